This is an optimization exercise on Yosys and OpenROAD, whose aim is a short achievable clock period and few clock cycles, not a production implementation.
Where RTL was checked, it was by simulation tests only, not by an equivalence proof against the original.
Runs are listed by start time; runs that overlapped did not see each other's results, and the first one shown may already differ from the original design.
Some runs may be left out. An edit can pass the tests and still lose a function that they never use.
No functional check of the RTL was part of runs 2 to 6.

[flow/config.mk]
export PLATFORM = sky130hd
export DESIGN_NAME = pipelineTop
export DESIGN_NICKNAME = pipelineTop
export VERILOG_FILES = /design/flow/design.v
export SDC_FILE = /design/flow/constraint.sdc
export NUM_CORES = 4
export LEC_CHECK = 0
export CAP_MARGIN = 20
export CORE_MARGIN = 2
export CORE_UTILIZATION = 40
export SLEW_MARGIN = 20
[flow/constraint.sdc]
create_clock -name core_clock -period 3.6 [get_ports {CLK}]
set_input_delay 0.7200 -clock core_clock [delete_from_list [all_inputs] [get_ports {CLK}]]
set_output_delay 0.7200 -clock core_clock [all_outputs]
set_load 0.01 [all_outputs]
[flow/design.v]
package pipePkg;
	localparam int DATA_WIDTH = 16;
	localparam int REG_COUNT = 16;
	localparam int IMEM_DEPTH = 64;
	localparam int INSTR_WIDTH = 32;
	localparam int REG_ID_WIDTH = $clog2(REG_COUNT);
	localparam int PC_WIDTH = $clog2(IMEM_DEPTH);
	localparam int MOV_BIT = 31;
	localparam int SUB3_BIT = 30;
	localparam int ADD4_BIT = 29;
	localparam int ADD1_BIT = 28;
	localparam int DST_LSB = 4;
	localparam int SRC_LSB = 0;
	typedef logic [DATA_WIDTH-1:0] dataT;
	typedef logic [REG_ID_WIDTH-1:0] regIdT;
	typedef logic [PC_WIDTH-1:0] pcT;
	typedef logic [INSTR_WIDTH-1:0] instrT;
	localparam dataT SUB_AMOUNT = dataT'(3);
	localparam dataT ADD_AMOUNT = dataT'(4);
	typedef struct packed {
		logic mov;
		logic sub3;
		logic add4;
		logic add1;
	} opFlagsT;
	typedef struct packed {
		opFlagsT ops;
		regIdT dst;
		dataT srcData;
		logic matchEx1;
		logic matchEx2;
	} idEx1T;
	typedef struct packed {
		opFlagsT ops;
		regIdT dst;
		dataT data;
		logic matchEx1;
	} ex1Ex2T;
	typedef struct packed {
		logic write;
		regIdT dst;
		dataT data;
	} wbT;
endpackage
`timescale 1ns/1ns
module fetchStage (
	input logic CLK,
	input logic RSTB,
	input logic imemWrite,
	input pipePkg::pcT imemAddr,
	input pipePkg::instrT imemData,
	input logic run,
	input logic stall,
	output pipePkg::opFlagsT idOps,
	output pipePkg::regIdT idSrc,
	output pipePkg::regIdT idDst
);
	pipePkg::instrT imem [pipePkg::IMEM_DEPTH];
	pipePkg::pcT pc;
	pipePkg::instrT fetchWord;
	always_ff @(posedge CLK)
	begin
		if (imemWrite)
			imem[imemAddr] <= imemData;
	end
	assign fetchWord = imem[pc];
	always_ff @(posedge CLK or negedge RSTB)
	begin
		if (!RSTB)
		begin
			pc <= '0;
			idOps <= '0;
			idSrc <= '0;
			idDst <= '0;
		end
		else if (!run)
		begin
			idOps <= '0;
		end
		else if (!stall)
		begin
			pc <= pc + 1'b1;
			idOps.mov <= fetchWord[pipePkg::MOV_BIT];
			idOps.sub3 <= fetchWord[pipePkg::SUB3_BIT];
			idOps.add4 <= fetchWord[pipePkg::ADD4_BIT];
			idOps.add1 <= fetchWord[pipePkg::ADD1_BIT];
			idSrc <= fetchWord[pipePkg::SRC_LSB +: pipePkg::REG_ID_WIDTH];
			idDst <= fetchWord[pipePkg::DST_LSB +: pipePkg::REG_ID_WIDTH];
		end
	end
endmodule
`timescale 1ns/1ns
module decodeStage (
	input logic CLK,
	input logic RSTB,
	input pipePkg::opFlagsT idOps,
	input pipePkg::regIdT idSrc,
	input pipePkg::regIdT idDst,
	input pipePkg::ex1Ex2T ex2,
	input pipePkg::wbT wb,
	output logic stall,
	output pipePkg::idEx1T ex1
);
	pipePkg::dataT regFile [pipePkg::REG_COUNT];
	pipePkg::dataT srcData;
	logic matchEx1;
	logic matchEx2;
	always_ff @(posedge CLK or negedge RSTB)
	begin
		if (!RSTB)
		begin
			for (int i = 0; i < pipePkg::REG_COUNT; i++)
				regFile[i] <= '0;
		end
		else if (wb.write)
		begin
			regFile[wb.dst] <= wb.data;
		end
	end
	always_comb
	begin
		if (wb.write && (wb.dst == idSrc))
			srcData = wb.data;
		else
			srcData = regFile[idSrc];
	end
	assign matchEx1 = (idSrc == ex1.dst);
	assign matchEx2 = (idSrc == ex2.dst);
	assign stall = matchEx1 && (idOps.sub3 || idOps.add1)
		&& (ex1.ops.add4 || ex1.ops.add1);
	always_ff @(posedge CLK or negedge RSTB)
	begin
		if (!RSTB)
		begin
			ex1 <= '0;
		end
		else
		begin
			ex1.ops <= stall ? '0 : idOps;
			ex1.dst <= idDst;
			ex1.srcData <= srcData;
			ex1.matchEx1 <= matchEx1;
			ex1.matchEx2 <= matchEx2;
		end
	end
endmodule
`timescale 1ns/1ns
module ex1Stage (
	input logic CLK,
	input logic RSTB,
	input pipePkg::idEx1T ex1,
	input pipePkg::dataT ex2ForwardData,
	input pipePkg::wbT wb,
	output pipePkg::ex1Ex2T ex2
);
	logic takeEx2;
	logic takeWb;
	pipePkg::dataT operand;
	pipePkg::dataT result;
	assign takeEx2 = ex1.matchEx1 && (ex2.ops.sub3 || ex2.ops.mov);
	assign takeWb = ex1.matchEx2 && wb.write;
	always_comb
	begin
		if (takeEx2)
			operand = ex2ForwardData;
		else if (takeWb)
			operand = wb.data;
		else
			operand = ex1.srcData;
	end
	always_comb
	begin
		if (ex1.ops.sub3 || ex1.ops.add1)
			result = operand - pipePkg::SUB_AMOUNT;
		else
			result = operand;
	end
	always_ff @(posedge CLK or negedge RSTB)
	begin
		if (!RSTB)
		begin
			ex2 <= '0;
		end
		else
		begin
			ex2.ops <= ex1.ops;
			ex2.dst <= ex1.dst;
			ex2.data <= result;
			ex2.matchEx1 <= ex1.matchEx1;
		end
	end
endmodule
`timescale 1ns/1ns
module ex2Stage (
	input logic CLK,
	input logic RSTB,
	input pipePkg::ex1Ex2T ex2,
	input pipePkg::wbT wb,
	output pipePkg::dataT ex2ForwardData,
	output pipePkg::wbT wbOut
);
	logic takeWb;
	pipePkg::dataT result;
	assign takeWb = ex2.matchEx1 && (ex2.ops.add4 || ex2.ops.mov) && wb.write;
	assign ex2ForwardData = takeWb ? wb.data : ex2.data;
	always_comb
	begin
		if (ex2.ops.add4 || ex2.ops.add1)
			result = ex2ForwardData + pipePkg::ADD_AMOUNT;
		else
			result = ex2ForwardData;
	end
	always_ff @(posedge CLK or negedge RSTB)
	begin
		if (!RSTB)
		begin
			wbOut <= '0;
		end
		else
		begin
			wbOut.write <= |ex2.ops;
			wbOut.dst <= ex2.dst;
			wbOut.data <= result;
		end
	end
endmodule
`timescale 1ns/1ns
module pipelineTop (
	input logic CLK,
	input logic RSTB,
	input logic imemWrite,
	input logic [5:0] imemAddr,
	input logic [31:0] imemData,
	input logic run,
	output logic wbWrite,
	output logic [3:0] wbDst,
	output logic [15:0] wbData
);
	pipePkg::opFlagsT idOps;
	pipePkg::regIdT idSrc;
	pipePkg::regIdT idDst;
	pipePkg::idEx1T ex1;
	pipePkg::ex1Ex2T ex2;
	pipePkg::wbT wb;
	logic stall;
	pipePkg::dataT ex2ForwardData;
	assign wbWrite = wb.write;
	assign wbDst = wb.dst;
	assign wbData = wb.data;
	fetchStage i_fetchStage (
		.CLK(CLK),
		.RSTB(RSTB),
		.imemWrite(imemWrite),
		.imemAddr(imemAddr),
		.imemData(imemData),
		.run(run),
		.stall(stall),
		.idOps(idOps),
		.idSrc(idSrc),
		.idDst(idDst)
	);
	decodeStage i_decodeStage (
		.CLK(CLK),
		.RSTB(RSTB),
		.idOps(idOps),
		.idSrc(idSrc),
		.idDst(idDst),
		.ex2(ex2),
		.wb(wb),
		.stall(stall),
		.ex1(ex1)
	);
	ex1Stage i_ex1Stage (
		.CLK(CLK),
		.RSTB(RSTB),
		.ex1(ex1),
		.ex2ForwardData(ex2ForwardData),
		.wb(wb),
		.ex2(ex2)
	);
	ex2Stage i_ex2Stage (
		.CLK(CLK),
		.RSTB(RSTB),
		.ex2(ex2),
		.wb(wb),
		.ex2ForwardData(ex2ForwardData),
		.wbOut(wb)
	);
endmodule
[flow/run.sh]
#!/bin/bash
# synth_recipe.tcl (not shown) runs the flow's synth.tcl, then flattens the netlist and writes it again
# the make line also repeats each setting of config.mk as NAME=value (left out here)
make -C /OpenROAD-flow-scripts/flow DESIGN_CONFIG=/design/flow/config.mk WORK_HOME=/design/flow/orfs CLKGATE_MAP_FILE= SYNTH_SCRIPT=/design/flow/synth_recipe.tcl finish
==> impl_metrics.json, run 1 <==
{
  "outcome": "complete, no violations",
  "antenna_found_initial": 6,
  "htree_num_levels": 3,
  "io_buffers": 42,
  "io-pin-count": 63,
  "yosysTopAreaCell": "edfxtp_1",
  "fin_skew_ns": 0.0748,
  "synth_ff_type": "edfxtp_1",
  "cp_max_fo": 18,
  "clk_latency_ns": 0.72,
  "clock_sinks": 1114,
  "async_reset_ff_frac": 0.311,
  "finalCritPeriodShare": 0.887,
  "fin_crit_ns": 3.19,
  "detail-route-antenna-nets": 0,
  "drtIter0Drc": 2194,
  "fin_tns_setup_ns": 0,
  "endpoint_kind": "register",
  "critPathSlowestCell": "o21ai_2",
  "clk_pin_slew_ns": 0.06,
  "root_buffer": "clkbuf_16",
  "max_freq_mhz": 313,
  "syn_area_um2": 45600,
  "drive_gt1_frac": 0.320,
  "crit_chain": "o21ai_2 > nand2_1 > buf_4 > o221a_2 > ha_1 > nor2_1 > nor4b_4 > nand3_1 > xnor2_1",
  "cts_tree": "built",
  "rrSetupSlack_ns": 0.41,
  "seq_area_frac_synth": 0.696,
  "hold_viol_final": 0,
  "worstMarginPinSlew_ns": 1.09,
  "postCtsHoldBufs": 0,
  "grt_first_pass_wirelength_mm": 167,
  "start_util": 0.404,
  "avgSynthCellArea_um2": 17.8,
  "viasPerCell": 5.67,
  "drt-total-wl_mm": 112,
  "layout_commonest_cell": "edfxtp_1",
  "grt_overflow": 0,
  "coreArea_um2": 113000,
  "required_ns": 4.14,
  "die_height_um": 342,
  "synth.area.top_cells": "edfxtp_1 (51%), dfrtp_1 (19%), mux4_2 (11%), mux2_2 (6.9%), mux2i_1 (1.2%)",
  "cp_slowest_stage_delay_ns": 0.62,
  "cts_setup_buffers": 0,
  "crit_type": "reg2reg",
  "synth_top_area_share": 0.506,
  "setup_viol": 0,
  "start_kind": "register",
  "die_area_um2": 117000,
  "slew_violations": 0,
  "final_cell_mix": "edfxtp_1 (768), dfrtp_1 (338), mux2_2 (278)",
  "drc": 0,
  "clk_path_buf_depth": 3,
  "track_usage": 0.193,
  "final_util": 0.462,
  "area_delta_synth_final_pct": 14.2,
  "vias": 24400,
  "rsz0062_at_grt": "false",
  "yosysWarnings": 5,
  "rows": 123,
  "dp_hpwl_mm": 70.8,
  "nets": 2748,
  "cap_violations": 0,
  "num-fill-cells": 9561,
  "relSlewSlack": 0.269,
  "ys_seq_elements": 1114,
  "synth_edf_count": 768,
  "grt_max_degree": 96,
  "first_global_vias": 25400,
  "gp_congestion": 0.848,
  "wl_per_cell_um": 26.0,
  "hold_path_class": "in2async",
  "first_pass_iters": 5,
  "cts_made_buffers": 113,
  "cts_resized": 0,
  "syn_inst": 2563,
  "worstPathArrival_ns": 3.73,
  "syn_nets": 2607,
  "synth_cell_types": 75,
  "die_width_um": 342
}
==> final timing paths <==
kind | startpoint | end | cells past startpoint
max in group asynchronous | RSTB | i_decodeStage.regFile[15][12] | 2
min in group core_clock | i_fetchStage.idDst[1] | i_decodeStage.ex1[19] | 0
setup reg to reg | i_ex1Stage.ex2[24] | i_ex1Stage.ex2[15] | 9
hold reg to reg | i_fetchStage.idDst[1] | i_decodeStage.ex1[19] | 0
hold / removal | RSTB | i_decodeStage.regFile[4][14] | 1
setup / recovery | i_ex1Stage.ex2[24] | i_ex1Stage.ex2[15] | 9
==> flip-flops by register name (all words and copies together), names as in the netlist <==
register	count
i_decodeStage.regFile	256
i_decodeStage.ex1	26
i_fetchStage.idDst	4
i_ex1Stage.ex2	25
i_fetchStage.idOps	4
i_fetchStage.pc	6
i_ex2Stage.wbOut	21
i_fetchStage.imem	768
i_fetchStage.idSrc	4
==> synth_stat cells (all sizes together) (13+ instances only) <==
master  instances
nor3           14
o211ai         15
nand4          25
dfrtp         346
mux4          213
mux2i          55
clkbuf         89
nor2b          26
xor2           23
xnor2          26
and2           13
a221oi         15
edfxtp        768
a22o           18
nand2b         14
nor2          122
a21oi          26
mux2          279
buf            94
o22ai          14
o221a          13
nand3          41
or3            16
nand2          84
o21ai          31
a22oi          44
==> cells by family after synthesis <==
group                      Yosys count  share of synthesized area
muxes                              547                      0.186
adders and majority gates            2                   0.000549
xor gates and xnor gates            49                    0.00942
and+or+nand+nor                    413                     0.0468
AOI/OAI and AO/OA                  249                     0.0413
buffers and inverters              189                     0.0196
DFF                               1114                      0.696
==> metrics by stage <==
step           hold WS [ns]  cell area (um^2)  cells  setup slack, ns
2_1_floorplan         0.331             45600   2563            0.831
3_3_place_gp          0.341             48400   4089            0.585
3_5_place_dp          0.335             48400   4089            0.547
4_1_cts              0.0213             52000   4301            0.476
5_1_grt              0.0624             52100   4302            0.209
6_report             0.0308             52100   4302            0.406
==> worst max-delay path, delay by kind of cell, from the launching register on <==
kind,cells,cell delay (ns)
adder cells (fa/ha/maj),1,0.20
XOR/XNOR,1,0.16
buffers and inverters,1,0.29
AND/OR/NAND/NOR,4,1.12
AO/OA/AOI/OAI,2,0.90
flip-flops,1,0.41
==> routing by layer <==
layer / wire length, um / track usage / up-vias
li1: - / - / 10400
met4: 3710 / 0.0670 / 6
met5: 35 / 0 / -
met3: 6170 / 0.0338 / 181
met2: 54600 / 0.315 / 689
met1: 47500 / 0.262 / 13100
==> layout make-up <==
cell class                 count  area [um^2]  share of cell area
tap                         1500         1880              0.0360
antenna                        1         2.50           0.0000481
inverter                       6         22.5            0.000433
timing repair buffer         209         1760              0.0338
clock inverter                77          658              0.0126
sequential                  1114        31700               0.610
clock buffer                 135         2970              0.0571
multi-input combinational   1260        13000               0.250
Testbench counts, summed over its fixed seeds: cycles 7,880.
Power of run 1 is not shown: the default activity estimate is doubtful for this run.
==> run 2: changes to the inputs <==
==> flow/design.v (replaced) <==
package pipePkg;
	localparam int DATA_WIDTH = 16;
	localparam int REG_COUNT = 16;
	localparam int IMEM_DEPTH = 64;
	localparam int INSTR_WIDTH = 32;
	localparam int REG_ID_WIDTH = $clog2(REG_COUNT);
	localparam int PC_WIDTH = $clog2(IMEM_DEPTH);
	localparam int MOV_BIT = 31;
	localparam int SUB3_BIT = 30;
	localparam int ADD4_BIT = 29;
	localparam int ADD1_BIT = 28;
	localparam int DST_LSB = 4;
	localparam int SRC_LSB = 0;
	localparam int SKIP_WINDOW = 4;
	typedef logic [DATA_WIDTH-1:0] dataT;
	typedef logic [REG_ID_WIDTH-1:0] regIdT;
	typedef logic [REG_COUNT-1:0] regMaskT;
	typedef logic [PC_WIDTH-1:0] pcT;
	typedef logic [INSTR_WIDTH-1:0] instrT;
	typedef struct packed {
		logic sub;
		logic add;
		regIdT src;
		regIdT dst;
	} opT;
	localparam int OP_WIDTH = 2 + 2 * REG_ID_WIDTH;
endpackage
`timescale 1ns/1ns
module fetchStage (
	input logic CLK,
	input logic RSTB,
	input logic imemWrite,
	input pipePkg::pcT imemAddr,
	input pipePkg::instrT imemData,
	input logic run,
	output logic fValid,
	output pipePkg::opT fOp
);
	localparam int N = pipePkg::IMEM_DEPTH;
	localparam int K = pipePkg::SKIP_WINDOW;
	logic [N-1:0] valid;
	logic [N-1:0][pipePkg::OP_WIDTH-1:0] mem;
	pipePkg::opT newOp;
	assign newOp.sub = imemData[pipePkg::SUB3_BIT] | imemData[pipePkg::ADD1_BIT];
	assign newOp.add = imemData[pipePkg::ADD4_BIT] | imemData[pipePkg::ADD1_BIT];
	assign newOp.src = imemData[pipePkg::SRC_LSB +: pipePkg::REG_ID_WIDTH];
	assign newOp.dst = imemData[pipePkg::DST_LSB +: pipePkg::REG_ID_WIDTH];
	always_ff @(posedge CLK)
	begin
		for (int i = 0; i < N; i++)
		begin
			if (imemWrite && (imemAddr == pipePkg::pcT'(i)))
			begin
				valid[i] <= |imemData[pipePkg::ADD1_BIT +: 4];
				mem[i] <= newOp;
			end
		end
	end
	logic [N-1:0] pc;
	logic [N-1:0] pick;
	logic [N-1:0] pickNext;
	logic [N-1:0] pcNext;
	for (genvar i = 0; i < N; i++)
	begin : g_pick
		logic [K:0] clear;
		logic [K-1:0] hit;
		assign clear[0] = 1'b1;
		for (genvar m = 1; m <= K; m++)
		begin : g_clear
			assign clear[m] = clear[m-1] & ~valid[(i - m + N) % N];
		end
		for (genvar m = 0; m < K; m++)
		begin : g_hit
			assign hit[m] = pc[(i - m + N) % N] & clear[m];
		end
		assign pickNext[i] = valid[i] & (|hit);
		assign pcNext[i] = pickNext[(i - 1 + N) % N] | (pc[(i - K + N) % N] & clear[K]);
	end
	always_ff @(posedge CLK or negedge RSTB)
	begin
		if (!RSTB)
		begin
			pc <= N'(1);
			pick <= '0;
		end
		else if (run)
		begin
			pc <= pcNext;
			pick <= pickNext;
		end
		else
		begin
			pick <= '0;
		end
	end
	localparam int G = 8;
	logic [N/G-1:0][pipePkg::OP_WIDTH-1:0] grpWord;
	logic [N/G-1:0][pipePkg::OP_WIDTH-1:0] grpOp;
	logic grpValid;
	pipePkg::opT word;
	always_comb
	begin
		for (int g = 0; g < N / G; g++)
		begin
			grpWord[g] = '0;
			for (int i = g * G; i < (g + 1) * G; i++)
				grpWord[g] |= mem[i] & {pipePkg::OP_WIDTH{pick[i]}};
		end
	end
	always_comb
	begin
		word = '0;
		for (int g = 0; g < N / G; g++)
			word |= grpOp[g];
	end
	always_ff @(posedge CLK or negedge RSTB)
	begin
		if (!RSTB)
		begin
			grpValid <= 1'b0;
			fValid <= 1'b0;
		end
		else
		begin
			grpValid <= |pick;
			fValid <= grpValid;
		end
	end
	always_ff @(posedge CLK)
	begin
		grpOp <= grpWord;
		fOp <= word;
	end
endmodule
`timescale 1ns/1ns
module decodeStage (
	input logic CLK,
	input logic RSTB,
	input logic fValid,
	input pipePkg::opT fOp,
	input logic aValid,
	input logic aSub,
	input logic aAdd,
	input pipePkg::regMaskT aSrc1h,
	input pipePkg::regIdT aDst,
	output logic dValid,
	output logic dSub,
	output logic dAdd,
	output pipePkg::regMaskT dSrc1h,
	output pipePkg::regIdT dDst,
	output logic dChain,
	output pipePkg::regMaskT dRead1h,
	output logic dInc1,
	output logic dInc2,
	output logic dSub1,
	output logic dAdd1,
	output logic dSub2,
	output logic dAdd2
);
	logic match1;
	logic match2;
	logic fromA;
	logic fromD;
	pipePkg::regMaskT src1h;
	pipePkg::regMaskT read1h;
	assign match1 = dValid && (dDst == fOp.src);
	assign match2 = aValid && (aDst == fOp.src);
	assign fromA = match1 ? dChain : match2;
	assign fromD = match1 && !dChain;
	assign src1h = pipePkg::regMaskT'(1) << fOp.src;
	always_comb
	begin
		if (fromA)
			read1h = aSrc1h;
		else if (fromD)
			read1h = dSrc1h;
		else
			read1h = src1h;
	end
	always_ff @(posedge CLK or negedge RSTB)
	begin
		if (!RSTB)
			dValid <= 1'b0;
		else
			dValid <= fValid;
	end
	always_ff @(posedge CLK)
	begin
		dSub <= fOp.sub;
		dAdd <= fOp.add;
		dSrc1h <= src1h;
		dDst <= fOp.dst;
		dChain <= match1;
		dRead1h <= read1h;
		dInc1 <= match1;
		dInc2 <= fromA;
		dSub1 <= dSub;
		dAdd1 <= dAdd;
		dSub2 <= aSub;
		dAdd2 <= aAdd;
	end
endmodule
`timescale 1ns/1ns
module ex1Stage (
	input logic CLK,
	input logic RSTB,
	input logic dValid,
	input logic dSub,
	input logic dAdd,
	input pipePkg::regMaskT dSrc1h,
	input pipePkg::regIdT dDst,
	input pipePkg::regMaskT dRead1h,
	input logic dInc1,
	input logic dInc2,
	input logic dSub1,
	input logic dAdd1,
	input logic dSub2,
	input logic dAdd2,
	input logic [pipePkg::REG_COUNT-1:0][pipePkg::DATA_WIDTH-1:0] regs,
	output logic aValid,
	output logic aSub,
	output logic aAdd,
	output pipePkg::regMaskT aSrc1h,
	output pipePkg::regIdT aDst,
	output pipePkg::dataT aOperand,
	output logic [4:0] aConst
);
	pipePkg::dataT operand;
	logic [1:0] nSub;
	logic [1:0] nAdd;
	always_comb
	begin
		operand = '0;
		for (int r = 0; r < pipePkg::REG_COUNT; r++)
			operand |= regs[r] & {pipePkg::DATA_WIDTH{dRead1h[r]}};
	end
	assign nSub = 2'(dSub) + 2'(dInc1 & dSub1) + 2'(dInc2 & dSub2);
	assign nAdd = 2'(dAdd) + 2'(dInc1 & dAdd1) + 2'(dInc2 & dAdd2);
	always_ff @(posedge CLK or negedge RSTB)
	begin
		if (!RSTB)
			aValid <= 1'b0;
		else
			aValid <= dValid;
	end
	always_ff @(posedge CLK)
	begin
		aSub <= dSub;
		aAdd <= dAdd;
		aSrc1h <= dSrc1h;
		aDst <= dDst;
		aOperand <= operand;
		aConst <= 5'(4 * nAdd) - 5'(3 * nSub);
	end
endmodule
`timescale 1ns/1ns
module ex2Stage (
	input logic CLK,
	input logic RSTB,
	input logic aValid,
	input pipePkg::regIdT aDst,
	input pipePkg::dataT aOperand,
	input logic [4:0] aConst,
	output logic [pipePkg::REG_COUNT-1:0][pipePkg::DATA_WIDTH-1:0] regs,
	output logic wbWrite,
	output pipePkg::regIdT wbDst,
	output pipePkg::dataT wbData
);
	localparam int W = pipePkg::DATA_WIDTH;
	logic bValid;
	pipePkg::regIdT bDst;
	pipePkg::regMaskT bDst1h;
	logic [3:0] bLow;
	logic [W-5:0] bHigh;
	logic [W-5:0] bHighUp;
	logic [W-5:0] bHighDown;
	logic bUp;
	logic bDown;
	logic [4:0] lowSum;
	logic [W-5:0] high;
	pipePkg::dataT result;
	assign lowSum = 5'(aOperand[3:0]) + 5'(aConst[3:0]);
	always_ff @(posedge CLK or negedge RSTB)
	begin
		if (!RSTB)
			bValid <= 1'b0;
		else
			bValid <= aValid;
	end
	always_ff @(posedge CLK)
	begin
		bDst <= aDst;
		bDst1h <= pipePkg::regMaskT'(1) << aDst;
		bLow <= lowSum[3:0];
		bHigh <= aOperand[W-1:4];
		bHighUp <= aOperand[W-1:4] + 1'b1;
		bHighDown <= aOperand[W-1:4] - 1'b1;
		bUp <= lowSum[4] & ~aConst[4];
		bDown <= ~lowSum[4] & aConst[4];
	end
	always_comb
	begin
		if (bUp)
			high = bHighUp;
		else if (bDown)
			high = bHighDown;
		else
			high = bHigh;
	end
	assign result = {high, bLow};
	always_ff @(posedge CLK or negedge RSTB)
	begin
		if (!RSTB)
		begin
			for (int r = 0; r < pipePkg::REG_COUNT; r++)
				regs[r] <= '0;
		end
		else
		begin
			for (int r = 0; r < pipePkg::REG_COUNT; r++)
				if (bValid && bDst1h[r])
					regs[r] <= result;
		end
	end
	always_ff @(posedge CLK or negedge RSTB)
	begin
		if (!RSTB)
			wbWrite <= 1'b0;
		else
			wbWrite <= bValid;
	end
	always_ff @(posedge CLK)
	begin
		wbDst <= bDst;
		wbData <= result;
	end
endmodule
`timescale 1ns/1ns
module pipelineTop (
	input logic CLK,
	input logic RSTB,
	input logic imemWrite,
	input logic [5:0] imemAddr,
	input logic [31:0] imemData,
	input logic run,
	output logic wbWrite,
	output logic [3:0] wbDst,
	output logic [15:0] wbData
);
	logic fValid;
	pipePkg::opT fOp;
	logic dValid;
	logic dSub;
	logic dAdd;
	pipePkg::regMaskT dSrc1h;
	pipePkg::regIdT dDst;
	logic dChain;
	pipePkg::regMaskT dRead1h;
	logic dInc1;
	logic dInc2;
	logic dSub1;
	logic dAdd1;
	logic dSub2;
	logic dAdd2;
	logic aValid;
	logic aSub;
	logic aAdd;
	pipePkg::regMaskT aSrc1h;
	pipePkg::regIdT aDst;
	pipePkg::dataT aOperand;
	logic [4:0] aConst;
	logic [pipePkg::REG_COUNT-1:0][pipePkg::DATA_WIDTH-1:0] regs;
	fetchStage i_fetchStage (
		.CLK(CLK),
		.RSTB(RSTB),
		.imemWrite(imemWrite),
		.imemAddr(imemAddr),
		.imemData(imemData),
		.run(run),
		.fValid(fValid),
		.fOp(fOp)
	);
	decodeStage i_decodeStage (
		.CLK(CLK),
		.RSTB(RSTB),
		.fValid(fValid),
		.fOp(fOp),
		.aValid(aValid),
		.aSub(aSub),
		.aAdd(aAdd),
		.aSrc1h(aSrc1h),
		.aDst(aDst),
		.dValid(dValid),
		.dSub(dSub),
		.dAdd(dAdd),
		.dSrc1h(dSrc1h),
		.dDst(dDst),
		.dChain(dChain),
		.dRead1h(dRead1h),
		.dInc1(dInc1),
		.dInc2(dInc2),
		.dSub1(dSub1),
		.dAdd1(dAdd1),
		.dSub2(dSub2),
		.dAdd2(dAdd2)
	);
	ex1Stage i_ex1Stage (
		.CLK(CLK),
		.RSTB(RSTB),
		.dValid(dValid),
		.dSub(dSub),
		.dAdd(dAdd),
		.dSrc1h(dSrc1h),
		.dDst(dDst),
		.dRead1h(dRead1h),
		.dInc1(dInc1),
		.dInc2(dInc2),
		.dSub1(dSub1),
		.dAdd1(dAdd1),
		.dSub2(dSub2),
		.dAdd2(dAdd2),
		.regs(regs),
		.aValid(aValid),
		.aSub(aSub),
		.aAdd(aAdd),
		.aSrc1h(aSrc1h),
		.aDst(aDst),
		.aOperand(aOperand),
		.aConst(aConst)
	);
	ex2Stage i_ex2Stage (
		.CLK(CLK),
		.RSTB(RSTB),
		.aValid(aValid),
		.aDst(aDst),
		.aOperand(aOperand),
		.aConst(aConst),
		.regs(regs),
		.wbWrite(wbWrite),
		.wbDst(wbDst),
		.wbData(wbData)
	);
endmodule
--- a/flow/config.mk
+++ b/flow/config.mk
@@ -8,4 +8,5 @@
 export CAP_MARGIN = 20
 export CORE_MARGIN = 2
 export CORE_UTILIZATION = 40
+export SETUP_SLACK_MARGIN = 1.6
 export SLEW_MARGIN = 20
==> run 2 against run 1 <==
  * Clock skew is 0.033 ns lower
  * Clock-buffer cell count is 72 higher
  * Area after synthesis is 7.0% higher
  * Die area is 6.9% higher
  * Setup slack better by 1.2 ns
  * Core utilization is 0.30 points higher
  * Sequential cell count is 236 higher
  * Non-clock buffer count is 48 lower
  * Synthesized cell count is 35% higher
  * Wire length is 12% higher
  * Critical path depth is 6 lower
  * Sequential share of layout area is 3.0 points higher
  * Largest cell class unchanged
==> impl_metrics.json, run 2 <==
{
  "seq_area_frac_synth": 0.739,
  "dp_hpwl_mm": 76.3,
  "final.setup.worst_slack_ns": 1.62,
  "largest_registers": "i_fetchStage.mem x640, i_ex2Stage.regs x256, i_fetchStage.grpOp x80",
  "holdWs_ns": 0.326,
  "grt_max_degree": 96,
  "relSlewSlack": 0.180,
  "area_delta_synth_final_pct": 15.6,
  "drtIter0Drc": 2837,
  "vias": 29600,
  "synth_edf_count": 704,
  "yosysTopAreaCell": "edfxtp_1",
  "layout_commonest_cell": "edfxtp_1",
  "drt-total-wl_mm": 125,
  "synth_cell_types": 49,
  "synth_top_area_share": 0.433,
  "worstMarginPinSlew_ns": 1.23,
  "track_usage": 0.198,
  "finalCritPeriodShare": 0.549,
  "place_ws_ns": 0.566,
  "drive_gt1_frac": 0.145,
  "synth.area.top_cells": "edfxtp_1 (43%), dfrtp_1 (20%), dfxtp_1 (11%), a22oi_1 (4.9%), o21ai_0 (2.4%)",
  "num-fill-cells": 10900,
  "worstPathArrival_ns": 2.57,
  "crit_chain": "nor4_1 > nand4_1 > or4_1",
  "clk_path_buf_depth": 3,
  "rows": 128,
  "syn_inst": 3468,
  "yosysWarnings": 4,
  "path_buf_inv": 0,
  "root_buffer": "clkbuf_16",
  "cp_max_fo": 11,
  "detail-route-antenna-nets": 0,
  "die_width_um": 353,
  "top_register": "i_fetchStage.mem",
  "avgSynthCellArea_um2": 14.1,
  "cts_tree": "built",
  "grt_overflow": 0,
  "wl_per_cell_um": 23.5,
  "clk_latency_ns": 0.73,
  "io_buffers": 42,
  "setup_viol": 0,
  "cp_slowest_stage_delay_ns": 0.56,
  "first_global_vias": 29000,
  "io-pin-count": 63,
  "required_ns": 4.20,
  "fin_crit_ns": 1.98,
  "die_height_um": 353,
  "critical_path.top_delay_family": "simple AND/OR/NAND/NOR gates",
  "fin_skew_ns": 0.0418,
  "die_area_um2": 125000,
  "yosysMostFrequentCell": "edfxtp_1",
  "nets": 3638,
  "syn_area_um2": 48800,
  "outcome": "complete, no violations",
  "viasPerCell": 5.55,
  "crit_type": "reg2reg",
  "antenna_found_initial": 2,
  "max_freq_mhz": 506,
  "grt_first_pass_wirelength_mm": 188,
  "coreArea_um2": 121000,
  "endpoint_kind": "register",
  "drc": 0,
  "top_usage_layer": "met2",
  "clk_pin_slew_ns": 0.06,
  "start_kind": "register",
  "gp_congestion": 0.842,
  "critPathSlowestCell": "dfrtp_1",
  "syn_nets": 3524,
  "hold_path_class": "reg2reg",
  "grt_use_met3": 0.0289,
  "cap_violations": 0,
  "final_cell_mix": "edfxtp_1 (704), dfrtp_1 (382), a22oi_1 (320)",
  "grt_use_met1": 0.275,
  "htree_num_levels": 4,
  "clock_sinks": 1350,
  "slew_violations": 0,
  "synth_ff_type": "edfxtp_1",
  "ys_top_cells_by_count": "edfxtp_1 (704), dfrtp_1 (389), a22oi_1 (320)",
  "use_met2": 0.322,
  "hold_viol_final": 0,
  "cts_made_buffers": 139,
  "async_reset_ff_frac": 0.289,
  "antenna_cells": 0,
  "first_pass_iters": 6,
  "fin_tns_setup_ns": 0,
  "largest_register_ffs": 640,
  "start_util": 0.402,
  "rsz0062_at_grt": "true",
  "ys_seq_elements": 1350
}
==> run 2: changes by cell type after synthesis, moves of 87 or more <==
cell	delta
mux4_2	-213
a22oi_1	+276
nand2_1	+203
clkbuf_1	+89
dfxtp_1	+256
a21oi_1	+87
mux2_2	-202
o21ai_0	+209
==> run 2: stage by stage <==
step | instance area, um^2 | instances | util
floorplan | 48900 | 3468 | -
global placement | 51400 | 5054 | 0.424
detailed placement | 51400 | 5054 | 0.424
CTS | 56200 | 5319 | 0.463
global route | 56400 | 5324 | 0.465
finish | 56400 | 5324 | 0.465
==> run 2: final cells by class <==
cell class,instances,area (um^2),share of cell area
tap,1625,2030,0.0361
clock inverter,51,578,0.0103
sequential,1350,36100,0.639
clock buffer,207,4090,0.0724
multi-input combinational,1841,12000,0.212
inverter,89,334,0.00592
timing repair buffer,161,1330,0.0236
==> run 2: repair_timing <==
item                                   in CTS  in global routing
resized for setup                         121                 34
setup endpoints to repair                 411                618
gates cloned                                0                  2
endpoints found under the hold margin      13                  0
setup buffers                               6                  3
pin swaps                                   5                  3
hold buffers                                1                  0
==> run 2: worst reg2reg max path: cells and delay by family, from the launching register on <==
| family | cells | cell delay [ns] |
|---|---|---|
| simple gates | 3 | 1.29 |
| flops | 1 | 0.56 |
==> run 2: final timing paths <==
check	from	end	slack [ns]	depth (start not counted)
worst max register to register	i_fetchStage.pick[47]	i_fetchStage.grpValid	1.62	3
worst max-delay path	i_fetchStage.pick[47]	i_fetchStage.grpValid	1.62	3
max in group asynchronous	RSTB	i_ex2Stage.regs[210]	1.94	3
worst min register to register	i_ex2Stage.bDst[3]	i_ex2Stage.wbDst[3]	0.33	0
worst min-delay path	i_ex2Stage.bDst[3]	i_ex2Stage.wbDst[3]	0.33	0
min in group asynchronous	RSTB	i_ex2Stage.regs[104]	0.42	2
==> run 2: kinds of logic after synthesis <==
family | share of synthesized area
fa+ha+maj | 0.00405
buf+inv | 0.0225
simple gates | 0.0743
xor+xnor | 0.00587
mux | 0.0264
compound gates | 0.128
flops | 0.739
==> run 2: metal layers <==
metal | vias up | share of wire
li1 | 13300 | -
met1 | 15000 | 0.43
met2 | 987 | 0.48
met3 | 200 | 0.059
met4 | 2 | 0.027
met5 | - | 0.000088
Power of run 2 is not shown: the default activity estimate is doubtful for this run.
==> run 3: changes to the inputs <==
--- a/flow/config.mk
+++ b/flow/config.mk
@@ -7,6 +7,6 @@
 export LEC_CHECK = 0
 export CAP_MARGIN = 20
 export CORE_MARGIN = 2
-export CORE_UTILIZATION = 40
+export CORE_UTILIZATION = 60
 export SETUP_SLACK_MARGIN = 1.6
 export SLEW_MARGIN = 20
==> run 3 against run 2 <==
  * Core utilization grew 23 points
  * Cell count decreased by 11%
  * Setup slack got worse by 0.018 ns
  * Sequential share of layout area increased by 0.90 points
  * Maximum frequency shrank 0.90%
  * Register-to-register slack improved by 0.03 ns
  * Clock skew fell by 0.018 ns
==> impl_metrics.json, run 3 <==
{
  "die_width_um": 289,
  "layout_commonest_cell": "edfxtp_1",
  "hold_path_class": "reg2reg",
  "fin_skew_ns": 0.0243,
  "async_reset_ff_frac": 0.289,
  "root_buffer": "clkbuf_16",
  "rows": 104,
  "yosysWarnings": 4,
  "rsz0062_at_grt": "true",
  "clk_latency_ns": 0.73,
  "die_area_um2": 83600,
  "nets": 3641,
  "avgSynthCellArea_um2": 14.1,
  "area_delta_synth_final_pct": 14.0,
  "relSlewSlack": 0.176,
  "wl_per_cell_um": 26.4,
  "yosysMostFrequentCell": "edfxtp_1",
  "crit_chain": "clkbuf_2",
  "setup_viol": 0,
  "synth_edf_count": 704,
  "gp_congestion": 0.876,
  "io-pin-count": 63,
  "synth_top_area_share": 0.433,
  "first_pass_iters": 5,
  "dp_hpwl_mm": 79.2,
  "seq_area_frac_synth": 0.739,
  "finalCritPeriodShare": 0.554,
  "synth_cell_types": 49,
  "antenna_found_initial": 8,
  "htree_num_levels": 4,
  "num-fill-cells": 5535,
  "slew_violations": 0,
  "track_usage": 0.307,
  "io_buffers": 42,
  "worstPathArrival_ns": 1.28,
  "vias": 30300,
  "yosysTopAreaCell": "edfxtp_1",
  "detail-route-antenna-nets": 0,
  "grt_max_degree": 82,
  "cp_max_fo": 1,
  "drtIter0Drc": 3538,
  "cap_violations": 0,
  "clock_sinks": 1350,
  "grt_overflow": 0,
  "critPathSlowestCell": "dfrtp_1",
  "hold_viol_final": 0,
  "final_cell_mix": "edfxtp_1 (704), dfrtp_1 (379), a22oi_1 (320)",
  "crit_type": "reg2out",
  "syn_area_um2": 48800,
  "drt-total-wl_mm": 126,
  "worstMarginPinSlew_ns": 1.23,
  "critical_path.top_delay_family": "flip-flops",
  "ys_seq_elements": 1350,
  "required_ns": 2.88,
  "path_buf_inv": 1,
  "clk_path_buf_depth": 3,
  "grt_first_pass_wirelength_mm": 188,
  "fin_tns_setup_ns": 0,
  "max_freq_mhz": 501,
  "largest_register_ffs": 640,
  "first_global_vias": 29800,
  "syn_inst": 3468,
  "viasPerCell": 6.36,
  "synth_ff_type": "edfxtp_1",
  "cts_made_buffers": 138,
  "largest_registers": "i_fetchStage.mem x640, i_ex2Stage.regs x256, i_fetchStage.grpOp x80",
  "cts_tree": "built",
  "die_height_um": 289,
  "clk_pin_slew_ns": 0.06,
  "syn_nets": 3524,
  "start_util": 0.606,
  "endpoint_kind": "output port",
  "start_kind": "register",
  "coreArea_um2": 80500,
  "cp_slowest_stage_delay_ns": 0.41,
  "drc": 0,
  "ys_top_cells_by_count": "edfxtp_1 (704), dfrtp_1 (389), a22oi_1 (320)",
  "outcome": "complete, no violations",
  "top_register": "i_fetchStage.mem",
  "fin_crit_ns": 2.00,
  "synth.area.top_cells": "edfxtp_1 (43%), dfrtp_1 (20%), dfxtp_1 (11%), a22oi_1 (4.9%), o21ai_0 (2.4%)",
  "drive_gt1_frac": 0.144
}
## run 3: cell counts after synthesis
No cell type changed its count.
## run 3: routing by layer
metal / up-vias / wire length (um) / global-route usage / part of all wire
met2: 1340 / 61300 / 0.498 / 0.49
met3: 279 / 9750 / 0.0494 / 0.077
met5: - / 43 / 0 / 0.00034
met4: 8 / 4650 / 0.124 / 0.037
li1: 13400 / - / - / -
met1: 15300 / 50100 / 0.419 / 0.40
## run 3: final timing paths
| path | from | to | slack, ns | depth (start not counted) |
|---|---|---|---|---|
| worst max-delay path | i_ex2Stage.wbWrite | wbWrite | 1.60 | 1 |
| worst min-delay path | i_fetchStage.fOp[8] | i_decodeStage.dAdd | 0.32 | 0 |
| worst max register to register | i_fetchStage.pick[21] | i_fetchStage.grpValid | 1.65 | 4 |
| worst min register to register | i_fetchStage.fOp[8] | i_decodeStage.dAdd | 0.32 | 0 |
| max in group asynchronous | RSTB | i_fetchStage.pc[34] | 2.07 | 3 |
| min in group asynchronous | RSTB | i_ex2Stage.regs[43] | 0.57 | 2 |
## run 3: logic make-up (layout without fill, tap and decap cells)
family	Yosys count	after routing	share of synthesized area
fa+ha+maj	14	14	0.00405
flops	1350	1350	0.739
simple gates	773	773	0.0743
mux	109	109	0.0264
buf+inv	278	513	0.0225
compound gates	913	913	0.128
other cells	0	1	0
xor+xnor	31	31	0.00587
## run 3: what timing repair did
| action | in CTS | in global routing |
|---|---|---|
| gates resized for setup | 103 | 38 |
| endpoints found under the hold margin | 6 | 0 |
| endpoints found under the setup margin | 377 | 607 |
| pin swaps | 7 | 7 |
| setup buffers | 7 | 2 |
| hold buffers | 1 | 0 |
## run 3: area by class of cell
class | count | area (um^2) | share of cell area
Clock buffer | 199 | 3910 | 0.0703
Tap cell | 1060 | 1330 | 0.0239
Inverter | 89 | 334 | 0.00601
Sequential cell | 1350 | 36100 | 0.648
Timing Repair Buffer | 166 | 1400 | 0.0251
Multi-Input combinational cell | 1840 | 12000 | 0.215
Antenna cell | 1 | 2.50 | 0.0000450
Clock inverter | 59 | 619 | 0.0111
## run 3: through the flow
stage | hold slack [ns] | cell area, um^2 | worst slack [ns] | std cells | utilization
2_1_floorplan | 0.310 | 48900 | 1.52 | 3468 | -
3_3_place_gp | 0.313 | 50800 | 0.571 | 4495 | 0.630
3_5_place_dp | 0.313 | 50800 | 0.513 | 4495 | 0.631
4_1_cts | 0.326 | 55500 | 1.41 | 4761 | 0.689
5_1_grt | 0.333 | 55600 | 1.56 | 4764 | 0.690
6_report | 0.324 | 55600 | 1.60 | 4764 | 0.690
Power of run 3 is not shown: the default activity estimate is doubtful for this run.
==> run 4: changes to the inputs <==
--- a/flow/config.mk
+++ b/flow/config.mk
@@ -8,5 +8,5 @@
 export CAP_MARGIN = 20
 export CORE_MARGIN = 2
 export CORE_UTILIZATION = 60
-export SETUP_SLACK_MARGIN = 1.6
+export SETUP_SLACK_MARGIN = 2.2
 export SLEW_MARGIN = 20
==> run 4 against run 3 <==
  * Cell count grew 6.3%
  * Via count grew 11%
  * Critical path depth is the same
  * Wire length grew 23%
  * Sequential cell count is the same
  * Cell area grew 12%
  * Critical path type unchanged
  * Maximum frequency grew 1.4%
  * Sequential share of layout area shrank 6.7 points
  * Worst hold slack lost 0.39 ns
  * Highest routed layer unchanged
  * Register-to-register slack is essentially flat
  * Now fails the layout checks on negative hold slack
  * Clock-buffer cell count shrank 2
  * Global-route usage grew 3.9 points
==> impl_metrics.json, run 4 <==
{
  "outcome": "finished with violations",
  "violations": "negative hold slack",
  "use_met2": 0.579,
  "worstPathArrival_ns": 1.25,
  "dp_hpwl_mm": 79.8,
  "place_ws_ns": 0.587,
  "hold_path_class": "in2async",
  "endpoint_kind": "output port",
  "fin_tns_setup_ns": 0,
  "viasPerCell": 6.64,
  "area_delta_synth_final_pct": 27.8,
  "cap_violations": 0,
  "fin_skew_ns": 0.0371,
  "grt_overflow": 0,
  "hold_viol_final": 40,
  "top_usage_layer": "met2",
  "htree_num_levels": 4,
  "start_kind": "register",
  "die_area_um2": 83600,
  "syn_nets": 3524,
  "cts_made_buffers": 136,
  "required_ns": 2.88,
  "synth_cell_types": 49,
  "final.setup.worst_slack_ns": 1.63,
  "detail-route-antenna-nets": 0,
  "async_reset_ff_frac": 0.289,
  "holdWs_ns": -0.0698,
  "avgSynthCellArea_um2": 14.1,
  "nets": 3946,
  "seq_area_frac_synth": 0.739,
  "synth_ff_type": "edfxtp_1",
  "grt_first_pass_wirelength_mm": 209,
  "ys_seq_elements": 1350,
  "coreArea_um2": 80500,
  "grt_use_met3": 0.0667,
  "rrSetupSlack_ns": 1.65,
  "io-pin-count": 63,
  "finalCritPeriodShare": 0.547,
  "slew_violations": 0,
  "io_buffers": 42,
  "synth.area.top_cells": "edfxtp_1 (43%), dfrtp_1 (20%), dfxtp_1 (11%), a22oi_1 (4.9%), o21ai_0 (2.4%)",
  "worstMarginPinSlew_ns": 1.12,
  "ys_top_cells_by_count": "edfxtp_1 (704), dfrtp_1 (389), a22oi_1 (320)",
  "clk_pin_slew_ns": 0.07,
  "yosysWarnings": 4,
  "path_buf_inv": 1,
  "clock_sinks": 1350,
  "max_freq_mhz": 508,
  "relSlewSlack": 0.256,
  "setup_viol": 0,
  "cts_tree": "built",
  "placed_cell_area_um2": 51000,
  "final_util": 0.774,
  "yosysTopAreaCell": "edfxtp_1",
  "cp_max_fo": 1,
  "fin_crit_ns": 1.97,
  "syn_area_um2": 48800,
  "crit_type": "reg2out",
  "synth_edf_count": 704,
  "grt_max_degree": 82,
  "drt-total-wl_mm": 155,
  "layout_commonest_cell": "edfxtp_1",
  "clk_latency_ns": 0.74,
  "syn_inst": 3468,
  "first_pass_iters": 7,
  "grt_use_met1": 0.427,
  "start_util": 0.606,
  "yosysMostFrequentCell": "edfxtp_1",
  "vias": 33600,
  "die_height_um": 289,
  "critical_path.top_delay_family": "flip-flops",
  "wl_per_cell_um": 30.6,
  "gp_congestion": 0.887,
  "drive_gt1_frac": 0.304,
  "largest_register_ffs": 640,
  "synth_top_area_share": 0.433,
  "antenna_found_initial": 5,
  "final_cell_mix": "edfxtp_1 (704), dfrtp_1 (334), a22oi_1 (320)",
  "critPathSlowestCell": "dfrtp_1",
  "die_width_um": 289,
  "largest_registers": "i_fetchStage.mem x640, i_ex2Stage.regs x256, i_fetchStage.grpOp x80",
  "drc": 0,
  "multiInputGateArea_um2": 14400,
  "clk_path_buf_depth": 3,
  "rows": 104,
  "root_buffer": "clkbuf_16",
  "drtIter0Drc": 4219,
  "crit_chain": "buf_2",
  "seq_area_um2": 36200,
  "rsz0062_at_grt": "true",
  "top_register": "i_fetchStage.mem",
  "first_global_vias": 32000,
  "design_area_um2": 62300,
  "cp_slowest_stage_delay_ns": 0.37,
  "track_usage": 0.346,
  "num-fill-cells": 4553
}
## run 4: cell counts after synthesis
No cell type changed its count.
## run 4: cell families (layout without fill, tap and decap cells)
| group | after synthesis | count (layout) | synth area share |
|---|---|---|---|
| buffers and inverters | 278 | 790 | 0.0225 |
| XOR/XNOR | 31 | 31 | 0.00587 |
| flip-flops | 1350 | 1350 | 0.739 |
| multiplexers | 109 | 109 | 0.0264 |
| other | 0 | 2 | 0 |
| AO/OA/AOI/OAI | 913 | 913 | 0.128 |
| adder cells (fa/ha/maj) | 14 | 14 | 0.00405 |
| AND/OR/NAND/NOR | 773 | 794 | 0.0743 |
## run 4: through the flow
stage	cells	hold slack, ns
after CTS	4914	-0.0551
after floorplan	3468	0.310
after detailed placement	4448	0.316
final	5063	-0.0698
after global placement	4448	0.312
after global routing	5061	-0.0610
## run 4: cell type report
| type | count | share of cell area |
|---|---|---|
| Antenna cell | 2 | 0.0000803 |
| Timing Repair Buffer | 452 | 0.0900 |
| Clock buffer | 197 | 0.0638 |
| Clock inverter | 52 | 0.00725 |
| Multi-Input combinational cell | 1861 | 0.231 |
| Tap cell | 1060 | 0.0213 |
| Inverter | 89 | 0.00540 |
| Sequential cell | 1350 | 0.581 |
## run 4: worst paths after layout
| kind | depth (start not counted) | from | end |
|---|---|---|---|
| setup reg to reg | 6 | i_decodeStage.dDst[3] | i_decodeStage.dRead1h[3] |
| max in group asynchronous | 2 | RSTB | i_fetchStage.pick[61] |
| hold / removal | 1 | RSTB | i_ex2Stage.regs[168] |
| setup / recovery | 1 | i_ex2Stage.wbWrite | wbWrite |
| hold reg to reg | 0 | i_ex2Stage.bDst[3] | i_ex2Stage.wbDst[3] |
| min in group core_clock | 0 | i_ex2Stage.bDst[3] | i_ex2Stage.wbDst[3] |
## run 4: per-layer routing
layer	vias to the layer above	wire, um
met5	-	56
met1	17000	53500
met3	623	15100
met4	8	11500
met2	1992	74800
li1	14000	-
## run 4: repair_timing
action	4_1_cts	5_1_grt
gates resized for setup	472	409
endpoints found under the setup margin	1256	854
setup buffers	186	119
endpoints found under the hold margin	42	17
pin swaps	92	135
gates cloned	31	27
Power of run 4 is not shown: the default activity estimate is doubtful for this run.
==> run 5: changes to the inputs <==
--- a/flow/design.v
+++ b/flow/design.v
@@ -96,7 +96,7 @@
 	localparam int G = 8;
 	logic [N/G-1:0][pipePkg::OP_WIDTH-1:0] grpWord;
 	logic [N/G-1:0][pipePkg::OP_WIDTH-1:0] grpOp;
-	logic grpValid;
+	logic [N/G-1:0] grpValid;
 	pipePkg::opT word;
 	always_comb
 	begin
@@ -117,13 +117,14 @@
 	begin
 		if (!RSTB)
 		begin
-			grpValid <= 1'b0;
+			grpValid <= '0;
 			fValid <= 1'b0;
 		end
 		else
 		begin
-			grpValid <= |pick;
-			fValid <= grpValid;
+			for (int g = 0; g < N / G; g++)
+				grpValid[g] <= |pick[g * G +: G];
+			fValid <= |grpValid;
 		end
 	end
 	always_ff @(posedge CLK)
@@ -152,10 +153,7 @@
 	output pipePkg::regMaskT dRead1h,
 	output logic dInc1,
 	output logic dInc2,
-	output logic dSub1,
-	output logic dAdd1,
-	output logic dSub2,
-	output logic dAdd2
+	output logic [3:0][4:0] dConst
 );
 	logic match1;
 	logic match2;
@@ -168,6 +166,12 @@
 	assign fromA = match1 ? dChain : match2;
 	assign fromD = match1 && !dChain;
 	assign src1h = pipePkg::regMaskT'(1) << fOp.src;
+	logic [4:0] constF;
+	logic [4:0] constD;
+	logic [4:0] constA;
+	assign constF = (fOp.add ? 5'd4 : 5'd0) - (fOp.sub ? 5'd3 : 5'd0);
+	assign constD = (dAdd ? 5'd4 : 5'd0) - (dSub ? 5'd3 : 5'd0);
+	assign constA = (aAdd ? 5'd4 : 5'd0) - (aSub ? 5'd3 : 5'd0);
 	always_comb
 	begin
 		if (fromA)
@@ -194,10 +198,10 @@
 		dRead1h <= read1h;
 		dInc1 <= match1;
 		dInc2 <= fromA;
-		dSub1 <= dSub;
-		dAdd1 <= dAdd;
-		dSub2 <= aSub;
-		dAdd2 <= aAdd;
+		dConst[0] <= constF;
+		dConst[1] <= constF + constD;
+		dConst[2] <= constF + constA;
+		dConst[3] <= constF + constD + constA;
 	end
 endmodule
 `timescale 1ns/1ns
@@ -212,10 +216,7 @@
 	input pipePkg::regMaskT dRead1h,
 	input logic dInc1,
 	input logic dInc2,
-	input logic dSub1,
-	input logic dAdd1,
-	input logic dSub2,
-	input logic dAdd2,
+	input logic [3:0][4:0] dConst,
 	input logic [pipePkg::REG_COUNT-1:0][pipePkg::DATA_WIDTH-1:0] regs,
 	output logic aValid,
 	output logic aSub,
@@ -226,16 +227,12 @@
 	output logic [4:0] aConst
 );
 	pipePkg::dataT operand;
-	logic [1:0] nSub;
-	logic [1:0] nAdd;
 	always_comb
 	begin
 		operand = '0;
 		for (int r = 0; r < pipePkg::REG_COUNT; r++)
 			operand |= regs[r] & {pipePkg::DATA_WIDTH{dRead1h[r]}};
 	end
-	assign nSub = 2'(dSub) + 2'(dInc1 & dSub1) + 2'(dInc2 & dSub2);
-	assign nAdd = 2'(dAdd) + 2'(dInc1 & dAdd1) + 2'(dInc2 & dAdd2);
 	always_ff @(posedge CLK or negedge RSTB)
 	begin
 		if (!RSTB)
@@ -250,7 +247,7 @@
 		aSrc1h <= dSrc1h;
 		aDst <= dDst;
 		aOperand <= operand;
-		aConst <= 5'(4 * nAdd) - 5'(3 * nSub);
+		aConst <= dConst[{dInc2, dInc1}];
 	end
 endmodule
 `timescale 1ns/1ns
@@ -358,10 +355,7 @@
 	pipePkg::regMaskT dRead1h;
 	logic dInc1;
 	logic dInc2;
-	logic dSub1;
-	logic dAdd1;
-	logic dSub2;
-	logic dAdd2;
+	logic [3:0][4:0] dConst;
 	logic aValid;
 	logic aSub;
 	logic aAdd;
@@ -399,10 +393,7 @@
 		.dRead1h(dRead1h),
 		.dInc1(dInc1),
 		.dInc2(dInc2),
-		.dSub1(dSub1),
-		.dAdd1(dAdd1),
-		.dSub2(dSub2),
-		.dAdd2(dAdd2)
+		.dConst(dConst)
 	);
 	ex1Stage i_ex1Stage (
 		.CLK(CLK),
@@ -415,10 +406,7 @@
 		.dRead1h(dRead1h),
 		.dInc1(dInc1),
 		.dInc2(dInc2),
-		.dSub1(dSub1),
-		.dAdd1(dAdd1),
-		.dSub2(dSub2),
-		.dAdd2(dAdd2),
+		.dConst(dConst),
 		.regs(regs),
 		.aValid(aValid),
 		.aSub(aSub),
--- a/flow/config.mk
+++ b/flow/config.mk
@@ -8,5 +8,8 @@
 export CAP_MARGIN = 20
 export CORE_MARGIN = 2
 export CORE_UTILIZATION = 60
-export SETUP_SLACK_MARGIN = 2.2
+export CTS_CLUSTER_DIAMETER = 100
+export CTS_CLUSTER_SIZE = 24
+export HOLD_SLACK_MARGIN = 0.05
+export SETUP_SLACK_MARGIN = 2.0
 export SLEW_MARGIN = 20
==> run 5 against run 4 <==
  * Critical path depth grew 7
  * Clock skew shrank 0.0050 ns
  * Global-route usage down 4.7 points
  * Die area up 1.5%
  * Synthesized cell count increased by 1.4%
  * Setup slack improved by 0.041 ns
  * Cell area decreased by 11%
  * The run now finishes clean
==> impl_metrics.json, run 5 <==
{
  "coreArea_um2": 81800,
  "crit_chain": "inv_2 > fa_1 > inv_2 > ha_4 > ha_4 > a21o_1 > a21oi_2 > xnor2_1",
  "largest_register_ffs": 640,
  "required_ns": 4.18,
  "critical_path.top_delay_family": "adder cells",
  "rrSetupSlack_ns": 1.67,
  "ys_seq_elements": 1372,
  "yosysMostFrequentCell": "edfxtp_1",
  "endpoint_kind": "register",
  "first_pass_iters": 6,
  "synth_cell_types": 52,
  "io-pin-count": 63,
  "syn_area_um2": 49500,
  "start_kind": "register",
  "dp_hpwl_mm": 79.0,
  "postCtsHoldBufs": 0,
  "htree_num_levels": 3,
  "fin_crit_ns": 1.93,
  "nets": 3676,
  "setup_viol": 0,
  "die_area_um2": 84800,
  "cp_max_fo": 3,
  "vias": 30500,
  "top_register": "i_fetchStage.mem",
  "path_buf_inv": 2,
  "num-fill-cells": 5704,
  "syn_inst": 3518,
  "antenna_cells": 0,
  "relSlewSlack": 0.307,
  "drive_gt1_frac": 0.148,
  "yosysTopAreaCell": "edfxtp_1",
  "drt-total-wl_mm": 128,
  "die_width_um": 291,
  "synth_top_area_share": 0.427,
  "track_usage": 0.299,
  "rows": 105,
  "wl_per_cell_um": 27.1,
  "slew_violations": 0,
  "seq_area_frac_synth": 0.737,
  "die_height_um": 291,
  "detail-route-antenna-nets": 0,
  "final.setup.worst_slack_ns": 1.67,
  "grt_first_pass_wirelength_mm": 190,
  "start_util": 0.605,
  "antenna_found_initial": 2,
  "io_buffers": 42,
  "drc": 0,
  "critPathSlowestCell": "fa_1",
  "final_cell_mix": "edfxtp_1 (704), dfrtp_1 (395), a22oi_1 (320)",
  "synth.area.top_cells": "edfxtp_1 (43%), dfrtp_1 (20%), dfxtp_1 (11%), a22oi_1 (4.9%), o21ai_0 (2.5%)",
  "cap_violations": 0,
  "area_delta_synth_final_pct": 12.3,
  "grt_overflow": 0,
  "async_reset_ff_frac": 0.289,
  "layout_commonest_cell": "edfxtp_1",
  "gp_congestion": 0.853,
  "place_ws_ns": 0.484,
  "first_global_vias": 30300,
  "yosysWarnings": 4,
  "cts_tree": "built",
  "synth_edf_count": 704,
  "r2r_cells": 8,
  "rsz0062_at_grt": "true",
  "crit_type": "reg2reg",
  "cts_made_buffers": 67,
  "drtIter0Drc": 3303,
  "clk_pin_slew_ns": 0.09,
  "root_buffer": "clkbuf_16",
  "viasPerCell": 6.44,
  "synth_ff_type": "edfxtp_1",
  "outcome": "complete, no violations",
  "hold_path_class": "in2async",
  "clk_path_buf_depth": 3,
  "r2r_end": "i_decodeStage.dConst[19]",
  "clock_sinks": 1372,
  "fin_tns_setup_ns": 0,
  "fin_skew_ns": 0.0321,
  "grt_max_degree": 93,
  "cp_slowest_stage_delay_ns": 0.54,
  "worstPathArrival_ns": 2.51,
  "ys_top_cells_by_count": "edfxtp_1 (704), dfrtp_1 (396), a22oi_1 (320)",
  "finalCritPeriodShare": 0.535,
  "max_freq_mhz": 519,
  "syn_nets": 3582,
  "largest_registers": "i_fetchStage.mem x640, i_ex2Stage.regs x256, i_fetchStage.grpOp x80",
  "hold_viol_final": 0,
  "worstReg2RegStart": "i_decodeStage.dAdd",
  "avgSynthCellArea_um2": 14.1,
  "clk_latency_ns": 0.66,
  "worstMarginPinSlew_ns": 1.04
}
run 5: cell count changes in the layout (fill, tap and decap cells not counted), sizes merged, moves of 19 or more:
cell	delta
nand3	-31
mux2	-28
nor2	-33
a221o	+28
nor3	+19
a21oi	-30
and3	+28
clkbuf	-94
buf	-228
inv	+59
clkinv	-37
run 5: per-layer routing:
layer	wire [um]	up-vias	share of wire	track usage
li1	-	13400	-	-
met4	4430	2	0.035	0.104
met2	63500	1240	0.50	0.503
met1	51900	15600	0.41	0.407
met5	17	-	0.00013	0
met3	8300	252	0.065	0.0379
run 5: cell type report:
class	instances	area [um^2]	area share
sequential	1372	36600	0.657
multi-input combinational	1813	12800	0.229
timing repair buffer	208	2440	0.0438
clock buffer	116	1860	0.0335
tap	1070	1340	0.0241
inverter	150	564	0.0101
clock inverter	7	87.6	0.00157
run 5: worst max-delay path by stage:
| stage | start | endpoint | cells after the start |
|---|---|---|---|
| final | i_decodeStage.dAdd | i_decodeStage.dConst[19] | 8 |
| after CTS | i_decodeStage.dAdd | i_decodeStage.dConst[19] | 8 |
| after global routing | i_decodeStage.dAdd | i_decodeStage.dConst[19] | 8 |
| after global placement | imemAddr[0] | i_fetchStage.mem[298] | 4 |
| after detailed placement | imemAddr[1] | i_fetchStage.valid[12] | 4 |
| after floorplan | imemAddr[5] | i_fetchStage.mem[0] | 4 |
run 5: stage by stage:
step | utilization | area [um^2] | hold WS (ns) | std cells
after floorplan | - | 50300 | 0.310 | 3518
after global placement | 0.632 | 51700 | 0.311 | 4508
after detailed placement | 0.632 | 51700 | 0.312 | 4509
after CTS | 0.672 | 55000 | 0.123 | 4703
after global routing | 0.679 | 55600 | 0.113 | 4736
final | 0.679 | 55600 | 0.0801 | 4736
run 5: cell families after synthesis:
group,share of synthesized area
AOI/OAI and AO/OA,0.133
xor gates and xnor gates,0.00619
adders and majority gates,0.00632
buffers and inverters,0.0268
DFF,0.737
muxes,0.0193
and+or+nand+nor,0.0714
run 5: timing repair:
item                                    4_1_cts  5_1_grt
endpoints found under the setup margin     1074      722
pin swaps                                    48       15
cloned                                        5        9
resized for setup                           197       73
setup buffers                                66       24
Power of run 5 is not shown: the default activity estimate is doubtful for this run.
==> run 6: changes to the inputs <==
--- a/flow/config.mk
+++ b/flow/config.mk
@@ -8,8 +8,6 @@
 export CAP_MARGIN = 20
 export CORE_MARGIN = 2
 export CORE_UTILIZATION = 60
-export CTS_CLUSTER_DIAMETER = 100
-export CTS_CLUSTER_SIZE = 24
 export HOLD_SLACK_MARGIN = 0.05
 export SETUP_SLACK_MARGIN = 2.0
 export SLEW_MARGIN = 20
==> run 6 against run 5 <==
  * Global-route usage is 0.92 points higher
  * Maximum frequency shrank 2.4%
  * Worst hold slack worse by 0.049 ns
  * Clock-buffer cell count grew 88
  * Die area stayed put
  * First-iteration DRC count grew 3.1%
  * Clock skew fell by 0.012 ns
  * Sequential cell count did not move
  * Cell area increased by 4.3%
  * Largest cell class unchanged
  * Highest routed layer is now met4
==> impl_metrics.json, run 6 <==
{
  "seq_area_um2": 36600,
  "die_area_um2": 84800,
  "yosysWarnings": 4,
  "largest_registers": "i_fetchStage.mem x640, i_ex2Stage.regs x256, i_fetchStage.grpOp x80",
  "cts_tree": "built",
  "clock_sinks": 1372,
  "top_register": "i_fetchStage.mem",
  "finalCritPeriodShare": 0.549,
  "fin_skew_ns": 0.0199,
  "cap_violations": 0,
  "synth_top_area_share": 0.427,
  "wl_per_cell_um": 26.8,
  "relSlewSlack": 0.350,
  "async_reset_ff_frac": 0.289,
  "hold_path_class": "in2async",
  "start_util": 0.605,
  "antenna_found_initial": 2,
  "hold_viol_final": 0,
  "grt_first_pass_wirelength_mm": 195,
  "rrSetupSlack_ns": 1.68,
  "clk_path_buf_depth": 3,
  "cts_made_buffers": 138,
  "io_buffers": 42,
  "fin_crit_ns": 1.98,
  "crit_type": "reg2out",
  "syn_inst": 3518,
  "worstMarginPinSlew_ns": 0.975,
  "cp_slowest_stage_delay_ns": 0.40,
  "clk_pin_slew_ns": 0.06,
  "gp_congestion": 0.853,
  "yosysTopAreaCell": "edfxtp_1",
  "final.setup.worst_slack_ns": 1.62,
  "root_buffer": "clkbuf_16",
  "track_usage": 0.308,
  "synth_ff_type": "edfxtp_1",
  "grt_overflow": 0,
  "critPathSlowestCell": "dfrtp_1",
  "crit_cells": 1,
  "viasPerCell": 6.40,
  "vias": 31000,
  "synth.area.top_cells": "edfxtp_1 (43%), dfrtp_1 (20%), dfxtp_1 (11%), a22oi_1 (4.9%), o21ai_0 (2.5%)",
  "place_ws_ns": 0.484,
  "drt-total-wl_mm": 130,
  "drc": 0,
  "design_area_um2": 58000,
  "synth_cell_types": 52,
  "ys_seq_elements": 1372,
  "yosysMostFrequentCell": "edfxtp_1",
  "slew_violations": 0,
  "avgSynthCellArea_um2": 14.1,
  "worstPathArrival_ns": 1.26,
  "largest_register_ffs": 640,
  "syn_area_um2": 49500,
  "drive_gt1_frac": 0.174,
  "seq_area_frac_synth": 0.737,
  "setup_viol": 0,
  "start_kind": "register",
  "final_cell_mix": "edfxtp_1 (704), dfrtp_1 (395), a22oi_1 (320)",
  "layout_commonest_cell": "edfxtp_1",
  "detail-route-antenna-nets": 0,
  "die_height_um": 291,
  "required_ns": 2.88,
  "num-fill-cells": 5447,
  "cp_max_fo": 1,
  "max_freq_mhz": 506,
  "htree_num_levels": 4,
  "first_pass_iters": 8,
  "rsz0062_at_grt": "true",
  "synth_edf_count": 704,
  "crit_chain": "buf_2",
  "placed_cell_area_um2": 51700,
  "first_global_vias": 31200,
  "path_buf_inv": 1,
  "coreArea_um2": 81800,
  "ys_top_cells_by_count": "edfxtp_1 (704), dfrtp_1 (396), a22oi_1 (320)",
  "critical_path.top_delay_family": "flip-flops",
  "io-pin-count": 63,
  "rows": 105,
  "fin_tns_setup_ns": 0,
  "nets": 3724,
  "syn_nets": 3582,
  "grt_max_degree": 93,
  "drtIter0Drc": 3406,
  "r2r_cells": 8,
  "endpoint_kind": "output port",
  "clk_latency_ns": 0.71,
  "outcome": "complete, no violations",
  "die_width_um": 291,
  "area_delta_synth_final_pct": 17.1,
  "dp_hpwl_mm": 79.0,
  "multiInputGateArea_um2": 12800
}
## run 6: cell counts after synthesis
Identical to the previous run, type by type.
## run 6: final timing paths
kind / from / endpoint
max in group asynchronous: RSTB / i_ex2Stage.regs[69]
worst max-delay path: i_ex2Stage.wbWrite / wbWrite
worst min-delay path: RSTB / i_ex2Stage.regs[123]
worst min register to register: i_ex2Stage.bDst[2] / i_ex2Stage.wbDst[2]
worst max register to register: i_decodeStage.dAdd / i_decodeStage.dConst[19]
min in group core_clock: i_ex2Stage.bDst[2] / i_ex2Stage.wbDst[2]
## run 6: layer usage
metal	vias to the layer above	routed length, um	global-route usage
met5	-	0	0
li1	13600	-	-
met3	291	9270	0.0457
met2	1320	64700	0.517
met1	15800	51700	0.414
met4	0	4400	0.111
## run 6: timing repair
item | 4_1_cts | 5_1_grt
hold buffers | 0 | 0
setup buffers | 46 | 27
endpoints found under the setup margin | 1069 | 628
pin swaps | 37 | 22
cloned | 6 | 2
gates resized for setup | 202 | 51
## run 6: stage by stage
step                hold slack [ns]  utilization  instances
floorplan                     0.310            -       3518
global placement              0.311        0.632       4508
detailed placement            0.312        0.632       4509
CTS                          0.0601        0.701       4815
global route                 0.0694        0.708       4844
finish                       0.0311        0.708       4845
## run 6: area by class of cell
type / instances / area share
diodes: 1 / 0.0000432
clock buffers: 204 / 0.0703
clock inverters: 50 / 0.00790
inverters: 150 / 0.00973
multi-input cells: 1812 / 0.220
flip-flops and latches: 1372 / 0.631
well taps: 1070 / 0.0231
repair buffers: 186 / 0.0381
## run 6: kinds of logic after synthesis
kind of cell,Yosys count,share of synthesized area
flops,1372,0.737
compound gates,925,0.133
buf+inv,341,0.0268
fa+ha+maj,22,0.00632
simple gates,741,0.0714
mux,82,0.0193
xor+xnor,35,0.00619
Power of run 6 is not shown: the default activity estimate is doubtful for this run.
==> run 7: changes to the inputs <==
--- a/flow/design.v
+++ b/flow/design.v
@@ -33,8 +33,12 @@
 	input pipePkg::pcT imemAddr,
 	input pipePkg::instrT imemData,
 	input logic run,
+	input logic dValid,
+	input pipePkg::regIdT dDst,
 	output logic fValid,
-	output pipePkg::opT fOp
+	output pipePkg::opT fOp,
+	output logic fMatch1,
+	output logic fMatch2
 );
 	localparam int N = pipePkg::IMEM_DEPTH;
 	localparam int K = pipePkg::SKIP_WINDOW;
@@ -94,6 +98,7 @@
 		end
 	end
 	localparam int G = 8;
+	localparam int SRC_LSB = pipePkg::REG_ID_WIDTH;
 	logic [N/G-1:0][pipePkg::OP_WIDTH-1:0] grpWord;
 	logic [N/G-1:0][pipePkg::OP_WIDTH-1:0] grpOp;
 	logic [N/G-1:0] grpValid;
@@ -113,6 +118,20 @@
 		for (int g = 0; g < N / G; g++)
 			word |= grpOp[g];
 	end
+	logic match1;
+	logic match2;
+	always_comb
+	begin
+		match1 = 1'b0;
+		match2 = 1'b0;
+		for (int g = 0; g < N / G; g++)
+		begin
+			match1 |= grpValid[g] && (grpOp[g][SRC_LSB +: pipePkg::REG_ID_WIDTH] == fOp.dst);
+			match2 |= grpValid[g] && (grpOp[g][SRC_LSB +: pipePkg::REG_ID_WIDTH] == dDst);
+		end
+		match1 &= fValid;
+		match2 &= dValid;
+	end
 	always_ff @(posedge CLK or negedge RSTB)
 	begin
 		if (!RSTB)
@@ -131,6 +150,8 @@
 	begin
 		grpOp <= grpWord;
 		fOp <= word;
+		fMatch1 <= match1;
+		fMatch2 <= match2;
 	end
 endmodule
 `timescale 1ns/1ns
@@ -139,11 +160,11 @@
 	input logic RSTB,
 	input logic fValid,
 	input pipePkg::opT fOp,
-	input logic aValid,
+	input logic fMatch1,
+	input logic fMatch2,
 	input logic aSub,
 	input logic aAdd,
 	input pipePkg::regMaskT aSrc1h,
-	input pipePkg::regIdT aDst,
 	output logic dValid,
 	output logic dSub,
 	output logic dAdd,
@@ -153,25 +174,16 @@
 	output pipePkg::regMaskT dRead1h,
 	output logic dInc1,
 	output logic dInc2,
-	output logic [3:0][4:0] dConst
+	output logic [3:0][1:0] dNumAdd,
+	output logic [3:0][1:0] dNumSub
 );
-	logic match1;
-	logic match2;
 	logic fromA;
 	logic fromD;
 	pipePkg::regMaskT src1h;
 	pipePkg::regMaskT read1h;
-	assign match1 = dValid && (dDst == fOp.src);
-	assign match2 = aValid && (aDst == fOp.src);
-	assign fromA = match1 ? dChain : match2;
-	assign fromD = match1 && !dChain;
+	assign fromA = fMatch1 ? dChain : fMatch2;
+	assign fromD = fMatch1 && !dChain;
 	assign src1h = pipePkg::regMaskT'(1) << fOp.src;
-	logic [4:0] constF;
-	logic [4:0] constD;
-	logic [4:0] constA;
-	assign constF = (fOp.add ? 5'd4 : 5'd0) - (fOp.sub ? 5'd3 : 5'd0);
-	assign constD = (dAdd ? 5'd4 : 5'd0) - (dSub ? 5'd3 : 5'd0);
-	assign constA = (aAdd ? 5'd4 : 5'd0) - (aSub ? 5'd3 : 5'd0);
 	always_comb
 	begin
 		if (fromA)
@@ -194,14 +206,18 @@
 		dAdd <= fOp.add;
 		dSrc1h <= src1h;
 		dDst <= fOp.dst;
-		dChain <= match1;
+		dChain <= fMatch1;
 		dRead1h <= read1h;
-		dInc1 <= match1;
+		dInc1 <= fMatch1;
 		dInc2 <= fromA;
-		dConst[0] <= constF;
-		dConst[1] <= constF + constD;
-		dConst[2] <= constF + constA;
-		dConst[3] <= constF + constD + constA;
+		dNumAdd[0] <= 2'(fOp.add);
+		dNumAdd[1] <= 2'(fOp.add) + 2'(dAdd);
+		dNumAdd[2] <= 2'(fOp.add) + 2'(aAdd);
+		dNumAdd[3] <= 2'(fOp.add) + 2'(dAdd) + 2'(aAdd);
+		dNumSub[0] <= 2'(fOp.sub);
+		dNumSub[1] <= 2'(fOp.sub) + 2'(dSub);
+		dNumSub[2] <= 2'(fOp.sub) + 2'(aSub);
+		dNumSub[3] <= 2'(fOp.sub) + 2'(dSub) + 2'(aSub);
 	end
 endmodule
 `timescale 1ns/1ns
@@ -216,7 +232,8 @@
 	input pipePkg::regMaskT dRead1h,
 	input logic dInc1,
 	input logic dInc2,
-	input logic [3:0][4:0] dConst,
+	input logic [3:0][1:0] dNumAdd,
+	input logic [3:0][1:0] dNumSub,
 	input logic [pipePkg::REG_COUNT-1:0][pipePkg::DATA_WIDTH-1:0] regs,
 	output logic aValid,
 	output logic aSub,
@@ -227,12 +244,38 @@
 	output logic [4:0] aConst
 );
 	pipePkg::dataT operand;
+	logic [1:0] numAdd;
+	logic [1:0] numSub;
+	logic [4:0] chainConst;
 	always_comb
 	begin
 		operand = '0;
 		for (int r = 0; r < pipePkg::REG_COUNT; r++)
 			operand |= regs[r] & {pipePkg::DATA_WIDTH{dRead1h[r]}};
 	end
+	assign numAdd = dNumAdd[{dInc2, dInc1}];
+	assign numSub = dNumSub[{dInc2, dInc1}];
+	always_comb
+	begin
+		case ({numAdd, numSub})
+			4'h0: chainConst = 5'd0;
+			4'h1: chainConst = 5'd29;
+			4'h2: chainConst = 5'd26;
+			4'h3: chainConst = 5'd23;
+			4'h4: chainConst = 5'd4;
+			4'h5: chainConst = 5'd1;
+			4'h6: chainConst = 5'd30;
+			4'h7: chainConst = 5'd27;
+			4'h8: chainConst = 5'd8;
+			4'h9: chainConst = 5'd5;
+			4'ha: chainConst = 5'd2;
+			4'hb: chainConst = 5'd31;
+			4'hc: chainConst = 5'd12;
+			4'hd: chainConst = 5'd9;
+			4'he: chainConst = 5'd6;
+			default: chainConst = 5'd3;
+		endcase
+	end
 	always_ff @(posedge CLK or negedge RSTB)
 	begin
 		if (!RSTB)
@@ -247,7 +290,7 @@
 		aSrc1h <= dSrc1h;
 		aDst <= dDst;
 		aOperand <= operand;
-		aConst <= dConst[{dInc2, dInc1}];
+		aConst <= chainConst;
 	end
 endmodule
 `timescale 1ns/1ns
@@ -346,6 +389,8 @@
 );
 	logic fValid;
 	pipePkg::opT fOp;
+	logic fMatch1;
+	logic fMatch2;
 	logic dValid;
 	logic dSub;
 	logic dAdd;
@@ -355,7 +400,8 @@
 	pipePkg::regMaskT dRead1h;
 	logic dInc1;
 	logic dInc2;
-	logic [3:0][4:0] dConst;
+	logic [3:0][1:0] dNumAdd;
+	logic [3:0][1:0] dNumSub;
 	logic aValid;
 	logic aSub;
 	logic aAdd;
@@ -371,19 +417,23 @@
 		.imemAddr(imemAddr),
 		.imemData(imemData),
 		.run(run),
+		.dValid(dValid),
+		.dDst(dDst),
 		.fValid(fValid),
-		.fOp(fOp)
+		.fOp(fOp),
+		.fMatch1(fMatch1),
+		.fMatch2(fMatch2)
 	);
 	decodeStage i_decodeStage (
 		.CLK(CLK),
 		.RSTB(RSTB),
 		.fValid(fValid),
 		.fOp(fOp),
-		.aValid(aValid),
+		.fMatch1(fMatch1),
+		.fMatch2(fMatch2),
 		.aSub(aSub),
 		.aAdd(aAdd),
 		.aSrc1h(aSrc1h),
-		.aDst(aDst),
 		.dValid(dValid),
 		.dSub(dSub),
 		.dAdd(dAdd),
@@ -393,7 +443,8 @@
 		.dRead1h(dRead1h),
 		.dInc1(dInc1),
 		.dInc2(dInc2),
-		.dConst(dConst)
+		.dNumAdd(dNumAdd),
+		.dNumSub(dNumSub)
 	);
 	ex1Stage i_ex1Stage (
 		.CLK(CLK),
@@ -406,7 +457,8 @@
 		.dRead1h(dRead1h),
 		.dInc1(dInc1),
 		.dInc2(dInc2),
-		.dConst(dConst),
+		.dNumAdd(dNumAdd),
+		.dNumSub(dNumSub),
 		.regs(regs),
 		.aValid(aValid),
 		.aSub(aSub),
--- a/flow/config.mk
+++ b/flow/config.mk
@@ -8,6 +8,8 @@
 export CAP_MARGIN = 20
 export CORE_MARGIN = 2
 export CORE_UTILIZATION = 60
+export CTS_CLUSTER_DIAMETER = 100
+export CTS_CLUSTER_SIZE = 24
 export HOLD_SLACK_MARGIN = 0.05
 export SETUP_SLACK_MARGIN = 2.0
 export SLEW_MARGIN = 20
==> run 7 against run 6 <==
  * Non-clock buffer count is 41 higher
  * Worst hold slack gained 0.052 ns
  * Synthesized cell count increased by 2.7%
  * Register-to-register slack better by 0.34 ns
  * Critical endpoint unchanged
  * Largest cell class unchanged
  * Highest routed layer is now met5
==> impl_metrics.json, run 7 <==
{
  "cts_tree": "built",
  "largest_register_ffs": 640,
  "start_util": 0.606,
  "endpoint_kind": "output port",
  "postCtsHoldBufs": 0,
  "required_ns": 2.88,
  "critical_path.top_delay_family": "flip-flops",
  "root_buffer": "clkbuf_16",
  "clk_path_buf_depth": 3,
  "drc": 0,
  "cts_made_buffers": 67,
  "io-pin-count": 63,
  "vias": 31200,
  "largest_registers": "i_fetchStage.mem x640, i_ex2Stage.regs x256, i_fetchStage.grpOp x80",
  "first_global_vias": 30600,
  "wl_per_cell_um": 26.2,
  "fin_skew_ns": 0.0272,
  "relSlewSlack": 0.386,
  "hold_path_class": "in2async",
  "viasPerCell": 6.43,
  "clk_latency_ns": 0.65,
  "worstPathArrival_ns": 1.18,
  "ys_seq_elements": 1369,
  "drive_gt1_frac": 0.142,
  "synth_ff_type": "edfxtp_1",
  "syn_inst": 3613,
  "r2r_cells": 3,
  "syn_area_um2": 49900,
  "start_kind": "register",
  "top_register": "i_fetchStage.mem",
  "antenna_found_initial": 2,
  "outcome": "complete, no violations",
  "fin_tns_setup_ns": 0,
  "crit_type": "reg2out",
  "seq_area_frac_synth": 0.731,
  "cap_violations": 0,
  "die_height_um": 292,
  "async_reset_ff_frac": 0.290,
  "slew_violations": 0,
  "final_cell_mix": "edfxtp_1 (704), dfrtp_1 (395), a22oi_1 (320)",
  "yosysMostFrequentCell": "edfxtp_1",
  "finalCritPeriodShare": 0.527,
  "area_delta_synth_final_pct": 12.8,
  "synth_cell_types": 55,
  "worstReg2RegStart": "i_ex2Stage.bValid",
  "avgSynthCellArea_um2": 13.8,
  "critPathSlowestCell": "dfrtp_1",
  "cp_max_fo": 1,
  "htree_num_levels": 3,
  "grt_overflow": 0,
  "grt_max_degree": 103,
  "dp_hpwl_mm": 79.2,
  "setup_viol": 0,
  "worstMarginPinSlew_ns": 0.913,
  "track_usage": 0.295,
  "drt-total-wl_mm": 127,
  "path_buf_inv": 1,
  "grt_first_pass_wirelength_mm": 190,
  "clk_pin_slew_ns": 0.09,
  "cp_slowest_stage_delay_ns": 0.40,
  "place_ws_ns": 0.525,
  "yosysWarnings": 4,
  "final.setup.worst_slack_ns": 1.70,
  "rsz0062_at_grt": "true",
  "yosysTopAreaCell": "edfxtp_1",
  "die_area_um2": 85400,
  "clock_sinks": 1369,
  "first_pass_iters": 6,
  "synth_edf_count": 704,
  "gp_congestion": 0.865,
  "fin_crit_ns": 1.90,
  "rrSetupSlack_ns": 2.02,
  "io_buffers": 42,
  "ys_top_cells_by_count": "edfxtp_1 (704), dfrtp_1 (396), a22oi_1 (320)",
  "rows": 105,
  "detail-route-antenna-nets": 0,
  "crit_chain": "buf_6",
  "syn_nets": 3670,
  "hold_viol_final": 0,
  "die_width_um": 292,
  "synth_top_area_share": 0.424,
  "drtIter0Drc": 3387,
  "coreArea_um2": 82200,
  "layout_commonest_cell": "edfxtp_1",
  "max_freq_mhz": 528,
  "nets": 3777,
  "r2r_end": "i_ex2Stage.regs[177]",
  "synth.area.top_cells": "edfxtp_1 (42%), dfrtp_1 (20%), dfxtp_1 (11%), a22oi_1 (4.8%), o21ai_0 (2.7%)"
}
[run 7: worst max-delay path by stage]
stage,from,endpoint,cells after the start
after floorplan,imemAddr[5],i_fetchStage.mem[0],4
after global placement,imemAddr[3],i_fetchStage.mem[103],4
after detailed placement,imemAddr[3],i_fetchStage.mem[103],4
after CTS,i_ex2Stage.wbWrite,wbWrite,1
after global routing,i_ex2Stage.wbWrite,wbWrite,1
final,i_ex2Stage.wbWrite,wbWrite,1
[run 7: per-layer routing]
metal,vias to the layer above,GRT usage,wire length (um)
li1,13800,-,-
met4,4,0.100,4410
met1,15800,0.407,52200
met3,262,0.0309,7630
met5,-,0,27
met2,1293,0.496,62800
[run 7: cell type report]
type / count / area (um^2)
antenna: 1 / 2.50
tap: 1070 / 1340
inverter: 104 / 390
fill: 5690 / 26000
sequential: 1369 / 36500
clock buffer: 119 / 1940
clock inverter: 5 / 87.6
timing repair buffer: 227 / 2790
multi-input combinational: 1951 / 13200
[run 7: kinds of logic after synthesis]
group	share of synthesized area
xor gates and xnor gates	0.0153
muxes	0.0202
buffers and inverters	0.0231
adders and majority gates	0.00421
AOI/OAI and AO/OA	0.130
and+or+nand+nor	0.0768
DFF	0.731
[run 7: worst reg2reg max path: stages (launching register included)]
cell     delay (ns)
dfrtp_4        0.61
nand2_1        0.21
buf_6          0.29
mux2_2         0.37
[run 7: per-stage QoR]
step | cells | hold WS (ns) | instance area (um^2) | utilization
6_report | 4846 | 0.0828 | 56300 | 0.684
4_1_cts | 4821 | 0.0932 | 55900 | 0.679
3_5_place_dp | 4599 | 0.315 | 52000 | 0.632
5_1_grt | 4845 | 0.130 | 56300 | 0.684
3_3_place_gp | 4599 | 0.313 | 52000 | 0.632
2_1_floorplan | 3613 | 0.310 | 50500 | -
[run 7: repair_timing]
item,in CTS,in global routing
endpoints found under the setup margin,1066,583
setup buffers,92,19
resized for setup,208,61
pin swaps,57,19
cloned,6,5
Testbench counts for the RTL of run 7, summed over its fixed seeds: cycles 6,336.
Power of run 7 is not shown: the default activity estimate is doubtful for this run.
==> run 8: changes to the inputs <==
--- a/flow/config.mk
+++ b/flow/config.mk
@@ -7,9 +7,9 @@
 export LEC_CHECK = 0
 export CAP_MARGIN = 20
 export CORE_MARGIN = 2
-export CORE_UTILIZATION = 60
-export CTS_CLUSTER_DIAMETER = 100
-export CTS_CLUSTER_SIZE = 24
+export CORE_UTILIZATION = 70
+export CTS_CLUSTER_DIAMETER = 80
+export CTS_CLUSTER_SIZE = 30
 export HOLD_SLACK_MARGIN = 0.05
 export SETUP_SLACK_MARGIN = 2.0
 export SLEW_MARGIN = 20
==> run 8 against run 7 <==
  * Still clean
  * Sequential cell count unchanged
  * Maximum frequency decreased by 1.6%
  * Clock-buffer cell count decreased by 29
  * First-iteration DRC count increased by 24%
  * Via count increased by 1.3%
  * Clock skew decreased by 0.0076 ns
  * Register-to-register slack got worse by 0.02 ns
==> impl_metrics.json, run 8 <==
{
  "outcome": "complete, no violations",
  "drc": 0,
  "synth.area.top_cells": "edfxtp_1 (42%), dfrtp_1 (20%), dfxtp_1 (11%), a22oi_1 (4.8%), o21ai_0 (2.7%)",
  "cap_violations": 0,
  "relSlewSlack": 0.332,
  "viasPerCell": 6.80,
  "synth_top_area_share": 0.424,
  "die_area_um2": 73400,
  "clock_sinks": 1369,
  "critPathSlowestCell": "dfrtp_1",
  "track_usage": 0.341,
  "avgSynthCellArea_um2": 13.8,
  "rows": 97,
  "fin_skew_ns": 0.0197,
  "largest_register_ffs": 640,
  "coreArea_um2": 70300,
  "finalCritPeriodShare": 0.535,
  "required_ns": 2.88,
  "synth_cell_types": 55,
  "yosysTopAreaCell": "edfxtp_1",
  "yosysMostFrequentCell": "edfxtp_1",
  "io_buffers": 42,
  "instances_no_fill": 4642,
  "cp_max_fo": 1,
  "clk_pin_slew_ns": 0.11,
  "grt_use_met1": 0.460,
  "worstMarginPinSlew_ns": 0.994,
  "cp_slowest_stage_delay_ns": 0.41,
  "detail-route-antenna-nets": 0,
  "crit_chain": "buf_2",
  "final_cell_mix": "edfxtp_1 (704), dfrtp_1 (395), a22oi_1 (320)",
  "drive_gt1_frac": 0.130,
  "cts_tree": "built",
  "area_delta_synth_final_pct": 10.6,
  "use_met2": 0.561,
  "worstPathArrival_ns": 1.21,
  "grt_first_pass_wirelength_mm": 189,
  "top_register": "i_fetchStage.mem",
  "ys_top_cells_by_count": "edfxtp_1 (704), dfrtp_1 (396), a22oi_1 (320)",
  "endpoint_kind": "output port",
  "critical_path.top_delay_family": "flip-flops",
  "die_height_um": 271,
  "place_ws_ns": 0.420,
  "syn_nets": 3670,
  "die_width_um": 271,
  "dp_hpwl_mm": 78.2,
  "final.setup.worst_slack_ns": 1.67,
  "syn_area_um2": 49900,
  "clk_latency_ns": 0.66,
  "root_buffer": "clkbuf_16",
  "post-place-cells": 4454,
  "vias": 31600,
  "nets": 3713,
  "hold_viol_final": 0,
  "gp_congestion": 0.900,
  "largest_registers": "i_fetchStage.mem x640, i_ex2Stage.regs x256, i_fetchStage.grpOp x80",
  "syn_inst": 3613,
  "drtIter0Drc": 4212,
  "layout_commonest_cell": "edfxtp_1",
  "start_util": 0.710,
  "async_reset_ff_frac": 0.290,
  "top_usage_layer": "met2",
  "grt_max_degree": 99,
  "synth_edf_count": 704,
  "first_pass_iters": 6,
  "io-pin-count": 63,
  "grt_use_met3": 0.0504,
  "htree_num_levels": 2,
  "hold_path_class": "in2reg",
  "start_kind": "register",
  "setup_viol": 0,
  "clk_path_buf_depth": 3,
  "seq_area_frac_synth": 0.731,
  "wl_per_cell_um": 27.0,
  "cts_made_buffers": 52,
  "slew_violations": 0,
  "final_util": 0.785,
  "fin_tns_setup_ns": 0,
  "fin_crit_ns": 1.93,
  "max_freq_mhz": 519,
  "crit_type": "reg2out",
  "antenna_found_initial": 5,
  "yosysWarnings": 4,
  "path_buf_inv": 1,
  "rsz0062_at_grt": "true",
  "first_global_vias": 31200,
  "drt-total-wl_mm": 125,
  "synth_ff_type": "edfxtp_1",
  "grt_overflow": 0,
  "ys_seq_elements": 1369
}
==> run 8: final cells by class <==
| type | count | area (um^2) |
|---|---|---|
| inverter | 104 | 392 |
| antenna | 4 | 10.0 |
| sequential | 1369 | 36500 |
| tap | 940 | 1180 |
| clock inverter | 6 | 53.8 |
| multi-input combinational | 1949 | 13200 |
| timing repair buffer | 180 | 2320 |
| clock buffer | 90 | 1540 |
| fill | 4015 | 15100 |
==> run 8: what timing repair did <==
item                                     CTS  global route
endpoints found under the setup margin  1065           712
endpoints found under the hold margin     64             0
cloned                                     4             3
gates resized for setup                  200            56
hold buffers                               1             0
pin swaps                                 44            19
setup buffers                             52            28
==> run 8: logic make-up (layout without fill, tap and decap cells) <==
| group | after synthesis | in the layout | synth area share |
|---|---|---|---|
| xor+xnor | 87 | 87 | 0.0153 |
| simple gates | 815 | 816 | 0.0768 |
| compound gates | 942 | 942 | 0.130 |
| flops | 1369 | 1369 | 0.731 |
| buf+inv | 296 | 380 | 0.0231 |
| other cells | 0 | 4 | 0 |
| mux | 89 | 89 | 0.0202 |
| fa+ha+maj | 15 | 15 | 0.00421 |
==> run 8: stage by stage <==
stage	hold slack [ns]	area (um^2)
final	0.348	55200
after detailed placement	0.335	51700
after CTS	0.317	54500
after floorplan	0.310	50500
after global placement	0.334	51700
after global routing	0.331	55200
==> run 8: worst paths after layout <==
kind                                       from                       end  slack (ns)  cells after the start
setup reg to reg           i_decodeStage.dChain      i_ex1Stage.aConst[3]        2.00                      5
max in group asynchronous                  RSTB  i_fetchStage.grpValid[1]        2.17                      3
hold / removal                      imemData[6]     i_fetchStage.mem[522]        0.35                      1
setup / recovery             i_ex2Stage.wbWrite                   wbWrite        1.67                      1
min in group asynchronous                  RSTB      i_ex2Stage.regs[123]        0.56                      2
hold reg to reg              i_ex2Stage.bDst[3]       i_ex2Stage.wbDst[3]        0.35                      0
==> run 8: layer usage <==
layer	vias up	wire length [um]
li1	13600	-
met1	15900	46100
met2	1726	61900
met3	341	11100
met4	4	6000
met5	-	27
Power of run 8 is not shown: the default activity estimate is doubtful for this run.
==> run 9: changes to the inputs <==
--- a/flow/config.mk
+++ b/flow/config.mk
@@ -7,8 +7,8 @@
 export LEC_CHECK = 0
 export CAP_MARGIN = 20
 export CORE_MARGIN = 2
-export CORE_UTILIZATION = 70
-export CTS_CLUSTER_DIAMETER = 80
+export CORE_UTILIZATION = 85
+export CTS_CLUSTER_DIAMETER = 60
 export CTS_CLUSTER_SIZE = 30
 export HOLD_SLACK_MARGIN = 0.05
 export SETUP_SLACK_MARGIN = 2.0
==> run 9 against run 8 <==
  * The run now fails in global routing
  * Synthesized cell count unchanged
  * Area after synthesis unchanged
==> impl_metrics.json, run 9 <==
{
  "clk_path_buf_depth": 3,
  "die_height_um": 246,
  "syn_nets": 3670,
  "synth.area.top_cells": "edfxtp_1 (42%), dfrtp_1 (20%), dfxtp_1 (11%), a22oi_1 (4.8%), o21ai_0 (2.7%)",
  "synth_top_area_share": 0.424,
  "rows": 88,
  "io_buffers": 42,
  "stop_stage": "global routing",
  "syn_area_um2": 49900,
  "track_usage": 0.803,
  "synth_edf_count": 704,
  "syn_inst": 3613,
  "ys_seq_elements": 1369,
  "post-place-cells": 4269,
  "antenna_found_initial": 15,
  "io-pin-count": 63,
  "start_util": 0.863,
  "grt_overflow": 35,
  "worstEndpointType": "primary output",
  "avgSynthCellArea_um2": 13.8,
  "grt_max_degree": 105,
  "yosysWarnings": 4,
  "seq_area_frac_synth": 0.731,
  "outcome": "stopped before the end",
  "stop_error": "[ERROR GRT-0232] Routing congestion too high. Check the congestion heatmap in the GUI.",
  "yosysTopAreaCell": "edfxtp_1",
  "synth_ff_type": "edfxtp_1",
  "synth_cell_types": 55,
  "htree_num_levels": 2,
  "cts_made_buffers": 57,
  "dp_hpwl_mm": 82.5,
  "yosysMostFrequentCell": "edfxtp_1",
  "root_buffer": "clkbuf_16",
  "gp_congestion": 0.945,
  "clock_sinks": 1369,
  "worstEndpointGrtRepair": "wbWrite",
  "async_reset_ff_frac": 0.290,
  "die_width_um": 246,
  "ys_top_cells_by_count": "edfxtp_1 (704), dfrtp_1 (396), a22oi_1 (320)"
}
## run 9: cell counts after synthesis
No cell type changed its count.
## run 9: metal layers
layer / global-route usage / overflow
met1: 0.823 / 0
met3: 0.666 / 3
met4: 0.804 / 15
met5: 0.225 / 0
met2: 0.946 / 17
## run 9: worst min path at each step
stage,from,endpoint,slack (ns),cells after the start
after CTS,RSTB,i_ex2Stage.regs[234],0.13,1
after detailed placement,i_ex2Stage.bDst[2],i_ex2Stage.wbDst[2],0.32,0
after global placement,i_ex2Stage.bDst[2],i_ex2Stage.wbDst[2],0.32,0
after floorplan,i_ex2Stage.bDst[0],i_ex2Stage.wbDst[0],0.31,0
## run 9: cell families after synthesis
kind of cell | synth area share
muxes | 0.0202
xor gates and xnor gates | 0.0153
AOI/OAI and AO/OA | 0.130
DFF | 0.731
and+or+nand+nor | 0.0768
buffers and inverters | 0.0231
adders and majority gates | 0.00421
## run 9: repair_timing
| action | CTS |
|---|---|
| pin swaps | 54 |
| gates cloned | 5 |
| setup buffers | 79 |
| hold buffers | 0 |
| endpoints found under the setup margin | 1085 |
| gates resized for setup | 235 |
## run 9: through the flow
stage	hold WS (ns)	setup slack (ns)	util	area [um^2]
3_3_place_gp	0.316	0.638	0.889	51400
4_1_cts	0.127	1.67	0.950	54900
2_1_floorplan	0.310	1.59	-	50500
3_5_place_dp	0.319	0.500	0.889	51400
==> run 10: changes to the inputs <==
--- a/flow/config.mk
+++ b/flow/config.mk
@@ -7,9 +7,9 @@
 export LEC_CHECK = 0
 export CAP_MARGIN = 20
 export CORE_MARGIN = 2
-export CORE_UTILIZATION = 85
+export CORE_UTILIZATION = 80
 export CTS_CLUSTER_DIAMETER = 60
-export CTS_CLUSTER_SIZE = 30
+export CTS_CLUSTER_SIZE = 24
 export HOLD_SLACK_MARGIN = 0.05
 export SETUP_SLACK_MARGIN = 2.0
 export SLEW_MARGIN = 20
==> run 10 against run 9 <==
  * The run now finishes clean
  * Synthesized cell count stayed put
  * Area after synthesis unchanged
==> impl_metrics.json, run 10 <==
{
  "cts_made_buffers": 69,
  "synth_ff_type": "edfxtp_1",
  "top_register": "i_fetchStage.mem",
  "fin_crit_ns": 1.91,
  "grt_first_pass_wirelength_mm": 213,
  "final.setup.worst_slack_ns": 1.69,
  "crit_chain": "buf_2",
  "hold_path_class": "reg2reg",
  "crit_type": "reg2out",
  "wl_per_cell_um": 33.5,
  "path_buf_inv": 1,
  "die_width_um": 254,
  "start_kind": "register",
  "clk_pin_slew_ns": 0.10,
  "drc": 0,
  "largest_register_ffs": 640,
  "synth_edf_count": 704,
  "critical_path.top_delay_family": "flip-flops",
  "coreArea_um2": 61700,
  "cp_slowest_stage_delay_ns": 0.40,
  "ys_top_cells_by_count": "edfxtp_1 (704), dfrtp_1 (396), a22oi_1 (320)",
  "die_area_um2": 64400,
  "hold_viol_final": 0,
  "first_global_vias": 34100,
  "viasPerCell": 7.72,
  "yosysTopAreaCell": "edfxtp_1",
  "clk_path_buf_depth": 3,
  "first_pass_iters": 7,
  "outcome": "complete, no violations",
  "cap_violations": 0,
  "num-fill-cells": 2125,
  "slew_violations": 0,
  "endpoint_kind": "output port",
  "grt_overflow": 0,
  "required_ns": 2.88,
  "drive_gt1_frac": 0.146,
  "nets": 3766,
  "largest_registers": "i_fetchStage.mem x640, i_ex2Stage.regs x256, i_fetchStage.grpOp x80",
  "relSlewSlack": 0.0923,
  "avgSynthCellArea_um2": 13.8,
  "track_usage": 0.453,
  "synth.area.top_cells": "edfxtp_1 (42%), dfrtp_1 (20%), dfxtp_1 (11%), a22oi_1 (4.8%), o21ai_0 (2.7%)",
  "critPathSlowestCell": "dfrtp_1",
  "gp_congestion": 0.943,
  "rows": 91,
  "start_util": 0.808,
  "clock_sinks": 1369,
  "yosysWarnings": 4,
  "fin_tns_setup_ns": 0,
  "htree_num_levels": 3,
  "synth_cell_types": 55,
  "io-pin-count": 63,
  "clk_latency_ns": 0.69,
  "vias": 35500,
  "final_cell_mix": "edfxtp_1 (704), dfrtp_1 (395), a22oi_1 (320)",
  "async_reset_ff_frac": 0.290,
  "syn_area_um2": 49900,
  "cts_tree": "built",
  "syn_nets": 3670,
  "setup_viol": 0,
  "seq_area_frac_synth": 0.731,
  "max_freq_mhz": 525,
  "multiInputGateArea_um2": 13300,
  "rsz0062_at_grt": "true",
  "post-place-cells": 4343,
  "grt_max_degree": 183,
  "die_height_um": 254,
  "detail-route-antenna-nets": 0,
  "finalCritPeriodShare": 0.529,
  "area_delta_synth_final_pct": 12.4,
  "yosysMostFrequentCell": "edfxtp_1",
  "layout_commonest_cell": "edfxtp_1",
  "dp_hpwl_mm": 79.0,
  "drtIter0Drc": 6911,
  "place_ws_ns": 0.542,
  "root_buffer": "clkbuf_16",
  "antenna_found_initial": 9,
  "instances_no_fill": 4600,
  "ys_seq_elements": 1369,
  "synth_top_area_share": 0.424,
  "drt-total-wl_mm": 154,
  "io_buffers": 42,
  "worstMarginPinSlew_ns": 1.36,
  "syn_inst": 3613,
  "seq_area_um2": 36500,
  "fin_skew_ns": 0.0579,
  "cp_max_fo": 1,
  "worstPathArrival_ns": 1.19
}
[run 10: cell counts after synthesis]
Identical to the previous run, type by type.
[run 10: final cells by class]
class,count,area share
clock inverter,9,0.00136
antenna,1,0.0000446
inverter,104,0.00697
sequential,1369,0.651
clock buffer,115,0.0365
timing repair buffer,215,0.0478
tap,837,0.0187
multi-input combinational,1950,0.237
[run 10: per-stage QoR]
step	util	hold WS, ns	area [um^2]
floorplan	-	0.310	50500
global placement	0.835	0.335	51500
detailed placement	0.835	0.336	51600
CTS	0.898	0.357	55400
global route	0.908	0.356	56000
finish	0.908	0.354	56000
[run 10: metal layers]
layer | track usage | vias up | share of wire | routed length, um
li1 | - | 13700 | - | -
met1 | 0.579 | 17100 | 0.31 | 47000
met2 | 0.734 | 3714 | 0.47 | 72500
met3 | 0.0931 | 932 | 0.14 | 21500
met4 | 0.264 | 14 | 0.083 | 12800
met5 | 0 | - | 0.00060 | 92
[run 10: worst paths after layout]
kind	from	to	slack [ns]	cells after the start
setup / recovery	i_ex2Stage.wbWrite	wbWrite	1.69	1
hold / removal	i_decodeStage.dSrc1h[0]	i_ex1Stage.aSrc1h[0]	0.35	0
setup reg to reg	i_fetchStage.grpOp[40]	i_fetchStage.fOp[0]	1.75	2
hold reg to reg	i_decodeStage.dSrc1h[0]	i_ex1Stage.aSrc1h[0]	0.35	0
max in group asynchronous	RSTB	i_fetchStage.pick[55]	2.12	3
min in group asynchronous	RSTB	i_ex2Stage.regs[233]	0.62	2
[run 10: repair_timing]
action                                  in CTS  in global routing
resized for setup                          220                 59
setup buffers                               90                 33
pin swaps                                   60                 16
gates cloned                                 5                  3
endpoints found under the setup margin    1089                933
endpoints found under the hold margin       53                  0
hold buffers                                 1                  0
[run 10: logic make-up (layout without fill, tap and decap cells)]
group                    Yosys count  in the layout  share of synthesized area
AND/OR/NAND/NOR                  815            817                     0.0768
other                              0              1                          0
AO/OA/AOI/OAI                    942            942                      0.130
buffers and inverters            296            443                     0.0231
flip-flops                      1369           1369                      0.731
multiplexers                      89             89                     0.0202
adder cells (fa/ha/maj)           15             15                    0.00421
XOR/XNOR                          87             87                     0.0153
Power of run 10 is not shown: the default activity estimate is doubtful for this run.
==> run 11: changes to the inputs <==
--- a/flow/design.v
+++ b/flow/design.v
@@ -80,6 +80,65 @@
 		assign pickNext[i] = valid[i] & (|hit);
 		assign pcNext[i] = pickNext[(i - 1 + N) % N] | (pc[(i - K + N) % N] & clear[K]);
 	end
+	localparam int P = 2 * K;
+	logic [P-1:0] preValid;
+	logic [P:0] preStart;
+	logic [P:0] prePick0;
+	logic [P:0] preAfter0;
+	logic [P:0] prePick1;
+	logic [P:0] preAfter1;
+	logic preAny0;
+	pipePkg::opT preWord;
+	for (genvar i = 0; i < P; i++)
+	begin : g_preValid
+		assign preValid[i] = (imemWrite && (imemAddr == pipePkg::pcT'(i)))
+			? |imemData[pipePkg::ADD1_BIT +: 4] : valid[i];
+	end
+	function automatic logic [2*(P+1)-1:0] preStep(input logic [P:0] at, input logic [P-1:0] v);
+		logic [P:0] picked;
+		logic [P:0] after;
+		logic clr;
+		logic hit;
+		picked = '0;
+		after = '0;
+		for (int i = 0; i < P; i++)
+		begin
+			hit = 1'b0;
+			clr = 1'b1;
+			for (int m = 0; m < K; m++)
+			begin
+				if (i - m >= 0)
+					hit = hit | (at[i - m] & clr);
+				if (i - m - 1 >= 0)
+					clr = clr & ~v[i - m - 1];
+			end
+			picked[i] = v[i] & hit;
+		end
+		for (int i = 1; i <= P; i++)
+		begin
+			clr = 1'b1;
+			for (int m = 1; m <= K; m++)
+				if (i - m >= 0)
+					clr = clr & ~v[i - m];
+			after[i] = picked[i - 1] | ((i - K >= 0) ? (at[i - K] & clr) : 1'b0);
+		end
+		preStep = {picked, after};
+	endfunction
+	assign preStart = (P+1)'(1);
+	assign {prePick0, preAfter0} = preStep(preStart, preValid);
+	assign {prePick1, preAfter1} = preStep(preAfter0, preValid);
+	assign preAny0 = |prePick0;
+	always_comb
+	begin
+		preWord = '0;
+		for (int i = 0; i < K; i++)
+		begin
+			if (imemWrite && (imemAddr == pipePkg::pcT'(i)))
+				preWord |= newOp & {pipePkg::OP_WIDTH{prePick0[i]}};
+			else
+				preWord |= mem[i] & {pipePkg::OP_WIDTH{prePick0[i]}};
+		end
+	end
 	always_ff @(posedge CLK or negedge RSTB)
 	begin
 		if (!RSTB)
@@ -94,7 +153,8 @@
 		end
 		else
 		begin
-			pick <= '0;
+			pc <= N'(preAfter1);
+			pick <= N'(prePick1);
 		end
 	end
 	localparam int G = 8;
@@ -143,12 +203,16 @@
 		begin
 			for (int g = 0; g < N / G; g++)
 				grpValid[g] <= |pick[g * G +: G];
-			fValid <= |grpValid;
+			if (!run)
+				grpValid[0] <= preAny0;
+			fValid <= run && (|grpValid);
 		end
 	end
 	always_ff @(posedge CLK)
 	begin
 		grpOp <= grpWord;
+		if (!run)
+			grpOp[0] <= preWord;
 		fOp <= word;
 		fMatch1 <= match1;
 		fMatch2 <= match2;
--- a/flow/config.mk
+++ b/flow/config.mk
@@ -7,8 +7,8 @@
 export LEC_CHECK = 0
 export CAP_MARGIN = 20
 export CORE_MARGIN = 2
-export CORE_UTILIZATION = 80
-export CTS_CLUSTER_DIAMETER = 60
+export CORE_UTILIZATION = 60
+export CTS_CLUSTER_DIAMETER = 100
 export CTS_CLUSTER_SIZE = 24
 export HOLD_SLACK_MARGIN = 0.05
 export SETUP_SLACK_MARGIN = 2.0
==> run 11 against run 10 <==
  * Highest routed layer unchanged
  * Cell area grew 4.0%
  * Setup slack lost 0.22 ns
  * Global-route usage shrank 14 points
==> impl_metrics.json, run 11 <==
{
  "outcome": "complete, no violations",
  "cts_made_buffers": 67,
  "worstMarginPinSlew_ns": 1.10,
  "fin_skew_ns": 0.0269,
  "start_util": 0.604,
  "layout_commonest_cell": "edfxtp_1",
  "clock_sinks": 1369,
  "finalCritPeriodShare": 0.589,
  "antenna_found_initial": 3,
  "wl_per_cell_um": 27.2,
  "placed_cell_area_um2": 52900,
  "synth_edf_count": 696,
  "ys_seq_elements": 1369,
  "htree_num_levels": 3,
  "largest_register_ffs": 640,
  "endpoint_kind": "register",
  "track_usage": 0.312,
  "syn_area_um2": 50500,
  "seq_area_frac_synth": 0.720,
  "synth_top_area_share": 0.414,
  "synth_cell_types": 73,
  "drive_gt1_frac": 0.177,
  "async_reset_ff_frac": 0.290,
  "clk_path_buf_depth": 3,
  "setup_viol": 0,
  "dp_hpwl_mm": 84.2,
  "postCtsHoldBufs": 0,
  "avgSynthCellArea_um2": 13.5,
  "area_delta_synth_final_pct": 15.4,
  "viasPerCell": 6.54,
  "worstPathArrival_ns": 2.66,
  "hold_path_class": "in2async",
  "synth.area.top_cells": "edfxtp_1 (41%), dfrtp_1 (20%), dfxtp_1 (11%), a22oi_1 (4.2%), o21ai_0 (2.8%)",
  "io_buffers": 42,
  "hold_viol_final": 0,
  "fin_crit_ns": 2.12,
  "cp_max_fo": 5,
  "cts_tree": "built",
  "yosysWarnings": 4,
  "required_ns": 4.14,
  "grt_first_pass_wirelength_mm": 201,
  "relSlewSlack": 0.268,
  "cap_violations": 0,
  "largest_registers": "i_fetchStage.mem x640, i_ex2Stage.regs x256, i_fetchStage.grpOp x80",
  "slew_violations": 0,
  "gp_congestion": 0.906,
  "design_area_um2": 58300,
  "max_freq_mhz": 471,
  "antenna_cells": 0,
  "synth_ff_type": "edfxtp_1",
  "clk_latency_ns": 0.66,
  "rows": 106,
  "grt_overflow": 0,
  "fin_tns_setup_ns": 0,
  "syn_inst": 3728,
  "clk_pin_slew_ns": 0.09,
  "rrSetupSlack_ns": 1.67,
  "top_register": "i_fetchStage.mem",
  "die_width_um": 294,
  "start_kind": "primary input",
  "ys_top_cells_by_count": "edfxtp_1 (696), dfrtp_1 (396), nand2_1 (369)",
  "final_cell_mix": "edfxtp_1 (696), dfrtp_1 (395), nand2_1 (361)",
  "instances_no_fill": 5039,
  "vias": 32900,
  "root_buffer": "clkbuf_16",
  "crit_type": "in2reg",
  "die_height_um": 294,
  "num-fill-cells": 5611,
  "yosysTopAreaCell": "edfxtp_1",
  "detail-route-antenna-nets": 0,
  "yosysMostFrequentCell": "edfxtp_1",
  "drtIter0Drc": 3531,
  "first_global_vias": 31900,
  "nets": 3964,
  "syn_nets": 3788,
  "drt-total-wl_mm": 137,
  "grt_max_degree": 91,
  "die_area_um2": 86500,
  "post-place-cells": 4737,
  "io-pin-count": 63,
  "coreArea_um2": 83600,
  "first_pass_iters": 6,
  "rsz0062_at_grt": "true",
  "drc": 0
}
[run 11: cell count changes in the layout (fill, tap and decap cells not counted), sizes merged, moves of 27 or more]
cell   change
nor4      -30
a22oi     -40
nand2     +51
a31o      +27
nor2      +47
inv       -59
buf      +101
[run 11: logic make-up after synthesis]
family	count (synthesis)	share of synthesized area
AO/OA/AOI/OAI	976	0.132
multiplexers	116	0.0252
flip-flops	1369	0.720
adder cells (fa/ha/maj)	18	0.00491
buffers and inverters	257	0.0197
XOR/XNOR	87	0.0151
AND/OR/NAND/NOR	905	0.0826
[run 11: worst max-delay path: stages]
cell      delay (ns)
buf_8           0.10
or4b_4          0.55
nor2_4          0.14
nor2_2          0.05
a21o_1          0.21
ha_4            0.18
o311ai_4        0.06
buf_6           0.18
buf_6           0.14
o211ai_1        0.12
o21a_1          0.21
[run 11: per-stage QoR]
step                utilization  hold WS [ns]  setup slack [ns]
global placement          0.633         0.310             0.123
finish                    0.697        0.0665              1.48
CTS                       0.684        0.0894              1.53
floorplan                     -         0.310             0.645
global route              0.697         0.118              1.46
detailed placement        0.633         0.313            0.0300
[run 11: final timing paths]
path,start,end,cells past startpoint
hold reg to reg,i_ex2Stage.bDst[2],i_ex2Stage.wbDst[2],0
min in group core_clock,i_ex2Stage.bDst[2],i_ex2Stage.wbDst[2],0
hold / removal,RSTB,i_ex2Stage.regs[236],1
setup / recovery,imemAddr[2],i_fetchStage.grpOp[8],11
max in group asynchronous,RSTB,i_ex2Stage.regs[48],3
setup reg to reg,i_fetchStage.valid[0],i_fetchStage.grpOp[8],8
[run 11: final cells by class]
class	count	area [um^2]	share of cell area
repair buffers	312	3940	0.0675
clock buffers	116	1860	0.0319
well taps	1080	1350	0.0232
inverters	49	228	0.00391
multi-input cells	2103	14300	0.245
repair inverters	2	18.8	0.000322
clock inverters	8	146	0.00251
flip-flops and latches	1369	36400	0.625
[run 11: layer usage]
metal  vias to the layer above  routed length (um)  part of all wire  track usage
li1                      14400                   -                 -            -
met1                     16700               54700              0.40        0.424
met2                      1563               66600              0.49        0.520
met3                       354               10000             0.073       0.0383
met4                         2                5830             0.043        0.122
met5                         -                  13          0.000095            0
[run 11: timing repair]
action	in CTS	in global routing
hold endpoints to repair	0	0
setup buffers	114	46
gates resized for setup	328	98
gates cloned	12	6
endpoints found under the setup margin	1222	744
pin swaps	84	32
Testbench counts for the RTL of run 11, summed over its fixed seeds: cycles 6,272.
Power of run 11 is not shown: the default activity estimate is doubtful for this run.
==> run 12: changes to the inputs <==
--- a/flow/design.v
+++ b/flow/design.v
@@ -89,11 +89,10 @@
 	logic [P:0] preAfter1;
 	logic preAny0;
 	pipePkg::opT preWord;
-	for (genvar i = 0; i < P; i++)
-	begin : g_preValid
-		assign preValid[i] = (imemWrite && (imemAddr == pipePkg::pcT'(i)))
-			? |imemData[pipePkg::ADD1_BIT +: 4] : valid[i];
-	end
+	logic stale;
+	logic reload;
+	assign preValid = valid[P-1:0];
+	assign reload = !run || stale;
 	function automatic logic [2*(P+1)-1:0] preStep(input logic [P:0] at, input logic [P-1:0] v);
 		logic [P:0] picked;
 		logic [P:0] after;
@@ -132,12 +131,7 @@
 	begin
 		preWord = '0;
 		for (int i = 0; i < K; i++)
-		begin
-			if (imemWrite && (imemAddr == pipePkg::pcT'(i)))
-				preWord |= newOp & {pipePkg::OP_WIDTH{prePick0[i]}};
-			else
-				preWord |= mem[i] & {pipePkg::OP_WIDTH{prePick0[i]}};
-		end
+			preWord |= mem[i] & {pipePkg::OP_WIDTH{prePick0[i]}};
 	end
 	always_ff @(posedge CLK or negedge RSTB)
 	begin
@@ -145,16 +139,21 @@
 		begin
 			pc <= N'(1);
 			pick <= '0;
-		end
-		else if (run)
-		begin
-			pc <= pcNext;
-			pick <= pickNext;
+			stale <= 1'b0;
 		end
 		else
 		begin
-			pc <= N'(preAfter1);
-			pick <= N'(prePick1);
+			if (reload)
+			begin
+				pc <= N'(preAfter1);
+				pick <= N'(prePick1);
+			end
+			else
+			begin
+				pc <= pcNext;
+				pick <= pickNext;
+			end
+			stale <= imemWrite && (imemAddr < pipePkg::pcT'(P));
 		end
 	end
 	localparam int G = 8;
@@ -203,15 +202,15 @@
 		begin
 			for (int g = 0; g < N / G; g++)
 				grpValid[g] <= |pick[g * G +: G];
-			if (!run)
+			if (reload)
 				grpValid[0] <= preAny0;
-			fValid <= run && (|grpValid);
+			fValid <= run && !stale && (|grpValid);
 		end
 	end
 	always_ff @(posedge CLK)
 	begin
 		grpOp <= grpWord;
-		if (!run)
+		if (reload)
 			grpOp[0] <= preWord;
 		fOp <= word;
 		fMatch1 <= match1;
==> run 12 against run 11 <==
  * Critical endpoint is now wbWrite
  * Sequential cell count rose by 1
  * Sequential share of layout area grew 1.5 points
  * Synthesized cell count shrank 4.8%
  * Cell count is 3.5% lower
==> impl_metrics.json, run 12 <==
{
  "grt_use_met1": 0.436,
  "async_reset_ff_frac": 0.291,
  "fin_tns_setup_ns": 0,
  "clk_path_buf_depth": 3,
  "synth.area.top_cells": "edfxtp_1 (42%), dfrtp_1 (20%), dfxtp_1 (11%), a22oi_1 (4.6%), nand2_1 (2.3%)",
  "layout_commonest_cell": "edfxtp_1",
  "max_freq_mhz": 517,
  "drive_gt1_frac": 0.165,
  "postCtsHoldBufs": 0,
  "path_buf_inv": 1,
  "die_height_um": 292,
  "root_buffer": "clkbuf_16",
  "cp_slowest_stage_delay_ns": 0.43,
  "critPathSlowestCell": "dfrtp_1",
  "synth_ff_type": "edfxtp_1",
  "finalCritPeriodShare": 0.538,
  "final_cell_mix": "edfxtp_1 (704), dfrtp_1 (388), a22oi_1 (301)",
  "drc": 0,
  "viasPerCell": 6.49,
  "die_width_um": 292,
  "coreArea_um2": 82100,
  "worstPathArrival_ns": 1.22,
  "wl_per_cell_um": 28.2,
  "drtIter0Drc": 3619,
  "clk_pin_slew_ns": 0.10,
  "cts_tree": "built",
  "vias": 31600,
  "hold_path_class": "in2async",
  "top_usage_layer": "met2",
  "die_area_um2": 85200,
  "clk_latency_ns": 0.66,
  "outcome": "complete, no violations",
  "top_register": "i_fetchStage.mem",
  "cap_violations": 0,
  "ys_top_cells_by_count": "edfxtp_1 (704), dfrtp_1 (397), nand2_1 (306)",
  "fin_skew_ns": 0.0261,
  "worstMarginPinSlew_ns": 0.958,
  "syn_nets": 3610,
  "gp_congestion": 0.877,
  "rsz0062_at_grt": "true",
  "nets": 3798,
  "crit_chain": "buf_6",
  "grt_overflow": 0,
  "synth_cell_types": 65,
  "required_ns": 2.88,
  "fin_crit_ns": 1.94,
  "drt-total-wl_mm": 137,
  "grt_use_met3": 0.0458,
  "syn_area_um2": 49800,
  "rows": 105,
  "seq_area_frac_synth": 0.733,
  "track_usage": 0.316,
  "htree_num_levels": 3,
  "synth_top_area_share": 0.425,
  "cts_made_buffers": 67,
  "start_util": 0.606,
  "grt_first_pass_wirelength_mm": 199,
  "start_kind": "register",
  "yosysWarnings": 4,
  "holdWs_ns": 0.111,
  "cp_max_fo": 1,
  "avgSynthCellArea_um2": 14.0,
  "syn_inst": 3550,
  "slew_violations": 0,
  "yosysTopAreaCell": "edfxtp_1",
  "endpoint_kind": "output port",
  "use_met2": 0.517,
  "crit_type": "reg2out",
  "relSlewSlack": 0.356,
  "detail-route-antenna-nets": 0,
  "yosysMostFrequentCell": "edfxtp_1",
  "synth_edf_count": 704,
  "clock_sinks": 1370,
  "setup_viol": 0,
  "ys_seq_elements": 1370,
  "num-fill-cells": 5581,
  "grt_max_degree": 99,
  "io-pin-count": 63,
  "dp_hpwl_mm": 83.5,
  "hold_viol_final": 0,
  "critical_path.top_delay_family": "flip-flops",
  "final_util": 0.695,
  "antenna_found_initial": 4,
  "area_delta_synth_final_pct": 14.7,
  "largest_register_ffs": 640,
  "largest_registers": "i_fetchStage.mem x640, i_ex2Stage.regs x256, i_fetchStage.grpOp x80",
  "first_global_vias": 31100,
  "first_pass_iters": 6,
  "io_buffers": 42
}
[run 12: cell count changes in the layout (fill, tap and decap cells not counted), moves of 19 or more]
cell | before | now
mux2_1 | 0 | 42
a22oi_1 | 280 | 301
buf_4 | 104 | 147
o21ai_0 | 271 | 8
a31o_2 | 27 | 0
mux2_2 | 66 | 24
inv_1 | 39 | 58
buf_6 | 68 | 38
mux2i_1 | 41 | 19
o21ai_1 | 7 | 225
a21oi_1 | 111 | 74
nand2_1 | 361 | 279
[run 12: logic make-up (layout without fill, tap and decap cells)]
group	Yosys count	after routing	synth area share
DFF	1370	1370	0.733
AOI/OAI and AO/OA	920	920	0.130
and+or+nand+nor	794	804	0.0750
buffers and inverters	272	505	0.0216
muxes	90	90	0.0204
xor gates and xnor gates	86	86	0.0151
adders and majority gates	18	18	0.00498
other	0	1	0
[run 12: per-layer routing]
layer,share of wire,vias up,wire [um]
met3,0.084,294,11400
met5,0.000058,-,8
met4,0.041,2,5580
met1,0.39,15900,54100
met2,0.48,1530,65800
li1,-,13800,-
[run 12: per-stage QoR]
step	setup WS [ns]	area (um^2)	std cells
final	1.66	57100	4864
after global routing	1.63	57100	4863
after CTS	1.63	55900	4796
after detailed placement	0.429	52100	4549
after global placement	0.491	52100	4549
after floorplan	1.59	50600	3550
[run 12: final cells by class]
cell class	instances	area (um^2)	area share
flip-flops and latches	1370	36500	0.640
multi-input cells	1918	13500	0.236
repair buffers	306	3470	0.0609
clock buffers	117	1890	0.0330
well taps	1070	1340	0.0235
inverters	75	282	0.00493
clock inverters	7	90.1	0.00158
diodes	1	2.50	0.0000439
[run 12: timing repair]
item	in CTS	in global routing
setup buffers	111	57
pin swaps	61	39
gates cloned	12	10
resized for setup	236	97
setup endpoints to repair	1293	735
[run 12: path summary, 6_finish.rpt]
check | slack, ns | end | startpoint | cells after the start
setup reg to reg | 1.85 | i_fetchStage.grpOp[7] | i_fetchStage.valid[1] | 7
setup / recovery | 1.66 | wbWrite | i_ex2Stage.wbWrite | 1
hold reg to reg | 0.35 | i_ex1Stage.aSrc1h[10] | i_decodeStage.dSrc1h[10] | 0
hold / removal | 0.11 | i_ex2Stage.regs[121] | RSTB | 1
min in group core_clock | 0.35 | i_ex1Stage.aSrc1h[10] | i_decodeStage.dSrc1h[10] | 0
max in group asynchronous | 2.54 | i_ex2Stage.regs[114] | RSTB | 2
Testbench counts for the RTL of run 12, summed over its fixed seeds: cycles 6,273.
Power of run 12 is not shown: the default activity estimate is doubtful for this run.
==> run 13: changes to the inputs <==
--- a/flow/config.mk
+++ b/flow/config.mk
@@ -11,5 +11,6 @@
 export CTS_CLUSTER_DIAMETER = 100
 export CTS_CLUSTER_SIZE = 24
 export HOLD_SLACK_MARGIN = 0.05
+export PLACE_DENSITY = 0.75
 export SETUP_SLACK_MARGIN = 2.0
 export SLEW_MARGIN = 20
==> run 13 against run 12 <==
  * Non-clock buffer count down 65
  * Sequential share of layout area up 0.84 points
  * Wire length down 3.5%
  * Synthesized cell count unchanged
  * Die area unchanged
  * Critical path depth unchanged
  * Register-to-register slack worse by 0.06 ns
  * Clock skew up 0.011 ns
  * Setup slack better by 0.021 ns
  * Largest cell class unchanged
==> impl_metrics.json, run 13 <==
{
  "yosysMostFrequentCell": "edfxtp_1",
  "track_usage": 0.306,
  "setup_viol": 0,
  "critical_path.top_delay_family": "flip-flops",
  "detail-route-antenna-nets": 0,
  "grt_use_met3": 0.0521,
  "avgSynthCellArea_um2": 14.0,
  "gp_congestion": 0.875,
  "synth_top_area_share": 0.425,
  "synth.area.top_cells": "edfxtp_1 (42%), dfrtp_1 (20%), dfxtp_1 (11%), a22oi_1 (4.6%), nand2_1 (2.3%)",
  "wl_per_cell_um": 27.6,
  "first_pass_iters": 6,
  "start_util": 0.606,
  "yosysTopAreaCell": "edfxtp_1",
  "largest_register_ffs": 640,
  "dp_hpwl_mm": 79.6,
  "multiInputGateArea_um2": 13300,
  "die_width_um": 292,
  "crit_type": "reg2out",
  "clock_sinks": 1370,
  "drtIter0Drc": 4030,
  "worstPathArrival_ns": 1.19,
  "required_ns": 2.88,
  "clk_latency_ns": 0.66,
  "nets": 3728,
  "syn_nets": 3610,
  "max_freq_mhz": 522,
  "r2r_cells": 6,
  "rsz0062_at_grt": "true",
  "vias": 31900,
  "cp_slowest_stage_delay_ns": 0.41,
  "start_kind": "register",
  "grt_overflow": 0,
  "viasPerCell": 6.66,
  "final.setup.worst_slack_ns": 1.69,
  "antenna_found_initial": 2,
  "worstReg2RegStart": "i_fetchStage.valid[1]",
  "fin_tns_setup_ns": 0,
  "cts_tree": "built",
  "die_area_um2": 85200,
  "syn_inst": 3550,
  "worstMarginPinSlew_ns": 1.12,
  "drt-total-wl_mm": 132,
  "postCtsHoldBufs": 0,
  "coreArea_um2": 82100,
  "fin_crit_ns": 1.91,
  "layout_commonest_cell": "edfxtp_1",
  "crit_cells": 1,
  "hold_path_class": "in2async",
  "io-pin-count": 63,
  "num-fill-cells": 5289,
  "place_ws_ns": 0.458,
  "path_buf_inv": 1,
  "syn_area_um2": 49800,
  "drive_gt1_frac": 0.150,
  "area_delta_synth_final_pct": 13.2,
  "async_reset_ff_frac": 0.291,
  "post-place-cells": 4532,
  "cap_violations": 0,
  "first_global_vias": 31800,
  "final_cell_mix": "edfxtp_1 (704), dfrtp_1 (395), a22oi_1 (301)",
  "use_met2": 0.506,
  "yosysWarnings": 4,
  "relSlewSlack": 0.247,
  "cts_made_buffers": 67,
  "instances_no_fill": 4794,
  "grt_max_degree": 104,
  "synth_edf_count": 704,
  "endpoint_kind": "output port",
  "synth_cell_types": 65,
  "clk_path_buf_depth": 3,
  "drc": 0,
  "io_buffers": 42,
  "top_usage_layer": "met2",
  "outcome": "complete, no violations",
  "slew_violations": 0,
  "cp-startpoint": "i_ex2Stage.wbWrite",
  "root_buffer": "clkbuf_16",
  "fin_skew_ns": 0.0367,
  "die_height_um": 292,
  "hold_viol_final": 0,
  "final_util": 0.686,
  "rows": 105,
  "top_register": "i_fetchStage.mem",
  "cp_max_fo": 1,
  "htree_num_levels": 3,
  "ys_top_cells_by_count": "edfxtp_1 (704), dfrtp_1 (397), nand2_1 (306)",
  "grt_first_pass_wirelength_mm": 196,
  "seq_area_frac_synth": 0.733,
  "seq_area_um2": 36500,
  "largest_registers": "i_fetchStage.mem x640, i_ex2Stage.regs x256, i_fetchStage.grpOp x80",
  "finalCritPeriodShare": 0.532,
  "crit_chain": "buf_2",
  "grt_use_met1": 0.407,
  "synth_ff_type": "edfxtp_1",
  "critPathSlowestCell": "dfrtp_1",
  "clk_pin_slew_ns": 0.10,
  "ys_seq_elements": 1370
}
-- run 13: worst paths after layout --
path,end,slack [ns]
setup / recovery,wbWrite,1.69
hold / removal,i_ex2Stage.regs[33],0.12
setup reg to reg,i_fetchStage.pc[5],1.79
hold reg to reg,i_ex2Stage.wbDst[2],0.32
max in group asynchronous,i_ex2Stage.regs[221],2.50
min in group core_clock,i_ex2Stage.wbDst[2],0.32
-- run 13: logic make-up (layout without fill, tap and decap cells) --
logic type | after synthesis | count (layout) | synth area share
buf+inv | 272 | 440 | 0.0216
flops | 1370 | 1370 | 0.733
fa+ha+maj | 18 | 18 | 0.00498
mux | 90 | 90 | 0.0204
xor+xnor | 86 | 86 | 0.0151
other cells | 0 | 1 | 0
simple gates | 794 | 799 | 0.0750
compound gates | 920 | 920 | 0.130
-- run 13: per-stage QoR --
step	hold slack, ns	cell area, um^2
after global placement	0.318	52000
after detailed placement	0.314	52000
after floorplan	0.310	50600
after global routing	0.163	56300
after CTS	0.163	55800
final	0.124	56300
-- run 13: layout make-up --
type,count,share of cell area
clock buffers,119,0.0344
multi-input cells,1913,0.236
clock inverters,5,0.00149
well taps,1070,0.0238
flip-flops and latches,1370,0.649
inverters,75,0.00504
diodes,1,0.0000444
repair buffers,241,0.0508
-- run 13: repair_timing --
item / 4_1_cts / 5_1_grt
setup endpoints to repair: 1184 / 716
gates cloned: 10 / 4
resized for setup: 233 / 71
pin swaps: 56 / 31
setup buffers: 100 / 23
-- run 13: routing by layer --
metal / part of all wire / wire, um
met4: 0.044 / 5760
met1: 0.38 / 49600
met2: 0.49 / 64700
met5: 0 / 0
met3: 0.092 / 12100
Power of run 13 is not shown: the default activity estimate is doubtful for this run.
==> run 14: changes to the inputs <==
--- a/flow/config.mk
+++ b/flow/config.mk
@@ -7,10 +7,9 @@
 export LEC_CHECK = 0
 export CAP_MARGIN = 20
 export CORE_MARGIN = 2
-export CORE_UTILIZATION = 60
-export CTS_CLUSTER_DIAMETER = 100
-export CTS_CLUSTER_SIZE = 24
+export CORE_UTILIZATION = 70
+export CTS_CLUSTER_DIAMETER = 80
+export CTS_CLUSTER_SIZE = 30
 export HOLD_SLACK_MARGIN = 0.05
-export PLACE_DENSITY = 0.75
 export SETUP_SLACK_MARGIN = 2.0
 export SLEW_MARGIN = 20
==> run 14 against run 13 <==
  * Critical path depth up 1
  * Core utilization up 11 points
  * Global-route usage up 4.3 points
  * Sequential cell count unchanged
  * Largest cell class unchanged
  * Cell count down 3.6%
  * Maximum frequency down 2.2%
  * Wire length down 2.8%
  * Clock skew up 0.0039 ns
  * Area after synthesis unchanged
  * Clock-buffer cell count down 28
==> impl_metrics.json, run 14 <==
{
  "outcome": "complete, no violations",
  "clock_sinks": 1370,
  "cp-startpoint": "imemData[29]",
  "endpoint_kind": "register",
  "largest_registers": "i_fetchStage.mem x640, i_ex2Stage.regs x256, i_fetchStage.grpOp x80",
  "worstReg2RegStart": "i_fetchStage.valid[1]",
  "critPathSlowestCell": "dlygate4sd2_1",
  "nets": 3699,
  "ys_top_cells_by_count": "edfxtp_1 (704), dfrtp_1 (397), nand2_1 (306)",
  "htree_num_levels": 2,
  "grt_first_pass_wirelength_mm": 192,
  "path_buf_inv": 1,
  "crit_cells": 2,
  "fin_skew_ns": 0.0406,
  "syn_inst": 3550,
  "syn_area_um2": 49800,
  "setup_viol": 0,
  "first_pass_iters": 8,
  "postCtsHoldBufs": 0,
  "grt_overflow": 0,
  "rrSetupSlack_ns": 1.80,
  "synth_edf_count": 704,
  "drive_gt1_frac": 0.147,
  "avgSynthCellArea_um2": 14.0,
  "cap_violations": 0,
  "required_ns": 3.96,
  "yosysMostFrequentCell": "edfxtp_1",
  "cts_made_buffers": 52,
  "synth_ff_type": "edfxtp_1",
  "cts_tree": "built",
  "relSlewSlack": 0.264,
  "grt_max_degree": 83,
  "async_reset_ff_frac": 0.291,
  "synth_cell_types": 65,
  "first_global_vias": 31300,
  "r2r_cells": 6,
  "hold_path_class": "in2async",
  "syn_nets": 3610,
  "drc": 0,
  "slew_violations": 0,
  "largest_register_ffs": 640,
  "dp_hpwl_mm": 78.5,
  "antenna_found_initial": 3,
  "cp_max_fo": 32,
  "clk_path_buf_depth": 3,
  "finalCritPeriodShare": 0.544,
  "drtIter0Drc": 4429,
  "crit_type": "in2reg",
  "io-pin-count": 63,
  "start_kind": "primary input",
  "die_area_um2": 73200,
  "worstMarginPinSlew_ns": 1.10,
  "area_delta_synth_final_pct": 12.1,
  "drt-total-wl_mm": 128,
  "yosysWarnings": 4,
  "hold_viol_final": 0,
  "seq_area_frac_synth": 0.733,
  "rsz0062_at_grt": "true",
  "max_freq_mhz": 511,
  "place_ws_ns": 0.520,
  "crit_chain": "dlygate4sd2_1 > or2_2",
  "root_buffer": "clkbuf_16",
  "clk_pin_slew_ns": 0.11,
  "io_buffers": 42,
  "detail-route-antenna-nets": 0,
  "rows": 97,
  "coreArea_um2": 70100,
  "fin_crit_ns": 1.96,
  "cp_slowest_stage_delay_ns": 0.84,
  "track_usage": 0.350,
  "yosysTopAreaCell": "edfxtp_1",
  "gp_congestion": 0.870,
  "top_register": "i_fetchStage.mem",
  "layout_commonest_cell": "edfxtp_1",
  "synth_top_area_share": 0.425,
  "instances_no_fill": 4623,
  "fin_tns_setup_ns": 0,
  "final_cell_mix": "edfxtp_1 (704), dfrtp_1 (395), a22oi_1 (301)",
  "worstPathArrival_ns": 2.32,
  "start_util": 0.709,
  "r2r_end": "i_fetchStage.pc[5]",
  "clk_latency_ns": 0.67,
  "synth.area.top_cells": "edfxtp_1 (42%), dfrtp_1 (20%), dfxtp_1 (11%), a22oi_1 (4.6%), nand2_1 (2.3%)",
  "post-place-cells": 4398,
  "wl_per_cell_um": 27.8,
  "viasPerCell": 6.85,
  "ys_seq_elements": 1370,
  "holdWs_ns": 0.0409,
  "vias": 31700,
  "die_height_um": 271,
  "endpoint": "i_fetchStage.mem[218]",
  "die_width_um": 271,
  "final.setup.worst_slack_ns": 1.64,
  "antenna_cells": 0,
  "critical_path.top_delay_family": "buffers and inverters"
}
==> run 14: cell counts after synthesis <==
Identical to the previous run, type by type.
==> run 14: cell type report <==
cell class	instances	area (um^2)
Clock buffer	91	1530
Clock inverter	7	92.6
Inverter	75	282
Sequential cell	1370	36600
Fill cell	3897	14400
Tap cell	940	1180
Multi-Input combinational cell	1920	13500
Timing Repair Buffer	220	2650
==> run 14: cell families (layout without fill, tap and decap cells) <==
| kind of cell | count (synthesis) | in the layout | share of synthesized area |
|---|---|---|---|
| flops | 1370 | 1370 | 0.733 |
| mux | 90 | 90 | 0.0204 |
| compound gates | 920 | 920 | 0.130 |
| buf+inv | 272 | 393 | 0.0216 |
| fa+ha+maj | 18 | 18 | 0.00498 |
| xor+xnor | 86 | 86 | 0.0151 |
| simple gates | 794 | 806 | 0.0750 |
==> run 14: how the worst min path moves through the flow <==
stage	start	endpoint	depth (start not counted)
floorplan	i_ex2Stage.bDst[0]	i_ex2Stage.wbDst[0]	0
global placement	i_ex2Stage.bDst[0]	i_ex2Stage.wbDst[0]	0
detailed placement	i_ex2Stage.bDst[0]	i_ex2Stage.wbDst[0]	0
CTS	RSTB	i_ex2Stage.regs[140]	1
global route	RSTB	i_ex2Stage.regs[154]	1
finish	RSTB	i_ex2Stage.regs[56]	1
==> run 14: through the flow <==
stage / util / area [um^2]
6_report: 0.795 / 55700
5_1_grt: 0.795 / 55700
4_1_cts: 0.786 / 55100
3_5_place_dp: 0.738 / 51800
3_3_place_gp: 0.738 / 51800
2_1_floorplan: - / 50600
==> run 14: what timing repair did <==
action | in CTS | in global routing
pin swaps | 59 | 34
setup endpoints to repair | 1207 | 668
cloned | 13 | 5
gates resized for setup | 267 | 67
setup buffers | 85 | 24
endpoints found under the hold margin | 0 | 0
==> run 14: layer usage <==
| metal | up-vias | track usage | share of wire |
|---|---|---|---|
| li1 | 13600 | - | - |
| met1 | 15700 | 0.466 | 0.36 |
| met2 | 1930 | 0.576 | 0.49 |
| met3 | 407 | 0.0543 | 0.096 |
| met4 | 4 | 0.161 | 0.053 |
| met5 | - | 0 | 0.00020 |
Power of run 14 is not shown: the default activity estimate is doubtful for this run.
==> run 15: changes to the inputs <==
--- a/flow/design.v
+++ b/flow/design.v
@@ -49,15 +49,20 @@
 	assign newOp.add = imemData[pipePkg::ADD4_BIT] | imemData[pipePkg::ADD1_BIT];
 	assign newOp.src = imemData[pipePkg::SRC_LSB +: pipePkg::REG_ID_WIDTH];
 	assign newOp.dst = imemData[pipePkg::DST_LSB +: pipePkg::REG_ID_WIDTH];
+	logic [N-1:0] wordWrite;
+	always_comb
+	begin
+		for (int i = 0; i < N; i++)
+			wordWrite[i] = imemWrite && (imemAddr == pipePkg::pcT'(i));
+	end
 	always_ff @(posedge CLK)
 	begin
 		for (int i = 0; i < N; i++)
 		begin
-			if (imemWrite && (imemAddr == pipePkg::pcT'(i)))
-			begin
-				valid[i] <= |imemData[pipePkg::ADD1_BIT +: 4];
-				mem[i] <= newOp;
-			end
+			valid[i] <= (valid[i] & ~wordWrite[i])
+				| ((|imemData[pipePkg::ADD1_BIT +: 4]) & wordWrite[i]);
+			mem[i] <= (mem[i] & ~{pipePkg::OP_WIDTH{wordWrite[i]}})
+				| (newOp & {pipePkg::OP_WIDTH{wordWrite[i]}});
 		end
 	end
 	logic [N-1:0] pc;
--- a/flow/config.mk
+++ b/flow/config.mk
@@ -7,9 +7,9 @@
 export LEC_CHECK = 0
 export CAP_MARGIN = 20
 export CORE_MARGIN = 2
-export CORE_UTILIZATION = 70
-export CTS_CLUSTER_DIAMETER = 80
-export CTS_CLUSTER_SIZE = 30
+export CORE_UTILIZATION = 60
+export CTS_CLUSTER_DIAMETER = 100
+export CTS_CLUSTER_SIZE = 24
 export HOLD_SLACK_MARGIN = 0.05
 export SETUP_SLACK_MARGIN = 2.0
 export SLEW_MARGIN = 20
==> run 15 against run 14 <==
  * Critical path depth down 1
  * Core utilization decreased by 11 points
  * First-iteration DRC count shrank 22%
  * Synthesized cell count shrank 0.11%
  * Cell count rose by 3.8%
  * Still clean
  * Global-route usage shrank 3.9 points
  * Sequential cell count did not move
  * Area after synthesis barely moved
==> impl_metrics.json, run 15 <==
{
  "htree_num_levels": 3,
  "setup_viol": 0,
  "finalCritPeriodShare": 0.521,
  "max_freq_mhz": 534,
  "cts_made_buffers": 67,
  "gp_congestion": 0.869,
  "seq_area_frac_synth": 0.733,
  "critPathSlowestCell": "dfrtp_1",
  "place_ws_ns": 0.551,
  "fin_skew_ns": 0.0287,
  "synth_ff_type": "edfxtp_1",
  "area_delta_synth_final_pct": 13.4,
  "start_kind": "register",
  "cp_slowest_stage_delay_ns": 0.38,
  "async_reset_ff_frac": 0.291,
  "viasPerCell": 6.51,
  "grt_overflow": 0,
  "cap_violations": 0,
  "required_ns": 2.88,
  "grt_first_pass_wirelength_mm": 197,
  "io_buffers": 42,
  "crit_chain": "buf_2",
  "synth_cell_types": 63,
  "vias": 31200,
  "worstMarginPinSlew_ns": 1.03,
  "grt_max_degree": 82,
  "num-fill-cells": 5546,
  "postCtsHoldBufs": 0,
  "final.setup.worst_slack_ns": 1.73,
  "antenna_found_initial": 2,
  "clk_pin_slew_ns": 0.10,
  "drive_gt1_frac": 0.160,
  "fin_crit_ns": 1.87,
  "first_global_vias": 30600,
  "slew_violations": 0,
  "ys_seq_elements": 1370,
  "root_buffer": "clkbuf_16",
  "drc": 0,
  "die_height_um": 292,
  "clk_path_buf_depth": 3,
  "synth_edf_count": 704,
  "cp_max_fo": 1,
  "crit_type": "reg2out",
  "critical_path.top_delay_family": "flip-flops",
  "yosysWarnings": 4,
  "antenna_cells": 0,
  "ys_top_cells_by_count": "edfxtp_1 (704), dfrtp_1 (397), nand2_1 (306)",
  "worstPathArrival_ns": 1.15,
  "drt-total-wl_mm": 134,
  "synth_top_area_share": 0.425,
  "detail-route-antenna-nets": 0,
  "dp_hpwl_mm": 83.1,
  "first_pass_iters": 6,
  "rsz0062_at_grt": "true",
  "yosysTopAreaCell": "edfxtp_1",
  "post-place-cells": 4532,
  "die_area_um2": 85200,
  "cts_tree": "built",
  "path_buf_inv": 1,
  "instances_no_fill": 4800,
  "nets": 3736,
  "clock_sinks": 1370,
  "fin_tns_setup_ns": 0,
  "track_usage": 0.311,
  "clk_latency_ns": 0.65,
  "syn_area_um2": 49700,
  "layout_commonest_cell": "edfxtp_1",
  "rows": 105,
  "hold_path_class": "in2async",
  "relSlewSlack": 0.315,
  "synth.area.top_cells": "edfxtp_1 (43%), dfrtp_1 (20%), dfxtp_1 (11%), a22oi_1 (4.6%), o21ai_0 (2.3%)",
  "outcome": "complete, no violations",
  "final_cell_mix": "edfxtp_1 (704), dfrtp_1 (395), a22oi_1 (303)",
  "syn_nets": 3606,
  "io-pin-count": 63,
  "coreArea_um2": 82100,
  "start_util": 0.606,
  "hold_viol_final": 0,
  "syn_inst": 3546,
  "wl_per_cell_um": 28.0,
  "final_util": 0.687,
  "avgSynthCellArea_um2": 14.0,
  "endpoint_kind": "output port",
  "drtIter0Drc": 3461,
  "die_width_um": 292,
  "yosysMostFrequentCell": "edfxtp_1"
}
## run 15: changes by cell type after synthesis, sizes merged, moves of 3 or more
cell | before | now
nor2b | 36 | 39
nor2 | 189 | 196
a21oi | 86 | 93
buf | 42 | 38
nor4b | 11 | 14
o21ai | 235 | 230
inv | 75 | 66
## run 15: kinds of logic (layout without fill, tap and decap cells)
logic type | count (synthesis) | after routing | synth area share
AOI/OAI and AO/OA | 922 | 922 | 0.130
xor gates and xnor gates | 86 | 86 | 0.0151
adders and majority gates | 18 | 18 | 0.00498
buffers and inverters | 260 | 436 | 0.0207
DFF | 1370 | 1370 | 0.733
muxes | 89 | 89 | 0.0201
and+or+nand+nor | 801 | 809 | 0.0756
## run 15: final timing paths
path,slack (ns),start,endpoint,depth (start not counted)
max,1.73,i_ex2Stage.wbWrite,wbWrite,1
min,0.03,RSTB,i_ex2Stage.regs[189],1
max in group asynchronous,2.52,RSTB,i_ex2Stage.regs[34],2
max reg2reg,1.81,register,i_fetchStage.pc[5],7
min reg2reg,0.33,i_ex2Stage.bDst[1],i_ex2Stage.wbDst[1],0
min in group core_clock,0.33,i_ex2Stage.bDst[1],i_ex2Stage.wbDst[1],0
## run 15: timing repair
action                     4_1_cts  5_1_grt
setup buffers                  108       20
resized for setup              207       91
pin swaps                       63       24
cloned                           7       10
setup endpoints to repair     1135      662
## run 15: through the flow
| step | hold WS [ns] | area, um^2 |
|---|---|---|
| floorplan | 0.310 | 50500 |
| global placement | 0.323 | 52000 |
| detailed placement | 0.315 | 52000 |
| CTS | 0.0546 | 55800 |
| global route | 0.0845 | 56400 |
| finish | 0.0317 | 56400 |
## run 15: layout make-up
cell class                      instances  area, um^2  share of cell area
Clock buffer                          117        1890              0.0334
Clock inverter                          6        96.3             0.00171
Inverter                               66         250             0.00444
Multi-Input combinational cell       1924       13400               0.238
Sequential cell                      1370       36500               0.647
Tap cell                             1070        1340              0.0237
Timing Repair Buffer                  247        2910              0.0516
## run 15: metal layers
metal	wire, um	GRT usage	up-vias
li1	-	-	13700
met1	52800	0.427	15800
met2	65700	0.519	1461
met3	10100	0.0356	293
met4	5720	0.113	2
met5	11	0	-
Testbench counts for the RTL of run 15, summed over its fixed seeds: cycles 6,273.
Power of run 15 is not shown: the default activity estimate is doubtful for this run.
==> run 16: changes to the inputs <==
--- a/flow/design.v
+++ b/flow/design.v
@@ -33,10 +33,11 @@
 	input pipePkg::pcT imemAddr,
 	input pipePkg::instrT imemData,
 	input logic run,
-	input logic dValid,
-	input pipePkg::regIdT dDst,
+	input logic xValid,
+	input pipePkg::regIdT xDst,
 	output logic fValid,
 	output pipePkg::opT fOp,
+	output pipePkg::regMaskT fSrc1h,
 	output logic fMatch1,
 	output logic fMatch2
 );
@@ -49,20 +50,15 @@
 	assign newOp.add = imemData[pipePkg::ADD4_BIT] | imemData[pipePkg::ADD1_BIT];
 	assign newOp.src = imemData[pipePkg::SRC_LSB +: pipePkg::REG_ID_WIDTH];
 	assign newOp.dst = imemData[pipePkg::DST_LSB +: pipePkg::REG_ID_WIDTH];
-	logic [N-1:0] wordWrite;
-	always_comb
-	begin
-		for (int i = 0; i < N; i++)
-			wordWrite[i] = imemWrite && (imemAddr == pipePkg::pcT'(i));
-	end
 	always_ff @(posedge CLK)
 	begin
 		for (int i = 0; i < N; i++)
 		begin
-			valid[i] <= (valid[i] & ~wordWrite[i])
-				| ((|imemData[pipePkg::ADD1_BIT +: 4]) & wordWrite[i]);
-			mem[i] <= (mem[i] & ~{pipePkg::OP_WIDTH{wordWrite[i]}})
-				| (newOp & {pipePkg::OP_WIDTH{wordWrite[i]}});
+			if (imemWrite && (imemAddr == pipePkg::pcT'(i)))
+			begin
+				valid[i] <= |imemData[pipePkg::ADD1_BIT +: 4];
+				mem[i] <= newOp;
+			end
 		end
 	end
 	logic [N-1:0] pc;
@@ -191,10 +187,10 @@
 		for (int g = 0; g < N / G; g++)
 		begin
 			match1 |= grpValid[g] && (grpOp[g][SRC_LSB +: pipePkg::REG_ID_WIDTH] == fOp.dst);
-			match2 |= grpValid[g] && (grpOp[g][SRC_LSB +: pipePkg::REG_ID_WIDTH] == dDst);
+			match2 |= grpValid[g] && (grpOp[g][SRC_LSB +: pipePkg::REG_ID_WIDTH] == xDst);
 		end
 		match1 &= fValid;
-		match2 &= dValid;
+		match2 &= xValid;
 	end
 	always_ff @(posedge CLK or negedge RSTB)
 	begin
@@ -218,111 +214,71 @@
 		if (reload)
 			grpOp[0] <= preWord;
 		fOp <= word;
+		fSrc1h <= pipePkg::regMaskT'(1) << word.src;
 		fMatch1 <= match1;
 		fMatch2 <= match2;
 	end
 endmodule
 `timescale 1ns/1ns
 module decodeStage (
-	input logic CLK,
-	input logic RSTB,
-	input logic fValid,
-	input pipePkg::opT fOp,
 	input logic fMatch1,
 	input logic fMatch2,
-	input logic aSub,
-	input logic aAdd,
-	input pipePkg::regMaskT aSrc1h,
-	output logic dValid,
-	output logic dSub,
-	output logic dAdd,
-	output pipePkg::regMaskT dSrc1h,
-	output pipePkg::regIdT dDst,
-	output logic dChain,
-	output pipePkg::regMaskT dRead1h,
-	output logic dInc1,
-	output logic dInc2,
-	output logic [3:0][1:0] dNumAdd,
-	output logic [3:0][1:0] dNumSub
+	input pipePkg::regMaskT fSrc1h,
+	input logic fSub,
+	input logic fAdd,
+	input logic xChain,
+	input pipePkg::regMaskT xSrc1h,
+	input logic xSub,
+	input logic xAdd,
+	input pipePkg::regMaskT bSrc1h,
+	input logic bSub,
+	input logic bAdd,
+	output pipePkg::regMaskT read1h,
+	output logic [1:0] numAdd,
+	output logic [1:0] numSub
 );
-	logic fromA;
-	logic fromD;
-	pipePkg::regMaskT src1h;
-	pipePkg::regMaskT read1h;
-	assign fromA = fMatch1 ? dChain : fMatch2;
-	assign fromD = fMatch1 && !dChain;
-	assign src1h = pipePkg::regMaskT'(1) << fOp.src;
+	logic fromB;
+	logic fromX;
+	assign fromB = fMatch1 ? xChain : fMatch2;
+	assign fromX = fMatch1 && !xChain;
 	always_comb
 	begin
-		if (fromA)
-			read1h = aSrc1h;
-		else if (fromD)
-			read1h = dSrc1h;
-		else
-			read1h = src1h;
-	end
-	always_ff @(posedge CLK or negedge RSTB)
-	begin
-		if (!RSTB)
-			dValid <= 1'b0;
-		else
-			dValid <= fValid;
-	end
-	always_ff @(posedge CLK)
-	begin
-		dSub <= fOp.sub;
-		dAdd <= fOp.add;
-		dSrc1h <= src1h;
-		dDst <= fOp.dst;
-		dChain <= fMatch1;
-		dRead1h <= read1h;
-		dInc1 <= fMatch1;
-		dInc2 <= fromA;
-		dNumAdd[0] <= 2'(fOp.add);
-		dNumAdd[1] <= 2'(fOp.add) + 2'(dAdd);
-		dNumAdd[2] <= 2'(fOp.add) + 2'(aAdd);
-		dNumAdd[3] <= 2'(fOp.add) + 2'(dAdd) + 2'(aAdd);
-		dNumSub[0] <= 2'(fOp.sub);
-		dNumSub[1] <= 2'(fOp.sub) + 2'(dSub);
-		dNumSub[2] <= 2'(fOp.sub) + 2'(aSub);
-		dNumSub[3] <= 2'(fOp.sub) + 2'(dSub) + 2'(aSub);
+		for (int r = 0; r < pipePkg::REG_COUNT; r++)
+			read1h[r] = (fromB & bSrc1h[r]) | (fromX & xSrc1h[r])
+				| (!fromB & !fromX & fSrc1h[r]);
 	end
+	assign numAdd = 2'(fAdd) + 2'(fMatch1 & xAdd) + 2'(fromB & bAdd);
+	assign numSub = 2'(fSub) + 2'(fMatch1 & xSub) + 2'(fromB & bSub);
 endmodule
 `timescale 1ns/1ns
 module ex1Stage (
 	input logic CLK,
 	input logic RSTB,
-	input logic dValid,
-	input logic dSub,
-	input logic dAdd,
-	input pipePkg::regMaskT dSrc1h,
-	input pipePkg::regIdT dDst,
-	input pipePkg::regMaskT dRead1h,
-	input logic dInc1,
-	input logic dInc2,
-	input logic [3:0][1:0] dNumAdd,
-	input logic [3:0][1:0] dNumSub,
+	input logic fValid,
+	input pipePkg::opT fOp,
+	input logic fMatch1,
+	input pipePkg::regMaskT fSrc1h,
+	input pipePkg::regMaskT read1h,
+	input logic [1:0] numAdd,
+	input logic [1:0] numSub,
 	input logic [pipePkg::REG_COUNT-1:0][pipePkg::DATA_WIDTH-1:0] regs,
-	output logic aValid,
-	output logic aSub,
-	output logic aAdd,
-	output pipePkg::regMaskT aSrc1h,
-	output pipePkg::regIdT aDst,
-	output pipePkg::dataT aOperand,
-	output logic [4:0] aConst
+	output logic xValid,
+	output logic xSub,
+	output logic xAdd,
+	output pipePkg::regMaskT xSrc1h,
+	output pipePkg::regIdT xDst,
+	output logic xChain,
+	output pipePkg::dataT xOperand,
+	output logic [4:0] xConst
 );
 	pipePkg::dataT operand;
-	logic [1:0] numAdd;
-	logic [1:0] numSub;
 	logic [4:0] chainConst;
 	always_comb
 	begin
 		operand = '0;
 		for (int r = 0; r < pipePkg::REG_COUNT; r++)
-			operand |= regs[r] & {pipePkg::DATA_WIDTH{dRead1h[r]}};
+			operand |= regs[r] & {pipePkg::DATA_WIDTH{read1h[r]}};
 	end
-	assign numAdd = dNumAdd[{dInc2, dInc1}];
-	assign numSub = dNumSub[{dInc2, dInc1}];
 	always_comb
 	begin
 		case ({numAdd, numSub})
@@ -347,28 +303,35 @@
 	always_ff @(posedge CLK or negedge RSTB)
 	begin
 		if (!RSTB)
-			aValid <= 1'b0;
+			xValid <= 1'b0;
 		else
-			aValid <= dValid;
+			xValid <= fValid;
 	end
 	always_ff @(posedge CLK)
 	begin
-		aSub <= dSub;
-		aAdd <= dAdd;
-		aSrc1h <= dSrc1h;
-		aDst <= dDst;
-		aOperand <= operand;
-		aConst <= chainConst;
+		xSub <= fOp.sub;
+		xAdd <= fOp.add;
+		xSrc1h <= fSrc1h;
+		xDst <= fOp.dst;
+		xChain <= fMatch1;
+		xOperand <= operand;
+		xConst <= chainConst;
 	end
 endmodule
 `timescale 1ns/1ns
 module ex2Stage (
 	input logic CLK,
 	input logic RSTB,
-	input logic aValid,
-	input pipePkg::regIdT aDst,
-	input pipePkg::dataT aOperand,
-	input logic [4:0] aConst,
+	input logic xValid,
+	input logic xSub,
+	input logic xAdd,
+	input pipePkg::regMaskT xSrc1h,
+	input pipePkg::regIdT xDst,
+	input pipePkg::dataT xOperand,
+	input logic [4:0] xConst,
+	output logic bSub,
+	output logic bAdd,
+	output pipePkg::regMaskT bSrc1h,
 	output logic [pipePkg::REG_COUNT-1:0][pipePkg::DATA_WIDTH-1:0] regs,
 	output logic wbWrite,
 	output pipePkg::regIdT wbDst,
@@ -387,24 +350,27 @@
 	logic [4:0] lowSum;
 	logic [W-5:0] high;
 	pipePkg::dataT result;
-	assign lowSum = 5'(aOperand[3:0]) + 5'(aConst[3:0]);
+	assign lowSum = 5'(xOperand[3:0]) + 5'(xConst[3:0]);
 	always_ff @(posedge CLK or negedge RSTB)
 	begin
 		if (!RSTB)
 			bValid <= 1'b0;
 		else
-			bValid <= aValid;
+			bValid <= xValid;
 	end
 	always_ff @(posedge CLK)
 	begin
-		bDst <= aDst;
-		bDst1h <= pipePkg::regMaskT'(1) << aDst;
+		bDst <= xDst;
+		bSub <= xSub;
+		bAdd <= xAdd;
+		bSrc1h <= xSrc1h;
+		bDst1h <= pipePkg::regMaskT'(1) << xDst;
 		bLow <= lowSum[3:0];
-		bHigh <= aOperand[W-1:4];
-		bHighUp <= aOperand[W-1:4] + 1'b1;
-		bHighDown <= aOperand[W-1:4] - 1'b1;
-		bUp <= lowSum[4] & ~aConst[4];
-		bDown <= ~lowSum[4] & aConst[4];
+		bHigh <= xOperand[W-1:4];
+		bHighUp <= xOperand[W-1:4] + 1'b1;
+		bHighDown <= xOperand[W-1:4] - 1'b1;
+		bUp <= lowSum[4] & ~xConst[4];
+		bDown <= ~lowSum[4] & xConst[4];
 	end
 	always_comb
 	begin
@@ -457,26 +423,23 @@
 );
 	logic fValid;
 	pipePkg::opT fOp;
+	pipePkg::regMaskT fSrc1h;
 	logic fMatch1;
 	logic fMatch2;
-	logic dValid;
-	logic dSub;
-	logic dAdd;
-	pipePkg::regMaskT dSrc1h;
-	pipePkg::regIdT dDst;
-	logic dChain;
-	pipePkg::regMaskT dRead1h;
-	logic dInc1;
-	logic dInc2;
-	logic [3:0][1:0] dNumAdd;
-	logic [3:0][1:0] dNumSub;
-	logic aValid;
-	logic aSub;
-	logic aAdd;
-	pipePkg::regMaskT aSrc1h;
-	pipePkg::regIdT aDst;
-	pipePkg::dataT aOperand;
-	logic [4:0] aConst;
+	pipePkg::regMaskT read1h;
+	logic [1:0] numAdd;
+	logic [1:0] numSub;
+	logic xValid;
+	logic xSub;
+	logic xAdd;
+	pipePkg::regMaskT xSrc1h;
+	pipePkg::regIdT xDst;
+	logic xChain;
+	pipePkg::dataT xOperand;
+	logic [4:0] xConst;
+	logic bSub;
+	logic bAdd;
+	pipePkg::regMaskT bSrc1h;
 	logic [pipePkg::REG_COUNT-1:0][pipePkg::DATA_WIDTH-1:0] regs;
 	fetchStage i_fetchStage (
 		.CLK(CLK),
@@ -485,64 +448,64 @@
 		.imemAddr(imemAddr),
 		.imemData(imemData),
 		.run(run),
-		.dValid(dValid),
-		.dDst(dDst),
+		.xValid(xValid),
+		.xDst(xDst),
 		.fValid(fValid),
 		.fOp(fOp),
+		.fSrc1h(fSrc1h),
 		.fMatch1(fMatch1),
 		.fMatch2(fMatch2)
 	);
 	decodeStage i_decodeStage (
-		.CLK(CLK),
-		.RSTB(RSTB),
-		.fValid(fValid),
-		.fOp(fOp),
 		.fMatch1(fMatch1),
 		.fMatch2(fMatch2),
-		.aSub(aSub),
-		.aAdd(aAdd),
-		.aSrc1h(aSrc1h),
-		.dValid(dValid),
-		.dSub(dSub),
-		.dAdd(dAdd),
-		.dSrc1h(dSrc1h),
-		.dDst(dDst),
-		.dChain(dChain),
-		.dRead1h(dRead1h),
-		.dInc1(dInc1),
-		.dInc2(dInc2),
-		.dNumAdd(dNumAdd),
-		.dNumSub(dNumSub)
+		.fSrc1h(fSrc1h),
+		.fSub(fOp.sub),
+		.fAdd(fOp.add),
+		.xChain(xChain),
+		.xSrc1h(xSrc1h),
+		.xSub(xSub),
+		.xAdd(xAdd),
+		.bSrc1h(bSrc1h),
+		.bSub(bSub),
+		.bAdd(bAdd),
+		.read1h(read1h),
+		.numAdd(numAdd),
+		.numSub(numSub)
 	);
 	ex1Stage i_ex1Stage (
 		.CLK(CLK),
 		.RSTB(RSTB),
-		.dValid(dValid),
-		.dSub(dSub),
-		.dAdd(dAdd),
-		.dSrc1h(dSrc1h),
-		.dDst(dDst),
-		.dRead1h(dRead1h),
-		.dInc1(dInc1),
-		.dInc2(dInc2),
-		.dNumAdd(dNumAdd),
-		.dNumSub(dNumSub),
+		.fValid(fValid),
+		.fOp(fOp),
+		.fMatch1(fMatch1),
+		.fSrc1h(fSrc1h),
+		.read1h(read1h),
+		.numAdd(numAdd),
+		.numSub(numSub),
 		.regs(regs),
-		.aValid(aValid),
-		.aSub(aSub),
-		.aAdd(aAdd),
-		.aSrc1h(aSrc1h),
-		.aDst(aDst),
-		.aOperand(aOperand),
-		.aConst(aConst)
+		.xValid(xValid),
+		.xSub(xSub),
+		.xAdd(xAdd),
+		.xSrc1h(xSrc1h),
+		.xDst(xDst),
+		.xChain(xChain),
+		.xOperand(xOperand),
+		.xConst(xConst)
 	);
 	ex2Stage i_ex2Stage (
 		.CLK(CLK),
 		.RSTB(RSTB),
-		.aValid(aValid),
-		.aDst(aDst),
-		.aOperand(aOperand),
-		.aConst(aConst),
+		.xValid(xValid),
+		.xSub(xSub),
+		.xAdd(xAdd),
+		.xSrc1h(xSrc1h),
+		.xDst(xDst),
+		.xOperand(xOperand),
+		.xConst(xConst),
+		.bSub(bSub),
+		.bAdd(bAdd),
+		.bSrc1h(bSrc1h),
 		.regs(regs),
 		.wbWrite(wbWrite),
 		.wbDst(wbDst),
==> run 16 against run 15 <==
  * Clock-buffer cell count decreased by 3
  * Cell area grew 1.8%
  * Wire length is 1.9% higher
  * Still clean on timing, DRC and antenna
  * Critical endpoint is now i_ex1Stage.xOperand[7]
  * Worst hold slack better by 0.080 ns
  * Core utilization grew 1.6 points
  * Highest routed layer is now met4
  * Non-clock buffer count increased by 72
==> impl_metrics.json, run 16 <==
{
  "first_global_vias": 30800,
  "clock_sinks": 1348,
  "gp_congestion": 0.912,
  "grt_overflow": 0,
  "largest_register_ffs": 640,
  "clk_path_buf_depth": 3,
  "synth_top_area_share": 0.428,
  "worstReg2RegStart": "i_fetchStage.fMatch1",
  "rows": 105,
  "antenna_found_initial": 7,
  "nets": 3741,
  "root_buffer": "clkbuf_16",
  "synth_edf_count": 704,
  "synth_ff_type": "edfxtp_1",
  "die_height_um": 291,
  "largest_registers": "i_fetchStage.mem x640, i_ex2Stage.regs x256, i_fetchStage.grpOp x80",
  "detail-route-antenna-nets": 0,
  "drc": 0,
  "io-pin-count": 63,
  "viasPerCell": 6.51,
  "ys_top_cells_by_count": "edfxtp_1 (704), dfrtp_1 (396), a22oi_1 (300)",
  "r2r_cells": 7,
  "cap_violations": 0,
  "drive_gt1_frac": 0.201,
  "yosysMostFrequentCell": "edfxtp_1",
  "yosysTopAreaCell": "edfxtp_1",
  "ys_seq_elements": 1348,
  "grt_first_pass_wirelength_mm": 199,
  "worstPathArrival_ns": 2.66,
  "first_pass_iters": 5,
  "die_area_um2": 84600,
  "syn_inst": 3472,
  "start_kind": "register",
  "syn_area_um2": 49400,
  "holdWs_ns": 0.112,
  "clk_latency_ns": 0.65,
  "cp_slowest_stage_delay_ns": 0.44,
  "crit_type": "reg2reg",
  "fin_tns_setup_ns": 0,
  "vias": 31300,
  "relSlewSlack": 0.339,
  "grt_max_degree": 93,
  "postCtsHoldBufs": 0,
  "hold_viol_final": 0,
  "cp_max_fo": 6,
  "crit_chain": "buf_6 > or3b_4 > o221a_4 > buf_12 > a22o_1 > a221oi_2 > nand4_1",
  "fin_skew_ns": 0.0221,
  "hold_path_class": "in2async",
  "cts_made_buffers": 66,
  "endpoint_kind": "register",
  "finalCritPeriodShare": 0.605,
  "drtIter0Drc": 3377,
  "path_buf_inv": 2,
  "track_usage": 0.316,
  "rrSetupSlack_ns": 1.42,
  "rsz0062_at_grt": "true",
  "coreArea_um2": 81700,
  "avgSynthCellArea_um2": 14.2,
  "cts_tree": "built",
  "yosysWarnings": 4,
  "io_buffers": 42,
  "start_util": 0.604,
  "synth_cell_types": 64,
  "layout_commonest_cell": "edfxtp_1",
  "num-fill-cells": 5393,
  "critPathSlowestCell": "or3b_4",
  "dp_hpwl_mm": 82.1,
  "wl_per_cell_um": 28.5,
  "worstMarginPinSlew_ns": 0.991,
  "required_ns": 4.08,
  "slew_violations": 0,
  "top_register": "i_fetchStage.mem",
  "async_reset_ff_frac": 0.295,
  "setup_viol": 0,
  "htree_num_levels": 3,
  "final_cell_mix": "edfxtp_1 (704), dfrtp_1 (393), a22oi_1 (300)",
  "fin_crit_ns": 2.18,
  "seq_area_frac_synth": 0.730,
  "outcome": "complete, no violations",
  "syn_nets": 3528,
  "area_delta_synth_final_pct": 16.4,
  "max_freq_mhz": 459,
  "r2r_end": "i_ex1Stage.xOperand[7]",
  "synth.area.top_cells": "edfxtp_1 (43%), dfrtp_1 (20%), dfxtp_1 (10%), a22oi_1 (4.6%), nand2_1 (2.2%)",
  "drt-total-wl_mm": 137,
  "critical_path.top_delay_family": "simple AND/OR/NAND/NOR gates",
  "clk_pin_slew_ns": 0.10,
  "die_width_um": 291
}
run 16: cell types whose count changed in the layout (fill, tap and decap cells not counted), sizes merged, moves of 14 or more:
cell	change
a21oi	-23
buf	+67
dfxtp	-21
inv	+14
nand2	-21
nor3	-18
o21ai	-24
o221a	+16
run 16: how the worst max path moves through the flow:
stage	endpoint	cells after the start	from
after floorplan	i_ex1Stage.xConst[3]	8	i_fetchStage.fMatch1
after global placement	i_fetchStage.valid[3]	4	imemAddr[0]
after detailed placement	i_fetchStage.valid[3]	4	imemAddr[0]
after CTS	i_ex1Stage.xOperand[8]	5	i_fetchStage.fMatch1
after global routing	i_ex1Stage.xConst[3]	6	i_fetchStage.fMatch1
final	i_ex1Stage.xOperand[7]	7	i_fetchStage.fMatch1
run 16: per-stage QoR:
| stage | area [um^2] | worst slack (ns) | instances | util |
|---|---|---|---|---|
| after global routing | 57500 | 1.40 | 4809 | 0.703 |
| final | 57500 | 1.42 | 4809 | 0.703 |
| after CTS | 56100 | 1.45 | 4739 | 0.687 |
| after global placement | 51700 | 0.624 | 4464 | 0.633 |
| after floorplan | 50400 | 1.43 | 3472 | - |
| after detailed placement | 51700 | 0.566 | 4464 | 0.633 |
run 16: layer usage:
metal	track usage	vias up	wire length (um)
li1	-	13700	-
met1	0.421	16000	53200
met2	0.537	1363	68700
met3	0.0370	270	9080
met4	0.125	0	5840
met5	0	-	0
run 16: worst register-to-register path, cell delays in order, from the launching register on:
cell	delay (ns)
dfxtp_4	0.41
buf_6	0.14
or3b_4	0.44
o221a_4	0.23
buf_12	0.18
a22o_1	0.21
a221oi_2	0.19
nand4_1	0.21
run 16: timing repair:
| action | 4_1_cts | 5_1_grt |
|---|---|---|
| setup buffers | 146 | 58 |
| pin swaps | 83 | 64 |
| endpoints found under the setup margin | 1222 | 554 |
| gates resized for setup | 253 | 133 |
| cloned | 8 | 11 |
run 16: cells by family after synthesis:
| group | Yosys count | synth area share |
|---|---|---|
| flip-flops | 1348 | 0.730 |
| multiplexers | 86 | 0.0194 |
| AND/OR/NAND/NOR | 768 | 0.0736 |
| AO/OA/AOI/OAI | 910 | 0.136 |
| adder cells (fa/ha/maj) | 14 | 0.00400 |
| buffers and inverters | 259 | 0.0223 |
| XOR/XNOR | 87 | 0.0154 |
run 16: final cells by class:
type | instances | area [um^2] | share of cell area
multi-input cells | 1874 | 13900 | 0.242
diodes | 1 | 2.50 | 0.0000436
clock buffers | 114 | 1830 | 0.0319
clock inverters | 7 | 91.3 | 0.00159
inverters | 76 | 293 | 0.00510
repair buffers | 319 | 3890 | 0.0678
flip-flops and latches | 1348 | 36100 | 0.628
well taps | 1070 | 1340 | 0.0233
Testbench counts for the RTL of run 16, summed over its fixed seeds: cycles 6,241.
Power of run 16 is not shown: the default activity estimate is doubtful for this run.
==> run 17: changes to the inputs <==
--- a/flow/config.mk
+++ b/flow/config.mk
@@ -11,5 +11,6 @@
 export CTS_CLUSTER_DIAMETER = 100
 export CTS_CLUSTER_SIZE = 24
 export HOLD_SLACK_MARGIN = 0.05
+export PLACE_DENSITY = 0.75
 export SETUP_SLACK_MARGIN = 2.0
 export SLEW_MARGIN = 20
==> run 17 against run 16 <==
  * Clock skew increased by 0.0075 ns
  * Setup slack worse by 0.0048 ns
  * Maximum frequency down 0.22%
  * Cell count up 0.27%
  * Sequential cell count did not move
  * Die area unchanged
  * Global-route usage fell by 0.74 points
==> impl_metrics.json, run 17 <==
{
  "layout_commonest_cell": "edfxtp_1",
  "root_buffer": "clkbuf_16",
  "path_buf_inv": 2,
  "holdWs_ns": 0.0493,
  "wl_met2_mm": 65.9,
  "synth.area.top_cells": "edfxtp_1 (43%), dfrtp_1 (20%), dfxtp_1 (10%), a22oi_1 (4.6%), nand2_1 (2.2%)",
  "track_usage": 0.309,
  "clk_latency_ns": 0.66,
  "required_ns": 4.10,
  "worstMarginPinSlew_ns": 1.06,
  "synth_ff_type": "edfxtp_1",
  "synth_edf_count": 704,
  "drive_gt1_frac": 0.205,
  "grt_overflow": 0,
  "clock_sinks": 1348,
  "first_global_vias": 31800,
  "start_util": 0.604,
  "ys_seq_elements": 1348,
  "vias": 32400,
  "crit_type": "reg2reg",
  "critical_path.top_delay_family": "compound AO/OA/AOI/OAI gates",
  "met3_wirelength_mm": 13.2,
  "crit_chain": "buf_6 > or2_4 > o221a_4 > buf_12 > a22o_1 > a221oi_1 > nand4_1",
  "io_buffers": 42,
  "clk_pin_slew_ns": 0.09,
  "synth_top_area_share": 0.428,
  "clk_path_buf_depth": 3,
  "avgSynthCellArea_um2": 14.2,
  "cp-startpoint": "i_fetchStage.fMatch1",
  "hold_path_class": "in2async",
  "rrSetupSlack_ns": 1.42,
  "io-pin-count": 63,
  "yosysWarnings": 4,
  "syn_area_um2": 49400,
  "top_register": "i_fetchStage.mem",
  "worstPathArrival_ns": 2.68,
  "cts_tree": "built",
  "antenna_found_initial": 3,
  "first_pass_iters": 6,
  "fin_crit_ns": 2.18,
  "coreArea_um2": 81700,
  "postCtsHoldBufs": 0,
  "async_reset_ff_frac": 0.295,
  "r2r_cells": 7,
  "finalCritPeriodShare": 0.606,
  "wirelength_met1_mm": 49.3,
  "rows": 105,
  "drc": 0,
  "rsz0062_at_grt": "true",
  "final_util": 0.705,
  "max_freq_mhz": 458,
  "largest_registers": "i_fetchStage.mem x640, i_ex2Stage.regs x256, i_fetchStage.grpOp x80",
  "drt-total-wl_mm": 135,
  "drtIter0Drc": 3817,
  "grt_first_pass_wirelength_mm": 197,
  "largest_register_ffs": 640,
  "syn_inst": 3472,
  "crit_cells": 7,
  "detail-route-antenna-nets": 0,
  "setup_viol": 0,
  "fin_tns_setup_ns": 0,
  "outcome": "complete, no violations",
  "worstReg2RegStart": "i_fetchStage.fMatch1",
  "yosysMostFrequentCell": "edfxtp_1",
  "synth_cell_types": 64,
  "die_area_um2": 84600,
  "fin_skew_ns": 0.0296,
  "die_width_um": 291,
  "die_height_um": 291,
  "seq_area_frac_synth": 0.730,
  "htree_num_levels": 3,
  "cts_made_buffers": 66,
  "viasPerCell": 6.71,
  "gp_congestion": 0.867,
  "endpoint_kind": "register",
  "cp_slowest_stage_delay_ns": 0.40,
  "r2r_end": "i_ex1Stage.xOperand[10]",
  "area_delta_synth_final_pct": 16.7,
  "cap_violations": 0,
  "cp_max_fo": 13,
  "slew_violations": 0,
  "syn_nets": 3528,
  "endpoint": "i_ex1Stage.xOperand[10]",
  "relSlewSlack": 0.291,
  "start_kind": "register",
  "grt_max_degree": 91,
  "highest_layer": "met5",
  "critPathSlowestCell": "dfxtp_4",
  "dp_hpwl_mm": 76.4,
  "ys_top_cells_by_count": "edfxtp_1 (704), dfrtp_1 (396), a22oi_1 (300)",
  "final_cell_mix": "edfxtp_1 (704), dfrtp_1 (394), a22oi_1 (300)",
  "nets": 3752,
  "yosysTopAreaCell": "edfxtp_1",
  "hold_viol_final": 0,
  "wl_per_cell_um": 28.1
}
## run 17: worst min-delay path by stage
stage                             from              endpoint  depth (start not counted)
global placement    i_ex2Stage.bDst[2]   i_ex2Stage.wbDst[2]                          0
floorplan           i_ex2Stage.bDst[0]   i_ex2Stage.wbDst[0]                          0
finish                            RSTB   i_ex2Stage.regs[33]                          1
detailed placement  i_ex2Stage.bDst[0]   i_ex2Stage.wbDst[0]                          0
CTS                               RSTB   i_ex2Stage.regs[18]                          1
global route                      RSTB  i_ex2Stage.regs[113]                          1
## run 17: logic make-up (layout without fill, tap and decap cells)
group,Yosys count,in the layout,share of synthesized area
fa+ha+maj,14,14,0.00400
other cells,0,2,0
xor+xnor,87,87,0.0154
flops,1348,1348,0.730
simple gates,768,774,0.0736
buf+inv,259,527,0.0223
mux,86,86,0.0194
compound gates,910,914,0.136
## run 17: final cells by class
type | instances | area (um^2)
fill | 5013 | 24100
antenna | 2 | 5.00
clock inverter | 6 | 108
inverter | 76 | 288
clock buffer | 116 | 1900
multi-input combinational | 1875 | 13900
sequential | 1348 | 36100
tap | 1070 | 1340
timing repair buffer | 329 | 3960
## run 17: routing by layer
layer | global-route usage | vias up
li1 | - | 13700
met3 | 0.0499 | 393
met5 | 0 | -
met2 | 0.505 | 2056
met4 | 0.143 | 4
met1 | 0.410 | 16300
## run 17: through the flow
step,instances,cell area [um^2],worst slack (ns)
3_5_place_dp,4455,51600,0.618
6_report,4822,57600,1.42
2_1_floorplan,3472,50400,1.43
3_3_place_gp,4455,51600,0.704
5_1_grt,4821,57600,1.41
4_1_cts,4735,56200,1.48
## run 17: what timing repair did
action / 4_1_cts / 5_1_grt
setup buffers: 146 / 78
setup endpoints to repair: 1175 / 658
pin swaps: 85 / 57
resized for setup: 262 / 112
gates cloned: 12 / 7
Power of run 17 is not shown: the default activity estimate is doubtful for this run.
==> run 18: changes to the inputs <==
--- a/flow/design.v
+++ b/flow/design.v
@@ -39,7 +39,9 @@
 	output pipePkg::opT fOp,
 	output pipePkg::regMaskT fSrc1h,
 	output logic fMatch1,
-	output logic fMatch2
+	output logic fFromB,
+	output logic fFromX,
+	output logic fFromF
 );
 	localparam int N = pipePkg::IMEM_DEPTH;
 	localparam int K = pipePkg::SKIP_WINDOW;
@@ -216,17 +218,20 @@
 		fOp <= word;
 		fSrc1h <= pipePkg::regMaskT'(1) << word.src;
 		fMatch1 <= match1;
-		fMatch2 <= match2;
+		fFromB <= match1 ? fMatch1 : match2;
+		fFromX <= match1 && !fMatch1;
+		fFromF <= !match1 && !match2;
 	end
 endmodule
 `timescale 1ns/1ns
 module decodeStage (
 	input logic fMatch1,
-	input logic fMatch2,
+	input logic fFromB,
+	input logic fFromX,
+	input logic fFromF,
 	input pipePkg::regMaskT fSrc1h,
 	input logic fSub,
 	input logic fAdd,
-	input logic xChain,
 	input pipePkg::regMaskT xSrc1h,
 	input logic xSub,
 	input logic xAdd,
@@ -237,18 +242,14 @@
 	output logic [1:0] numAdd,
 	output logic [1:0] numSub
 );
-	logic fromB;
-	logic fromX;
-	assign fromB = fMatch1 ? xChain : fMatch2;
-	assign fromX = fMatch1 && !xChain;
 	always_comb
 	begin
 		for (int r = 0; r < pipePkg::REG_COUNT; r++)
-			read1h[r] = (fromB & bSrc1h[r]) | (fromX & xSrc1h[r])
-				| (!fromB & !fromX & fSrc1h[r]);
+			read1h[r] = (fFromB & bSrc1h[r]) | (fFromX & xSrc1h[r])
+				| (fFromF & fSrc1h[r]);
 	end
-	assign numAdd = 2'(fAdd) + 2'(fMatch1 & xAdd) + 2'(fromB & bAdd);
-	assign numSub = 2'(fSub) + 2'(fMatch1 & xSub) + 2'(fromB & bSub);
+	assign numAdd = 2'(fAdd) + 2'(fMatch1 & xAdd) + 2'(fFromB & bAdd);
+	assign numSub = 2'(fSub) + 2'(fMatch1 & xSub) + 2'(fFromB & bSub);
 endmodule
 `timescale 1ns/1ns
 module ex1Stage (
@@ -256,7 +257,6 @@
 	input logic RSTB,
 	input logic fValid,
 	input pipePkg::opT fOp,
-	input logic fMatch1,
 	input pipePkg::regMaskT fSrc1h,
 	input pipePkg::regMaskT read1h,
 	input logic [1:0] numAdd,
@@ -267,7 +267,6 @@
 	output logic xAdd,
 	output pipePkg::regMaskT xSrc1h,
 	output pipePkg::regIdT xDst,
-	output logic xChain,
 	output pipePkg::dataT xOperand,
 	output logic [4:0] xConst
 );
@@ -313,7 +312,6 @@
 		xAdd <= fOp.add;
 		xSrc1h <= fSrc1h;
 		xDst <= fOp.dst;
-		xChain <= fMatch1;
 		xOperand <= operand;
 		xConst <= chainConst;
 	end
@@ -425,7 +423,9 @@
 	pipePkg::opT fOp;
 	pipePkg::regMaskT fSrc1h;
 	logic fMatch1;
-	logic fMatch2;
+	logic fFromB;
+	logic fFromX;
+	logic fFromF;
 	pipePkg::regMaskT read1h;
 	logic [1:0] numAdd;
 	logic [1:0] numSub;
@@ -434,7 +434,6 @@
 	logic xAdd;
 	pipePkg::regMaskT xSrc1h;
 	pipePkg::regIdT xDst;
-	logic xChain;
 	pipePkg::dataT xOperand;
 	logic [4:0] xConst;
 	logic bSub;
@@ -454,15 +453,18 @@
 		.fOp(fOp),
 		.fSrc1h(fSrc1h),
 		.fMatch1(fMatch1),
-		.fMatch2(fMatch2)
+		.fFromB(fFromB),
+		.fFromX(fFromX),
+		.fFromF(fFromF)
 	);
 	decodeStage i_decodeStage (
 		.fMatch1(fMatch1),
-		.fMatch2(fMatch2),
+		.fFromB(fFromB),
+		.fFromX(fFromX),
+		.fFromF(fFromF),
 		.fSrc1h(fSrc1h),
 		.fSub(fOp.sub),
 		.fAdd(fOp.add),
-		.xChain(xChain),
 		.xSrc1h(xSrc1h),
 		.xSub(xSub),
 		.xAdd(xAdd),
@@ -478,7 +480,6 @@
 		.RSTB(RSTB),
 		.fValid(fValid),
 		.fOp(fOp),
-		.fMatch1(fMatch1),
 		.fSrc1h(fSrc1h),
 		.read1h(read1h),
 		.numAdd(numAdd),
@@ -489,7 +490,6 @@
 		.xAdd(xAdd),
 		.xSrc1h(xSrc1h),
 		.xDst(xDst),
-		.xChain(xChain),
 		.xOperand(xOperand),
 		.xConst(xConst)
 	);
--- a/flow/config.mk
+++ b/flow/config.mk
@@ -11,6 +11,5 @@
 export CTS_CLUSTER_DIAMETER = 100
 export CTS_CLUSTER_SIZE = 24
 export HOLD_SLACK_MARGIN = 0.05
-export PLACE_DENSITY = 0.75
 export SETUP_SLACK_MARGIN = 2.0
 export SLEW_MARGIN = 20
==> run 18 against run 17 <==
  * First-iteration DRC count shrank 18%
  * Area after synthesis shrank 0.52%
  * Cell area grew 0.24%
  * Sequential share of layout area shrank 0.050 points
  * Via count shrank 3.0%
  * Setup slack gained 0.26 ns
  * Critical path depth shrank 6
  * Critical path type is now reg2out
  * Cell count grew 0.27%
  * Clock skew grew 0.00076 ns
==> impl_metrics.json, run 18 <==
{
  "outcome": "complete, no violations",
  "clk_path_buf_depth": 3,
  "die_height_um": 290,
  "required_ns": 2.88,
  "largest_registers": "i_fetchStage.mem x640, i_ex2Stage.regs x256, i_fetchStage.grpOp x80",
  "start_util": 0.608,
  "cts_tree": "built",
  "top_register": "i_fetchStage.mem",
  "relSlewSlack": 0.323,
  "antenna_found_initial": 3,
  "drt-total-wl_mm": 138,
  "ys_top_cells_by_count": "edfxtp_1 (704), dfrtp_1 (396), nand2_1 (310)",
  "vias": 31400,
  "area_delta_synth_final_pct": 17.6,
  "htree_num_levels": 3,
  "wl_per_cell_um": 28.6,
  "slew_violations": 0,
  "gp_congestion": 0.862,
  "crit_cells": 1,
  "async_reset_ff_frac": 0.294,
  "avgSynthCellArea_um2": 14.2,
  "coreArea_um2": 80800,
  "syn_nets": 3519,
  "layout_commonest_cell": "edfxtp_1",
  "seq_area_frac_synth": 0.734,
  "finalCritPeriodShare": 0.533,
  "io-pin-count": 63,
  "setup_viol": 0,
  "synth.area.top_cells": "edfxtp_1 (43%), dfrtp_1 (20%), dfxtp_1 (10%), a22oi_1 (4.7%), nand2_1 (2.4%)",
  "cp_slowest_stage_delay_ns": 0.41,
  "post-place-cells": 4453,
  "clk_latency_ns": 0.67,
  "nets": 3775,
  "worstPathArrival_ns": 1.20,
  "syn_area_um2": 49100,
  "grt_max_degree": 95,
  "synth_ff_type": "edfxtp_1",
  "synth_cell_types": 65,
  "max_freq_mhz": 521,
  "met3_wirelength_mm": 10.6,
  "drc": 0,
  "critPathSlowestCell": "dfrtp_1",
  "instances_no_fill": 4835,
  "die_width_um": 290,
  "rows": 104,
  "cap_violations": 0,
  "root_buffer": "clkbuf_16",
  "clk_pin_slew_ns": 0.09,
  "yosysMostFrequentCell": "edfxtp_1",
  "r2r_cells": 7,
  "fin_skew_ns": 0.0303,
  "path_buf_inv": 1,
  "viasPerCell": 6.49,
  "start_kind": "register",
  "wirelength_met1_mm": 53.1,
  "first_pass_iters": 7,
  "wl_met2_mm": 68.5,
  "hold_path_class": "in2async",
  "io_buffers": 42,
  "crit_type": "reg2out",
  "synth_edf_count": 704,
  "grt_overflow": 0,
  "grt_first_pass_wirelength_mm": 201,
  "ys_seq_elements": 1349,
  "drive_gt1_frac": 0.222,
  "syn_inst": 3463,
  "synth_top_area_share": 0.430,
  "fin_tns_setup_ns": 0,
  "track_usage": 0.323,
  "largest_register_ffs": 640,
  "clock_sinks": 1349,
  "hold_viol_final": 0,
  "highest_layer": "met4",
  "cts_made_buffers": 66,
  "endpoint_kind": "output port",
  "critical_path.top_delay_family": "flip-flops",
  "detail-route-antenna-nets": 0,
  "crit_chain": "buf_2",
  "die_area_um2": 84200,
  "final_cell_mix": "edfxtp_1 (704), dfrtp_1 (393), a22oi_1 (303)",
  "drtIter0Drc": 3113,
  "yosysWarnings": 4,
  "worstMarginPinSlew_ns": 1.02,
  "fin_crit_ns": 1.92,
  "yosysTopAreaCell": "edfxtp_1",
  "holdWs_ns": 0.0524,
  "first_global_vias": 30900,
  "rsz0062_at_grt": "true",
  "dp_hpwl_mm": 81.2,
  "cp_max_fo": 1
}
[run 18: cell count changes after synthesis, sizes merged, moves of 10 or more]
cell / previous run / this run
a211oi: 14 / 24
a22oi: 300 / 318
a41o: 14 / 25
buf: 35 / 58
clkbuf: 148 / 125
inv: 76 / 57
nand2: 285 / 322
nand3b: 4 / 16
nor2b: 33 / 21
nor4b: 14 / 3
o211a: 42 / 14
o221a: 13 / 0
or3b: 14 / 1
[run 18: final cells by class]
type | instances | area, um^2
fill | 5231 | 23000
sequential | 1349 | 36200
clock inverter | 6 | 90.1
timing repair buffer | 359 | 4120
tap | 1060 | 1330
multi-input combinational | 1886 | 14000
clock buffer | 115 | 1860
antenna | 3 | 7.51
inverter | 57 | 224
[run 18: cell families after synthesis]
kind of cell / share of synthesized area
simple gates: 0.0741
flops: 0.734
buf+inv: 0.0214
fa+ha+maj: 0.00403
xor+xnor: 0.0155
mux: 0.0176
compound gates: 0.134
[run 18: layer usage]
layer | vias up | GRT usage
met5 | - | 0
met4 | 0 | 0.137
met3 | 290 | 0.0481
met2 | 1462 | 0.541
met1 | 16000 | 0.426
li1 | 13700 | -
[run 18: worst paths after layout]
path / startpoint / to / slack (ns)
max: i_ex2Stage.wbWrite / wbWrite / 1.68
min: RSTB / i_ex2Stage.regs[194] / 0.05
max in group asynchronous: RSTB / i_fetchStage.pc[58] / 2.50
min reg2reg: i_ex2Stage.bDst[1] / i_ex2Stage.wbDst[1] / 0.33
min in group core_clock: i_ex2Stage.bDst[1] / i_ex2Stage.wbDst[1] / 0.33
max reg2reg: i_fetchStage.fFromB / i_ex1Stage.xOperand[3] / 1.73
[run 18: per-stage QoR]
stage	area (um^2)	util	worst slack, ns
5_1_grt	57800	0.715	1.66
3_3_place_gp	51300	0.635	0.624
3_5_place_dp	51300	0.635	0.546
4_1_cts	56300	0.697	1.67
6_report	57800	0.715	1.68
2_1_floorplan	50000	-	1.59
[run 18: repair_timing]
action / in CTS / in global routing
hold buffers: 0 / 0
endpoints found under the setup margin: 1215 / 648
cloned: 12 / 8
setup buffers: 174 / 64
pin swaps: 98 / 80
gates resized for setup: 327 / 181
Testbench counts for the RTL of run 18, summed over its fixed seeds: cycles 6,241.
Power of run 18 is not shown: the default activity estimate is doubtful for this run.
==> run 19: changes to the inputs <==
--- a/flow/config.mk
+++ b/flow/config.mk
@@ -11,5 +11,6 @@
 export CTS_CLUSTER_DIAMETER = 100
 export CTS_CLUSTER_SIZE = 24
 export HOLD_SLACK_MARGIN = 0.05
+export PLACE_DENSITY = 0.75
 export SETUP_SLACK_MARGIN = 2.0
 export SLEW_MARGIN = 20
==> run 19 against run 18 <==
  * Still clean
  * First-iteration DRC count grew 24%
  * Clock skew shrank 0.0067 ns
  * Cell area shrank 0.93%
  * Maximum frequency grew 0.19%
  * Wire length shrank 0.62%
  * Largest cell class unchanged
==> impl_metrics.json, run 19 <==
{
  "wl_per_cell_um": 28.5,
  "postCtsHoldBufs": 0,
  "seq_area_frac_synth": 0.734,
  "worstMarginPinSlew_ns": 0.973,
  "grt_overflow": 0,
  "final_cell_mix": "edfxtp_1 (704), dfrtp_1 (394), a22oi_1 (303)",
  "cp_max_fo": 8,
  "use_met2": 0.524,
  "start_kind": "register",
  "worstPathArrival_ns": 2.42,
  "crit_chain": "buf_8 > a22oi_2 > buf_4 > nand2_8 > buf_6 > a22o_1 > a221oi_2 > nand4_1",
  "antenna_found_initial": 6,
  "synth.area.top_cells": "edfxtp_1 (43%), dfrtp_1 (20%), dfxtp_1 (10%), a22oi_1 (4.7%), nand2_1 (2.4%)",
  "drc": 0,
  "cp_slowest_stage_delay_ns": 0.40,
  "critical_path.top_delay_family": "compound AO/OA/AOI/OAI gates",
  "crit_type": "reg2reg",
  "required_ns": 4.10,
  "synth_cell_types": 65,
  "grt_use_met1": 0.410,
  "track_usage": 0.318,
  "drtIter0Drc": 3869,
  "syn_inst": 3463,
  "top_usage_layer": "met2",
  "max_freq_mhz": 522,
  "cts_made_buffers": 66,
  "outcome": "complete, no violations",
  "root_buffer": "clkbuf_16",
  "layout_commonest_cell": "edfxtp_1",
  "area_delta_synth_final_pct": 16.5,
  "finalCritPeriodShare": 0.532,
  "clock_sinks": 1349,
  "async_reset_ff_frac": 0.294,
  "rows": 104,
  "drt-total-wl_mm": 137,
  "syn_nets": 3519,
  "synth_edf_count": 704,
  "vias": 32400,
  "fin_tns_setup_ns": 0,
  "die_area_um2": 84200,
  "fin_crit_ns": 1.92,
  "synth_top_area_share": 0.430,
  "fin_skew_ns": 0.0237,
  "start_util": 0.608,
  "setup_viol": 0,
  "num-fill-cells": 4909,
  "synth_ff_type": "edfxtp_1",
  "drive_gt1_frac": 0.212,
  "grt_use_met3": 0.0532,
  "ys_seq_elements": 1349,
  "nets": 3754,
  "io_buffers": 42,
  "top_register": "i_fetchStage.mem",
  "clk_path_buf_depth": 3,
  "path_buf_inv": 3,
  "endpoint_kind": "register",
  "htree_num_levels": 3,
  "cap_violations": 0,
  "hold_viol_final": 0,
  "cts_tree": "built",
  "rsz0062_at_grt": "true",
  "grt_max_degree": 94,
  "die_width_um": 290,
  "first_pass_iters": 5,
  "first_global_vias": 32200,
  "grt_first_pass_wirelength_mm": 202,
  "die_height_um": 290,
  "detail-route-antenna-nets": 0,
  "relSlewSlack": 0.351,
  "gp_congestion": 0.878,
  "critPathSlowestCell": "dfxtp_4",
  "largest_registers": "i_fetchStage.mem x640, i_ex2Stage.regs x256, i_fetchStage.grpOp x80",
  "yosysTopAreaCell": "edfxtp_1",
  "viasPerCell": 6.73,
  "coreArea_um2": 80800,
  "clk_latency_ns": 0.66,
  "slew_violations": 0,
  "ys_top_cells_by_count": "edfxtp_1 (704), dfrtp_1 (396), nand2_1 (310)",
  "yosysWarnings": 4,
  "hold_path_class": "in2async",
  "clk_pin_slew_ns": 0.10,
  "dp_hpwl_mm": 79.5,
  "syn_area_um2": 49100,
  "largest_register_ffs": 640,
  "io-pin-count": 63,
  "yosysMostFrequentCell": "edfxtp_1",
  "avgSynthCellArea_um2": 14.2
}
run 19: cell counts after synthesis:
Identical to the previous run, type by type.
run 19: worst register-to-register path, delay by kind of cell (launching register included):
family                 cells  cell delay [ns]
AOI/OAI and AO/OA          3             0.62
buffers and inverters      3             0.49
DFF                        1             0.40
and+or+nand+nor            2             0.26
run 19: logic make-up after synthesis:
family | Yosys count | share of synthesized area
DFF | 1349 | 0.734
AOI/OAI and AO/OA | 908 | 0.134
and+or+nand+nor | 787 | 0.0741
buffers and inverters | 240 | 0.0214
xor gates and xnor gates | 87 | 0.0155
muxes | 78 | 0.0176
adders and majority gates | 14 | 0.00403
run 19: cell type report:
type                            count  area [um^2]  area share
Clock buffer                      115         1880      0.0328
Clock inverter                      7         88.8     0.00155
Antenna cell                        2         5.00   0.0000875
Inverter                           57          224     0.00391
Sequential cell                  1349        36100       0.631
Multi-Input combinational cell   1885        13800       0.241
Tap cell                         1060         1330      0.0232
Timing Repair Buffer              339         3790      0.0663
run 19: routing by layer:
layer	up-vias	wire (um)	part of all wire
li1	13600	-	-
met1	16300	49300	0.36
met2	2034	66300	0.48
met3	459	13400	0.098
met4	4	8390	0.061
met5	-	27	0.00020
run 19: worst paths after layout:
path / from / to / slack, ns / cells past startpoint
max: i_fetchStage.fFromB / i_ex1Stage.xOperand[14] / 1.68 / 8
min: RSTB / i_ex2Stage.regs[128] / 0.11 / 1
max reg2reg: i_fetchStage.fFromB / i_ex1Stage.xOperand[14] / 1.68 / 8
min reg2reg: i_ex2Stage.bDst[3] / i_ex2Stage.wbDst[3] / 0.34 / 0
max in group asynchronous: RSTB / i_ex2Stage.regs[151] / 2.57 / 2
min in group core_clock: i_ex2Stage.bDst[3] / i_ex2Stage.wbDst[3] / 0.34 / 0
run 19: what timing repair did:
item / in CTS / in global routing
hold endpoints to repair: 0 / 0
gates cloned: 14 / 5
pin swaps: 121 / 55
gates resized for setup: 326 / 113
setup endpoints to repair: 1155 / 586
setup buffers: 168 / 49
run 19: metrics by stage:
step / area [um^2] / setup WS, ns / hold WS [ns] / instances / utilization
3_3_place_gp: 51300 / 0.611 / 0.321 / 4454 / 0.635
6_report: 57200 / 1.68 / 0.107 / 4814 / 0.708
4_1_cts: 56300 / 1.69 / 0.142 / 4758 / 0.697
3_5_place_dp: 51300 / 0.535 / 0.326 / 4454 / 0.635
2_1_floorplan: 50000 / 1.59 / 0.310 / 3463 / -
5_1_grt: 57200 / 1.63 / 0.158 / 4813 / 0.708
Power of run 19 is not shown: the default activity estimate is doubtful for this run.
==> run 20: changes to the inputs <==
--- a/flow/design.v
+++ b/flow/design.v
@@ -35,13 +35,17 @@
 	input logic run,
 	input logic xValid,
 	input pipePkg::regIdT xDst,
+	input logic xSub,
+	input logic xAdd,
 	output logic fValid,
 	output pipePkg::opT fOp,
 	output pipePkg::regMaskT fSrc1h,
 	output logic fMatch1,
 	output logic fFromB,
 	output logic fFromX,
-	output logic fFromF
+	output logic fFromF,
+	output logic [3:0][1:0] fNumAdd,
+	output logic [3:0][1:0] fNumSub
 );
 	localparam int N = pipePkg::IMEM_DEPTH;
 	localparam int K = pipePkg::SKIP_WINDOW;
@@ -221,6 +225,14 @@
 		fFromB <= match1 ? fMatch1 : match2;
 		fFromX <= match1 && !fMatch1;
 		fFromF <= !match1 && !match2;
+		fNumAdd[0] <= 2'(word.add);
+		fNumAdd[1] <= 2'(word.add) + 2'(fOp.add);
+		fNumAdd[2] <= 2'(word.add) + 2'(xAdd);
+		fNumAdd[3] <= 2'(word.add) + 2'(fOp.add) + 2'(xAdd);
+		fNumSub[0] <= 2'(word.sub);
+		fNumSub[1] <= 2'(word.sub) + 2'(fOp.sub);
+		fNumSub[2] <= 2'(word.sub) + 2'(xSub);
+		fNumSub[3] <= 2'(word.sub) + 2'(fOp.sub) + 2'(xSub);
 	end
 endmodule
 `timescale 1ns/1ns
@@ -230,26 +242,35 @@
 	input logic fFromX,
 	input logic fFromF,
 	input pipePkg::regMaskT fSrc1h,
-	input logic fSub,
-	input logic fAdd,
+	input logic [3:0][1:0] fNumAdd,
+	input logic [3:0][1:0] fNumSub,
 	input pipePkg::regMaskT xSrc1h,
-	input logic xSub,
-	input logic xAdd,
 	input pipePkg::regMaskT bSrc1h,
-	input logic bSub,
-	input logic bAdd,
-	output pipePkg::regMaskT read1h,
+	input logic [pipePkg::REG_COUNT-1:0][pipePkg::DATA_WIDTH-1:0] regs,
+	output pipePkg::dataT operand,
 	output logic [1:0] numAdd,
 	output logic [1:0] numSub
 );
+	pipePkg::dataT readB;
+	pipePkg::dataT readX;
+	pipePkg::dataT readF;
 	always_comb
 	begin
+		readB = '0;
+		readX = '0;
+		readF = '0;
 		for (int r = 0; r < pipePkg::REG_COUNT; r++)
-			read1h[r] = (fFromB & bSrc1h[r]) | (fFromX & xSrc1h[r])
-				| (fFromF & fSrc1h[r]);
+		begin
+			readB |= regs[r] & {pipePkg::DATA_WIDTH{bSrc1h[r]}};
+			readX |= regs[r] & {pipePkg::DATA_WIDTH{xSrc1h[r]}};
+			readF |= regs[r] & {pipePkg::DATA_WIDTH{fSrc1h[r]}};
+		end
 	end
-	assign numAdd = 2'(fAdd) + 2'(fMatch1 & xAdd) + 2'(fFromB & bAdd);
-	assign numSub = 2'(fSub) + 2'(fMatch1 & xSub) + 2'(fFromB & bSub);
+	assign operand = (readB & {pipePkg::DATA_WIDTH{fFromB}})
+		| (readX & {pipePkg::DATA_WIDTH{fFromX}})
+		| (readF & {pipePkg::DATA_WIDTH{fFromF}});
+	assign numAdd = fNumAdd[{fFromB, fMatch1}];
+	assign numSub = fNumSub[{fFromB, fMatch1}];
 endmodule
 `timescale 1ns/1ns
 module ex1Stage (
@@ -258,10 +279,9 @@
 	input logic fValid,
 	input pipePkg::opT fOp,
 	input pipePkg::regMaskT fSrc1h,
-	input pipePkg::regMaskT read1h,
+	input pipePkg::dataT operand,
 	input logic [1:0] numAdd,
 	input logic [1:0] numSub,
-	input logic [pipePkg::REG_COUNT-1:0][pipePkg::DATA_WIDTH-1:0] regs,
 	output logic xValid,
 	output logic xSub,
 	output logic xAdd,
@@ -270,16 +290,9 @@
 	output pipePkg::dataT xOperand,
 	output logic [4:0] xConst
 );
-	pipePkg::dataT operand;
 	logic [4:0] chainConst;
 	always_comb
 	begin
-		operand = '0;
-		for (int r = 0; r < pipePkg::REG_COUNT; r++)
-			operand |= regs[r] & {pipePkg::DATA_WIDTH{read1h[r]}};
-	end
-	always_comb
-	begin
 		case ({numAdd, numSub})
 			4'h0: chainConst = 5'd0;
 			4'h1: chainConst = 5'd29;
@@ -321,14 +334,10 @@
 	input logic CLK,
 	input logic RSTB,
 	input logic xValid,
-	input logic xSub,
-	input logic xAdd,
 	input pipePkg::regMaskT xSrc1h,
 	input pipePkg::regIdT xDst,
 	input pipePkg::dataT xOperand,
 	input logic [4:0] xConst,
-	output logic bSub,
-	output logic bAdd,
 	output pipePkg::regMaskT bSrc1h,
 	output logic [pipePkg::REG_COUNT-1:0][pipePkg::DATA_WIDTH-1:0] regs,
 	output logic wbWrite,
@@ -359,8 +368,6 @@
 	always_ff @(posedge CLK)
 	begin
 		bDst <= xDst;
-		bSub <= xSub;
-		bAdd <= xAdd;
 		bSrc1h <= xSrc1h;
 		bDst1h <= pipePkg::regMaskT'(1) << xDst;
 		bLow <= lowSum[3:0];
@@ -426,7 +433,9 @@
 	logic fFromB;
 	logic fFromX;
 	logic fFromF;
-	pipePkg::regMaskT read1h;
+	logic [3:0][1:0] fNumAdd;
+	logic [3:0][1:0] fNumSub;
+	pipePkg::dataT operand;
 	logic [1:0] numAdd;
 	logic [1:0] numSub;
 	logic xValid;
@@ -436,8 +445,6 @@
 	pipePkg::regIdT xDst;
 	pipePkg::dataT xOperand;
 	logic [4:0] xConst;
-	logic bSub;
-	logic bAdd;
 	pipePkg::regMaskT bSrc1h;
 	logic [pipePkg::REG_COUNT-1:0][pipePkg::DATA_WIDTH-1:0] regs;
 	fetchStage i_fetchStage (
@@ -449,13 +456,17 @@
 		.run(run),
 		.xValid(xValid),
 		.xDst(xDst),
+		.xSub(xSub),
+		.xAdd(xAdd),
 		.fValid(fValid),
 		.fOp(fOp),
 		.fSrc1h(fSrc1h),
 		.fMatch1(fMatch1),
 		.fFromB(fFromB),
 		.fFromX(fFromX),
-		.fFromF(fFromF)
+		.fFromF(fFromF),
+		.fNumAdd(fNumAdd),
+		.fNumSub(fNumSub)
 	);
 	decodeStage i_decodeStage (
 		.fMatch1(fMatch1),
@@ -463,15 +474,12 @@
 		.fFromX(fFromX),
 		.fFromF(fFromF),
 		.fSrc1h(fSrc1h),
-		.fSub(fOp.sub),
-		.fAdd(fOp.add),
+		.fNumAdd(fNumAdd),
+		.fNumSub(fNumSub),
 		.xSrc1h(xSrc1h),
-		.xSub(xSub),
-		.xAdd(xAdd),
 		.bSrc1h(bSrc1h),
-		.bSub(bSub),
-		.bAdd(bAdd),
-		.read1h(read1h),
+		.regs(regs),
+		.operand(operand),
 		.numAdd(numAdd),
 		.numSub(numSub)
 	);
@@ -481,10 +489,9 @@
 		.fValid(fValid),
 		.fOp(fOp),
 		.fSrc1h(fSrc1h),
-		.read1h(read1h),
+		.operand(operand),
 		.numAdd(numAdd),
 		.numSub(numSub),
-		.regs(regs),
 		.xValid(xValid),
 		.xSub(xSub),
 		.xAdd(xAdd),
@@ -497,14 +504,10 @@
 		.CLK(CLK),
 		.RSTB(RSTB),
 		.xValid(xValid),
-		.xSub(xSub),
-		.xAdd(xAdd),
 		.xSrc1h(xSrc1h),
 		.xDst(xDst),
 		.xOperand(xOperand),
 		.xConst(xConst),
-		.bSub(bSub),
-		.bAdd(bAdd),
 		.bSrc1h(bSrc1h),
 		.regs(regs),
 		.wbWrite(wbWrite),
--- a/flow/config.mk
+++ b/flow/config.mk
@@ -11,6 +11,5 @@
 export CTS_CLUSTER_DIAMETER = 100
 export CTS_CLUSTER_SIZE = 24
 export HOLD_SLACK_MARGIN = 0.05
-export PLACE_DENSITY = 0.75
 export SETUP_SLACK_MARGIN = 2.0
 export SLEW_MARGIN = 20
==> run 20 against run 19 <==
  * Cell area rose by 5.9%
  * Synthesized cell count is 13% higher
  * Sequential cell count is 10 higher
  * Register-to-register slack gained 0.12 ns
  * Worst hold slack lost 0.067 ns
  * Wire length up 24%
  * Clock skew increased by 0.010 ns
  * Via count up 15%
  * Global-route usage rose by 5.2 points
  * Critical path depth down 7
  * Sequential share of layout area shrank 3.0 points
  * Non-clock buffer count is 32 higher
  * Highest routed layer unchanged
==> impl_metrics.json, run 20 <==
{
  "async_reset_ff_frac": 0.292,
  "largest_register_ffs": 640,
  "cp_max_fo": 1,
  "syn_inst": 3923,
  "setup_viol": 0,
  "num-fill-cells": 5561,
  "rows": 107,
  "root_buffer": "clkbuf_16",
  "hold_viol_final": 0,
  "nets": 4170,
  "clk_path_buf_depth": 3,
  "coreArea_um2": 85500,
  "yosysTopAreaCell": "edfxtp_1",
  "required_ns": 2.88,
  "start_util": 0.608,
  "area_delta_synth_final_pct": 16.5,
  "synth_cell_types": 60,
  "antenna_found_initial": 9,
  "drive_gt1_frac": 0.207,
  "cts_made_buffers": 66,
  "place_ws_ns": 0.474,
  "die_height_um": 298,
  "first_pass_iters": 10,
  "detail-route-antenna-nets": 0,
  "fin_crit_ns": 1.99,
  "max_freq_mhz": 503,
  "fin_skew_ns": 0.0339,
  "layout_commonest_cell": "edfxtp_1",
  "grt_first_pass_wirelength_mm": 242,
  "start_kind": "register",
  "clk_latency_ns": 0.66,
  "vias": 37300,
  "critPathSlowestCell": "dfrtp_1",
  "die_area_um2": 89100,
  "crit_type": "reg2out",
  "wl_per_cell_um": 32.0,
  "synth.area.top_cells": "edfxtp_1 (41%), dfrtp_1 (19%), dfxtp_1 (9.9%), a22oi_1 (7.8%), o21ai_0 (2.1%)",
  "dp_hpwl_mm": 101,
  "path_buf_inv": 1,
  "outcome": "complete, no violations",
  "cp_slowest_stage_delay_ns": 0.46,
  "grt_max_degree": 70,
  "synth_top_area_share": 0.406,
  "critical_path.top_delay_family": "flip-flops",
  "slew_violations": 0,
  "hold_path_class": "in2async",
  "final.setup.worst_slack_ns": 1.61,
  "finalCritPeriodShare": 0.552,
  "worstMarginPinSlew_ns": 0.846,
  "cap_violations": 0,
  "endpoint_kind": "output port",
  "final_cell_mix": "edfxtp_1 (704), a22oi_1 (538), dfrtp_1 (395)",
  "drc": 0,
  "syn_nets": 3983,
  "top_register": "i_fetchStage.mem",
  "yosysWarnings": 4,
  "clock_sinks": 1359,
  "cts_tree": "built",
  "synth_ff_type": "edfxtp_1",
  "io_buffers": 42,
  "relSlewSlack": 0.436,
  "ys_top_cells_by_count": "edfxtp_1 (704), a22oi_1 (538), dfrtp_1 (396)",
  "die_width_um": 298,
  "drt-total-wl_mm": 170,
  "ys_seq_elements": 1359,
  "grt_overflow": 0,
  "viasPerCell": 7.02,
  "crit_chain": "buf_2",
  "largest_registers": "i_fetchStage.mem x640, i_ex2Stage.regs x256, i_fetchStage.grpOp x80",
  "fin_tns_setup_ns": 0,
  "gp_congestion": 1.01,
  "drtIter0Drc": 5283,
  "seq_area_frac_synth": 0.697,
  "rsz0062_at_grt": "true",
  "yosysMostFrequentCell": "edfxtp_1",
  "first_global_vias": 35800,
  "avgSynthCellArea_um2": 13.3,
  "clk_pin_slew_ns": 0.09,
  "track_usage": 0.371,
  "io-pin-count": 63,
  "synth_edf_count": 704,
  "htree_num_levels": 3,
  "worstPathArrival_ns": 1.27,
  "syn_area_um2": 52000
}
[run 20: cell types whose count changed after synthesis, moves of 18 or more]
cell      previous run  this run
o21ai_1              5        36
nand3_1             12       102
nand2_1            310       292
a22oi_1            306       538
clkbuf_1           125       223
o21ai_0            203       223
[run 20: routing by layer]
layer / share of wire / GRT usage / routed length, um
met5: 0.00024 / 0 / 41
met4: 0.069 / 0.211 / 11700
met3: 0.11 / 0.0716 / 18600
met2: 0.46 / 0.582 / 78400
met1: 0.36 / 0.488 / 61500
[run 20: repair_timing]
item                                    in CTS  in global routing
pin swaps                                   89                 72
hold buffers                                 2                  0
endpoints found under the hold margin        4                  0
resized for setup                          359                197
endpoints found under the setup margin    1201                616
gates cloned                                 8                 10
setup buffers                              143                 79
[run 20: cell type report]
type / count / area [um^2] / area share
timing repair buffer: 371 / 4110 / 0.0679
inverter: 70 / 273 / 0.00450
antenna: 5 / 12.5 / 0.000207
clock inverter: 6 / 71.3 / 0.00118
clock buffer: 115 / 1880 / 0.0311
multi-input combinational: 2242 / 16300 / 0.270
tap: 1144 / 1430 / 0.0236
sequential: 1359 / 36500 / 0.602
[run 20: worst paths after layout]
check / startpoint / slack [ns] / endpoint / cells after the start
setup / recovery: i_ex2Stage.wbWrite / 1.61 / wbWrite / 1
hold / removal: RSTB / 0.04 / i_ex2Stage.regs[106] / 1
setup reg to reg: i_fetchStage.fOp[0] / 1.80 / i_fetchStage.fFromB / 6
hold reg to reg: i_ex1Stage.xValid / 0.38 / i_ex2Stage.bValid / 0
max in group asynchronous: RSTB / 2.43 / i_ex2Stage.regs[173] / 2
min in group core_clock: i_ex1Stage.xValid / 0.38 / i_ex2Stage.bValid / 0
[run 20: stage by stage]
step           instance area [um^2]  utilization  instances  hold slack, ns
2_1_floorplan                 52900            -       3923           0.310
3_3_place_gp                  54300        0.635       4944           0.365
3_5_place_dp                  54300        0.635       4944           0.365
4_1_cts                       58800        0.688       5218          0.0531
5_1_grt                       60600        0.708       5310          0.0727
6_report                      60600        0.708       5312          0.0399
[run 20: cells by family after synthesis]
kind of cell	Yosys count	synth area share
fa+ha+maj	18	0.00476
simple gates	847	0.0756
xor+xnor	87	0.0148
compound gates	1199	0.165
mux	81	0.0178
buf+inv	332	0.0256
flops	1359	0.697
Testbench counts for the RTL of run 20, summed over its fixed seeds: cycles 6,241.
Power of run 20 is not shown: the default activity estimate is doubtful for this run.
==> run 21: changes to the inputs <==
--- a/flow/design.v
+++ b/flow/design.v
@@ -347,7 +347,7 @@
 	localparam int W = pipePkg::DATA_WIDTH;
 	logic bValid;
 	pipePkg::regIdT bDst;
-	pipePkg::regMaskT bDst1h;
+	pipePkg::regMaskT bWrite1h;
 	logic [3:0] bLow;
 	logic [W-5:0] bHigh;
 	logic [W-5:0] bHighUp;
@@ -361,15 +361,20 @@
 	always_ff @(posedge CLK or negedge RSTB)
 	begin
 		if (!RSTB)
+		begin
 			bValid <= 1'b0;
+			bWrite1h <= '0;
+		end
 		else
+		begin
 			bValid <= xValid;
+			bWrite1h <= xValid ? (pipePkg::regMaskT'(1) << xDst) : '0;
+		end
 	end
 	always_ff @(posedge CLK)
 	begin
 		bDst <= xDst;
 		bSrc1h <= xSrc1h;
-		bDst1h <= pipePkg::regMaskT'(1) << xDst;
 		bLow <= lowSum[3:0];
 		bHigh <= xOperand[W-1:4];
 		bHighUp <= xOperand[W-1:4] + 1'b1;
@@ -397,7 +402,7 @@
 		else
 		begin
 			for (int r = 0; r < pipePkg::REG_COUNT; r++)
-				if (bValid && bDst1h[r])
+				if (bWrite1h[r])
 					regs[r] <= result;
 		end
 	end
==> run 21 against run 20 <==
  * Maximum frequency is 3.5% higher
  * Critical endpoint unchanged
  * Still clean
  * Core utilization is 0.44 points lower
  * Cell count is 3.3% lower
  * Setup slack better by 0.067 ns
==> impl_metrics.json, run 21 <==
{
  "min_to": "i_ex2Stage.wbWrite",
  "fin_crit_ns": 1.92,
  "syn_nets": 3772,
  "clk_path_buf_depth": 3,
  "largest_registers": "i_fetchStage.mem x640, i_ex2Stage.regs x256, i_fetchStage.grpOp x80",
  "start_util": 0.605,
  "final_cell_mix": "edfxtp_1 (704), a22oi_1 (532), dfrtp_1 (406)",
  "clk_latency_ns": 0.65,
  "cp_max_fo": 1,
  "relSlewSlack": 0.411,
  "grt_overflow": 0,
  "endpoint_kind": "output port",
  "worstMarginPinSlew_ns": 0.883,
  "hold_viol_final": 0,
  "crit_type": "reg2out",
  "avgSynthCellArea_um2": 14.1,
  "slew_violations": 0,
  "critical_path.top_delay_family": "flip-flops",
  "clk_pin_slew_ns": 0.09,
  "clock_sinks": 1359,
  "r2r_end": "i_fetchStage.fFromB",
  "die_area_um2": 89700,
  "first_global_vias": 35800,
  "start_kind": "register",
  "outcome": "complete, no violations",
  "seq_area_frac_synth": 0.694,
  "drt-total-wl_mm": 172,
  "synth.area.top_cells": "edfxtp_1 (40%), dfrtp_1 (20%), dfxtp_1 (9.3%), a22oi_1 (7.6%), mux2_2 (5.2%)",
  "io-pin-count": 63,
  "crit_chain": "buf_2",
  "setup_viol": 0,
  "ys_top_cells_by_count": "edfxtp_1 (704), a22oi_1 (532), dfrtp_1 (412)",
  "die_width_um": 299,
  "root_buffer": "clkbuf_16",
  "worstReg2RegStart": "i_fetchStage.fOp[1]",
  "wl_per_cell_um": 33.4,
  "yosysTopAreaCell": "edfxtp_1",
  "drive_gt1_frac": 0.267,
  "io_buffers": 42,
  "track_usage": 0.377,
  "crit_cells": 1,
  "largest_register_ffs": 640,
  "ys_seq_elements": 1359,
  "rows": 108,
  "vias": 36600,
  "cap_violations": 0,
  "grt_max_degree": 108,
  "async_reset_ff_frac": 0.304,
  "cp_slowest_stage_delay_ns": 0.41,
  "cts_made_buffers": 66,
  "drtIter0Drc": 4824,
  "antenna_found_initial": 9,
  "htree_num_levels": 3,
  "instances_no_fill": 5139,
  "die_height_um": 299,
  "finalCritPeriodShare": 0.533,
  "layout_commonest_cell": "edfxtp_1",
  "worstPathArrival_ns": 1.20,
  "critPathSlowestCell": "dfrtp_1",
  "num-fill-cells": 5703,
  "synth_ff_type": "edfxtp_1",
  "coreArea_um2": 86600,
  "detail-route-antenna-nets": 0,
  "synth_top_area_share": 0.404,
  "post-place-cells": 4775,
  "gp_congestion": 1.01,
  "rrSetupSlack_ns": 1.78,
  "synth_cell_types": 60,
  "fin_skew_ns": 0.0256,
  "top_register": "i_fetchStage.mem",
  "hold_depth": 0,
  "area_delta_synth_final_pct": 16.4,
  "viasPerCell": 7.13,
  "yosysMostFrequentCell": "edfxtp_1",
  "syn_area_um2": 52400,
  "synth_edf_count": 704,
  "drc": 0,
  "required_ns": 2.88,
  "max_freq_mhz": 521,
  "nets": 3988,
  "fin_tns_setup_ns": 0,
  "grt_first_pass_wirelength_mm": 247,
  "dp_hpwl_mm": 102,
  "hold_path_class": "reg2reg",
  "path_buf_inv": 1,
  "first_pass_iters": 15,
  "rsz0062_at_grt": "true",
  "yosysWarnings": 4,
  "min_from": "i_ex2Stage.bValid",
  "cts_tree": "built",
  "r2r_cells": 8,
  "syn_inst": 3712
}
run 21: cell types whose count changed in the layout (fill, tap and decap cells not counted), sizes merged, moves of 16 or more:
cell and delta:
nand2 -202, o21ai -181, mux2 +176, buf +23
dfrtp +16, dfxtp -16
run 21: worst max path at each step:
stage | start | slack, ns | endpoint
after floorplan | imemData[28] | 1.59 | i_fetchStage.valid[0]
after global placement | imemAddr[0] | 0.64 | i_fetchStage.mem[98]
after detailed placement | imemWrite | 0.58 | i_fetchStage.mem[149]
after CTS | i_ex2Stage.wbWrite | 1.65 | wbWrite
after global routing | i_ex2Stage.wbWrite | 1.63 | wbWrite
final | i_ex2Stage.wbWrite | 1.68 | wbWrite
run 21: metal layers:
layer / global-route usage / vias up / share of wire
li1: - / 14900 / -
met1: 0.492 / 18400 / 0.36
met2: 0.597 / 2568 / 0.47
met3: 0.0815 / 686 / 0.11
met4: 0.203 / 6 / 0.068
met5: 0 / - / 0.00020
run 21: cell families after synthesis:
kind of cell,Yosys count,share of synthesized area
XOR/XNOR,87,0.0147
flip-flops,1359,0.694
buffers and inverters,317,0.0243
AO/OA/AOI/OAI,1024,0.146
multiplexers,257,0.0556
adder cells (fa/ha/maj),18,0.00473
AND/OR/NAND/NOR,650,0.0609
run 21: metrics by stage:
step	utilization	area [um^2]	setup slack [ns]	hold WS [ns]
floorplan	-	53300	1.59	0.310
global placement	0.633	54900	0.640	0.337
detailed placement	0.633	54900	0.584	0.349
CTS	0.690	59700	1.65	0.370
global route	0.704	60900	1.63	0.382
finish	0.704	61000	1.68	0.364
run 21: final cells by class:
| type | count | area [um^2] | share of cell area |
|---|---|---|---|
| Clock buffer | 114 | 1880 | 0.0309 |
| Multi-Input combinational cell | 2048 | 16500 | 0.270 |
| Tap cell | 1155 | 1450 | 0.0237 |
| Antenna cell | 4 | 10.0 | 0.000164 |
| Sequential cell | 1359 | 36600 | 0.600 |
| Inverter | 61 | 236 | 0.00388 |
| Timing Repair Buffer | 392 | 4260 | 0.0699 |
| Clock inverter | 6 | 71.3 | 0.00117 |
run 21: repair_timing:
action                                  in CTS  in global routing
setup buffers                              165                 52
resized for setup                          369                194
hold endpoints to repair                    10                  0
endpoints found under the setup margin    1229                651
gates cloned                                17                  5
hold buffers                                 1                  0
pin swaps                                   83                 79
Testbench counts for the RTL of run 21, summed over its fixed seeds: cycles 6,241.
Power of run 21 is not shown: the default activity estimate is doubtful for this run.
==> run 22: changes to the inputs <==
--- a/flow/design.v
+++ b/flow/design.v
@@ -41,9 +41,7 @@
 	output pipePkg::opT fOp,
 	output pipePkg::regMaskT fSrc1h,
 	output logic fMatch1,
-	output logic fFromB,
-	output logic fFromX,
-	output logic fFromF,
+	output logic fMatch2,
 	output logic [3:0][1:0] fNumAdd,
 	output logic [3:0][1:0] fNumSub
 );
@@ -222,9 +220,7 @@
 		fOp <= word;
 		fSrc1h <= pipePkg::regMaskT'(1) << word.src;
 		fMatch1 <= match1;
-		fFromB <= match1 ? fMatch1 : match2;
-		fFromX <= match1 && !fMatch1;
-		fFromF <= !match1 && !match2;
+		fMatch2 <= match2;
 		fNumAdd[0] <= 2'(word.add);
 		fNumAdd[1] <= 2'(word.add) + 2'(fOp.add);
 		fNumAdd[2] <= 2'(word.add) + 2'(xAdd);
@@ -238,12 +234,11 @@
 `timescale 1ns/1ns
 module decodeStage (
 	input logic fMatch1,
-	input logic fFromB,
-	input logic fFromX,
-	input logic fFromF,
+	input logic fMatch2,
 	input pipePkg::regMaskT fSrc1h,
 	input logic [3:0][1:0] fNumAdd,
 	input logic [3:0][1:0] fNumSub,
+	input logic xChain,
 	input pipePkg::regMaskT xSrc1h,
 	input pipePkg::regMaskT bSrc1h,
 	input logic [pipePkg::REG_COUNT-1:0][pipePkg::DATA_WIDTH-1:0] regs,
@@ -251,6 +246,9 @@
 	output logic [1:0] numAdd,
 	output logic [1:0] numSub
 );
+	logic fromB;
+	logic fromX;
+	logic fromF;
 	pipePkg::dataT readB;
 	pipePkg::dataT readX;
 	pipePkg::dataT readF;
@@ -266,11 +264,14 @@
 			readF |= regs[r] & {pipePkg::DATA_WIDTH{fSrc1h[r]}};
 		end
 	end
-	assign operand = (readB & {pipePkg::DATA_WIDTH{fFromB}})
-		| (readX & {pipePkg::DATA_WIDTH{fFromX}})
-		| (readF & {pipePkg::DATA_WIDTH{fFromF}});
-	assign numAdd = fNumAdd[{fFromB, fMatch1}];
-	assign numSub = fNumSub[{fFromB, fMatch1}];
+	assign fromB = fMatch1 ? xChain : fMatch2;
+	assign fromX = fMatch1 && !xChain;
+	assign fromF = !fMatch1 && !fMatch2;
+	assign operand = (readB & {pipePkg::DATA_WIDTH{fromB}})
+		| (readX & {pipePkg::DATA_WIDTH{fromX}})
+		| (readF & {pipePkg::DATA_WIDTH{fromF}});
+	assign numAdd = fNumAdd[{fromB, fMatch1}];
+	assign numSub = fNumSub[{fromB, fMatch1}];
 endmodule
 `timescale 1ns/1ns
 module ex1Stage (
@@ -278,6 +279,7 @@
 	input logic RSTB,
 	input logic fValid,
 	input pipePkg::opT fOp,
+	input logic fMatch1,
 	input pipePkg::regMaskT fSrc1h,
 	input pipePkg::dataT operand,
 	input logic [1:0] numAdd,
@@ -287,6 +289,7 @@
 	output logic xAdd,
 	output pipePkg::regMaskT xSrc1h,
 	output pipePkg::regIdT xDst,
+	output logic xChain,
 	output pipePkg::dataT xOperand,
 	output logic [4:0] xConst
 );
@@ -325,6 +328,7 @@
 		xAdd <= fOp.add;
 		xSrc1h <= fSrc1h;
 		xDst <= fOp.dst;
+		xChain <= fMatch1;
 		xOperand <= operand;
 		xConst <= chainConst;
 	end
@@ -435,9 +439,7 @@
 	pipePkg::opT fOp;
 	pipePkg::regMaskT fSrc1h;
 	logic fMatch1;
-	logic fFromB;
-	logic fFromX;
-	logic fFromF;
+	logic fMatch2;
 	logic [3:0][1:0] fNumAdd;
 	logic [3:0][1:0] fNumSub;
 	pipePkg::dataT operand;
@@ -448,6 +450,7 @@
 	logic xAdd;
 	pipePkg::regMaskT xSrc1h;
 	pipePkg::regIdT xDst;
+	logic xChain;
 	pipePkg::dataT xOperand;
 	logic [4:0] xConst;
 	pipePkg::regMaskT bSrc1h;
@@ -467,20 +470,17 @@
 		.fOp(fOp),
 		.fSrc1h(fSrc1h),
 		.fMatch1(fMatch1),
-		.fFromB(fFromB),
-		.fFromX(fFromX),
-		.fFromF(fFromF),
+		.fMatch2(fMatch2),
 		.fNumAdd(fNumAdd),
 		.fNumSub(fNumSub)
 	);
 	decodeStage i_decodeStage (
 		.fMatch1(fMatch1),
-		.fFromB(fFromB),
-		.fFromX(fFromX),
-		.fFromF(fFromF),
+		.fMatch2(fMatch2),
 		.fSrc1h(fSrc1h),
 		.fNumAdd(fNumAdd),
 		.fNumSub(fNumSub),
+		.xChain(xChain),
 		.xSrc1h(xSrc1h),
 		.bSrc1h(bSrc1h),
 		.regs(regs),
@@ -493,6 +493,7 @@
 		.RSTB(RSTB),
 		.fValid(fValid),
 		.fOp(fOp),
+		.fMatch1(fMatch1),
 		.fSrc1h(fSrc1h),
 		.operand(operand),
 		.numAdd(numAdd),
@@ -502,6 +503,7 @@
 		.xAdd(xAdd),
 		.xSrc1h(xSrc1h),
 		.xDst(xDst),
+		.xChain(xChain),
 		.xOperand(xOperand),
 		.xConst(xConst)
 	);
==> flow/flow/run.sh (new file) <==
#!/bin/bash
# The standard layout, except that after placement each flip-flop that
# drives an output port is moved next to that port's buffer (see
# pull_outputs.tcl). Each tool's output goes to its own log here.
set -euo pipefail
R=orfs/results/$FLOW_PLATFORM/pipelineTop/base
bash standard.sh place > standard_place.log 2>&1
ODB_IN=$R/3_place.odb ODB_OUT=$R/3_place.odb \
	openroad -no_init -exit flow/pull_outputs.tcl > pull_outputs.log 2>&1
bash standard.sh > standard_finish.log 2>&1
==> flow/flow/pull_outputs.tcl (new file) <==
# Move each flip-flop that drives an output port, through the port's
# buffer, next to that buffer, then legalize the placement.
read_db $::env(ODB_IN)
set block [ord::get_db_block]
set moved 0
foreach bterm [$block getBTerms] {
  if {[$bterm getIoType] != "OUTPUT"} { continue }
  set net [$bterm getNet]
  set buf ""
  foreach it [$net getITerms] {
    if {[$it isOutputSignal]} { set buf [$it getInst] }
  }
  if {$buf == ""} { continue }
  set innet ""
  foreach it [$buf getITerms] {
    if {[$it isInputSignal]} { set innet [$it getNet] }
  }
  if {$innet == ""} { continue }
  set ff ""
  foreach it [$innet getITerms] {
    if {[$it isOutputSignal]} { set ff [$it getInst] }
  }
  if {$ff == ""} { continue }
  if {![[$ff getMaster] isSequential]} { continue }
  set bl [$buf getLocation]
  $ff setLocation [lindex $bl 0] [lindex $bl 1]
  incr moved
  puts "moved [$ff getName] next to [$buf getName] for [$bterm getName]"
}
puts "moved $moved flip-flops"
detailed_placement
check_placement -verbose
write_db $::env(ODB_OUT)
==> flow/standard.sh (new file) <==
#!/bin/bash
# synth_recipe.tcl (not shown) runs the flow's synth.tcl, then flattens the netlist and writes it again
# the make line also repeats each setting of config.mk as NAME=value (left out here)
make -C /OpenROAD-flow-scripts/flow DESIGN_CONFIG=/design/flow/config.mk WORK_HOME=/design/flow/orfs CLKGATE_MAP_FILE= SYNTH_SCRIPT=/design/flow/synth_recipe.tcl "${@:-finish}"
removed: flow/run.sh
==> run 22 against run 21 <==
  * Cell area grew 0.63%
  * Synthesized cell count shrank 0.51%
  * Clock-buffer cell count is the same
  * Sequential share of layout area shrank 0.40 points
  * Cell count shrank 0.27%
  * Area after synthesis grew 0.43%
  * Die area grew 0.43%
  * Sequential cell count shrank 1
  * Worst hold slack lost 0.27 ns
  * Wire length shrank 0.71%
  * Non-clock buffer count grew 13
  * Critical path type unchanged
  * Highest routed layer unchanged
==> impl_metrics.json, run 22 <==
{
  "fin_crit_ns": 1.91,
  "clock_sinks": 1358,
  "yosysTopAreaCell": "edfxtp_1",
  "gp_congestion": 0.981,
  "crit_cells": 1,
  "htree_num_levels": 3,
  "fin_skew_ns": 0.0321,
  "async_reset_ff_frac": 0.304,
  "r2r_cells": 7,
  "start_util": 0.606,
  "die_area_um2": 90000,
  "start_kind": "register",
  "root_buffer": "clkbuf_16",
  "largest_register_ffs": 640,
  "grt_overflow": 0,
  "cts_made_buffers": 66,
  "finalCritPeriodShare": 0.532,
  "drt-total-wl_mm": 170,
  "rows": 108,
  "worstMarginPinSlew_ns": 1.05,
  "io_buffers": 42,
  "cp-startpoint": "i_ex2Stage.wbWrite",
  "path_buf_inv": 1,
  "viasPerCell": 7.15,
  "grt_max_degree": 81,
  "nets": 3976,
  "coreArea_um2": 86800,
  "yosysMostFrequentCell": "edfxtp_1",
  "slew_violations": 0,
  "relSlewSlack": 0.301,
  "grt_first_pass_wirelength_mm": 243,
  "layout_commonest_cell": "edfxtp_1",
  "synth_edf_count": 704,
  "fin_tns_setup_ns": 0,
  "detail-route-antenna-nets": 0,
  "top_register": "i_fetchStage.mem",
  "track_usage": 0.371,
  "drtIter0Drc": 5360,
  "rrSetupSlack_ns": 1.83,
  "io-pin-count": 63,
  "first_pass_iters": 17,
  "yosysWarnings": 4,
  "cp_max_fo": 1,
  "required_ns": 2.88,
  "die_height_um": 300,
  "synth_ff_type": "edfxtp_1",
  "clk_pin_slew_ns": 0.10,
  "dp_hpwl_mm": 102,
  "die_width_um": 300,
  "postCtsHoldBufs": 0,
  "hold_path_class": "in2async",
  "crit_chain": "buf_6",
  "vias": 36600,
  "synth.area.top_cells": "edfxtp_1 (40%), dfrtp_1 (20%), dfxtp_1 (9.2%), a22oi_1 (6.0%), mux2_2 (5.2%)",
  "syn_area_um2": 52600,
  "syn_nets": 3753,
  "outcome": "complete, no violations",
  "critical_path.top_delay_family": "flip-flops",
  "max_freq_mhz": 522,
  "clk_path_buf_depth": 3,
  "endpoint_kind": "output port",
  "syn_inst": 3693,
  "cts_tree": "built",
  "setup_viol": 0,
  "antenna_found_initial": 3,
  "drive_gt1_frac": 0.273,
  "num-fill-cells": 5644,
  "clk_latency_ns": 0.67,
  "first_global_vias": 35400,
  "largest_registers": "i_fetchStage.mem x640, i_ex2Stage.regs x256, i_fetchStage.grpOp x80",
  "rsz0062_at_grt": "true",
  "avgSynthCellArea_um2": 14.2,
  "area_delta_synth_final_pct": 16.6,
  "drc": 0,
  "worstReg2RegStart": "i_fetchStage.valid[1]",
  "crit_type": "reg2out",
  "r2r_end": "i_fetchStage.pc[6]",
  "endpoint": "wbWrite",
  "synth_top_area_share": 0.402,
  "holdWs_ns": 0.0953,
  "critPathSlowestCell": "dfrtp_1",
  "wl_per_cell_um": 33.3,
  "cap_violations": 0,
  "seq_area_frac_synth": 0.690,
  "cp_slowest_stage_delay_ns": 0.41,
  "worstPathArrival_ns": 1.19,
  "ys_seq_elements": 1358,
  "final_cell_mix": "edfxtp_1 (704), a22oi_1 (417), dfrtp_1 (405)",
  "synth_cell_types": 66,
  "ys_top_cells_by_count": "edfxtp_1 (704), a22oi_1 (423), dfrtp_1 (412)",
  "hold_viol_final": 0
}
==> run 22: cell types whose count changed after synthesis, sizes merged, moves of 13 or more <==
cell	change
buf	+21
a22oi	-109
nor2b	+16
nand4	+29
a22o	+63
a221oi	+62
clkbuf	-19
o21ai	-34
nand3	-73
a41o	-13
o211a	+27
==> run 22: cells by family after synthesis <==
| group | share of synthesized area |
|---|---|
| AO/OA/AOI/OAI | 0.149 |
| XOR/XNOR | 0.0145 |
| adder cells (fa/ha/maj) | 0.00471 |
| multiplexers | 0.0552 |
| flip-flops | 0.690 |
| buffers and inverters | 0.0253 |
| AND/OR/NAND/NOR | 0.0608 |
==> run 22: what timing repair did <==
action,in CTS,in global routing
endpoints found under the setup margin,1166,459
pin swaps,72,82
setup buffers,158,61
gates resized for setup,349,200
gates cloned,12,8
==> run 22: cell type report <==
cell class,instances,area [um^2],area share
inverters,73,287,0.00467
repair buffers,405,4450,0.0726
multi-input cells,2012,16600,0.271
well taps,1155,1450,0.0236
flip-flops and latches,1358,36500,0.596
clock buffers,114,1850,0.0302
diodes,1,2.50,0.0000408
clock inverters,7,130,0.00212
==> run 22: per-stage QoR <==
step,area [um^2],cells,setup slack [ns],util
finish,61300,5125,1.69,0.707
global route,61300,5125,1.66,0.707
CTS,59800,5055,1.66,0.689
detailed placement,55200,4764,0.636,0.636
global placement,55200,4764,0.684,0.636
floorplan,53500,3693,1.59,-
==> run 22: worst min path at each step <==
stage,from,to,slack [ns],cells after the start
finish,RSTB,i_ex2Stage.regs[141],0.1,1
global route,RSTB,i_ex2Stage.regs[173],0.11,1
CTS,RSTB,i_ex2Stage.regs[154],0.1,1
detailed placement,i_ex2Stage.bValid,i_ex2Stage.wbWrite,0.35,0
global placement,i_fetchStage.fNumSub[0],i_ex1Stage.xSub,0.36,0
floorplan,i_ex2Stage.bDst[0],i_ex2Stage.wbDst[0],0.31,0
==> run 22: layer usage <==
metal  GRT usage  part of all wire
met1       0.488              0.36
met3      0.0827              0.11
met5           0           0.00023
met4       0.204             0.071
met2       0.580              0.46
Testbench counts for the RTL of run 22, summed over its fixed seeds: cycles 6,241.
Power of run 22 is not shown: the default activity estimate is doubtful for this run.
==> run 23: changes to the inputs <==
==> flow/design.v: back to that of run 21 <==
==> run 23 against run 22 <==
  * Critical path type unchanged
  * Area after synthesis down 0.43%
  * Worst hold slack better by 0.29 ns
  * Wire length down 0.13%
==> impl_metrics.json, run 23 <==
{
  "outcome": "complete, no violations",
  "htree_num_levels": 3,
  "wl_per_cell_um": 33.3,
  "syn_area_um2": 52400,
  "highest_layer": "met5",
  "endpoint_kind": "output port",
  "path_buf_inv": 1,
  "clk_latency_ns": 0.64,
  "drt-total-wl_mm": 170,
  "finalCritPeriodShare": 0.517,
  "yosysTopAreaCell": "edfxtp_1",
  "met3_wirelength_mm": 17.9,
  "final_cell_mix": "edfxtp_1 (704), a22oi_1 (532), dfrtp_1 (404)",
  "start_kind": "register",
  "area_delta_synth_final_pct": 15.7,
  "synth_cell_types": 60,
  "worstPathArrival_ns": 1.14,
  "grt_max_degree": 108,
  "syn_inst": 3712,
  "hold_depth": 0,
  "synth_ff_type": "edfxtp_1",
  "cts_made_buffers": 66,
  "viasPerCell": 7.11,
  "cp_max_fo": 1,
  "vias": 36400,
  "drc": 0,
  "synth.area.top_cells": "edfxtp_1 (40%), dfrtp_1 (20%), dfxtp_1 (9.3%), a22oi_1 (7.6%), mux2_2 (5.2%)",
  "wirelength_met1_mm": 61.6,
  "track_usage": 0.373,
  "cts_tree": "built",
  "ys_top_cells_by_count": "edfxtp_1 (704), a22oi_1 (532), dfrtp_1 (412)",
  "clk_path_buf_depth": 3,
  "yosysWarnings": 4,
  "largest_register_ffs": 640,
  "crit_type": "reg2out",
  "top_register": "i_fetchStage.mem",
  "ys_seq_elements": 1359,
  "grt_first_pass_wirelength_mm": 244,
  "rsz0062_at_grt": "true",
  "dp_hpwl_mm": 102,
  "fin_skew_ns": 0.0206,
  "root_buffer": "clkbuf_16",
  "gp_congestion": 1.01,
  "num-fill-cells": 5705,
  "critical_path.top_delay_family": "flip-flops",
  "crit_chain": "buf_2",
  "die_height_um": 299,
  "die_area_um2": 89700,
  "r2r_cells": 7,
  "wl_met2_mm": 79.1,
  "slew_violations": 0,
  "drive_gt1_frac": 0.260,
  "largest_registers": "i_fetchStage.mem x640, i_ex2Stage.regs x256, i_fetchStage.grpOp x80",
  "nets": 3969,
  "hold_viol_final": 0,
  "max_freq_mhz": 538,
  "yosysMostFrequentCell": "edfxtp_1",
  "synth_edf_count": 704,
  "rows": 108,
  "io-pin-count": 63,
  "fin_crit_ns": 1.86,
  "worstMarginPinSlew_ns": 0.852,
  "crit_cells": 1,
  "synth_top_area_share": 0.404,
  "io_buffers": 42,
  "detail-route-antenna-nets": 0,
  "fin_tns_setup_ns": 0,
  "syn_nets": 3772,
  "antenna_found_initial": 6,
  "clk_pin_slew_ns": 0.10,
  "required_ns": 2.88,
  "start_util": 0.605,
  "hold_path_class": "reg2reg",
  "grt_overflow": 0,
  "async_reset_ff_frac": 0.304,
  "first_global_vias": 35500,
  "setup_viol": 0,
  "cp_slowest_stage_delay_ns": 0.37,
  "clock_sinks": 1359,
  "cap_violations": 0,
  "layout_commonest_cell": "edfxtp_1",
  "drtIter0Drc": 5160,
  "critPathSlowestCell": "dfrtp_1",
  "coreArea_um2": 86600,
  "die_width_um": 299,
  "seq_area_frac_synth": 0.694,
  "first_pass_iters": 7,
  "relSlewSlack": 0.432,
  "avgSynthCellArea_um2": 14.1
}
run 23: cell count changes after synthesis, moves of 27 or more:
cell      change
a221oi_1     -62
nand4_1      -29
nand3_1      +73
o211a_1      -27
a22o_1       -63
a22oi_1     +109
o21ai_0      +27
run 23: per-layer routing:
layer | global-route usage | up-vias
met5 | 0 | -
met4 | 0.188 | 8
met3 | 0.0752 | 684
met2 | 0.592 | 2571
met1 | 0.493 | 18200
li1 | - | 14900
run 23: worst paths after layout:
path | startpoint | slack [ns] | to
worst min-delay path | i_fetchStage.fValid | 0.39 | i_ex1Stage.xValid
min in group asynchronous | RSTB | 0.51 | i_ex2Stage.regs[159]
worst max-delay path | i_ex2Stage.wbWrite | 1.74 | wbWrite
max in group asynchronous | RSTB | 2.15 | i_fetchStage.pick[51]
worst min register to register | i_fetchStage.fValid | 0.39 | i_ex1Stage.xValid
worst max register to register | i_fetchStage.fOp[0] | 1.80 | i_fetchStage.fFromB
run 23: cell type report:
type / count / area (um^2) / share of cell area
clock inverters: 6 / 71.3 / 0.00118
flip-flops and latches: 1359 / 36600 / 0.603
well taps: 1155 / 1450 / 0.0238
diodes: 1 / 2.50 / 0.0000413
multi-input cells: 2047 / 16400 / 0.271
inverters: 61 / 236 / 0.00390
repair buffers: 374 / 4010 / 0.0662
clock buffers: 114 / 1870 / 0.0309
run 23: logic make-up (layout without fill, tap and decap cells):
logic type	count (synthesis)	in the layout	share of synthesized area
XOR/XNOR	87	87	0.0147
AND/OR/NAND/NOR	650	661	0.0609
adder cells (fa/ha/maj)	18	18	0.00473
AO/OA/AOI/OAI	1024	1024	0.146
multiplexers	257	257	0.0556
flip-flops	1359	1359	0.694
other	0	1	0
buffers and inverters	317	555	0.0243
run 23: stage by stage:
step	hold slack (ns)	cell area [um^2]	cells	util	setup WS, ns
2_1_floorplan	0.310	53300	3712	-	1.59
3_3_place_gp	0.337	54900	4775	0.633	0.640
3_5_place_dp	0.349	54900	4775	0.633	0.584
4_1_cts	0.391	59500	5074	0.687	1.71
5_1_grt	0.412	60600	5117	0.700	1.69
6_report	0.389	60600	5117	0.700	1.74
run 23: timing repair:
item | CTS | global route
resized for setup | 339 | 181
hold endpoints to repair | 10 | 0
cloned | 13 | 7
setup endpoints to repair | 1270 | 677
hold buffers | 1 | 0
pin swaps | 89 | 61
setup buffers | 165 | 35
Testbench counts for the RTL of run 23, summed over its fixed seeds: cycles 6,241.
Power of run 23 is not shown: the default activity estimate is doubtful for this run.
==> run 24: changes to the inputs <==
==> flow/design.v: back to that of run 22 <==
--- a/flow/flow/pull_outputs.tcl
+++ b/flow/flow/pull_outputs.tcl
@@ -1,5 +1,7 @@
 # Move each flip-flop that drives an output port, through the port's
-# buffer, next to that buffer, then legalize the placement.
+# buffer, next to that buffer, then legalize the placement. The pair is
+# then left as it is by later repairs: a larger port buffer would only
+# load the flip-flop more.
 read_db $::env(ODB_IN)
 set block [ord::get_db_block]
 set moved 0
@@ -24,6 +26,8 @@
   if {![[$ff getMaster] isSequential]} { continue }
   set bl [$buf getLocation]
   $ff setLocation [lindex $bl 0] [lindex $bl 1]
+  $ff setDoNotTouch 1
+  $buf setDoNotTouch 1
   incr moved
   puts "moved [$ff getName] next to [$buf getName] for [$bterm getName]"
 }
==> run 24 against run 23 <==
  * The run now fails in clock tree synthesis
  * Synthesized cell count fell by 0.51%
  * Area after synthesis rose by 0.43%
==> impl_metrics.json, run 24 <==
{
  "outcome": "stopped before the end",
  "stop_stage": "clock tree synthesis",
  "stop_error": "[ERROR ODB-0370] Attempt to disconnect term CLK of dont_touch instance i_ex2Stage.wbWrite$_DFF_PN0_",
  "seq_area_frac_synth": 0.690,
  "async_reset_ff_frac": 0.304,
  "synth_ff_type": "edfxtp_1",
  "clock_sinks": 1358,
  "yosysMostFrequentCell": "edfxtp_1",
  "synth_compound_area_frac": 0.149,
  "start_util": 0.606,
  "synth-xor-area-share": 0.0145,
  "io-pin-count": 63,
  "synth-adder-area-share": 0.00471,
  "yosysTopAreaCell": "edfxtp_1",
  "die_height_um": 300,
  "syn_nets": 3753,
  "yosysWarnings": 4,
  "dp_hpwl_mm": 102,
  "ys_seq_elements": 1358,
  "synthMuxAreaShare": 0.0552,
  "die_width_um": 300,
  "gp_congestion": 0.981,
  "rows": 108,
  "synth_top_area_share": 0.402,
  "avgSynthCellArea_um2": 14.2,
  "io_buffers": 42,
  "synth_comb_area_leader": "compound AO/OA/AOI/OAI gates",
  "synth.area.top_cells": "edfxtp_1 (40%), dfrtp_1 (20%), dfxtp_1 (9.2%), a22oi_1 (6.0%), mux2_2 (5.2%)",
  "synth_edf_count": 704,
  "synthSimpleGateAreaFrac": 0.0608,
  "placed_cell_area_um2": 55200,
  "ys_top_cells_by_count": "edfxtp_1 (704), a22oi_1 (423), dfrtp_1 (412)",
  "synth_cell_types": 66,
  "syn_inst": 3693,
  "syn_area_um2": 52600
}
## run 24: cell types whose count changed after synthesis, sizes merged, moves of 13 or more
cell | previous run | this run
nand3 | 108 | 35
a22o | 87 | 150
buf | 32 | 53
a22oi | 532 | 423
o211a | 14 | 41
a41o | 25 | 12
o21ai | 78 | 44
nand4 | 92 | 121
nor2b | 19 | 35
a221oi | 108 | 170
clkbuf | 224 | 205
## run 24: kinds of logic after synthesis
kind of cell	count (synthesis)
adder cells (fa/ha/maj)	18
XOR/XNOR	87
flip-flops	1358
buffers and inverters	331
AO/OA/AOI/OAI	1010
AND/OR/NAND/NOR	630
multiplexers	259
## run 24: how the worst max path moves through the flow
| stage | start | to | cells past startpoint |
|---|---|---|---|
| 3_5_place_dp | imemAddr[2] | i_fetchStage.mem[275] | 4 |
| 3_3_place_gp | imemAddr[2] | i_fetchStage.valid[13] | 3 |
| 2_1_floorplan | imemData[28] | i_fetchStage.valid[0] | 2 |
## run 24: stage by stage
step / hold WS, ns / cells / util / worst slack [ns]
3_3_place_gp: 0.360 / 4764 / 0.636 / 0.684
2_1_floorplan: 0.310 / 3693 / - / 1.59
3_5_place_dp: 0.345 / 4764 / 0.636 / 0.636
Testbench counts for the RTL of run 24, summed over its fixed seeds: cycles 6,241.

## afterwards: timing with drivers on the ports
In the flow no input, the clock included, has a driving cell. The finished layouts below were timed again as built, in two steps.
Step 1 sets driving cells, clkbuf_16 on the clock port and buf_2 on the other inputs (assumed; they add their load-dependent delay and slew).
Step 2 also shifts input and output timing later by t, the mid clock arrival at the registers, as if the neighbouring blocks saw the same clock.
Three values: no drivers, after step 1, after step 2; two values: the first two.
run	t (ns)	setup slack, ns	worst hold slack (ns)	slew at the worst register clock pin (ns)
run 1	0.750	0.406 / 0.406 / 0.406	0.031 / 0.012 / 0.379	0.06 / 0.06
run 2	0.795	1.622 / 1.569 / 0.965	0.326 / 0.326 / 0.326	0.06 / 0.06
run 3	0.792	1.604 / 1.529 / 0.903	0.324 / 0.324 / 0.324	0.06 / 0.06
run 4	0.792	1.632 / 1.558 / 1.149	-0.070 / -0.088 / 0.318	0.07 / 0.07
run 5	0.716	1.672 / 1.613 / 1.310	0.080 / 0.061 / 0.333	0.10 / 0.10
run 6	0.774	1.624 / 1.556 / 1.230	0.031 / 0.015 / 0.326	0.06 / 0.06
run 7	0.714	1.705 / 1.626 / 1.317	0.083 / 0.055 / 0.332	0.10 / 0.10
run 8	0.723	1.674 / 1.601 / 1.253	0.348 / 0.302 / 0.354	0.12 / 0.12
run 10	0.726	1.694 / 1.627 / 0.999	0.354 / 0.354 / 0.354	0.13 / 0.13
run 11	0.716	1.478 / 1.498 / 0.783	0.066 / 0.052 / 0.337	0.10 / 0.10
run 12	0.716	1.665 / 1.594 / 1.184	0.111 / 0.092 / 0.348	0.10 / 0.10
run 13	0.707	1.686 / 1.618 / 1.182	0.124 / 0.110 / 0.323	0.10 / 0.10
run 14	0.716	1.642 / 1.619 / 0.975	0.041 / 0.025 / 0.337	0.12 / 0.12
run 15	0.708	1.726 / 1.651 / 1.260	0.032 / 0.011 / 0.335	0.10 / 0.10
run 16	0.712	1.423 / 1.423 / 1.269	0.112 / 0.094 / 0.340	0.10 / 0.10
run 17	0.720	1.418 / 1.418 / 1.229	0.049 / 0.028 / 0.326	0.10 / 0.10
run 18	0.721	1.680 / 1.611 / 1.315	0.052 / 0.037 / 0.327	0.10 / 0.10
run 19	0.713	1.684 / 1.642 / 1.229	0.107 / 0.094 / 0.342	0.10 / 0.10
run 20	0.716	1.614 / 1.539 / 1.161	0.040 / 0.038 / 0.381	0.11 / 0.11
run 21	0.715	1.681 / 1.607 / 1.239	0.364 / 0.364 / 0.364	0.10 / 0.10
run 22	0.735	1.686 / 1.610 / 1.246	0.095 / 0.075 / 0.377	0.11 / 0.11
run 23	0.700	1.740 / 1.673 / 1.246	0.389 / 0.389 / 0.389	0.11 / 0.11
For run 3, which loses most, drivers alone change the setup slack by -0.075 ns; drivers and shift together by -0.701 ns. The worst setup slack also covers recovery checks on asynchronous resets.
